What follows belongs to an exercise in optimizing a design on an open flow for small area, a short achievable clock period and few clock cycles; a production flow would make more cautious choices.
RTL that was checked went through simulation tests only; none was proved equivalent to the original.
Runs are listed by start time; runs that overlapped did not see each other's results, and the first one shown may already differ from the original design.
The series may have gaps, and a smaller design here may also do less where the tests do not look.
No functional check of the RTL was part of runs 3, 4, 7 to 11 and 15 to 21.
Power figures rest on the tool's default switching activity, not on a simulated workload.

$ cat design/flow/design.v
package rse_pkg;
	localparam int STACK_DEPTH = 64;
	localparam int WORD_W      = 32;
	localparam int SYM_W       = 8;
	localparam int CNT_W       = $clog2(STACK_DEPTH + 1);
	localparam int ADDR_W      = $clog2(STACK_DEPTH);
	localparam int DIV_CNT_W   = $clog2(WORD_W);
	localparam logic [SYM_W-1:0] CH_PLUS  = 8'h2B;
	localparam logic [SYM_W-1:0] CH_MINUS = 8'h2D;
	localparam logic [SYM_W-1:0] CH_STAR  = 8'h2A;
	localparam logic [SYM_W-1:0] CH_SLASH = 8'h2F;
	localparam logic [SYM_W-1:0] CH_ZERO  = 8'h30;
	localparam logic [SYM_W-1:0] CH_NINE  = 8'h39;
	typedef enum logic [1:0] {
		OP_ADD,
		OP_SUB,
		OP_MUL,
		OP_DIV
	} op_t;
	typedef enum logic [10:0] {
		ST_IDLE = 11'b000_0000_0001,
		ST_SYM  = 11'b000_0000_0010,
		ST_LAST = 11'b000_0000_0100,
		ST_POP1 = 11'b000_0000_1000,
		ST_POP2 = 11'b000_0001_0000,
		ST_EXEC = 11'b000_0010_0000,
		ST_DIV  = 11'b000_0100_0000,
		ST_SIGN = 11'b000_1000_0000,
		ST_PUSH = 11'b001_0000_0000,
		ST_TOP  = 11'b010_0000_0000,
		ST_EMIT = 11'b100_0000_0000
	} state_t;
endpackage
module rpn_stack_evaluator (
	input  logic                           clk,
	input  logic                           arst_n,
	input  logic                           s_tvalid,
	output logic                           s_tready,
	input  logic [rse_pkg::SYM_W-1:0]      s_tdata,    
	input  logic                           s_tlast,
	output logic                           m_tvalid,
	input  logic                           m_tready,
	output logic [rse_pkg::WORD_W-1:0]     m_tdata,    
	output logic                           m_tuser     
);
	localparam int W = rse_pkg::WORD_W;
	logic [10:0]                  state_q;
	logic [10:0]                  ret_q;
	logic [1:0]                       op_q;
	logic [rse_pkg::SYM_W-1:0]        sym_q;
	logic                             last_q;
	logic [rse_pkg::CNT_W-1:0]        count_q;
	logic [W-1:0]                     acc_q;
	logic                             in_num_q;
	logic                             neg_q;
	logic                             pend_q;
	logic                             err_q;
	logic                             rz_q;
	logic [W-1:0]                     right_q;
	logic [W-1:0]                     res_q;
	logic [W-1:0]                     rem_q;
	logic [W-1:0]                     quo_q;
	logic [W-1:0]                     dvs_q;
	logic                             qneg_q;
	logic [rse_pkg::DIV_CNT_W-1:0]    dcnt_q;
	logic [W-1:0]                     rd_q;
	logic [W-1:0]                     mem_q [rse_pkg::STACK_DEPTH];
	logic                             is_digit;
	logic [3:0]                       dig;
	logic [W-1:0]                     dig_ext;
	logic [W-1:0]                     acc_x10;
	logic [W-1:0]                     num_val;
	logic                             not_full;
	logic                             push_num;
	logic [W-1:0]                     left;
	logic [W:0]                       trial;
	logic                             ge;
	logic                             we;
	logic [W-1:0]                     wdata;
	logic                             re;
	logic [rse_pkg::ADDR_W-1:0]       waddr;
	logic [rse_pkg::ADDR_W-1:0]       raddr;
	logic [rse_pkg::CNT_W-1:0]        cnt_m1;
	assign s_tready = (state_q == rse_pkg::ST_IDLE);
	always_comb begin
		is_digit = (sym_q >= rse_pkg::CH_ZERO) && (sym_q <= rse_pkg::CH_NINE);
		dig      = 4'(sym_q - rse_pkg::CH_ZERO);
		dig_ext  = W'(dig);
		acc_x10  = (acc_q << 3) + (acc_q << 1) + dig_ext;
		num_val  = neg_q ? (W'(0) - acc_q) : acc_q;
		not_full = (count_q < rse_pkg::CNT_W'(rse_pkg::STACK_DEPTH));
		push_num = in_num_q && not_full;
		left     = rz_q ? '0 : rd_q;
		trial    = {rem_q, quo_q[W-1]} - {1'b0, dvs_q};
		ge       = !trial[W];
		cnt_m1   = count_q - rse_pkg::CNT_W'(1);
		raddr    = cnt_m1[rse_pkg::ADDR_W-1:0];
		waddr    = count_q[rse_pkg::ADDR_W-1:0];
		re       = (count_q != '0) && ((state_q == rse_pkg::ST_POP1) ||
			(state_q == rse_pkg::ST_POP2) || (state_q == rse_pkg::ST_TOP));
		we       = 1'b0;
		wdata    = num_val;
		case (state_q)
			rse_pkg::ST_SYM: begin
				we = !pend_q && !is_digit && push_num;
			end
			rse_pkg::ST_LAST: begin
				we = last_q && push_num;
			end
			rse_pkg::ST_PUSH: begin
				we    = not_full;
				wdata = res_q;
			end
			default: begin
				we = 1'b0;
			end
		endcase
	end
	always_ff @(posedge clk) begin
		if (we) begin
			mem_q[waddr] <= wdata;
		end
		if (re) begin
			rd_q <= mem_q[raddr];
		end
	end
	always_ff @(posedge clk or negedge arst_n) begin
		if (!arst_n) begin
			state_q  <= rse_pkg::ST_IDLE;
			ret_q    <= rse_pkg::ST_IDLE;
			op_q     <= rse_pkg::OP_ADD;
			sym_q    <= '0;
			last_q   <= 1'b0;
			count_q  <= '0;
			acc_q    <= '0;
			in_num_q <= 1'b0;
			neg_q    <= 1'b0;
			pend_q   <= 1'b0;
			err_q    <= 1'b0;
			rz_q     <= 1'b0;
			right_q  <= '0;
			res_q    <= '0;
			rem_q    <= '0;
			quo_q    <= '0;
			dvs_q    <= '0;
			qneg_q   <= 1'b0;
			dcnt_q   <= '0;
			m_tvalid <= 1'b0;
			m_tdata  <= '0;
			m_tuser  <= 1'b0;
		end else begin
			if (m_tvalid && m_tready && (state_q != rse_pkg::ST_EMIT)) begin
				m_tvalid <= 1'b0;
			end
			case (state_q)
				rse_pkg::ST_IDLE: begin
					if (s_tvalid) begin
						sym_q   <= s_tdata;
						last_q  <= s_tlast;
						state_q <= rse_pkg::ST_SYM;
					end
				end
				rse_pkg::ST_SYM: begin
					if (pend_q) begin
						pend_q <= 1'b0;
						if (is_digit) begin
							in_num_q <= 1'b1;
							neg_q    <= 1'b1;
							acc_q    <= dig_ext;
							state_q  <= rse_pkg::ST_LAST;
						end else begin
							op_q    <= rse_pkg::OP_SUB;
							ret_q   <= rse_pkg::ST_SYM;
							state_q <= rse_pkg::ST_POP1;
						end
					end else if (is_digit) begin
						acc_q    <= in_num_q ? acc_x10 : dig_ext;
						neg_q    <= in_num_q && neg_q;
						in_num_q <= 1'b1;
						state_q  <= rse_pkg::ST_LAST;
					end else begin
						if (push_num) begin
							count_q <= count_q + rse_pkg::CNT_W'(1);
						end
						in_num_q <= 1'b0;
						neg_q    <= 1'b0;
						acc_q    <= '0;
						ret_q    <= rse_pkg::ST_LAST;
						case (sym_q)
							rse_pkg::CH_PLUS: begin
								op_q    <= rse_pkg::OP_ADD;
								state_q <= rse_pkg::ST_POP1;
							end
							rse_pkg::CH_STAR: begin
								op_q    <= rse_pkg::OP_MUL;
								state_q <= rse_pkg::ST_POP1;
							end
							rse_pkg::CH_SLASH: begin
								op_q    <= rse_pkg::OP_DIV;
								state_q <= rse_pkg::ST_POP1;
							end
							rse_pkg::CH_MINUS: begin
								pend_q  <= 1'b1;
								state_q <= rse_pkg::ST_LAST;
							end
							default: begin
								state_q <= rse_pkg::ST_LAST;
							end
						endcase
					end
				end
				rse_pkg::ST_LAST: begin
					if (!last_q) begin
						state_q <= rse_pkg::ST_IDLE;
					end else begin
						if (push_num) begin
							count_q <= count_q + rse_pkg::CNT_W'(1);
						end
						in_num_q <= 1'b0;
						neg_q    <= 1'b0;
						acc_q    <= '0;
						if (pend_q) begin
							pend_q  <= 1'b0;
							op_q    <= rse_pkg::OP_SUB;
							ret_q   <= rse_pkg::ST_TOP;
							state_q <= rse_pkg::ST_POP1;
						end else begin
							state_q <= rse_pkg::ST_TOP;
						end
					end
				end
				rse_pkg::ST_POP1: begin
					rz_q <= (count_q == '0);
					if (count_q != '0) begin
						count_q <= cnt_m1;
					end
					state_q <= rse_pkg::ST_POP2;
				end
				rse_pkg::ST_POP2: begin
					right_q <= left;
					rz_q    <= (count_q == '0);
					if (count_q != '0) begin
						count_q <= cnt_m1;
					end
					state_q <= rse_pkg::ST_EXEC;
				end
				rse_pkg::ST_EXEC: begin
					state_q <= rse_pkg::ST_PUSH;
					case (op_q)
						rse_pkg::OP_ADD: begin
							res_q <= left + right_q;
						end
						rse_pkg::OP_SUB: begin
							res_q <= left - right_q;
						end
						rse_pkg::OP_MUL: begin
							res_q <= W'(left * right_q);
						end
						default: begin
							if (right_q == '0) begin
								err_q <= 1'b1;
								res_q <= '0;
							end else begin
								quo_q   <= left[W-1] ? (W'(0) - left) : left;
								dvs_q   <= right_q[W-1] ? (W'(0) - right_q) : right_q;
								rem_q   <= '0;
								qneg_q  <= left[W-1] ^ right_q[W-1];
								dcnt_q  <= '0;
								state_q <= rse_pkg::ST_DIV;
							end
						end
					endcase
				end
				rse_pkg::ST_DIV: begin
					rem_q  <= ge ? trial[W-1:0] : {rem_q[W-2:0], quo_q[W-1]};
					quo_q  <= {quo_q[W-2:0], ge};
					dcnt_q <= dcnt_q + rse_pkg::DIV_CNT_W'(1);
					if (dcnt_q == rse_pkg::DIV_CNT_W'(W - 1)) begin
						state_q <= rse_pkg::ST_SIGN;
					end
				end
				rse_pkg::ST_SIGN: begin
					res_q   <= qneg_q ? (W'(0) - quo_q) : quo_q;
					state_q <= rse_pkg::ST_PUSH;
				end
				rse_pkg::ST_PUSH: begin
					if (not_full) begin
						count_q <= count_q + rse_pkg::CNT_W'(1);
					end
					state_q <= ret_q;
				end
				rse_pkg::ST_TOP: begin
					rz_q    <= (count_q == '0);
					state_q <= rse_pkg::ST_EMIT;
				end
				rse_pkg::ST_EMIT: begin
					if (!m_tvalid || m_tready) begin
						m_tdata  <= (err_q || rz_q) ? '0 : rd_q;
						m_tuser  <= err_q;
						m_tvalid <= 1'b1;
						count_q  <= '0;
						acc_q    <= '0;
						in_num_q <= 1'b0;
						neg_q    <= 1'b0;
						pend_q   <= 1'b0;
						err_q    <= 1'b0;
						state_q  <= rse_pkg::ST_IDLE;
					end
				end
				default: begin
					state_q <= rse_pkg::ST_IDLE;
				end
			endcase
		end
	end
endmodule
$ cat design/flow/run.sh
#!/bin/bash
# synth_recipe.tcl (not shown) runs the flow's synth.tcl, then flattens the netlist and writes it again
# the make line also repeats each setting of config.mk as NAME=value (left out here)
make -C /OpenROAD-flow-scripts/flow DESIGN_CONFIG=/design/flow/config.mk WORK_HOME=/design/flow/orfs CLKGATE_MAP_FILE= SYNTH_SCRIPT=/design/flow/synth_recipe.tcl finish
$ cat design/flow/config.mk
export PLATFORM = sky130hd
export DESIGN_NAME = rpn_stack_evaluator
export DESIGN_NICKNAME = rpn_stack_evaluator
export VERILOG_FILES = /design/flow/design.v
export SDC_FILE = /design/flow/constraint.sdc
export NUM_CORES = 4
export LEC_CHECK = 0
export CAP_MARGIN = 20
export CORE_MARGIN = 2
export CORE_UTILIZATION = 40
export SLEW_MARGIN = 20
$ cat design/flow/constraint.sdc
create_clock -name core_clock -period 10.0 [get_ports {clk}]
set_input_delay 2.0000 -clock core_clock [delete_from_list [all_inputs] [get_ports {clk}]]
set_output_delay 2.0000 -clock core_clock [all_outputs]
set_load 0.01 [all_outputs]
==> key figures, run 1 <==
Placement
  • PortBufs: 47
  • Final GP Congestion: 0.917
  • Place WS: 1.64 ns
  • Dpl cell area: 0.121 mm^2
  • Placed Instances: 11.0k
  • Hpwl dp: 198000 um

GRT
  • Largest net degree at the start of global routing: 148
  • Vias in the first global route: 68.0k
  • Antenna violations before repair: 11
  • Gr usage total: 0.222
  • First-pass GRT wire length: 471000 um
  • GR Overflow Total: 0

Logic synthesis
  • Share of flip-flops with an asynchronous set or reset: 0.115
  • XOR/XNOR Fraction of Synth Area: 0.0236
  • Post-synth cell types: 96
  • Largest family of logic cells by synthesized area: multiplexers
  • Mux cell area share after synthesis: 0.130
  • Syn_nets: 8008
  • Main synth FF type: edfxtp_1
  • Synth Warn #: 1
  • Syn Inst Count: 7328
  • Yosys reg bits: 2350
  • Syn_area_per_cell: 15.7 um^2
  • Seq/Total Area, Yosys: 0.603
  • Synthesized cell area: 0.115 mm^2
  • Post-synth EDFFs: 2080
  • Adder-cell share of the synthesized area: 0.0996
  • Compound-Gate Fraction of Synth Area: 0.0459
  • Simple-gate share of the synthesized area: 0.0688

Min path
  • Hold Crit Class: reg2reg

Die
  • Starting Density: 0.402
  • Die ar.: 0.291 mm^2
  • Rows: 196
  • Core area: 0.285 mm^2
  • Die height: 540 um
  • IO Pins: 48
  • Die width: 540 um

CTS
  • Post-CTS sizing: 0
  • Post-CTS Setup Repair Bufs: 0
  • Num CTS Buffers: 233
  • Hold Buf Count CTS: 0
  • CTS root buffer: clkbuf_16
  • Max Buffers Root-to-Sink: 3
  • CTS clk-pin slew, worst paths: 0.07 ns
  • Clk latency of the worst-skew pair: 0.90 ns
  • CTS tree: done
  • Clock sink count: 2350
  • H-tree depth: 4

Timing
  • RSZ-0062 raised after global routing: no
  • Maximum achievable frequency: 117 MHz
  • Setup violators final: 0
  • Min setup slack post-route: 1.45 ns
  • Clock skew: 0.0700 ns
  • Setup TNS: 0 ns
  • Hold WS: 0.484 ns
  • Fin. Hold Viols: 0
  • Max-slew headroom: 0.115
  • Final Critical Period: 8.55 ns
  • Worst-Margin Slew: 1.32 ns
  • Period utilization: 0.855
  • Slew Viols, Final: 0

Drt
  • DR pass1 iterations: 6
  • Total number of vias: 65.7k
  • Routed Antenna Nets: 0
  • Routed wire length: 323000 um
  • Drt drc: 0
  • Avg WL per Cell: 28.4 um
  • DRT iter0 DRCs: 6639
  • Via/cell ratio: 5.77

Layout
  • Final net count: 8112
  • Post-Layout Cell Count: 11.4k
  • Share of cells above drive strength 1: 0.184
  • Area Growth Syn to Fin: 12.4%
  • Post-route cell area: 0.129 mm^2
  • Commonest non-fill, non-tap cell in the layout: edfxtp_1
  • Commonest non-fill, non-tap cells in the layout: 2080 x edfxtp_1, 652 x nand2_1, 640 x mux4_2

Critical path
  • Arr. time, crit path: 9.31 ns
  • Critical path required time: 10.76 ns
  • Worst setup EP type: flop
  • Critical path type: reg2reg
  • Crit path launch type: flop
  • CP Max Fanout: 31

Power
  • Max IR drop VDD: 0.256 mV
  • Leakage: 48.6 nW
  • Power Density: 211 mW/mm^2

Flow run
  • Max cap viols: 0

Status
  • Status: no timing/DRC/antenna violations
[per-layer routing]
metal	routed length, um	part of all wire	global-route usage
met1	127000	0.39	0.291
met4	15000	0.046	0.0950
met3	22800	0.071	0.0338
met2	158000	0.49	0.368
met5	92	0.00028	0
[power breakdown]
| part | internal [W] | leakage [nW] | switching, W |
|---|---|---|---|
| logic | 0.00293 | 19.6 | 0.00436 |
| registers | 0.0109 | 25.2 | 0.000142 |
| clock network | 0.00509 | 3.77 | 0.00380 |
| total | 0.0189 | 48.6 | 0.00831 |
[metrics by stage]
step / util / total power [W]
final: 0.452 / 0.0272
after global routing: 0.452 / 0.0280
after CTS: 0.452 / 0.0274
after detailed placement: 0.425 / 0.0185
after global placement: 0.425 / 0.0185
after floorplan: - / 0.0158
[cells in the mapped netlist (all sizes together) (14+ instances only)]
cell type	number	area, um^2
nand4	17	106
o21ai	271	1360
xnor2	160	1400
mux2i	36	360
a211oi	51	383
a31oi	55	350
mux4	640	14400
o21a	19	143
edfxtp	2080	62500
o22ai	15	93.8
dfrtp	268	6710
o31ai	52	409
nor2b	57	357
nand2b	36	233
or3	31	209
mux2	17	191
a21oi	125	626
xor2	147	1290
and3	17	106
a221oi	26	228
nand3	70	350
clkbuf	331	1240
nand2	654	2460
o211ai	23	173
fa	412	8250
ha	255	3190
a21o	50	375
inv	460	1730
and2	349	2180
nor4	14	93.8
nor3	62	337
or4	17	131
nor2	243	912
buf	85	363
a22o	26	228
[kinds of logic (layout without fill, tap and decap cells)]
logic type,count (synthesis),count (layout)
XOR/XNOR,308,308
other,0,9
AND/OR/NAND/NOR,1620,1620
flip-flops,2350,2350
buffers and inverters,876,1175
AO/OA/AOI/OAI,814,814
multiplexers,693,693
adder cells (fa/ha/maj),667,667
[layout make-up]
type	count	area (um^2)
fillers	24691	156000
flip-flops and latches	2350	69200
multi-input cells	4102	43300
clock buffers	282	6100
well taps	3762	4710
repair buffers	285	2350
inverters	460	1730
clock inverters	148	1640
diodes	9	22.5
[worst max-delay path, stage by stage, from the launching register on]
cell and delay, ns:
dfrtp_2 0.89, nand2b_1 0.42, inv_1 0.39, and2_1 0.30
fa_1 0.50, inv_1 0.05, fa_1 0.50, fa_1 0.46
fa_1 0.56, inv_1 0.06, fa_1 0.48, fa_1 0.58
fa_1 0.45, fa_1 0.47, ha_1 0.38, a21oi_1 0.17
nor2_1 0.06, a211oi_1 0.20, o21ai_0 0.19, o31ai_1 0.42
a21oi_1 0.18, a31oi_1 0.25, xnor2_1 0.16, o221ai_1 0.14
o221a_2 0.18
[registers in the layout, indices dropped and copies added, names as in the netlist]
signal    count
acc_q        32
count_q       7
dcnt_q        5
dvs_q        32
err_q         1
in_num_q      1
last_q        1
m_tdata      32
m_tuser       1
m_tvalid      1
mem_q      2048
neg_q         1
op_q          2
pend_q        1
qneg_q        1
quo_q        32
rd_q         32
rem_q        32
res_q        32
ret_q         4
right_q      32
rz_q          1
state_q      11
sym_q         8
[worst paths after layout]
path	startpoint	to	slack, ns	cells past startpoint
max	rz_q$_DFFE_PN0N_	res_q[31]$_DFFE_PN0P_	1.45	24
min	dvs_q[18]$_DFFE_PN0P_	dvs_q[18]$_DFFE_PN0P_	0.48	2
max reg2reg	rz_q$_DFFE_PN0N_	res_q[31]$_DFFE_PN0P_	1.45	24
min reg2reg	dvs_q[18]$_DFFE_PN0P_	dvs_q[18]$_DFFE_PN0P_	0.48	2
max in group asynchronous	arst_n	rem_q[3]$_DFFE_PN0P_	6.79	3
min in group asynchronous	arst_n	m_tdata[14]$_DFFE_PN0P_	1.18	1
Testbench counts, summed over its fixed seeds: cycles 150,566.
==> inputs of run 2 (changes only) <==
==> design/flow/design.v (replaced) <==
package rse_pkg;
	localparam int STACK_DEPTH = 64;
	localparam int WORD_W      = 32;
	localparam int SYM_W       = 8;
	localparam int CNT_W       = $clog2(STACK_DEPTH + 1);
	localparam logic [SYM_W-1:0] CH_PLUS  = 8'h2B;
	localparam logic [SYM_W-1:0] CH_MINUS = 8'h2D;
	localparam logic [SYM_W-1:0] CH_STAR  = 8'h2A;
	localparam logic [SYM_W-1:0] CH_SLASH = 8'h2F;
	localparam logic [SYM_W-1:0] CH_ZERO  = 8'h30;
	localparam logic [SYM_W-1:0] CH_NINE  = 8'h39;
endpackage
module rpn_stack_evaluator (
	input  logic                           clk,
	input  logic                           arst_n,
	input  logic                           s_tvalid,
	output logic                           s_tready,
	input  logic [rse_pkg::SYM_W-1:0]      s_tdata,    
	input  logic                           s_tlast,
	output logic                           m_tvalid,
	input  logic                           m_tready,
	output logic [rse_pkg::WORD_W-1:0]     m_tdata,    
	output logic                           m_tuser     
);
	localparam int W   = rse_pkg::WORD_W;
	localparam int D   = rse_pkg::STACK_DEPTH;
	localparam int CW  = rse_pkg::CNT_W;
	localparam int K   = 7;           
	localparam int R   = D - K;       
	localparam int PHW = 6;
	localparam logic [1:0] S_CH    = 2'd0;
	localparam logic [1:0] S_MUL   = 2'd1;
	localparam logic [1:0] S_DNORM = 2'd2;
	localparam logic [1:0] S_DIV   = 2'd3;
	localparam logic [1:0] C_HOLD = 2'd0;
	localparam logic [1:0] C_WR0  = 2'd1;    
	localparam logic [1:0] C_PUSH = 2'd2;    
	localparam logic [1:0] C_POP  = 2'd3;    
	localparam logic [2:0] V_ACC  = 3'd0;
	localparam logic [2:0] V_ALU  = 3'd1;
	localparam logic [2:0] V_MUL  = 3'd2;
	localparam logic [2:0] V_DIV  = 3'd3;
	localparam logic [2:0] V_ZERO = 3'd4;
	localparam logic [2:0] V_KEEP = 3'd5;
	function automatic logic [5:0] blen(input logic [W-1:0] x);
		blen = '0;
		for (int i = 0; i < W; i++) begin
			if (x[i]) begin
				blen = 6'(i + 1);
			end
		end
	endfunction
	logic          pv;
	logic          plast;
	logic          pdig;
	logic          pplus;
	logic          pminus;
	logic          pstar;
	logic          pslash;
	logic [3:0]    pdv;
	logic [CW-1:0] cnt;
	logic          in_num;
	logic          neg;
	logic          drop;
	logic          pend;
	logic          err;
	logic [1:0]    st;
	logic [W*K-1:0] tc;
	logic [W*R-1:0] ring;
	logic [PHW-1:0] ph;
	logic [W-1:0]  wm;
	logic [W-1:0]  wn;
	logic [W-1:0]  wz;
	logic          nb;
	logic          qs;
	logic [5:0]    itc;
	logic [W-1:0]  t0;
	logic [W-1:0]  t1;
	logic [W-1:0]  tk;
	logic [W-1:0]  rout;
	logic [W-1:0]  t0m;
	logic [W-1:0]  t1m;
	logic [CW-1:0] cnt_pop;
	logic          fill_ok;
	logic          spill_ok;
	logic          spill;
	logic          go;
	logic          consume;
	logic [1:0]    cop;
	logic [2:0]    vsel;
	logic          alu_sub;
	logic [CW-1:0] cnt_n;
	logic          in_num_n;
	logic          neg_n;
	logic          drop_n;
	logic          pend_n;
	logic          err_n;
	logic [1:0]    st_n;
	logic          mul_setup;
	logic          div_setup;
	logic          mul_step;
	logic          div_norm;
	logic          div_step;
	logic [W-1:0]  alu_res;
	logic [W-1:0]  acc_x;
	logic [W-1:0]  acc_d;
	logic [W-1:0]  acc_res;
	logic [W-1:0]  t0_new;
	logic [W-1:0]  mul_add;
	logic          mul_neg;
	logic [W-1:0]  mul_sum;
	logic          mul_done;
	logic [5:0]    la;
	logic [5:0]    lb;
	logic [W:0]    trial;
	logic          ge;
	logic [W-1:0]  qv;
	logic [W-1:0]  div_res;
	logic          mswap;
	assign t0      = tc[W-1:0];
	assign t1      = tc[2*W-1:W];
	assign tk      = tc[W*K-1:W*(K-1)];
	assign rout    = ring[W*R-1:W*(R-1)];
	assign t0m     = (cnt != '0) ? t0 : '0;
	assign t1m     = (cnt > CW'(1)) ? t1 : '0;
	assign cnt_pop = (cnt > CW'(1)) ? (cnt - CW'(1)) : CW'(1);
	assign fill_ok  = (cnt <= CW'(K)) || (ph == PHW'(cnt - CW'(K + 1)));
	assign spill_ok = (cnt < CW'(K)) || (ph == PHW'(cnt - CW'(K)));
	assign alu_res = t1m + (alu_sub ? ~t0m : t0m) + W'(alu_sub);
	assign acc_x   = in_num ? t0 : '0;
	assign acc_d   = (in_num ? neg : pend) ? (W'(0) - W'(pdv)) : W'(pdv);
	assign acc_res = (acc_x << 3) + (acc_x << 1) + acc_d;
	always_comb begin
		mul_add = '0;
		mul_neg = 1'b0;
		case ({wn[1:0], nb})
			3'b001, 3'b010: mul_add = wm;
			3'b011:         mul_add = {wm[W-2:0], 1'b0};
			3'b100: begin
				mul_add = {wm[W-2:0], 1'b0};
				mul_neg = 1'b1;
			end
			3'b101, 3'b110: begin
				mul_add = wm;
				mul_neg = 1'b1;
			end
			default: mul_add = '0;
		endcase
	end
	assign mul_sum  = wz + (mul_neg ? ~mul_add : mul_add) + W'(mul_neg);
	assign mul_done = (wn[W-1:2] == {(W-2){wn[1]}});
	assign mswap    = ((t1m ^ {W{t1m[W-1]}}) < (t0m ^ {W{t0m[W-1]}}));
	assign la      = blen(wn);
	assign lb      = blen(wm);
	assign trial   = {1'b0, wn} - {1'b0, wm};
	assign ge      = !trial[W];
	assign qv      = {wz[W-2:0], ge};
	assign div_res = qs ? (W'(0) - qv) : qv;
	always_comb begin
		case (vsel)
			V_ACC:   t0_new = acc_res;
			V_ALU:   t0_new = alu_res;
			V_MUL:   t0_new = mul_sum;
			V_DIV:   t0_new = div_res;
			V_ZERO:  t0_new = '0;
			default: t0_new = t0;
		endcase
	end
	always_comb begin
		go        = pv && !(plast && m_tvalid);
		consume   = 1'b0;
		cop       = C_HOLD;
		vsel      = V_KEEP;
		alu_sub   = 1'b0;
		cnt_n     = cnt;
		in_num_n  = in_num;
		neg_n     = neg;
		drop_n    = drop;
		pend_n    = pend;
		err_n     = err;
		st_n      = st;
		spill     = 1'b0;
		mul_setup = 1'b0;
		div_setup = 1'b0;
		mul_step  = 1'b0;
		div_norm  = 1'b0;
		div_step  = 1'b0;
		if (go) begin
			case (st)
				S_CH: begin
					if (pend && !pdig) begin
						if (fill_ok) begin
							cop     = C_POP;
							vsel    = V_ALU;
							alu_sub = 1'b1;
							cnt_n   = cnt_pop;
							pend_n  = 1'b0;
							if (!(pplus || pstar || pslash || (pminus && plast))) begin
								consume = 1'b1;
								pend_n  = pminus;
							end
						end
					end else if (pdig) begin
						if (in_num) begin
							if (!drop) begin
								cop  = C_WR0;
								vsel = V_ACC;
							end
							consume = 1'b1;
						end else if (cnt == CW'(D)) begin
							in_num_n = 1'b1;
							drop_n   = 1'b1;
							neg_n    = pend;
							pend_n   = 1'b0;
							consume  = 1'b1;
						end else if (spill_ok) begin
							cop      = C_PUSH;
							vsel     = V_ACC;
							spill    = (cnt >= CW'(K));
							cnt_n    = cnt + CW'(1);
							in_num_n = 1'b1;
							neg_n    = pend;
							pend_n   = 1'b0;
							consume  = 1'b1;
						end
					end else if (pminus && !plast) begin
						in_num_n = 1'b0;
						drop_n   = 1'b0;
						neg_n    = 1'b0;
						pend_n   = 1'b1;
						consume  = 1'b1;
					end else if (pplus || pminus || pstar || pslash) begin
						if (fill_ok) begin
							in_num_n = 1'b0;
							drop_n   = 1'b0;
							neg_n    = 1'b0;
							cnt_n    = cnt_pop;
							cop      = C_POP;
							if (pplus || pminus) begin
								vsel    = V_ALU;
								alu_sub = pminus;
								consume = 1'b1;
							end else if (pstar) begin
								mul_setup = 1'b1;
								st_n      = S_MUL;
							end else if (t0m == '0) begin
								vsel    = V_ZERO;
								err_n   = 1'b1;
								consume = 1'b1;
							end else begin
								div_setup = 1'b1;
								st_n      = S_DNORM;
							end
						end
					end else begin
						in_num_n = 1'b0;
						drop_n   = 1'b0;
						neg_n    = 1'b0;
						consume  = 1'b1;
					end
				end
				S_MUL: begin
					mul_step = 1'b1;
					if (mul_done) begin
						cop     = C_WR0;
						vsel    = V_MUL;
						consume = 1'b1;
						st_n    = S_CH;
					end
				end
				S_DNORM: begin
					if (la < lb) begin
						cop     = C_WR0;
						vsel    = V_ZERO;
						consume = 1'b1;
						st_n    = S_CH;
					end else begin
						div_norm = 1'b1;
						st_n     = S_DIV;
					end
				end
				default: begin
					div_step = 1'b1;
					if (itc == '0) begin
						cop     = C_WR0;
						vsel    = V_DIV;
						consume = 1'b1;
						st_n    = S_CH;
					end
				end
			endcase
		end
	end
	assign s_tready = !pv || consume;
	always_ff @(posedge clk) begin
		ring <= {ring[W*(R-1)-1:0], (spill ? tk : rout)};
		case (cop)
			C_WR0: tc[W-1:0] <= t0_new;
			C_PUSH: tc <= {tc[W*(K-1)-1:0], t0_new};
			C_POP: tc <= {rout, tc[W*K-1:2*W], t0_new};
			default: ;
		endcase
	end
	always_ff @(posedge clk) begin
		if (mul_setup) begin
			wm <= mswap ? t0m : t1m;
			wn <= mswap ? t1m : t0m;
			wz <= '0;
			nb <= 1'b0;
		end else if (mul_step) begin
			wm <= {wm[W-3:0], 2'b00};
			wn <= {{2{wn[W-1]}}, wn[W-1:2]};
			wz <= mul_sum;
			nb <= wn[1];
		end else if (div_setup) begin
			wn <= t1m[W-1] ? (W'(0) - t1m) : t1m;
			wm <= t0m[W-1] ? (W'(0) - t0m) : t0m;
			qs <= t1m[W-1] ^ t0m[W-1];
		end else if (div_norm) begin
			wm  <= wm << (la - lb);
			itc <= la - lb;
			wz  <= '0;
		end else if (div_step) begin
			if (ge) begin
				wn <= trial[W-1:0];
			end
			wm  <= {1'b0, wm[W-1:1]};
			wz  <= qv;
			itc <= itc - 6'd1;
		end
	end
	always_ff @(posedge clk or negedge arst_n) begin
		if (!arst_n) begin
			pv       <= 1'b0;
			plast    <= 1'b0;
			pdig     <= 1'b0;
			pplus    <= 1'b0;
			pminus   <= 1'b0;
			pstar    <= 1'b0;
			pslash   <= 1'b0;
			pdv      <= '0;
			cnt      <= '0;
			in_num   <= 1'b0;
			neg      <= 1'b0;
			drop     <= 1'b0;
			pend     <= 1'b0;
			err      <= 1'b0;
			st       <= S_CH;
			ph       <= '0;
			m_tvalid <= 1'b0;
			m_tdata  <= '0;
			m_tuser  <= 1'b0;
		end else begin
			ph <= (ph == PHW'(R - 1)) ? '0 : (ph + PHW'(1));
			if (s_tvalid && s_tready) begin
				pv     <= 1'b1;
				plast  <= s_tlast;
				pdig   <= (s_tdata >= rse_pkg::CH_ZERO) && (s_tdata <= rse_pkg::CH_NINE);
				pplus  <= (s_tdata == rse_pkg::CH_PLUS);
				pminus <= (s_tdata == rse_pkg::CH_MINUS);
				pstar  <= (s_tdata == rse_pkg::CH_STAR);
				pslash <= (s_tdata == rse_pkg::CH_SLASH);
				pdv    <= s_tdata[3:0];
			end else if (consume) begin
				pv <= 1'b0;
			end
			st <= st_n;
			if (consume && plast) begin
				m_tvalid <= 1'b1;
				m_tdata  <= (err_n || (cnt_n == '0)) ? '0 : t0_new;
				m_tuser  <= err_n;
				cnt      <= '0;
				in_num   <= 1'b0;
				neg      <= 1'b0;
				drop     <= 1'b0;
				pend     <= 1'b0;
				err      <= 1'b0;
			end else begin
				if (m_tready) begin
					m_tvalid <= 1'b0;
				end
				cnt    <= cnt_n;
				in_num <= in_num_n;
				neg    <= neg_n;
				drop   <= drop_n;
				pend   <= pend_n;
				err    <= err_n;
			end
		end
	end
endmodule
==> run 2 against run 1 <==
Against the previous run:
- worst hold slack got worse by 0.20 ns
- global-route usage decreased by 2.7 points
- fmax decreased by 1.9%
- still clean on timing, DRC and antenna
- sequential share of layout area increased by 4.6 points
- area after synthesis decreased by 38%
- routed wire length decreased by 44%
- clock-buffer cell count decreased by 1
- highest routed layer unchanged
- setup slack got worse by 0.16 ns
- synthesized cell count decreased by 21%
- register-to-register slack improved by 1.4 ns
==> key figures, run 2 <==
CTS
  • Clk latency of the worst-skew pair: 0.87 ns
  • CTS clk-pin slew, worst paths: 0.07 ns
  • Post-CTS Setup Repair Bufs: 0
  • Clock sink count: 2217
  • H-tree depth: 4
  • Max Buffers Root-to-Sink: 3
  • Post-CTS sizing: 0
  • CTS tree: done
  • CTS root buffer: clkbuf_16
  • Num CTS Buffers: 203
  • Hold Buf Count CTS: 0

Logic synthesis
  • Seq/Total Area, Yosys: 0.666
  • Syn_nets: 5995
  • Synthesized cell area: 0.0716 mm^2
  • Top post-synthesis cells by count: 1857 x dfxtp_1, 400 x nand2_1, 295 x edfxtp_1
  • Yosys reg bits: 2217
  • Syn_area_per_cell: 12.4 um^2
  • Yosys top cell area share: 0.519
  • Share of flip-flops with an asynchronous set or reset: 0.0293
  • Ranking of synthesized cells by area: dfxtp_1 52%, edfxtp_1 12%, mux2_2 3.8%
  • Count leader, synth: dfxtp_1
  • Post-synth EDFFs: 295
  • Synth Warn #: 1
  • Post-synth cell types: 95
  • Syn Inst Count: 5777
  • Main synth FF type: dfxtp_1
  • Synth area leader: dfxtp_1

GRT
  • GR Overflow Total: 0
  • Largest net degree at the start of global routing: 88
  • Gr usage total: 0.195
  • First-pass GRT wire length: 269000 um
  • Vias in the first global route: 41.8k
  • Antenna violations before repair: 8

Layout
  • Largest register FFs: 1824
  • Commonest non-fill, non-tap cell in the layout: dfxtp_1
  • Top flop regs: ring: 1824 flops, tc: 224 flops
  • Share of cells above drive strength 1: 0.128
  • Register bank with the most flops: ring
  • FILL cells: 15.9k
  • Commonest non-fill, non-tap cells in the layout: 1857 x dfxtp_1, 396 x nand2_1, 295 x edfxtp_1
  • Post-route cell area: 0.0818 mm^2
  • Area Growth Syn to Fin: 14.3%
  • Final net count: 6033

Timing
  • Hold WS: 0.284 ns
  • RSZ-0062 raised after global routing: no
  • Maximum achievable frequency: 115 MHz
  • Fin. Hold Viols: 0
  • Worst-Margin Slew: 1.14 ns
  • Max-slew headroom: 0.236
  • Period utilization: 0.871
  • Setup violators final: 0
  • Slew Viols, Final: 0
  • Clock skew: 0.112 ns
  • Final Critical Period: 8.71 ns
  • Setup TNS: 0 ns

Critical path
  • Crit path launch type: flop
  • Critical path required time: 8.00 ns
  • Worst setup EP type: primary output
  • Critical path type: reg2out
  • CP Max Fanout: 11
  • Arr. time, crit path: 6.71 ns

Die
  • Die ar.: 0.182 mm^2
  • Rows: 155
  • Core area: 0.178 mm^2
  • Starting Density: 0.402
  • Die height: 427 um
  • IO Pins: 48
  • Die width: 427 um

Drt
  • Routed wire length: 180000 um
  • Avg WL per Cell: 21.5 um
  • Routed Antenna Nets: 0
  • Via/cell ratio: 5.21
  • DR pass1 iterations: 9
  • DRT iter0 DRCs: 4445
  • Total number of vias: 43.5k
  • Drt drc: 0

Placement
  • Final GP Congestion: 0.981
  • Hpwl dp: 122000 um
  • Dpl cell area: 0.0747 mm^2
  • PortBufs: 47

Min path
  • Hold Crit Class: reg2reg

Flow run
  • Max cap viols: 0

Status
  • Status: no timing/DRC/antenna violations
run 2: cell types whose count changed after synthesis, moves of 130 or more:
cell	delta
nand2_1	-253
fa_1	-379
dfxtp_1	+1857
and2_1	-307
dfrtp_1	-203
inv_1	-334
mux4_2	-620
a21oi_1	+130
edfxtp_1	-1785
mux2_2	+222
run 2: path summary, 6_finish.rpt:
path,slack (ns),start,depth (start not counted),end
hold reg to reg,0.28,ring[517]$_DFF_P_,0,ring[549]$_DFF_P_
setup reg to reg,2.88,wm[1]$_DFFE_PP_,25,wm[2]$_DFFE_PP_
setup / recovery,1.29,wm[1]$_DFFE_PP_,20,s_tready
max in group asynchronous,7.96,arst_n,2,m_tdata[11]$_DFFE_PN0N_
min in group asynchronous,1.37,arst_n,2,m_tvalid$_DFFE_PN0P_
hold / removal,0.28,ring[517]$_DFF_P_,0,ring[549]$_DFF_P_
run 2: routing by layer:
layer | global-route usage | share of wire
met1 | 0.282 | 0.47
met2 | 0.277 | 0.41
met3 | 0.0407 | 0.073
met4 | 0.0916 | 0.047
met5 | 0 | 0.00030
run 2: logic make-up after synthesis:
| kind of cell | share of synthesized area |
|---|---|
| flip-flops | 0.666 |
| buffers and inverters | 0.0230 |
| XOR/XNOR | 0.0417 |
| multiplexers | 0.0496 |
| AO/OA/AOI/OAI | 0.107 |
| AND/OR/NAND/NOR | 0.0740 |
| adder cells (fa/ha/maj) | 0.0393 |
run 2: cell type report:
type | instances | area, um^2 | share of cell area
antenna | 6 | 15.0 | 0.000184
clock buffer | 281 | 5940 | 0.0726
clock inverter | 96 | 1180 | 0.0144
inverter | 129 | 484 | 0.00592
multi-input combinational | 3132 | 22500 | 0.275
sequential | 2217 | 47700 | 0.583
tap | 2355 | 2950 | 0.0360
timing repair buffer | 132 | 1120 | 0.0136
run 2: metrics by stage:
| step | util | std cells | setup WS (ns) |
|---|---|---|---|
| floorplan | - | 5777 | 0.723 |
| global route | 0.459 | 8342 | 0.951 |
| finish | 0.459 | 8348 | 1.29 |
| detailed placement | 0.419 | 7965 | 2.19 |
| global placement | 0.419 | 7965 | 2.14 |
| CTS | 0.459 | 8342 | 1.21 |
run 2: critical path: stages, from the launching register on:
cell and delay, ns:
edfxtp_1 0.67, nor2_1 0.10, o311ai_0 0.35, a311oi_1 0.15, nor3_1 0.23, nor3_1 0.09, nor3_1 0.17, nor3_1 0.08
o31ai_1 0.27, a311oi_1 0.13, o311ai_0 0.42, and2_1 0.22, fa_1 0.35, nor2b_1 0.11, o31a_1 0.29, o21ai_0 0.55
buf_4 0.26, nand3_1 0.11, a31oi_1 0.55, nand2b_1 0.23, clkdlybuf4s50_1 0.55
Testbench counts for the RTL of run 2, summed over its fixed seeds: cycles 47,668.
Power of run 2 is not shown: the default activity estimate is doubtful for this run.
==> inputs of run 3 (changes only) <==
--- a/design/flow/design.v
+++ b/design/flow/design.v
@@ -28,10 +28,9 @@
 	localparam int K   = 7;           
 	localparam int R   = D - K;       
 	localparam int PHW = 6;
-	localparam logic [1:0] S_CH    = 2'd0;
-	localparam logic [1:0] S_MUL   = 2'd1;
-	localparam logic [1:0] S_DNORM = 2'd2;
-	localparam logic [1:0] S_DIV   = 2'd3;
+	localparam logic [1:0] S_CH  = 2'd0;
+	localparam logic [1:0] S_MUL = 2'd1;
+	localparam logic [1:0] S_DIV = 2'd2;
 	localparam logic [1:0] C_HOLD = 2'd0;
 	localparam logic [1:0] C_WR0  = 2'd1;    
 	localparam logic [1:0] C_PUSH = 2'd2;    
@@ -40,8 +39,7 @@
 	localparam logic [2:0] V_ALU  = 3'd1;
 	localparam logic [2:0] V_MUL  = 3'd2;
 	localparam logic [2:0] V_DIV  = 3'd3;
-	localparam logic [2:0] V_ZERO = 3'd4;
-	localparam logic [2:0] V_KEEP = 3'd5;
+	localparam logic [2:0] V_KEEP = 3'd4;
 	function automatic logic [5:0] blen(input logic [W-1:0] x);
 		blen = '0;
 		for (int i = 0; i < W; i++) begin
@@ -50,6 +48,18 @@
 			end
 		end
 	endfunction
+	function automatic logic [W:0] booth(input logic [2:0] d, input logic [W-1:0] m);
+		logic [W-1:0] a;
+		logic         n;
+		case (d)
+			3'b001, 3'b010: begin a = m;                 n = 1'b0; end
+			3'b011:         begin a = {m[W-2:0], 1'b0};  n = 1'b0; end
+			3'b100:         begin a = {m[W-2:0], 1'b0};  n = 1'b1; end
+			3'b101, 3'b110: begin a = m;                 n = 1'b1; end
+			default:        begin a = '0;                n = 1'b0; end
+		endcase
+		booth = {n, n ? ~a : a};
+	endfunction
 	logic          pv;
 	logic          plast;
 	logic          pdig;
@@ -59,6 +69,9 @@
 	logic          pslash;
 	logic [3:0]    pdv;
 	logic [CW-1:0] cnt;
+	logic          c1;       
+	logic          c2;       
+	logic          ck;       
 	logic          in_num;
 	logic          neg;
 	logic          drop;
@@ -68,11 +81,14 @@
 	logic [W*K-1:0] tc;
 	logic [W*R-1:0] ring;
 	logic [PHW-1:0] ph;
-	logic [W-1:0]  wm;
+	logic [CW-1:0]  phf;     
+	logic [W:0]    wm;
 	logic [W-1:0]  wn;
 	logic [W-1:0]  wz;
 	logic          nb;
+	logic          mlast;
 	logic          qs;
+	logic          dz;
 	logic [5:0]    itc;
 	logic [W-1:0]  t0;
 	logic [W-1:0]  t1;
@@ -99,70 +115,73 @@
 	logic          mul_setup;
 	logic          div_setup;
 	logic          mul_step;
-	logic          div_norm;
 	logic          div_step;
 	logic [W-1:0]  alu_res;
 	logic [W-1:0]  acc_x;
 	logic [W-1:0]  acc_d;
 	logic [W-1:0]  acc_res;
 	logic [W-1:0]  t0_new;
-	logic [W-1:0]  mul_add;
-	logic          mul_neg;
+	logic [W:0]    pp0;
+	logic [W:0]    pp1;
 	logic [W-1:0]  mul_sum;
-	logic          mul_done;
+	logic          mswap;
+	logic [W-1:0]  mn;
+	logic [W-1:0]  abs_a;
+	logic [W-1:0]  abs_b;
 	logic [5:0]    la;
 	logic [5:0]    lb;
-	logic [W:0]    trial;
+	logic [5:0]    dk;
+	logic          bz;
+	logic [W+1:0]  trial;
 	logic          ge;
 	logic [W-1:0]  qv;
+	logic [W-2:0]  negz;
 	logic [W-1:0]  div_res;
-	logic          mswap;
 	assign t0      = tc[W-1:0];
 	assign t1      = tc[2*W-1:W];
 	assign tk      = tc[W*K-1:W*(K-1)];
 	assign rout    = ring[W*R-1:W*(R-1)];
-	assign t0m     = (cnt != '0) ? t0 : '0;
-	assign t1m     = (cnt > CW'(1)) ? t1 : '0;
-	assign cnt_pop = (cnt > CW'(1)) ? (cnt - CW'(1)) : CW'(1);
-	assign fill_ok  = (cnt <= CW'(K)) || (ph == PHW'(cnt - CW'(K + 1)));
-	assign spill_ok = (cnt < CW'(K)) || (ph == PHW'(cnt - CW'(K)));
+	assign t0m     = c1 ? t0 : '0;
+	assign t1m     = c2 ? t1 : '0;
+	assign cnt_pop = c2 ? (cnt - CW'(1)) : CW'(1);
+	assign fill_ok  = ck || (cnt == phf);
+	assign spill_ok = (cnt < CW'(K)) || (cnt == (phf - CW'(1)));
 	assign alu_res = t1m + (alu_sub ? ~t0m : t0m) + W'(alu_sub);
 	assign acc_x   = in_num ? t0 : '0;
 	assign acc_d   = (in_num ? neg : pend) ? (W'(0) - W'(pdv)) : W'(pdv);
 	assign acc_res = (acc_x << 3) + (acc_x << 1) + acc_d;
+	assign pp0     = booth({wn[1:0], nb}, wm[W-1:0]);
+	assign pp1     = booth(wn[3:1], {wm[W-3:0], 2'b00});
+	assign mul_sum = wz + pp0[W-1:0] + pp1[W-1:0] + W'(pp0[W]) + W'(pp1[W]);
+	assign mswap   = ((t1m ^ {W{t1m[W-1]}}) < (t0m ^ {W{t0m[W-1]}}));
+	assign mn      = mswap ? t1m : t0m;
+	assign abs_a   = t1m[W-1] ? (W'(0) - t1m) : t1m;
+	assign abs_b   = t0m[W-1] ? (W'(0) - t0m) : t0m;
+	assign la      = blen(t1m ^ {W{t1m[W-1]}}) + 6'(t1m[W-1]);
+	assign lb      = blen(t0m ^ {W{t0m[W-1]}});
+	assign bz      = (t0m == '0);
+	assign dk      = (bz || (la < lb)) ? 6'd0 : (la - lb);
+	assign trial   = {2'b00, wn} - {1'b0, wm};
+	assign ge      = !trial[W+1];
+	assign qv      = {wz[W-2:0], ge};
+	assign negz    = W'(0) - wz[W-2:0];
 	always_comb begin
-		mul_add = '0;
-		mul_neg = 1'b0;
-		case ({wn[1:0], nb})
-			3'b001, 3'b010: mul_add = wm;
-			3'b011:         mul_add = {wm[W-2:0], 1'b0};
-			3'b100: begin
-				mul_add = {wm[W-2:0], 1'b0};
-				mul_neg = 1'b1;
-			end
-			3'b101, 3'b110: begin
-				mul_add = wm;
-				mul_neg = 1'b1;
-			end
-			default: mul_add = '0;
-		endcase
+		if (dz) begin
+			div_res = '0;
+		end else if (!qs) begin
+			div_res = qv;
+		end else if (ge) begin
+			div_res = {~wz[W-2:0], 1'b1};
+		end else begin
+			div_res = {negz, 1'b0};
+		end
 	end
-	assign mul_sum  = wz + (mul_neg ? ~mul_add : mul_add) + W'(mul_neg);
-	assign mul_done = (wn[W-1:2] == {(W-2){wn[1]}});
-	assign mswap    = ((t1m ^ {W{t1m[W-1]}}) < (t0m ^ {W{t0m[W-1]}}));
-	assign la      = blen(wn);
-	assign lb      = blen(wm);
-	assign trial   = {1'b0, wn} - {1'b0, wm};
-	assign ge      = !trial[W];
-	assign qv      = {wz[W-2:0], ge};
-	assign div_res = qs ? (W'(0) - qv) : qv;
 	always_comb begin
 		case (vsel)
 			V_ACC:   t0_new = acc_res;
 			V_ALU:   t0_new = alu_res;
 			V_MUL:   t0_new = mul_sum;
 			V_DIV:   t0_new = div_res;
-			V_ZERO:  t0_new = '0;
 			default: t0_new = t0;
 		endcase
 	end
@@ -183,7 +202,6 @@
 		mul_setup = 1'b0;
 		div_setup = 1'b0;
 		mul_step  = 1'b0;
-		div_norm  = 1'b0;
 		div_step  = 1'b0;
 		if (go) begin
 			case (st)
@@ -216,7 +234,7 @@
 						end else if (spill_ok) begin
 							cop      = C_PUSH;
 							vsel     = V_ACC;
-							spill    = (cnt >= CW'(K));
+							spill    = !(cnt < CW'(K));
 							cnt_n    = cnt + CW'(1);
 							in_num_n = 1'b1;
 							neg_n    = pend;
@@ -243,13 +261,9 @@
 							end else if (pstar) begin
 								mul_setup = 1'b1;
 								st_n      = S_MUL;
-							end else if (t0m == '0) begin
-								vsel    = V_ZERO;
-								err_n   = 1'b1;
-								consume = 1'b1;
 							end else begin
 								div_setup = 1'b1;
-								st_n      = S_DNORM;
+								st_n      = S_DIV;
 							end
 						end
 					end else begin
@@ -261,29 +275,19 @@
 				end
 				S_MUL: begin
 					mul_step = 1'b1;
-					if (mul_done) begin
+					if (mlast) begin
 						cop     = C_WR0;
 						vsel    = V_MUL;
 						consume = 1'b1;
 						st_n    = S_CH;
 					end
 				end
-				S_DNORM: begin
-					if (la < lb) begin
-						cop     = C_WR0;
-						vsel    = V_ZERO;
-						consume = 1'b1;
-						st_n    = S_CH;
-					end else begin
-						div_norm = 1'b1;
-						st_n     = S_DIV;
-					end
-				end
 				default: begin
 					div_step = 1'b1;
 					if (itc == '0) begin
 						cop     = C_WR0;
 						vsel    = V_DIV;
+						err_n   = err || dz;
 						consume = 1'b1;
 						st_n    = S_CH;
 					end
@@ -303,28 +307,29 @@
 	end
 	always_ff @(posedge clk) begin
 		if (mul_setup) begin
-			wm <= mswap ? t0m : t1m;
-			wn <= mswap ? t1m : t0m;
-			wz <= '0;
-			nb <= 1'b0;
+			wm    <= {1'b0, mswap ? t0m : t1m};
+			wn    <= mn;
+			wz    <= '0;
+			nb    <= 1'b0;
+			mlast <= (&mn[W-1:3]) || !(|mn[W-1:3]);
 		end else if (mul_step) begin
-			wm <= {wm[W-3:0], 2'b00};
-			wn <= {{2{wn[W-1]}}, wn[W-1:2]};
-			wz <= mul_sum;
-			nb <= wn[1];
+			wm    <= {wm[W-4:0], 4'b0000};
+			wn    <= {{4{wn[W-1]}}, wn[W-1:4]};
+			wz    <= mul_sum;
+			nb    <= wn[3];
+			mlast <= (&wn[W-1:7]) || !(|wn[W-1:7]);
 		end else if (div_setup) begin
-			wn <= t1m[W-1] ? (W'(0) - t1m) : t1m;
-			wm <= t0m[W-1] ? (W'(0) - t0m) : t0m;
-			qs <= t1m[W-1] ^ t0m[W-1];
-		end else if (div_norm) begin
-			wm  <= wm << (la - lb);
-			itc <= la - lb;
+			wn  <= abs_a;
+			wm  <= {1'b0, abs_b} << dk;
 			wz  <= '0;
+			itc <= dk;
+			qs  <= t1m[W-1] ^ t0m[W-1];
+			dz  <= bz;
 		end else if (div_step) begin
 			if (ge) begin
 				wn <= trial[W-1:0];
 			end
-			wm  <= {1'b0, wm[W-1:1]};
+			wm  <= {1'b0, wm[W:1]};
 			wz  <= qv;
 			itc <= itc - 6'd1;
 		end
@@ -340,6 +345,9 @@
 			pslash   <= 1'b0;
 			pdv      <= '0;
 			cnt      <= '0;
+			c1       <= 1'b0;
+			c2       <= 1'b0;
+			ck       <= 1'b1;
 			in_num   <= 1'b0;
 			neg      <= 1'b0;
 			drop     <= 1'b0;
@@ -347,11 +355,18 @@
 			err      <= 1'b0;
 			st       <= S_CH;
 			ph       <= '0;
+			phf      <= CW'(K + 1);
 			m_tvalid <= 1'b0;
 			m_tdata  <= '0;
 			m_tuser  <= 1'b0;
 		end else begin
-			ph <= (ph == PHW'(R - 1)) ? '0 : (ph + PHW'(1));
+			if (ph == PHW'(R - 1)) begin
+				ph  <= '0;
+				phf <= CW'(K + 1);
+			end else begin
+				ph  <= ph + PHW'(1);
+				phf <= phf + CW'(1);
+			end
 			if (s_tvalid && s_tready) begin
 				pv     <= 1'b1;
 				plast  <= s_tlast;
@@ -367,9 +382,12 @@
 			st <= st_n;
 			if (consume && plast) begin
 				m_tvalid <= 1'b1;
-				m_tdata  <= (err_n || (cnt_n == '0)) ? '0 : t0_new;
+				m_tdata  <= (err_n || (!c1 && (cop == C_HOLD))) ? '0 : t0_new;
 				m_tuser  <= err_n;
 				cnt      <= '0;
+				c1       <= 1'b0;
+				c2       <= 1'b0;
+				ck       <= 1'b1;
 				in_num   <= 1'b0;
 				neg      <= 1'b0;
 				drop     <= 1'b0;
@@ -380,6 +398,9 @@
 					m_tvalid <= 1'b0;
 				end
 				cnt    <= cnt_n;
+				c1     <= (cnt_n != '0);
+				c2     <= (cnt_n > CW'(1));
+				ck     <= (cnt_n <= CW'(K));
 				in_num <= in_num_n;
 				neg    <= neg_n;
 				drop   <= drop_n;
==> run 3 against run 2 <==
Against the previous run:
- critical path depth up 3
- design area up 3.4%
- setup slack better by 1.3 ns
- cell count up 4.4%
- largest cell class unchanged
==> key figures, run 3 <==
Power
  • Net Sw Power: 0.00972 W
  • Power Density: 316 mW/mm^2
  • Switching share of power: 0.364
  • Leakage: 33.5 nW
  • Int Pwr: 0.0170 W
  • Clock share of power: 0.316
  • Total Power: 0.0267 W
  • Sequential share of power: 0.365
  • Gate power share: 0.319
  • Max IR drop VDD: 0.445 mV

CTS
  • CTS tree: done
  • Num CTS Buffers: 209
  • H-tree depth: 4
  • Clk latency of the worst-skew pair: 0.89 ns
  • CTS clk-pin slew, worst paths: 0.07 ns
  • Max Buffers Root-to-Sink: 3
  • Post-CTS Setup Repair Bufs: 0
  • Hold Buf Count CTS: 0
  • Post-CTS sizing: 0
  • Clock sink count: 2230
  • CTS root buffer: clkbuf_16

Critical path
  • Critical path required time: 10.58 ns
  • Worst path max stage delay: 0.77 ns
  • Critical path type: reg2reg
  • CP max stage cell: nand2_1
  • CP Max Fanout: 46
  • CP dominant cell by count: o21ai_0
  • Crit-path cells: buf_4, inv_1, a211oi_1, nor4_1, nor3_1, o21ai_0, a2111oi_0, o21ai_0, a21bo_2, a21oi_1, ha_1, fa_1, a21o_1, a21oi_1, o21ai_1, o21a_1, nand2_1, nor2_1, o21ai_0, mux2i_1, mux2_2, a2111oi_0, o221ai_1
  • Arr. time, crit path: 7.96 ns
  • Worst setup EP type: flop
  • Crit path launch type: flop

Status
  • Status: no timing/DRC/antenna violations

Drt
  • Total number of vias: 45.8k
  • DR pass1 iterations: 9
  • Routed Antenna Nets: 0
  • DRT iter0 DRCs: 4793
  • Drt drc: 0
  • Via/cell ratio: 5.26
  • Routed wire length: 203000 um
  • Avg WL per Cell: 23.3 um

Logic synthesis
  • Synth area leader: dfxtp_1
  • Ranking of synthesized cells by area: dfxtp_1 51%, edfxtp_1 12%, mux2_2 3.7%
  • Post-synth EDFFs: 297
  • Yosys top cell area share: 0.505
  • Seq/Total Area, Yosys: 0.652
  • Top post-synthesis cells by count: 1858 x dfxtp_1, 371 x nand2_1, 309 x nor2_1
  • Syn Inst Count: 6007
  • Synthesized cell area: 0.0737 mm^2
  • Syn_area_per_cell: 12.3 um^2
  • Main synth FF type: dfxtp_1
  • Post-synth cell types: 90
  • Count leader, synth: dfxtp_1
  • Share of flip-flops with an asynchronous set or reset: 0.0336
  • Syn_nets: 6257
  • Synth Warn #: 1
  • Yosys reg bits: 2230

Layout
  • Register bank with the most flops: ring
  • FILL cells: 16.6k
  • Final net count: 6307
  • Largest register FFs: 1824
  • Share of cells above drive strength 1: 0.123
  • Commonest non-fill, non-tap cells in the layout: 1858 x dfxtp_1, 368 x nand2_1, 305 x nor2_1
  • Area Growth Syn to Fin: 14.8%
  • Top flop regs: ring: 1824 flops, tc: 224 flops, wm: 33 flops
  • Final core occ: 0.462
  • Commonest non-fill, non-tap cell in the layout: dfxtp_1

Flow run
  • Max cap viols: 0

Die
  • Die width: 433 um
  • Core area: 0.183 mm^2
  • IO Pins: 48
  • Rows: 157
  • Starting Density: 0.402
  • Die height: 433 um
  • Die ar.: 0.188 mm^2

Timing
  • Period utilization: 0.738
  • Final Critical Period: 7.38 ns
  • RSZ-0062 raised after global routing: no
  • Slew Viols, Final: 0
  • Clock skew: 0.0730 ns
  • Max-slew headroom: 0.265
  • Maximum achievable frequency: 136 MHz
  • Fin. Hold Viols: 0
  • Worst-Margin Slew: 1.09 ns
  • Hold WS: 0.277 ns
  • Setup TNS: 0 ns
  • Setup violators final: 0

GRT
  • Antenna violations before repair: 9
  • GR Overflow Total: 0
  • Largest net degree at the start of global routing: 134
  • Vias in the first global route: 43.7k
  • Gr usage total: 0.215
  • First-pass GRT wire length: 297000 um

Placement
  • PortBufs: 47
  • Hpwl dp: 142000 um
  • Final GP Congestion: 0.994

Min path
  • Hold Crit Class: reg2reg
==> run 3: worst paths after layout <==
path,from,endpoint,slack (ns),cells past startpoint
hold reg to reg,ring[1639]$_DFF_P_,ring[1671]$_DFF_P_,0.28,0
hold / removal,ring[1639]$_DFF_P_,ring[1671]$_DFF_P_,0.28,0
setup reg to reg,tc[63]$_DFFE_PP_,wm[29]$_DFFE_PP_,2.62,23
min in group asynchronous,arst_n,m_tdata[12]$_DFFE_PN0P_,1.00,1
max in group asynchronous,arst_n,c2$_DFF_PN0_,7.81,2
setup / recovery,tc[63]$_DFFE_PP_,wm[29]$_DFFE_PP_,2.62,23
==> run 3: power by group through the flow <==
stage                     logic [W]  clock network (W)  registers (W)
after global routing        0.00904            0.00906        0.00977
after CTS                   0.00826            0.00867        0.00974
after floorplan             0.00533                  0        0.00973
after global placement      0.00828                  0        0.00994
final                       0.00852            0.00843        0.00976
after detailed placement    0.00821                  0        0.00994
==> run 3: metal layers <==
layer / global-route usage / vias to the layer above / part of all wire
met4: 0.116 / 2 / 0.057
met3: 0.0426 / 437 / 0.072
met1: 0.303 / 22344 / 0.45
met5: 0 / - / 0.000064
li1: - / 21283 / -
met2: 0.310 / 1779 / 0.42
==> run 3: per-stage QoR <==
step	std cells	instance area, um^2	setup WS, ns
global route	8709	84600	2.04
global placement	8310	76900	2.37
detailed placement	8310	76900	2.42
floorplan	6007	73700	3.53
finish	8712	84600	2.62
CTS	8709	84600	2.35
==> run 3: layout make-up <==
type / instances / area, um^2 / area share
Antenna cell: 3 / 7.51 / 0.0000888
Clock buffer: 268 / 5900 / 0.0698
Clock inverter: 131 / 1740 / 0.0206
Inverter: 161 / 612 / 0.00723
Multi-Input combinational cell: 3307 / 24000 / 0.283
Sequential cell: 2230 / 48000 / 0.568
Tap cell: 2464 / 3080 / 0.0365
Timing Repair Buffer: 148 / 1250 / 0.0148
==> run 3: cell families after synthesis <==
| kind of cell | share of synthesized area |
|---|---|
| mux | 0.0517 |
| buf+inv | 0.0242 |
| xor+xnor | 0.0410 |
| simple gates | 0.0779 |
| fa+ha+maj | 0.0468 |
| compound gates | 0.107 |
| flops | 0.652 |
==> run 3: critical path: cells and delay by family (launching register included) <==
family / cells / cell delay [ns]
AOI/OAI and AO/OA: 13 / 3.51
adders and majority gates: 2 / 0.77
buffers and inverters: 2 / 0.70
DFF: 1 / 0.32
muxes: 2 / 0.54
and+or+nand+nor: 4 / 1.17
==> inputs of run 4 (changes only) <==
--- a/design/flow/config.mk
+++ b/design/flow/config.mk
@@ -5,7 +5,9 @@
 export SDC_FILE = /design/flow/constraint.sdc
 export NUM_CORES = 4
 export LEC_CHECK = 0
+export ABC_CLOCK_PERIOD_IN_PS = 4500
 export CAP_MARGIN = 20
 export CORE_MARGIN = 2
 export CORE_UTILIZATION = 40
+export SETUP_SLACK_MARGIN = 5
 export SLEW_MARGIN = 20
==> run 4 against run 3 <==
Against the previous run:
- largest cell class unchanged
- clock power decreased by 5.6%
- largest power group is now combinational cells
- clock skew grew 0.0019 ns
- sequential share of layout area decreased by 2.3 points
==> key figures, run 4 <==
Die
  • IO Pins: 48
  • Core area: 0.183 mm^2
  • Die height: 433 um
  • Rows: 157
  • Die width: 433 um
  • Starting Density: 0.402
  • Die ar.: 0.188 mm^2

Drt
  • Drt drc: 0
  • DR pass1 iterations: 7
  • Routed Antenna Nets: 0
  • DRT iter0 DRCs: 4910
  • Via/cell ratio: 5.32
  • Total number of vias: 47.3k
  • Avg WL per Cell: 23.5 um
  • Routed wire length: 209000 um

Logic synthesis
  • Seq/Total Area, Yosys: 0.652
  • Syn Inst Count: 6007
  • Post-synth cell types: 90
  • Synth Warn #: 1
  • Share of flip-flops with an asynchronous set or reset: 0.0336
  • Yosys top cell area share: 0.505
  • Count leader, synth: dfxtp_1
  • Main synth FF type: dfxtp_1
  • Post-synth EDFFs: 297
  • Syn_nets: 6257
  • Yosys reg bits: 2230
  • Synthesized cell area: 0.0737 mm^2
  • Top post-synthesis cells by count: 1858 x dfxtp_1, 371 x nand2_1, 309 x nor2_1
  • Synth area leader: dfxtp_1
  • Ranking of synthesized cells by area: dfxtp_1 51%, edfxtp_1 12%, mux2_2 3.7%
  • Syn_area_per_cell: 12.3 um^2

Power
  • Max IR drop VDD: 0.344 mV
  • Leakage: 34.7 nW
  • Total Power: 0.0292 W
  • Power Density: 331 mW/mm^2

Critical path
  • CP dominant cell by count: o21ai_1
  • CP max stage cell: edfxtp_1
  • Worst path max stage delay: 0.50 ns
  • Worst setup EP type: flop
  • Critical path type: reg2reg
  • Critical path required time: 10.58 ns
  • Crit path max-delay family: compound AO/OA/AOI/OAI gates
  • Arr. time, crit path: 6.24 ns
  • Crit path launch type: flop
  • Crit path buffers/inverters: 4
  • CP Max Fanout: 7

Layout
  • Post-route cell area: 0.0881 mm^2
  • Commonest non-fill, non-tap cells in the layout: 1858 x dfxtp_1, 358 x nand2_1, 297 x edfxtp_1
  • Final net count: 6495
  • Largest register FFs: 1824
  • Share of cells above drive strength 1: 0.189
  • FILL cells: 16.4k
  • Register bank with the most flops: ring
  • Commonest non-fill, non-tap cell in the layout: dfxtp_1
  • Top flop regs: ring: 1824 flops, tc: 224 flops, wm: 33 flops
  • Area Growth Syn to Fin: 19.6%

Placement
  • PortBufs: 47
  • Dpl cell area: 0.0770 mm^2
  • Hpwl dp: 141000 um
  • Final GP Congestion: 1.04

CTS
  • Hold Buf Count CTS: 0
  • CTS tree: done
  • CTS root buffer: clkbuf_16
  • Num CTS Buffers: 206
  • Max Buffers Root-to-Sink: 3
  • CTS clk-pin slew, worst paths: 0.06 ns
  • Clock sink count: 2230
  • Clk latency of the worst-skew pair: 0.88 ns
  • H-tree depth: 4

GRT
  • First-pass GRT wire length: 305000 um
  • Gr usage total: 0.219
  • Vias in the first global route: 45.3k
  • Antenna violations before repair: 7
  • Largest net degree at the start of global routing: 114
  • GR Overflow Total: 0

Timing
  • Fin. Hold Viols: 0
  • RSZ-0062 raised after global routing: yes
  • Slew Viols, Final: 0
  • Max-slew headroom: 0.276
  • Maximum achievable frequency: 177 MHz
  • Period utilization: 0.566
  • Clock skew: 0.0749 ns
  • Setup violators final: 0
  • Final Critical Period: 5.66 ns
  • Worst-Margin Slew: 1.09 ns
  • Setup TNS: 0 ns

Min path
  • Hold Crit Class: reg2reg

Flow run
  • Max cap viols: 0

Status
  • Status: no timing/DRC/antenna violations
-- run 4: cell counts after synthesis --
No cell type changed its count.
-- run 4: layout make-up --
cell class                 count  area (um^2)  area share
antenna                        3         7.51   0.0000852
clock buffer                 303         6040      0.0686
clock inverter                79         1100      0.0125
inverter                     161          616     0.00699
multi-input combinational   3308        26000       0.295
sequential                  2230        48000       0.545
tap                         2464         3080      0.0350
timing repair buffer         338         3280      0.0372
-- run 4: worst paths after layout --
path                               startpoint                     end  slack (ns)  cells after the start
max                          tc[32]$_DFFE_PP_        wm[26]$_DFFE_PP_        4.34                     28
min                        ring[1446]$_DFF_P_      ring[1478]$_DFF_P_        0.28                      0
max reg2reg                  tc[32]$_DFFE_PP_        wm[26]$_DFFE_PP_        4.34                     28
min reg2reg                ring[1446]$_DFF_P_      ring[1478]$_DFF_P_        0.28                      0
max in group asynchronous              arst_n        cnt[6]$_DFF_PN0_        8.16                      1
min in group asynchronous              arst_n  m_tdata[3]$_DFFE_PN0P_        1.18                      1
-- run 4: kinds of logic after synthesis --
kind of cell	count (synthesis)	share of synthesized area
buffers and inverters	470	0.0242
multiplexers	350	0.0517
AND/OR/NAND/NOR	1200	0.0779
AO/OA/AOI/OAI	1177	0.107
XOR/XNOR	343	0.0410
flip-flops	2230	0.652
adder cells (fa/ha/maj)	237	0.0468
-- run 4: timing repair --
action / in CTS / in global routing
setup buffers: 99 / 80
setup endpoints to repair: 159 / 112
resized for setup: 296 / 228
gates cloned: 8 / 4
pin swaps: 89 / 119
-- run 4: per-stage QoR --
| stage | utilization | instances | hold slack (ns) | setup WS, ns |
|---|---|---|---|---|
| global placement | 0.420 | 8310 | 0.310 | 3.27 |
| CTS | 0.471 | 8799 | 0.270 | 4.36 |
| floorplan | - | 6007 | 0.310 | 4.89 |
| global route | 0.481 | 8883 | 0.284 | 4.17 |
| detailed placement | 0.420 | 8310 | 0.312 | 3.17 |
| finish | 0.481 | 8886 | 0.284 | 4.34 |
-- run 4: report_power, final --
group	switching [W]	internal, W	total [W]
combinational	0.00699	0.00450	0.0115
sequential	0.000378	0.00935	0.00973
clock	0.00344	0.00452	0.00796
-- run 4: routing by layer --
metal | GRT usage | vias up | wire, um
met5 | 0 | - | 0
met4 | 0.127 | 0 | 13400
met3 | 0.0445 | 522 | 16800
met2 | 0.309 | 2002 | 85200
met1 | 0.309 | 23139 | 93800
li1 | - | 21645 | -
==> inputs of run 5 (changes only) <==
--- a/design/flow/design.v
+++ b/design/flow/design.v
@@ -31,6 +31,7 @@
 	localparam logic [1:0] S_CH  = 2'd0;
 	localparam logic [1:0] S_MUL = 2'd1;
 	localparam logic [1:0] S_DIV = 2'd2;
+	localparam logic [1:0] S_DNORM = 2'd3;
 	localparam logic [1:0] C_HOLD = 2'd0;
 	localparam logic [1:0] C_WR0  = 2'd1;    
 	localparam logic [1:0] C_PUSH = 2'd2;    
@@ -116,6 +117,7 @@
 	logic          div_setup;
 	logic          mul_step;
 	logic          div_step;
+	logic          div_norm;
 	logic [W-1:0]  alu_res;
 	logic [W-1:0]  acc_x;
 	logic [W-1:0]  acc_d;
@@ -203,6 +205,7 @@
 		div_setup = 1'b0;
 		mul_step  = 1'b0;
 		div_step  = 1'b0;
+		div_norm  = 1'b0;
 		if (go) begin
 			case (st)
 				S_CH: begin
@@ -263,7 +266,7 @@
 								st_n      = S_MUL;
 							end else begin
 								div_setup = 1'b1;
-								st_n      = S_DIV;
+								st_n      = S_DNORM;
 							end
 						end
 					end else begin
@@ -282,6 +285,10 @@
 						st_n    = S_CH;
 					end
 				end
+				S_DNORM: begin
+					div_norm = 1'b1;
+					st_n     = S_DIV;
+				end
 				default: begin
 					div_step = 1'b1;
 					if (itc == '0) begin
@@ -320,11 +327,13 @@
 			mlast <= (&wn[W-1:7]) || !(|wn[W-1:7]);
 		end else if (div_setup) begin
 			wn  <= abs_a;
-			wm  <= {1'b0, abs_b} << dk;
+			wm  <= {1'b0, abs_b};
 			wz  <= '0;
 			itc <= dk;
 			qs  <= t1m[W-1] ^ t0m[W-1];
 			dz  <= bz;
+		end else if (div_norm) begin
+			wm <= wm << itc;
 		end else if (div_step) begin
 			if (ge) begin
 				wn <= trial[W-1:0];
--- a/design/flow/config.mk
+++ b/design/flow/config.mk
@@ -5,7 +5,7 @@
 export SDC_FILE = /design/flow/constraint.sdc
 export NUM_CORES = 4
 export LEC_CHECK = 0
-export ABC_CLOCK_PERIOD_IN_PS = 4500
+export ABC_CLOCK_PERIOD_IN_PS = 3500
 export CAP_MARGIN = 20
 export CORE_MARGIN = 2
 export CORE_UTILIZATION = 40
==> run 5 against run 4 <==
Against the previous run:
- fmax rose by 14%
- register-to-register slack improved by 0.77 ns
- cell count fell by 2.5%
- non-clock buffer count fell by 127
- still clean on timing, DRC and antenna
==> key figures, run 5 <==
CTS
  • Num CTS Buffers: 208
  • Clock sink count: 2230
  • CTS root buffer: clkbuf_16
  • Clk latency of the worst-skew pair: 0.86 ns
  • CTS clk-pin slew, worst paths: 0.06 ns
  • Max Buffers Root-to-Sink: 3
  • Hold Buf Count CTS: 0
  • CTS tree: done
  • H-tree depth: 4

Logic synthesis
  • Ranking of synthesized cells by area: dfxtp_1 51%, edfxtp_1 12%, mux2_2 3.6%
  • Syn Inst Count: 5995
  • Main synth FF type: dfxtp_1
  • Synth area leader: dfxtp_1
  • Post-synth EDFFs: 297
  • Top post-synthesis cells by count: 1858 x dfxtp_1, 419 x nand2_1, 327 x nor2_1
  • Synthesized cell area: 0.0734 mm^2
  • Count leader, synth: dfxtp_1
  • Seq/Total Area, Yosys: 0.654
  • Share of flip-flops with an asynchronous set or reset: 0.0336
  • Synth Warn #: 1
  • Syn_area_per_cell: 12.2 um^2
  • Post-synth cell types: 88
  • Yosys top cell area share: 0.507
  • Syn_nets: 6248
  • Yosys reg bits: 2230

Critical path
  • Critical path type: reg2out
  • Worst setup EP type: primary output
  • Critical path required time: 8.00 ns
  • CP Max Fanout: 29
  • Crit path launch type: flop
  • Arr. time, crit path: 2.96 ns

Die
  • Die height: 432 um
  • Starting Density: 0.402
  • IO Pins: 48
  • Rows: 157
  • Core area: 0.183 mm^2
  • Die ar.: 0.187 mm^2
  • Die width: 432 um

Timing
  • Maximum achievable frequency: 202 MHz
  • RSZ-0062 raised after global routing: yes
  • Slew Viols, Final: 0
  • Final Critical Period: 4.96 ns
  • Worst-Margin Slew: 1.06 ns
  • Period utilization: 0.496
  • Clock skew: 0.0963 ns
  • Fin. Hold Viols: 0
  • Max-slew headroom: 0.290
  • Setup TNS: 0 ns
  • Setup violators final: 0

Layout
  • Final net count: 6352
  • Register bank with the most flops: ring
  • Largest register FFs: 1824
  • Top flop regs: ring: 1824 flops, tc: 224 flops, wm: 33 flops
  • Commonest non-fill, non-tap cell in the layout: dfxtp_1
  • Commonest non-fill, non-tap cells in the layout: 1857 x dfxtp_1, 409 x nand2_1, 320 x nor2_1
  • Share of cells above drive strength 1: 0.145
  • Area Growth Syn to Fin: 15.9%

Placement
  • PortBufs: 47
  • Hpwl dp: 127000 um
  • Final GP Congestion: 1.00

Drt
  • Routed Antenna Nets: 0
  • DR pass1 iterations: 9
  • Avg WL per Cell: 21.7 um
  • Total number of vias: 45.4k
  • Routed wire length: 188000 um
  • Via/cell ratio: 5.24
  • DRT iter0 DRCs: 4085
  • Drt drc: 0

GRT
  • Gr usage total: 0.197
  • Largest net degree at the start of global routing: 135
  • GR Overflow Total: 0
  • Vias in the first global route: 43.7k
  • First-pass GRT wire length: 279000 um
  • Antenna violations before repair: 5

Flow run
  • Max cap viols: 0

Status
  • Status: no timing/DRC/antenna violations

Min path
  • Hold Crit Class: reg2reg
==> run 5: worst paths after layout <==
path / slack [ns] / start / cells past startpoint / endpoint
min in group asynchronous: 1.18 / arst_n / 1 / pdv[3]$_DFFE_PN0P_
max in group asynchronous: 8.17 / arst_n / 1 / cnt[6]$_DFF_PN0_
worst min register to register: 0.24 / ring[789]$_DFF_P_ / 0 / ring[821]$_DFF_P_
worst min-delay path: 0.24 / ring[789]$_DFF_P_ / 0 / ring[821]$_DFF_P_
worst max register to register: 5.11 / wn[0]$_DFFE_PP_ / 19 / tc[30]$_DFFE_PP_
worst max-delay path: 5.04 / itc[2]$_DFFE_PP_ / 10 / s_tready
==> run 5: kinds of logic (layout without fill, tap and decap cells) <==
group,after synthesis,count (layout),share of synthesized area
adders and majority gates,240,240,0.0475
buffers and inverters,464,747,0.0239
muxes,314,314,0.0491
DFF,2230,2230,0.654
other,0,2,0
AOI/OAI and AO/OA,1228,1228,0.110
xor gates and xnor gates,379,379,0.0454
and+or+nand+nor,1140,1140,0.0705
==> run 5: worst max-delay path, stage by stage (launching register included) <==
cell and delay, ns:
edfxtp_1 0.36, buf_4 0.24, inv_1 0.10, buf_6 0.26
nand2_1 0.11, nor4_1 0.23, buf_4 0.28, o21a_2 0.25
nand2_4 0.10, nand2_4 0.07, buf_6 0.10
==> run 5: cell type report <==
cell class / instances / area, um^2
multi-input cells: 3301 / 24300
repair buffers: 211 / 1940
clock buffers: 293 / 6120
flip-flops and latches: 2230 / 48000
clock inverters: 96 / 1170
diodes: 2 / 5.00
inverters: 147 / 566
well taps: 2385 / 2980
fillers: 16378 / 97600
==> run 5: metrics by stage <==
stage                     hold WS [ns]  cells  utilization  setup WS (ns)  area, um^2
after global routing             0.247   8664        0.466           4.87       85100
after CTS                        0.245   8627        0.462           4.93       84400
after global placement           0.310   8209        0.419           3.54       76500
final                            0.236   8665        0.466           5.04       85100
after floorplan                  0.310   5995            -           1.69       73500
after detailed placement         0.312   8209        0.419           3.47       76500
==> run 5: repair_timing <==
| action | 4_1_cts | 5_1_grt |
|---|---|---|
| setup endpoints to repair | 198 | 99 |
| setup buffers | 27 | 32 |
| resized for setup | 85 | 75 |
| pin swaps | 16 | 19 |
| gates cloned | 2 | 4 |
==> run 5: metal layers <==
metal	track usage	vias to the layer above	part of all wire	routed length (um)
met1	0.279	22156	0.45	85400
li1	-	21135	-	-
met3	0.0400	402	0.075	14100
met4	0.0905	2	0.047	8810
met2	0.290	1675	0.42	79700
met5	0	-	0.000069	13
Testbench counts for the RTL of run 5, summed over its fixed seeds: cycles 45,392.
Power of run 5 is not shown: the default activity estimate is doubtful for this run.
==> inputs of run 6 (changes only) <==
--- a/design/flow/config.mk
+++ b/design/flow/config.mk
@@ -5,7 +5,7 @@
 export SDC_FILE = /design/flow/constraint.sdc
 export NUM_CORES = 4
 export LEC_CHECK = 0
-export ABC_CLOCK_PERIOD_IN_PS = 3500
+export ABC_CLOCK_PERIOD_IN_PS = 4500
 export CAP_MARGIN = 20
 export CORE_MARGIN = 2
 export CORE_UTILIZATION = 40
==> run 6 against run 5 <==
Against the previous run:
- fmax did not move
- critical path type unchanged
- non-clock buffer count is the same
- first-iteration DRC count unchanged
- highest routed layer unchanged
- utilization did not move
- still clean
- largest cell class unchanged
- clock-buffer cell count is the same
==> key figures, run 6 <==
Status
  • Status: no timing/DRC/antenna violations

GRT
  • Vias in the first global route: 43.7k
  • Largest net degree at the start of global routing: 135
  • Antenna violations before repair: 5
  • First-pass GRT wire length: 279000 um
  • Gr usage total: 0.197
  • GR Overflow Total: 0

Critical path
  • Critical path required time: 8.00 ns
  • Worst Setup SP: itc[2]$_DFFE_PP_
  • Critical path type: reg2out
  • Arr. time, crit path: 2.96 ns
  • Crit path launch type: flop
  • Crit path to: s_tready
  • Worst R2R Start: wn[0]$_DFFE_PP_
  • R2R cell count: 19
  • CP Max Fanout: 29
  • Worst setup EP type: primary output
  • Slack of the worst reg-to-reg path: 5.11 ns
  • Worst R2R End: tc[30]$_DFFE_PP_

Die
  • Die ar.: 0.187 mm^2
  • Die height: 432 um
  • Starting Density: 0.402
  • Die width: 432 um
  • IO Pins: 48
  • Rows: 157
  • Core area: 0.183 mm^2

Logic synthesis
  • Top post-synthesis cells by count: 1858 x dfxtp_1, 419 x nand2_1, 327 x nor2_1
  • Syn Inst Count: 5995
  • Seq/Total Area, Yosys: 0.654
  • Post-synth EDFFs: 297
  • Share of flip-flops with an asynchronous set or reset: 0.0336
  • Post-synth cell types: 88
  • Main synth FF type: dfxtp_1
  • Synth Warn #: 1
  • Ranking of synthesized cells by area: dfxtp_1 51%, edfxtp_1 12%, mux2_2 3.6%
  • Synthesized cell area: 0.0734 mm^2
  • Syn_nets: 6248
  • Yosys reg bits: 2230
  • Synth area leader: dfxtp_1
  • Count leader, synth: dfxtp_1
  • Yosys top cell area share: 0.507
  • Syn_area_per_cell: 12.2 um^2

Layout
  • Final net count: 6352
  • Top flop regs: ring: 1824 flops, tc: 224 flops, wm: 33 flops
  • Register bank with the most flops: ring
  • Area Growth Syn to Fin: 15.9%
  • Multi-input gate area: 0.0243 mm^2
  • FILL cells: 16.4k
  • Register area: 0.0480 mm^2
  • Commonest non-fill, non-tap cells in the layout: 1857 x dfxtp_1, 409 x nand2_1, 320 x nor2_1
  • Share of cells above drive strength 1: 0.145
  • Commonest non-fill, non-tap cell in the layout: dfxtp_1
  • Largest register FFs: 1824

Drt
  • Via/cell ratio: 5.24
  • Total number of vias: 45.4k
  • Routed Antenna Nets: 0
  • Avg WL per Cell: 21.7 um
  • DRT iter0 DRCs: 4085
  • DR pass1 iterations: 9
  • Routed wire length: 188000 um
  • Drt drc: 0

Timing
  • Maximum achievable frequency: 202 MHz
  • Setup TNS: 0 ns
  • Clock skew: 0.0963 ns
  • Final Critical Period: 4.96 ns
  • Period utilization: 0.496
  • Fin. Hold Viols: 0
  • Worst-Margin Slew: 1.06 ns
  • RSZ-0062 raised after global routing: yes
  • Setup violators final: 0
  • Slew Viols, Final: 0
  • Hold WS: 0.236 ns
  • Max-slew headroom: 0.290

CTS
  • Hold Buf Count CTS: 0
  • Clock sink count: 2230
  • Num CTS Buffers: 208
  • CTS tree: done
  • Clk latency of the worst-skew pair: 0.86 ns
  • H-tree depth: 4
  • CTS root buffer: clkbuf_16
  • CTS clk-pin slew, worst paths: 0.06 ns
  • Max Buffers Root-to-Sink: 3

Min path
  • Hold Crit Depth: 0
  • Hold Crit Class: reg2reg

Placement
  • PortBufs: 47
  • Final GP Congestion: 1.00
  • Hpwl dp: 127000 um

Flow run
  • Max cap viols: 0
run 6: routing by layer:
metal / global-route usage / share of wire
met1: 0.279 / 0.45
met5: 0 / 0.000069
met2: 0.290 / 0.42
met3: 0.0400 / 0.075
met4: 0.0905 / 0.047
run 6: cell families (layout without fill, tap and decap cells):
family | Yosys count | count (layout) | synth area share
xor+xnor | 379 | 379 | 0.0454
mux | 314 | 314 | 0.0491
simple gates | 1140 | 1140 | 0.0705
buf+inv | 464 | 747 | 0.0239
compound gates | 1228 | 1228 | 0.110
other cells | 0 | 2 | 0
flops | 2230 | 2230 | 0.654
fa+ha+maj | 240 | 240 | 0.0475
run 6: area by class of cell:
| type | instances | area share |
|---|---|---|
| flip-flops and latches | 2230 | 0.564 |
| clock inverters | 96 | 0.0138 |
| clock buffers | 293 | 0.0720 |
| diodes | 2 | 0.0000588 |
| well taps | 2385 | 0.0351 |
| repair buffers | 211 | 0.0228 |
| multi-input cells | 3301 | 0.285 |
| inverters | 147 | 0.00665 |
run 6: metrics by stage:
stage               instances   util  area (um^2)  worst slack (ns)
global placement         8209  0.419        76500              3.54
CTS                      8627  0.462        84400              4.93
detailed placement       8209  0.419        76500              3.47
finish                   8665  0.466        85100              5.04
floorplan                5995      -        73500              1.69
global route             8664  0.466        85100              4.87
run 6: worst max-delay path: stages, from the launching register on:
cell and delay, ns:
edfxtp_1 0.36, buf_4 0.24, inv_1 0.10, buf_6 0.26, nand2_1 0.11, nor4_1 0.23, buf_4 0.28, o21a_2 0.25
nand2_4 0.10, nand2_4 0.07, buf_6 0.10
run 6: repair_timing:
action / 4_1_cts / 5_1_grt
resized for setup: 85 / 75
setup buffers: 27 / 32
cloned: 2 / 4
endpoints found under the setup margin: 198 / 99
pin swaps: 16 / 19
run 6: worst min path at each step:
stage	slack, ns	to	start
2_1_floorplan	0.31	ring[1000]$_DFF_P_	ring[968]$_DFF_P_
3_3_place_gp	0.31	ring[58]$_DFF_P_	ring[26]$_DFF_P_
3_5_place_dp	0.31	ring[1269]$_DFF_P_	ring[1237]$_DFF_P_
4_1_cts	0.24	ring[821]$_DFF_P_	ring[789]$_DFF_P_
5_1_grt	0.25	ring[821]$_DFF_P_	ring[789]$_DFF_P_
6_report	0.24	ring[821]$_DFF_P_	ring[789]$_DFF_P_
Power of run 6 is not shown: the default activity estimate is doubtful for this run.
==> inputs of run 7 (changes only) <==
--- a/design/flow/design.v
+++ b/design/flow/design.v
@@ -49,18 +49,36 @@
 			end
 		end
 	endfunction
-	function automatic logic [W:0] booth(input logic [2:0] d, input logic [W-1:0] m);
-		logic [W-1:0] a;
-		logic         n;
+	function automatic logic [2:0] bdec(input logic [2:0] d);
 		case (d)
-			3'b001, 3'b010: begin a = m;                 n = 1'b0; end
-			3'b011:         begin a = {m[W-2:0], 1'b0};  n = 1'b0; end
-			3'b100:         begin a = {m[W-2:0], 1'b0};  n = 1'b1; end
-			3'b101, 3'b110: begin a = m;                 n = 1'b1; end
-			default:        begin a = '0;                n = 1'b0; end
+			3'b001, 3'b010: bdec = 3'b001;
+			3'b011:         bdec = 3'b010;
+			3'b100:         bdec = 3'b110;
+			3'b101, 3'b110: bdec = 3'b101;
+			default:        bdec = 3'b000;
 		endcase
-		booth = {n, n ? ~a : a};
 	endfunction
+	function automatic logic [W-1:0] bsel(input logic [2:0] c, input logic [W-1:0] m);
+		logic [W-1:0] a;
+		a = ({W{c[0]}} & m) | ({W{c[1]}} & {m[W-2:0], 1'b0});
+		bsel = c[2] ? ~a : a;
+	endfunction
+	logic          rdy;
+	logic          bv;
+	logic          blast;
+	logic          bdig;
+	logic          bplus;
+	logic          bminus;
+	logic          bstar;
+	logic          bslash;
+	logic [3:0]    bdv;
+	logic          in_take;
+	logic          in_dig;
+	logic          in_plus;
+	logic          in_minus;
+	logic          in_star;
+	logic          in_slash;
+	logic          ld_p;
 	logic          pv;
 	logic          plast;
 	logic          pdig;
@@ -86,7 +104,8 @@
 	logic [W:0]    wm;
 	logic [W-1:0]  wn;
 	logic [W-1:0]  wz;
-	logic          nb;
+	logic [2:0]    bd0;
+	logic [2:0]    bd1;
 	logic          mlast;
 	logic          qs;
 	logic          dz;
@@ -123,8 +142,8 @@
 	logic [W-1:0]  acc_d;
 	logic [W-1:0]  acc_res;
 	logic [W-1:0]  t0_new;
-	logic [W:0]    pp0;
-	logic [W:0]    pp1;
+	logic [W-1:0]  pp0;
+	logic [W-1:0]  pp1;
 	logic [W-1:0]  mul_sum;
 	logic          mswap;
 	logic [W-1:0]  mn;
@@ -152,9 +171,9 @@
 	assign acc_x   = in_num ? t0 : '0;
 	assign acc_d   = (in_num ? neg : pend) ? (W'(0) - W'(pdv)) : W'(pdv);
 	assign acc_res = (acc_x << 3) + (acc_x << 1) + acc_d;
-	assign pp0     = booth({wn[1:0], nb}, wm[W-1:0]);
-	assign pp1     = booth(wn[3:1], {wm[W-3:0], 2'b00});
-	assign mul_sum = wz + pp0[W-1:0] + pp1[W-1:0] + W'(pp0[W]) + W'(pp1[W]);
+	assign pp0     = bsel(bd0, wm[W-1:0]);
+	assign pp1     = bsel(bd1, {wm[W-3:0], 2'b00});
+	assign mul_sum = wz + pp0 + pp1 + W'(bd0[2]) + W'(bd1[2]);
 	assign mswap   = ((t1m ^ {W{t1m[W-1]}}) < (t0m ^ {W{t0m[W-1]}}));
 	assign mn      = mswap ? t1m : t0m;
 	assign abs_a   = t1m[W-1] ? (W'(0) - t1m) : t1m;
@@ -302,7 +321,14 @@
 			endcase
 		end
 	end
-	assign s_tready = !pv || consume;
+	assign s_tready = rdy;
+	assign in_take  = s_tvalid && rdy;
+	assign in_dig   = (s_tdata >= rse_pkg::CH_ZERO) && (s_tdata <= rse_pkg::CH_NINE);
+	assign in_plus  = (s_tdata == rse_pkg::CH_PLUS);
+	assign in_minus = (s_tdata == rse_pkg::CH_MINUS);
+	assign in_star  = (s_tdata == rse_pkg::CH_STAR);
+	assign in_slash = (s_tdata == rse_pkg::CH_SLASH);
+	assign ld_p     = !pv || consume;
 	always_ff @(posedge clk) begin
 		ring <= {ring[W*(R-1)-1:0], (spill ? tk : rout)};
 		case (cop)
@@ -317,13 +343,15 @@
 			wm    <= {1'b0, mswap ? t0m : t1m};
 			wn    <= mn;
 			wz    <= '0;
-			nb    <= 1'b0;
+			bd0   <= bdec({mn[1:0], 1'b0});
+			bd1   <= bdec(mn[3:1]);
 			mlast <= (&mn[W-1:3]) || !(|mn[W-1:3]);
 		end else if (mul_step) begin
 			wm    <= {wm[W-4:0], 4'b0000};
 			wn    <= {{4{wn[W-1]}}, wn[W-1:4]};
 			wz    <= mul_sum;
-			nb    <= wn[3];
+			bd0   <= bdec(wn[5:3]);
+			bd1   <= bdec(wn[7:5]);
 			mlast <= (&wn[W-1:7]) || !(|wn[W-1:7]);
 		end else if (div_setup) begin
 			wn  <= abs_a;
@@ -345,6 +373,15 @@
 	end
 	always_ff @(posedge clk or negedge arst_n) begin
 		if (!arst_n) begin
+			rdy      <= 1'b0;
+			bv       <= 1'b0;
+			blast    <= 1'b0;
+			bdig     <= 1'b0;
+			bplus    <= 1'b0;
+			bminus   <= 1'b0;
+			bstar    <= 1'b0;
+			bslash   <= 1'b0;
+			bdv      <= '0;
 			pv       <= 1'b0;
 			plast    <= 1'b0;
 			pdig     <= 1'b0;
@@ -376,18 +413,38 @@
 				ph  <= ph + PHW'(1);
 				phf <= phf + CW'(1);
 			end
-			if (s_tvalid && s_tready) begin
-				pv     <= 1'b1;
-				plast  <= s_tlast;
-				pdig   <= (s_tdata >= rse_pkg::CH_ZERO) && (s_tdata <= rse_pkg::CH_NINE);
-				pplus  <= (s_tdata == rse_pkg::CH_PLUS);
-				pminus <= (s_tdata == rse_pkg::CH_MINUS);
-				pstar  <= (s_tdata == rse_pkg::CH_STAR);
-				pslash <= (s_tdata == rse_pkg::CH_SLASH);
-				pdv    <= s_tdata[3:0];
-			end else if (consume) begin
-				pv <= 1'b0;
+			if (ld_p) begin
+				if (bv) begin
+					pv     <= 1'b1;
+					plast  <= blast;
+					pdig   <= bdig;
+					pplus  <= bplus;
+					pminus <= bminus;
+					pstar  <= bstar;
+					pslash <= bslash;
+					pdv    <= bdv;
+				end else begin
+					pv     <= in_take;
+					plast  <= s_tlast;
+					pdig   <= in_dig;
+					pplus  <= in_plus;
+					pminus <= in_minus;
+					pstar  <= in_star;
+					pslash <= in_slash;
+					pdv    <= s_tdata[3:0];
+				end
+			end
+			if (in_take && (bv || !ld_p)) begin
+				blast  <= s_tlast;
+				bdig   <= in_dig;
+				bplus  <= in_plus;
+				bminus <= in_minus;
+				bstar  <= in_star;
+				bslash <= in_slash;
+				bdv    <= s_tdata[3:0];
 			end
+			bv  <= ld_p ? (bv && in_take) : (bv || in_take);
+			rdy <= !((ld_p ? (bv || in_take) : 1'b1) && (ld_p ? (bv && in_take) : (bv || in_take)));
 			st <= st_n;
 			if (consume && plast) begin
 				m_tvalid <= 1'b1;
--- a/design/flow/config.mk
+++ b/design/flow/config.mk
@@ -5,7 +5,6 @@
 export SDC_FILE = /design/flow/constraint.sdc
 export NUM_CORES = 4
 export LEC_CHECK = 0
-export ABC_CLOCK_PERIOD_IN_PS = 4500
 export CAP_MARGIN = 20
 export CORE_MARGIN = 2
 export CORE_UTILIZATION = 40
==> run 7 against run 6 <==
Against the previous run:
- design area increased by 1.6%
- utilization about the same
- register-to-register slack got worse by 0.03 ns
- routed wire length increased by 9.6%
- die area increased by 1.9%
- first-iteration DRC count increased by 6.1%
- sequential share of layout area decreased by 0.36 points
- synthesized cell count increased by 2.7%
- fmax increased by 0.74%
- area after synthesis increased by 1.9%
- via count increased by 3.3%
- still clean on timing, DRC and antenna
- clock-buffer cell count decreased by 16
==> key figures, run 7 <==
Layout
  • Register bank with the most flops: ring
  • Share of cells above drive strength 1: 0.138
  • Register area: 0.0485 mm^2
  • Post-Layout Cell Count: 8907
  • Commonest non-fill, non-tap cells in the layout: 1857 x dfxtp_1, 412 x nand2_1, 357 x nor2_1
  • FILL cells: 16.7k
  • Largest register FFs: 1824
  • Commonest non-fill, non-tap cell in the layout: dfxtp_1
  • Multi-input gate area: 0.0247 mm^2
  • Final net count: 6493
  • Area Growth Syn to Fin: 15.5%
  • Top flop regs: ring: 1824 flops, tc: 224 flops, wm: 33 flops

CTS
  • Clock sink count: 2247
  • CTS tree: done
  • Num CTS Buffers: 210
  • H-tree depth: 4
  • Clk latency of the worst-skew pair: 0.88 ns
  • Hold Buf Count CTS: 0
  • Max Buffers Root-to-Sink: 3
  • CTS clk-pin slew, worst paths: 0.07 ns
  • CTS root buffer: clkbuf_16

Critical path
  • Arr. time, crit path: 5.67 ns
  • Worst R2R Start: wm[1]$_DFFE_PP_
  • Crit path launch type: flop
  • Crit-path cells: buf_4, inv_1, ha_1, nor2b_1, o2111ai_1, a211oi_1, o2111ai_2, nand4_1, nand2_1, and2_1, o21ai_0, a41oi_1, a22o_1
  • CP Max Fanout: 9
  • CP max stage cell: o21ai_0
  • Critical path type: reg2reg
  • Worst path max stage delay: 0.65 ns
  • Worst setup EP type: flop
  • Critical path required time: 10.75 ns
  • Worst Setup SP: wm[1]$_DFFE_PP_

Logic synthesis
  • Main synth FF type: dfxtp_1
  • Syn Inst Count: 6158
  • Synthesized cell area: 0.0748 mm^2
  • Syn_area_per_cell: 12.1 um^2
  • Synth area leader: dfxtp_1
  • Synth Warn #: 1
  • Post-synth EDFFs: 303
  • Post-synth cell types: 94
  • Seq/Total Area, Yosys: 0.648
  • Count leader, synth: dfxtp_1
  • Share of flip-flops with an asynchronous set or reset: 0.0387
  • Syn_nets: 6411
  • Yosys top cell area share: 0.497
  • Top post-synthesis cells by count: 1857 x dfxtp_1, 416 x nand2_1, 361 x nor2_1
  • Yosys reg bits: 2247
  • Ranking of synthesized cells by area: dfxtp_1 50%, edfxtp_1 12%, mux2_2 3.7%

Timing
  • Fin. Hold Viols: 0
  • Max-slew headroom: 0.215
  • Slew Viols, Final: 0
  • Worst-Margin Slew: 1.17 ns
  • Maximum achievable frequency: 203 MHz
  • Setup violators final: 0
  • Setup TNS: 0 ns
  • Clock skew: 0.0896 ns
  • Hold WS: 0.290 ns
  • RSZ-0062 raised after global routing: no
  • Period utilization: 0.492
  • Final Critical Period: 4.92 ns

Drt
  • DR pass1 iterations: 8
  • Routed Antenna Nets: 0
  • Via/cell ratio: 5.26
  • Routed wire length: 206000 um
  • DRT iter0 DRCs: 4335
  • Total number of vias: 46.9k
  • Avg WL per Cell: 23.1 um
  • Drt drc: 0

GRT
  • Largest net degree at the start of global routing: 92
  • Vias in the first global route: 45.5k
  • First-pass GRT wire length: 304000 um
  • GR Overflow Total: 0
  • Antenna violations before repair: 4
  • Gr usage total: 0.212

Power
  • Leakage: 34.2 nW
  • Max IR drop VDD: 0.222 mV
  • Power Density: 349 mW/mm^2
  • Total Power: 0.0302 W

Die
  • Die width: 436 um
  • Core area: 0.186 mm^2
  • Die ar.: 0.190 mm^2
  • Starting Density: 0.403
  • IO Pins: 48
  • Die height: 436 um
  • Rows: 158

Placement
  • PortBufs: 47
  • Placed Instances: 8452
  • Hpwl dp: 142000 um
  • Final GP Congestion: 0.974

Min path
  • Hold_sp: ring[855]$_DFF_P_
  • Hold Crit Class: reg2reg

Status
  • Status: no timing/DRC/antenna violations

Flow run
  • Max cap viols: 0
## run 7: cell types whose count changed in the layout (fill, tap and decap cells not counted), sizes merged, moves of 18 or more
cell / delta
a211oi: +40
clkbuf: -19
inv: +34
nand3: +25
nor2: +34
nor3: +18
o211ai: +24
o21ai: -33
xnor2: +43
xor2: -75
## run 7: layout make-up
| class | count | share of cell area |
|---|---|---|
| inverters | 170 | 0.00746 |
| well taps | 2480 | 0.0359 |
| diodes | 3 | 0.0000869 |
| clock buffers | 277 | 0.0701 |
| flip-flops and latches | 2247 | 0.561 |
| repair buffers | 198 | 0.0205 |
| clock inverters | 119 | 0.0188 |
| multi-input cells | 3413 | 0.286 |
## run 7: cell families (layout without fill, tap and decap cells)
group / count (synthesis) / after routing / share of synthesized area
and+or+nand+nor: 1261 / 1262 / 0.0783
AOI/OAI and AO/OA: 1225 / 1225 / 0.109
DFF: 2247 / 2247 / 0.648
other: 0 / 3 / 0
muxes: 339 / 339 / 0.0522
adders and majority gates: 240 / 240 / 0.0464
buffers and inverters: 499 / 764 / 0.0257
xor gates and xnor gates: 347 / 347 / 0.0408
## run 7: routing by layer
layer	GRT usage	wire (um)
met5	0	13
met4	0.0870	8460
met3	0.0443	14700
met2	0.316	88600
met1	0.300	94400
## run 7: power by group
| part | leakage, nW | switching [W] | internal (W) |
|---|---|---|---|
| sequential | 18.8 | 0.000665 | 0.00979 |
| combinational | 11.6 | 0.00751 | 0.00374 |
| clock | 3.75 | 0.00353 | 0.00497 |
| total | 34.2 | 0.0117 | 0.0185 |
## run 7: timing repair
| action | 4_1_cts | 5_1_grt |
|---|---|---|
| endpoints found under the setup margin | 177 | 262 |
| setup buffers | 28 | 25 |
| cloned | 1 | 2 |
| resized for setup | 31 | 51 |
| pin swaps | 3 | 0 |
## run 7: through the flow
step | utilization | cell area (um^2) | setup WS, ns
3_5_place_dp | 0.420 | 77900 | 4.09
3_3_place_gp | 0.420 | 77900 | 4.16
2_1_floorplan | - | 74800 | 5.02
5_1_grt | 0.465 | 86400 | 4.97
6_report | 0.466 | 86400 | 5.08
4_1_cts | 0.463 | 85900 | 5.00
## run 7: worst max-delay path, delay by kind of cell (launching register included)
kind	cells	cell delay, ns
AO/OA/AOI/OAI	6	2.57
AND/OR/NAND/NOR	4	1.06
flip-flops	1	0.60
buffers and inverters	2	0.30
adder cells (fa/ha/maj)	1	0.26
## run 7: final timing paths
kind / end / slack (ns) / depth (start not counted)
worst min register to register: ring[887]$_DFF_P_ / 0.29 / 0
min in group asynchronous: m_tdata[11]$_DFFE_PN0P_ / 1.16 / 1
worst max-delay path: m_tdata[3]$_DFFE_PN0P_ / 5.08 / 13
max in group asynchronous: cnt[0]$_DFF_PN0_ / 7.62 / 2
worst max register to register: m_tdata[3]$_DFFE_PN0P_ / 5.08 / 13
worst min-delay path: ring[887]$_DFF_P_ / 0.29 / 0
==> inputs of run 8 (changes only) <==
==> design/flow/flow/run.sh (new file) <==
#!/bin/bash
set -euo pipefail
bash standard.sh SETUP_SLACK_MARGIN=6.5 finish > flow_make.log 2>&1
==> design/flow/standard.sh (new file) <==
#!/bin/bash
# synth_recipe.tcl (not shown) runs the flow's synth.tcl, then flattens the netlist and writes it again
# the make line also repeats each setting of config.mk as NAME=value (left out here)
make -C /OpenROAD-flow-scripts/flow DESIGN_CONFIG=/design/flow/config.mk WORK_HOME=/design/flow/orfs CLKGATE_MAP_FILE= SYNTH_SCRIPT=/design/flow/synth_recipe.tcl "${@:-finish}"
--- a/design/flow/config.mk
+++ b/design/flow/config.mk
@@ -8,5 +8,4 @@
 export CAP_MARGIN = 20
 export CORE_MARGIN = 2
 export CORE_UTILIZATION = 40
-export SETUP_SLACK_MARGIN = 5
 export SLEW_MARGIN = 20
removed: design/flow/run.sh
==> run 8 against run 7 <==
Against the previous run:
- still clean on timing, DRC and antenna
- fmax rose by 9.6%
- highest routed layer unchanged
- setup slack improved by 0.43 ns
- critical path type unchanged
- clock skew fell by 0.027 ns
==> key figures, run 8 <==
Critical path
  • Crit path buffers/inverters: 5
  • R2R cell count: 21
  • Worst path max stage delay: 0.49 ns
  • Crit-path cells: xor2_2, or3_4, o21ai_4, nand2b_4, buf_6, buf_6, xor2_1, ha_1, nand4_1, nor2_2, a211oi_1, o21a_2, buf_4, nor3_4, buf_4, buf_6, o21ai_4, mux2i_2, a21oi_2, a31oi_4, a22o_1
  • Critical Path Stages: 21
  • Crit path max-delay family: simple AND/OR/NAND/NOR gates
  • CP max stage cell: dfrtp_2
  • CP dominant cell by count: buf_6
  • Critical path type: reg2reg
  • Critical path required time: 10.74 ns
  • Slack of the worst reg-to-reg path: 5.51 ns
  • Arr. time, crit path: 5.24 ns
  • CP Max Fanout: 10
  • Crit path launch type: flop
  • Worst setup EP type: flop

Timing
  • Final Critical Period: 4.49 ns
  • Maximum achievable frequency: 223 MHz
  • Worst-Margin Slew: 1.06 ns
  • Max-slew headroom: 0.290
  • RSZ-0062 raised after global routing: yes
  • Clock skew: 0.0622 ns
  • Setup TNS: 0 ns
  • Period utilization: 0.449
  • Setup violators final: 0
  • Slew Viols, Final: 0
  • Fin. Hold Viols: 0

GRT
  • Vias in the first global route: 48.5k
  • Antenna violations before repair: 12
  • Largest net degree at the start of global routing: 80
  • First-pass GRT wire length: 324000 um
  • GR Overflow Total: 0
  • Gr usage total: 0.226

Logic synthesis
  • Yosys top cell area share: 0.497
  • Count leader, synth: dfxtp_1
  • Top post-synthesis cells by count: 1857 x dfxtp_1, 416 x nand2_1, 361 x nor2_1
  • Adder-cell share of the synthesized area: 0.0464
  • Syn_area_per_cell: 12.1 um^2
  • Post-synth EDFFs: 303
  • Syn_nets: 6411
  • Seq/Total Area, Yosys: 0.648
  • Post-synth cell types: 94
  • Share of flip-flops with an asynchronous set or reset: 0.0387
  • Mux cell area share after synthesis: 0.0522
  • Simple-gate share of the synthesized area: 0.0783
  • Syn Inst Count: 6158
  • Synth Warn #: 1
  • Synthesized cell area: 0.0748 mm^2
  • XOR/XNOR Fraction of Synth Area: 0.0408
  • Compound-Gate Fraction of Synth Area: 0.109
  • Ranking of synthesized cells by area: dfxtp_1 50%, edfxtp_1 12%, mux2_2 3.7%
  • Main synth FF type: dfxtp_1
  • Yosys reg bits: 2247
  • Synth area leader: dfxtp_1
  • Largest family of logic cells by synthesized area: compound AO/OA/AOI/OAI gates

Die
  • Core area: 0.186 mm^2
  • Rows: 158
  • Die width: 436 um
  • Starting Density: 0.403
  • Die height: 436 um
  • IO Pins: 48
  • Die ar.: 0.190 mm^2

Layout
  • Final net count: 6884
  • Post-route cell area: 0.0952 mm^2
  • Area Growth Syn to Fin: 27.3%
  • Commonest non-fill, non-tap cells in the layout: 1857 x dfxtp_1, 384 x nand2_1, 348 x buf_4
  • Commonest non-fill, non-tap cell in the layout: dfxtp_1
  • Top flop regs: ring: 1824 flops, tc: 224 flops, wm: 33 flops
  • Register bank with the most flops: ring
  • Largest register FFs: 1824
  • Share of cells above drive strength 1: 0.276

Drt
  • DR WL met2: 91700 um
  • Via/cell ratio: 5.41
  • Routed wire length: 224000 um
  • Drt drc: 0
  • Total number of vias: 50.3k
  • M1 WL: 96300 um
  • Routed met3 length: 20500 um
  • Routed Antenna Nets: 0
  • Uppermost layer routed: met5
  • Avg WL per Cell: 24.1 um
  • DR pass1 iterations: 10
  • DRT iter0 DRCs: 5052

CTS
  • H-tree depth: 4
  • Num CTS Buffers: 210
  • Clk latency of the worst-skew pair: 0.85 ns
  • Clock sink count: 2247
  • Max Buffers Root-to-Sink: 3
  • CTS root buffer: clkbuf_16
  • CTS tree: done
  • CTS clk-pin slew, worst paths: 0.07 ns

Placement
  • Hpwl dp: 139000 um
  • Dpl cell area: 0.0785 mm^2
  • Final GP Congestion: 0.984
  • PortBufs: 47

Min path
  • Hold Crit Depth: 0
  • Hold Crit Class: reg2reg

Flow run
  • Max cap viols: 0

Status
  • Status: no timing/DRC/antenna violations
[run 8: area by class of cell]
cell class,instances,area (um^2)
flip-flops and latches,2247,48500
clock buffers,282,6060
repair buffers,573,6200
well taps,2480,3100
clock inverters,108,1250
multi-input cells,3421,29300
fillers,15916,90400
repair inverters,8,141
diodes,9,22.5
inverters,170,701
[run 8: per-stage QoR]
step | worst slack [ns] | utilization | std cells | hold slack (ns)
after global placement | 4.36 | 0.423 | 8443 | 0.310
after floorplan | 5.24 | - | 6158 | 0.310
after global routing | 5.41 | 0.513 | 9290 | 0.287
after detailed placement | 4.23 | 0.423 | 8445 | 0.312
final | 5.51 | 0.513 | 9298 | 0.289
after CTS | 5.51 | 0.497 | 9171 | 0.278
[run 8: path summary, 6_finish.rpt]
check,from,end
setup / recovery,cnt[5]$_DFF_PN0_,m_tdata[31]$_DFFE_PN0P_
hold / removal,ring[171]$_DFF_P_,ring[203]$_DFF_P_
setup reg to reg,cnt[5]$_DFF_PN0_,m_tdata[31]$_DFFE_PN0P_
hold reg to reg,ring[171]$_DFF_P_,ring[203]$_DFF_P_
max in group asynchronous,arst_n,phf[1]$_DFF_PN0_
min in group asynchronous,arst_n,m_tdata[8]$_DFFE_PN0P_
[run 8: cells by family (layout without fill, tap and decap cells)]
group           Yosys count  count (layout)
other cells               0               9
fa+ha+maj               240             240
buf+inv                 499            1141
xor+xnor                347             347
mux                     339             339
flops                  2247            2247
compound gates         1225            1225
simple gates           1261            1270
[run 8: layer usage]
layer / track usage / vias to the layer above
met5: 0 / -
met4: 0.133 / 4
met3: 0.0558 / 744
met2: 0.324 / 2373
met1: 0.309 / 24542
li1: - / 22631
[run 8: timing repair]
item                                   CTS  global route
resized for setup                      785           415
hold buffers                             0             0
setup buffers                          293           101
pin swaps                              286           181
setup endpoints to repair              666           628
gates cloned                            43            16
endpoints found under the hold margin    0             0
Power of run 8 is not shown: the default activity estimate is doubtful for this run.
==> inputs of run 9 (changes only) <==
--- a/design/flow/design.v
+++ b/design/flow/design.v
@@ -91,6 +91,11 @@
 	logic          c1;       
 	logic          c2;       
 	logic          ck;       
+	logic          ckm;      
+	logic          cfull;    
+	logic          fok;      
+	logic          sok;      
+	logic [CW-1:0] phf_n;
 	logic          in_num;
 	logic          neg;
 	logic          drop;
@@ -165,8 +170,10 @@
 	assign t0m     = c1 ? t0 : '0;
 	assign t1m     = c2 ? t1 : '0;
 	assign cnt_pop = c2 ? (cnt - CW'(1)) : CW'(1);
-	assign fill_ok  = ck || (cnt == phf);
-	assign spill_ok = (cnt < CW'(K)) || (cnt == (phf - CW'(1)));
+	assign fill_ok  = ck || fok;
+	assign spill_ok = ckm || sok;
+	assign phf_n    = (ph == PHW'(R - 1)) ? CW'(K + 1) : (phf + CW'(1));
+	assign alu_sub = pend || pminus;
 	assign alu_res = t1m + (alu_sub ? ~t0m : t0m) + W'(alu_sub);
 	assign acc_x   = in_num ? t0 : '0;
 	assign acc_d   = (in_num ? neg : pend) ? (W'(0) - W'(pdv)) : W'(pdv);
@@ -211,7 +218,6 @@
 		consume   = 1'b0;
 		cop       = C_HOLD;
 		vsel      = V_KEEP;
-		alu_sub   = 1'b0;
 		cnt_n     = cnt;
 		in_num_n  = in_num;
 		neg_n     = neg;
@@ -232,7 +238,6 @@
 						if (fill_ok) begin
 							cop     = C_POP;
 							vsel    = V_ALU;
-							alu_sub = 1'b1;
 							cnt_n   = cnt_pop;
 							pend_n  = 1'b0;
 							if (!(pplus || pstar || pslash || (pminus && plast))) begin
@@ -247,7 +252,7 @@
 								vsel = V_ACC;
 							end
 							consume = 1'b1;
-						end else if (cnt == CW'(D)) begin
+						end else if (cfull) begin
 							in_num_n = 1'b1;
 							drop_n   = 1'b1;
 							neg_n    = pend;
@@ -256,7 +261,7 @@
 						end else if (spill_ok) begin
 							cop      = C_PUSH;
 							vsel     = V_ACC;
-							spill    = !(cnt < CW'(K));
+							spill    = !ckm;
 							cnt_n    = cnt + CW'(1);
 							in_num_n = 1'b1;
 							neg_n    = pend;
@@ -278,7 +283,6 @@
 							cop      = C_POP;
 							if (pplus || pminus) begin
 								vsel    = V_ALU;
-								alu_sub = pminus;
 								consume = 1'b1;
 							end else if (pstar) begin
 								mul_setup = 1'b1;
@@ -394,6 +398,10 @@
 			c1       <= 1'b0;
 			c2       <= 1'b0;
 			ck       <= 1'b1;
+			ckm      <= 1'b1;
+			cfull    <= 1'b0;
+			fok      <= 1'b0;
+			sok      <= 1'b0;
 			in_num   <= 1'b0;
 			neg      <= 1'b0;
 			drop     <= 1'b0;
@@ -406,13 +414,8 @@
 			m_tdata  <= '0;
 			m_tuser  <= 1'b0;
 		end else begin
-			if (ph == PHW'(R - 1)) begin
-				ph  <= '0;
-				phf <= CW'(K + 1);
-			end else begin
-				ph  <= ph + PHW'(1);
-				phf <= phf + CW'(1);
-			end
+			ph  <= (ph == PHW'(R - 1)) ? '0 : (ph + PHW'(1));
+			phf <= phf_n;
 			if (ld_p) begin
 				if (bv) begin
 					pv     <= 1'b1;
@@ -454,6 +457,10 @@
 				c1       <= 1'b0;
 				c2       <= 1'b0;
 				ck       <= 1'b1;
+				ckm      <= 1'b1;
+				cfull    <= 1'b0;
+				fok      <= (phf_n == '0);
+				sok      <= (phf_n == CW'(1));
 				in_num   <= 1'b0;
 				neg      <= 1'b0;
 				drop     <= 1'b0;
@@ -467,6 +474,10 @@
 				c1     <= (cnt_n != '0);
 				c2     <= (cnt_n > CW'(1));
 				ck     <= (cnt_n <= CW'(K));
+				ckm    <= (cnt_n < CW'(K));
+				cfull  <= (cnt_n == CW'(D));
+				fok    <= (cnt_n == phf_n);
+				sok    <= (cnt_n == (phf_n - CW'(1)));
 				in_num <= in_num_n;
 				neg    <= neg_n;
 				drop   <= drop_n;
==> design/flow/run.sh (new file) <==
#!/bin/bash
# synth_recipe.tcl (not shown) runs the flow's synth.tcl, then flattens the netlist and writes it again
# the make line also repeats each setting of config.mk as NAME=value (left out here)
make -C /OpenROAD-flow-scripts/flow DESIGN_CONFIG=/design/flow/config.mk WORK_HOME=/design/flow/orfs CLKGATE_MAP_FILE= SYNTH_SCRIPT=/design/flow/synth_recipe.tcl finish
--- a/design/flow/config.mk
+++ b/design/flow/config.mk
@@ -8,4 +8,7 @@
 export CAP_MARGIN = 20
 export CORE_MARGIN = 2
 export CORE_UTILIZATION = 40
+export CTS_CLUSTER_DIAMETER = 100
+export CTS_CLUSTER_SIZE = 30
+export SETUP_SLACK_MARGIN = 5
 export SLEW_MARGIN = 20
removed: design/flow/flow/run.sh
removed: design/flow/standard.sh
==> run 9 against run 8 <==
Against the previous run:
- non-clock buffer count decreased by 396
- clock-buffer cell count is 171 lower
- routed wire length fell by 11%
- cell count fell by 6.8%
- first-iteration DRC count is essentially flat
- flip-flop and latch count increased by 4
- die area increased by 0.45%
- design area fell by 14%
- register-to-register slack got worse by 0.43 ns
==> key figures, run 9 <==
Logic synthesis
  • Yosys top cell area share: 0.495
  • Main synth FF type: dfxtp_1
  • Synth area leader: dfxtp_1
  • Syn Inst Count: 6184
  • Count leader, synth: dfxtp_1
  • Seq/Total Area, Yosys: 0.646
  • Syn_nets: 6438
  • Ranking of synthesized cells by area: dfxtp_1 49%, edfxtp_1 12%, mux2_2 3.6%
  • Syn_area_per_cell: 12.2 um^2
  • Top post-synthesis cells by count: 1857 x dfxtp_1, 398 x nand2_1, 363 x nor2_1
  • Post-synth EDFFs: 303
  • Synth Warn #: 1
  • Synthesized cell area: 0.0751 mm^2
  • Share of flip-flops with an asynchronous set or reset: 0.0404
  • Post-synth cell types: 86
  • Yosys reg bits: 2251

Critical path
  • Critical path required time: 10.71 ns
  • Arr. time, crit path: 5.63 ns
  • Crit path launch type: flop
  • CP Max Fanout: 10
  • Worst setup EP type: flop
  • Critical path type: reg2reg
  • Worst R2R Start: wm[26]$_DFFE_PP_
  • Worst Setup SP: wm[26]$_DFFE_PP_

Layout
  • Largest register FFs: 1824
  • Commonest non-fill, non-tap cells in the layout: 1857 x dfxtp_1, 397 x nand2_1, 359 x nor2_1
  • Final net count: 6377
  • Area Growth Syn to Fin: 8.79%
  • Share of cells above drive strength 1: 0.0965
  • Commonest non-fill, non-tap cell in the layout: dfxtp_1
  • Register bank with the most flops: ring
  • Top flop regs: ring: 1824 flops, tc: 224 flops, wm: 33 flops

Drt
  • DRT iter0 DRCs: 5048
  • Drt drc: 0
  • Total number of vias: 46.6k
  • DR pass1 iterations: 7
  • Routed Antenna Nets: 0
  • Routed wire length: 199000 um
  • Avg WL per Cell: 23.0 um
  • Via/cell ratio: 5.38

Die
  • Core area: 0.187 mm^2
  • Die width: 437 um
  • Die height: 437 um
  • Rows: 159
  • IO Pins: 48
  • Die ar.: 0.191 mm^2
  • Starting Density: 0.401

Placement
  • PortBufs: 47
  • Place WS: 4.26 ns
  • Hpwl dp: 139000 um
  • Final GP Congestion: 1.03

Timing
  • Setup TNS: 0 ns
  • Worst-Margin Slew: 1.15 ns
  • Period utilization: 0.492
  • RSZ-0062 raised after global routing: yes
  • Slew Viols, Final: 0
  • Clock skew: 0.0659 ns
  • Fin. Hold Viols: 0
  • Final Critical Period: 4.92 ns
  • Min setup slack post-route: 5.08 ns
  • Setup violators final: 0
  • Max-slew headroom: 0.235
  • Maximum achievable frequency: 203 MHz

GRT
  • GR Overflow Total: 0
  • Gr usage total: 0.204
  • Antenna violations before repair: 9
  • First-pass GRT wire length: 295000 um
  • Largest net degree at the start of global routing: 157
  • Vias in the first global route: 44.7k

CTS
  • CTS clk-pin slew, worst paths: 0.12 ns
  • H-tree depth: 3
  • Clock sink count: 2251
  • Clk latency of the worst-skew pair: 0.83 ns
  • Max Buffers Root-to-Sink: 3
  • CTS tree: done
  • Num CTS Buffers: 93
  • CTS root buffer: clkbuf_16

Status
  • Status: no timing/DRC/antenna violations

Min path
  • Hold_sp: ring[113]$_DFF_P_
  • Hold Crit Class: reg2reg

Flow run
  • Max cap viols: 0
[run 9: cell count changes after synthesis, moves of 14 or more]
cell and delta:
o221ai_1 +20, a31oi_1 +14, xnor2_1 +31, nand2_1 -18, o21a_1 +16, mux2i_1 +21
clkbuf_1 +39, buf_2 -33, xor2_1 -28
[run 9: final cells by class]
class	instances	area, um^2
inverter	160	601
fill	17236	105000
timing repair buffer	177	1560
sequential	2251	48600
tap	2495	3120
antenna	2	5.00
multi-input combinational	3440	25000
clock inverter	26	528
clock buffer	111	2390
[run 9: repair_timing]
action | in CTS | in global routing
hold buffers | 0 | 0
pin swaps | 1 | 4
setup buffers | 10 | 5
resized for setup | 15 | 38
setup endpoints to repair | 63 | 67
[run 9: per-stage QoR]
stage,hold WS [ns],utilization,instances,instance area [um^2]
detailed placement,0.312,0.419,8508,78500
CTS,0.304,0.436,8655,81600
floorplan,0.310,-,6184,75200
global route,0.310,0.437,8660,81700
global placement,0.310,0.419,8508,78500
finish,0.303,0.437,8662,81700
[run 9: kinds of logic (layout without fill, tap and decap cells)]
family | after synthesis | count (layout) | synth area share
simple gates | 1275 | 1275 | 0.0794
buf+inv | 493 | 474 | 0.0248
mux | 362 | 362 | 0.0559
other cells | 0 | 2 | 0
compound gates | 1213 | 1213 | 0.107
xor+xnor | 349 | 349 | 0.0407
fa+ha+maj | 241 | 241 | 0.0463
flops | 2251 | 2251 | 0.646
[run 9: final timing paths]
| path | endpoint | slack (ns) | cells past startpoint |
|---|---|---|---|
| min in group asynchronous | m_tdata[7]$_DFFE_PN0P_ | 1.10 | 1 |
| hold reg to reg | ring[145]$_DFF_P_ | 0.30 | 0 |
| setup / recovery | m_tdata[19]$_DFFE_PN0P_ | 5.08 | 13 |
| hold / removal | ring[145]$_DFF_P_ | 0.30 | 0 |
| max in group asynchronous | c1$_DFF_PN0_ | 7.54 | 2 |
| setup reg to reg | m_tdata[19]$_DFFE_PN0P_ | 5.08 | 13 |
[run 9: critical path, stage by stage, from the launching register on]
cell,delay (ns)
edfxtp_1,0.93
inv_1,0.13
ha_1,0.41
a21oi_1,0.23
o21bai_1,0.19
a31oi_1,0.32
a211oi_2,0.11
buf_4,0.22
nand2b_1,0.40
o21ai_0,0.83
o21ai_0,0.31
a221oi_1,0.35
a21oi_1,0.14
a22o_1,0.21
[run 9: per-layer routing]
layer / vias up / share of wire / global-route usage
met5: - / 0.00021 / 0
met4: 6 / 0.061 / 0.110
met3: 567 / 0.080 / 0.0448
met2: 1913 / 0.41 / 0.292
met1: 22622 / 0.45 / 0.286
li1: 21496 / - / -
Power of run 9 is not shown: the default activity estimate is doubtful for this run.
==> inputs of run 10 (changes only) <==
--- a/design/flow/design.v
+++ b/design/flow/design.v
@@ -113,6 +113,8 @@
 	logic [2:0]    bd1;
 	logic          mlast;
 	logic          qs;
+	logic [5:0]    la;
+	logic [5:0]    lb;
 	logic          dz;
 	logic [5:0]    itc;
 	logic [W-1:0]  t0;
@@ -137,11 +139,6 @@
 	logic          pend_n;
 	logic          err_n;
 	logic [1:0]    st_n;
-	logic          mul_setup;
-	logic          div_setup;
-	logic          mul_step;
-	logic          div_step;
-	logic          div_norm;
 	logic [W-1:0]  alu_res;
 	logic [W-1:0]  acc_x;
 	logic [W-1:0]  acc_d;
@@ -154,8 +151,8 @@
 	logic [W-1:0]  mn;
 	logic [W-1:0]  abs_a;
 	logic [W-1:0]  abs_b;
-	logic [5:0]    la;
-	logic [5:0]    lb;
+	logic [5:0]    l1;
+	logic [5:0]    l0;
 	logic [5:0]    dk;
 	logic          bz;
 	logic [W+1:0]  trial;
@@ -181,14 +178,14 @@
 	assign pp0     = bsel(bd0, wm[W-1:0]);
 	assign pp1     = bsel(bd1, {wm[W-3:0], 2'b00});
 	assign mul_sum = wz + pp0 + pp1 + W'(bd0[2]) + W'(bd1[2]);
-	assign mswap   = ((t1m ^ {W{t1m[W-1]}}) < (t0m ^ {W{t0m[W-1]}}));
+	assign l1      = blen(t1m ^ {W{t1m[W-1]}});
+	assign l0      = blen(t0m ^ {W{t0m[W-1]}});
+	assign mswap   = (l1 < l0);
 	assign mn      = mswap ? t1m : t0m;
 	assign abs_a   = t1m[W-1] ? (W'(0) - t1m) : t1m;
 	assign abs_b   = t0m[W-1] ? (W'(0) - t0m) : t0m;
-	assign la      = blen(t1m ^ {W{t1m[W-1]}}) + 6'(t1m[W-1]);
-	assign lb      = blen(t0m ^ {W{t0m[W-1]}});
 	assign bz      = (t0m == '0);
-	assign dk      = (bz || (la < lb)) ? 6'd0 : (la - lb);
+	assign dk      = (dz || (la < lb)) ? 6'd0 : (la - lb);
 	assign trial   = {2'b00, wn} - {1'b0, wm};
 	assign ge      = !trial[W+1];
 	assign qv      = {wz[W-2:0], ge};
@@ -226,11 +223,6 @@
 		err_n     = err;
 		st_n      = st;
 		spill     = 1'b0;
-		mul_setup = 1'b0;
-		div_setup = 1'b0;
-		mul_step  = 1'b0;
-		div_step  = 1'b0;
-		div_norm  = 1'b0;
 		if (go) begin
 			case (st)
 				S_CH: begin
@@ -285,10 +277,8 @@
 								vsel    = V_ALU;
 								consume = 1'b1;
 							end else if (pstar) begin
-								mul_setup = 1'b1;
 								st_n      = S_MUL;
 							end else begin
-								div_setup = 1'b1;
 								st_n      = S_DNORM;
 							end
 						end
@@ -300,7 +290,6 @@
 					end
 				end
 				S_MUL: begin
-					mul_step = 1'b1;
 					if (mlast) begin
 						cop     = C_WR0;
 						vsel    = V_MUL;
@@ -309,11 +298,9 @@
 					end
 				end
 				S_DNORM: begin
-					div_norm = 1'b1;
 					st_n     = S_DIV;
 				end
 				default: begin
-					div_step = 1'b1;
 					if (itc == '0) begin
 						cop     = C_WR0;
 						vsel    = V_DIV;
@@ -343,36 +330,45 @@
 		endcase
 	end
 	always_ff @(posedge clk) begin
-		if (mul_setup) begin
-			wm    <= {1'b0, mswap ? t0m : t1m};
-			wn    <= mn;
-			wz    <= '0;
-			bd0   <= bdec({mn[1:0], 1'b0});
-			bd1   <= bdec(mn[3:1]);
-			mlast <= (&mn[W-1:3]) || !(|mn[W-1:3]);
-		end else if (mul_step) begin
-			wm    <= {wm[W-4:0], 4'b0000};
-			wn    <= {{4{wn[W-1]}}, wn[W-1:4]};
-			wz    <= mul_sum;
-			bd0   <= bdec(wn[5:3]);
-			bd1   <= bdec(wn[7:5]);
-			mlast <= (&wn[W-1:7]) || !(|wn[W-1:7]);
-		end else if (div_setup) begin
-			wn  <= abs_a;
-			wm  <= {1'b0, abs_b};
-			wz  <= '0;
-			itc <= dk;
-			qs  <= t1m[W-1] ^ t0m[W-1];
-			dz  <= bz;
-		end else if (div_norm) begin
-			wm <= wm << itc;
-		end else if (div_step) begin
-			if (ge) begin
-				wn <= trial[W-1:0];
+		if (st == S_CH) begin
+			wz <= '0;
+			if (pstar) begin
+				wm    <= {1'b0, mswap ? t0m : t1m};
+				wn    <= mn;
+				bd0   <= bdec({mn[1:0], 1'b0});
+				bd1   <= bdec(mn[3:1]);
+				mlast <= ((mswap ? l1 : l0) <= 6'd3);
+			end else begin
+				wn    <= abs_a;
+				wm    <= {1'b0, abs_b};
+				la    <= l1 + 6'(t1m[W-1]);
+				lb    <= l0;
+				qs    <= t1m[W-1] ^ t0m[W-1];
+				dz    <= bz;
 			end
-			wm  <= {1'b0, wm[W:1]};
-			wz  <= qv;
-			itc <= itc - 6'd1;
+		end else if (go) begin
+			case (st)
+				S_MUL: begin
+					wm    <= {wm[W-4:0], 4'b0000};
+					wn    <= {{4{wn[W-1]}}, wn[W-1:4]};
+					wz    <= mul_sum;
+					bd0   <= bdec(wn[5:3]);
+					bd1   <= bdec(wn[7:5]);
+					mlast <= (&wn[W-1:7]) || !(|wn[W-1:7]);
+				end
+				S_DNORM: begin
+					wm  <= wm << dk;
+					itc <= dk;
+				end
+				default: begin
+					if (ge) begin
+						wn <= trial[W-1:0];
+					end
+					wm  <= {1'b0, wm[W:1]};
+					wz  <= qv;
+					itc <= itc - 6'd1;
+				end
+			endcase
 		end
 	end
 	always_ff @(posedge clk or negedge arst_n) begin
--- a/design/flow/config.mk
+++ b/design/flow/config.mk
@@ -9,6 +9,6 @@
 export CORE_MARGIN = 2
 export CORE_UTILIZATION = 40
 export CTS_CLUSTER_DIAMETER = 100
-export CTS_CLUSTER_SIZE = 30
+export CTS_CLUSTER_SIZE = 25
 export SETUP_SLACK_MARGIN = 5
 export SLEW_MARGIN = 20
==> run 10 against run 9 <==
Against the previous run:
- still clean
- design area shrank 0.49%
- die area shrank 0.87%
- worst hold slack worse by 0.012 ns
- clock-buffer cell count grew 30
- critical path depth decreased by 5
- sequential share of layout area grew 0.72 points
- critical endpoint is now wm[6]$_DFFE_PN_
==> key figures, run 10 <==
Die
  • Die width: 436 um
  • IO Pins: 48
  • Starting Density: 0.402
  • Die height: 436 um
  • Core area: 0.185 mm^2
  • Rows: 158
  • Die ar.: 0.190 mm^2

Timing
  • Period utilization: 0.502
  • Slew Viols, Final: 0
  • Setup TNS: 0 ns
  • Fin. Hold Viols: 0
  • Max-slew headroom: 0.255
  • Clock skew: 0.0952 ns
  • Worst-Margin Slew: 1.12 ns
  • Setup violators final: 0
  • RSZ-0062 raised after global routing: yes
  • Final Critical Period: 5.02 ns
  • Maximum achievable frequency: 199 MHz

Logic synthesis
  • Ranking of synthesized cells by area: dfxtp_1 50%, edfxtp_1 13%, mux2_2 3.3%
  • Synthesized cell area: 0.0745 mm^2
  • Yosys top cell area share: 0.499
  • Post-synth cell types: 92
  • Synth Warn #: 1
  • Main synth FF type: dfxtp_1
  • Syn Inst Count: 6138
  • Seq/Total Area, Yosys: 0.656
  • Yosys reg bits: 2262
  • Syn_area_per_cell: 12.1 um^2
  • Count leader, synth: dfxtp_1
  • Post-synth EDFFs: 315
  • Syn_nets: 6370
  • Synth area leader: dfxtp_1
  • Top post-synthesis cells by count: 1856 x dfxtp_1, 422 x nand2_1, 315 x edfxtp_1
  • Share of flip-flops with an asynchronous set or reset: 0.0402

CTS
  • CTS clk-pin slew, worst paths: 0.12 ns
  • Max Buffers Root-to-Sink: 3
  • Clk latency of the worst-skew pair: 0.85 ns
  • H-tree depth: 3
  • CTS root buffer: clkbuf_16
  • CTS tree: done
  • Clock sink count: 2262
  • Num CTS Buffers: 108

Drt
  • Via/cell ratio: 5.38
  • Avg WL per Cell: 24.2 um
  • Drt drc: 0
  • DR pass1 iterations: 7
  • Routed wire length: 209000 um
  • Total number of vias: 46.4k
  • DRT iter0 DRCs: 4809
  • Routed Antenna Nets: 0

GRT
  • Vias in the first global route: 44.2k
  • First-pass GRT wire length: 306000 um
  • Antenna violations before repair: 11
  • Gr usage total: 0.215
  • Largest net degree at the start of global routing: 126
  • GR Overflow Total: 0

Layout
  • Commonest non-fill, non-tap cell in the layout: dfxtp_1
  • Multi-input gate area: 0.0239 mm^2
  • Largest register FFs: 1824
  • Share of cells above drive strength 1: 0.0936
  • Top flop regs: ring: 1824 flops, tc: 224 flops, wm: 33 flops
  • Register bank with the most flops: ring
  • Area Growth Syn to Fin: 9.21%
  • Register area: 0.0489 mm^2
  • FILL cells: 17.2k
  • Final net count: 6324
  • Commonest non-fill, non-tap cells in the layout: 1856 x dfxtp_1, 415 x nand2_1, 315 x edfxtp_1

Placement
  • Hpwl dp: 147000 um
  • PortBufs: 47
  • Final GP Congestion: 0.986

Critical path
  • Critical path required time: 10.55 ns
  • CP max stage cell: edfxtp_1
  • Worst path max stage delay: 1.02 ns
  • Crit path launch type: flop
  • Worst setup EP type: flop
  • Arr. time, crit path: 5.57 ns
  • Crit path max-delay family: compound AO/OA/AOI/OAI gates
  • CP Max Fanout: 14
  • Crit-path cells: o21ai_0, or4_1, a222oi_1, o31ai_1, a31oi_1, nor2_1, o311ai_0, o221ai_1
  • Critical path type: reg2reg
  • Crit path buffers/inverters: 0

Min path
  • Hold Crit Class: reg2reg

Flow run
  • Max cap viols: 0

Status
  • Status: no timing/DRC/antenna violations
-- run 10: cell types whose count changed after synthesis, moves of 24 or more --
cell,delta
nand2_1,+24
mux2i_1,-43
xor2_1,-47
o21ai_0,+35
nor2_1,-49
mux2_2,-25
-- run 10: stage by stage --
stage	hold WS (ns)	instance area, um^2	util	setup WS (ns)	std cells
floorplan	0.310	74500	-	5.07	6138
global placement	0.310	77700	0.420	4.28	8442
detailed placement	0.312	77700	0.420	4.23	8442
CTS	0.283	81100	0.438	4.99	8608
global route	0.287	81300	0.439	4.95	8624
finish	0.290	81300	0.439	4.98	8626
-- run 10: metal layers --
| metal | up-vias | GRT usage | routed length, um |
|---|---|---|---|
| met5 | - | 0 | 42 |
| met4 | 6 | 0.0888 | 9300 |
| met3 | 376 | 0.0389 | 15300 |
| met2 | 1762 | 0.310 | 86500 |
| met1 | 22832 | 0.316 | 97700 |
| li1 | 21473 | - | - |
-- run 10: cells by family (layout without fill, tap and decap cells) --
logic type,count (synthesis),after routing,share of synthesized area
xor gates and xnor gates,291,291,0.0342
and+or+nand+nor,1268,1268,0.0804
AOI/OAI and AO/OA,1326,1326,0.120
DFF,2262,2262,0.656
adders and majority gates,219,219,0.0430
buffers and inverters,500,506,0.0254
other,0,2,0
muxes,272,272,0.0402
-- run 10: worst paths after layout --
check / start / to / slack (ns) / cells past startpoint
setup / recovery: tc[21]$_DFFE_PP_ / wm[6]$_DFFE_PN_ / 4.98 / 8
hold / removal: ring[501]$_DFF_P_ / ring[533]$_DFF_P_ / 0.29 / 0
setup reg to reg: tc[21]$_DFFE_PP_ / wm[6]$_DFFE_PN_ / 4.98 / 8
hold reg to reg: ring[501]$_DFF_P_ / ring[533]$_DFF_P_ / 0.29 / 0
max in group asynchronous: arst_n / c1$_DFF_PN0_ / 7.50 / 2
min in group asynchronous: arst_n / m_tdata[5]$_DFFE_PN0P_ / 1.07 / 1
-- run 10: cell type report --
| class | instances | share of cell area |
|---|---|---|
| clock buffers | 141 | 0.0354 |
| multi-input cells | 3376 | 0.294 |
| well taps | 2480 | 0.0381 |
| inverters | 168 | 0.00775 |
| diodes | 2 | 0.0000615 |
| clock inverters | 21 | 0.00451 |
| repair buffers | 176 | 0.0188 |
| flip-flops and latches | 2262 | 0.601 |
-- run 10: timing repair --
| item | CTS | global route |
|---|---|---|
| gates cloned | 0 | 0 |
| hold buffers | 0 | 0 |
| endpoints found under the setup margin | 91 | 83 |
| setup buffers | 4 | 16 |
| pin swaps | 0 | 2 |
| resized for setup | 19 | 35 |
-- run 10: worst register-to-register path, cell delays in order (launching register included) --
cell      delay [ns]
edfxtp_1        1.02
o21ai_0         0.32
or4_1           0.53
a222oi_1        0.54
o31ai_1         0.32
a31oi_1         0.64
nor2_1          0.17
o311ai_0        0.93
o221ai_1        0.27
Power of run 10 is left out: the tool's default activity adds up to more than one toggle a clock period on the data nets, which glitch-free logic cannot reach.
==> inputs of run 11 (changes only) <==
--- a/design/flow/config.mk
+++ b/design/flow/config.mk
@@ -8,7 +8,7 @@
 export CAP_MARGIN = 20
 export CORE_MARGIN = 2
 export CORE_UTILIZATION = 40
-export CTS_CLUSTER_DIAMETER = 100
-export CTS_CLUSTER_SIZE = 25
+export CTS_CLUSTER_DIAMETER = 50
+export CTS_CLUSTER_SIZE = 30
 export SETUP_SLACK_MARGIN = 5
 export SLEW_MARGIN = 20
==> run 11 against run 10 <==
Against the previous run:
- still clean on timing, DRC and antenna
- clock skew decreased by 0.037 ns
- register-to-register slack got worse by 0.04 ns
- routed wire length up 0.43%
==> key figures, run 11 <==
Die
  • Rows: 158
  • Core area: 0.185 mm^2
  • Die ar.: 0.190 mm^2
  • Die width: 436 um
  • Starting Density: 0.402
  • Die height: 436 um
  • IO Pins: 48

GRT
  • Vias in the first global route: 44.9k
  • Routing usage on met1: 0.315
  • Largest net degree at the start of global routing: 126
  • Gr usage total: 0.217
  • GR Overflow Total: 0
  • Antenna violations before repair: 14
  • Top Usage Layer GRT: met1
  • First-pass GRT wire length: 308000 um
  • Met3 Usage GRT: 0.0421
  • Met2 Usage GRT: 0.312

Logic synthesis
  • Count leader, synth: dfxtp_1
  • Synthesized cell area: 0.0745 mm^2
  • Ranking of synthesized cells by area: dfxtp_1 50%, edfxtp_1 13%, mux2_2 3.3%
  • Yosys reg bits: 2262
  • Top post-synthesis cells by count: 1856 x dfxtp_1, 422 x nand2_1, 315 x edfxtp_1
  • Post-synth cell types: 92
  • Syn_area_per_cell: 12.1 um^2
  • XOR/XNOR Fraction of Synth Area: 0.0342
  • Seq/Total Area, Yosys: 0.656
  • Largest family of logic cells by synthesized area: compound AO/OA/AOI/OAI gates
  • Main synth FF type: dfxtp_1
  • Compound-Gate Fraction of Synth Area: 0.120
  • Synth area leader: dfxtp_1
  • Simple-gate share of the synthesized area: 0.0804
  • Adder-cell share of the synthesized area: 0.0430
  • Post-synth EDFFs: 315
  • Share of flip-flops with an asynchronous set or reset: 0.0402
  • Mux cell area share after synthesis: 0.0402
  • Yosys top cell area share: 0.499
  • Syn_nets: 6370
  • Synth Warn #: 1
  • Syn Inst Count: 6138

Timing
  • Worst-Margin Slew: 1.13 ns
  • Clock skew: 0.0580 ns
  • Maximum achievable frequency: 198 MHz
  • Final Critical Period: 5.06 ns
  • Setup TNS: 0 ns
  • Max-slew headroom: 0.247
  • Slew Viols, Final: 0
  • Period utilization: 0.506
  • RSZ-0062 raised after global routing: yes
  • Setup violators final: 0
  • Fin. Hold Viols: 0

Critical path
  • CP Max Fanout: 14
  • R2R cell count: 8
  • Critical path required time: 10.51 ns
  • Worst path max stage delay: 0.99 ns
  • Slack of the worst reg-to-reg path: 4.94 ns
  • Arr. time, crit path: 5.57 ns
  • Crit path max-delay family: compound AO/OA/AOI/OAI gates
  • Worst setup EP type: flop
  • Worst R2R End: wm[6]$_DFFE_PN_
  • CP max stage cell: edfxtp_1
  • Crit path buffers/inverters: 0
  • Critical path type: reg2reg
  • Worst R2R Start: tc[21]$_DFFE_PP_
  • Crit path launch type: flop
  • Crit-path cells: o21ai_0, or4_1, a222oi_1, o31ai_1, a31oi_1, nor2_1, o311ai_0, o221ai_1

Placement
  • Dpl cell area: 0.0777 mm^2
  • Hpwl dp: 147000 um
  • PortBufs: 47
  • Final GP Congestion: 0.986
  • Placed Instances: 8442

Layout
  • FILL cells: 16.9k
  • Register area: 0.0489 mm^2
  • Post-route cell area: 0.0845 mm^2
  • Final net count: 6379
  • Top flop regs: ring: 1824 flops, tc: 224 flops, wm: 33 flops
  • Final core occ: 0.456
  • Multi-input gate area: 0.0239 mm^2
  • Area Growth Syn to Fin: 13.4%
  • Register bank with the most flops: ring
  • Largest register FFs: 1824
  • Post-Layout Cell Count: 8773
  • Commonest non-fill, non-tap cell in the layout: dfxtp_1
  • Share of cells above drive strength 1: 0.118
  • Commonest non-fill, non-tap cells in the layout: 1856 x dfxtp_1, 416 x nand2_1, 315 x edfxtp_1

CTS
  • CTS tree: done
  • Clk latency of the worst-skew pair: 0.85 ns
  • Hold Buf Count CTS: 0
  • Max Buffers Root-to-Sink: 3
  • Clock sink count: 2262
  • H-tree depth: 4
  • CTS clk-pin slew, worst paths: 0.09 ns
  • CTS root buffer: clkbuf_16
  • Num CTS Buffers: 164

Flow run
  • Max cap viols: 0

Min path
  • Hold Crit Class: reg2reg
  • Hold Crit Depth: 0
  • Hold_sp: ring[46]$_DFF_P_
  • Worst Hold End: ring[78]$_DFF_P_

Drt
  • Routed wire length: 210000 um
  • Total number of vias: 47.0k
  • Drt drc: 0
  • DR pass1 iterations: 8
  • Routed Antenna Nets: 0
  • Avg WL per Cell: 23.9 um
  • DRT iter0 DRCs: 4758
  • Via/cell ratio: 5.36

Status
  • Status: no timing/DRC/antenna violations
==> run 11: worst max path at each step <==
stage	start	to	slack, ns	depth (start not counted)
final	tc[21]$_DFFE_PP_	wm[6]$_DFFE_PN_	4.94	8
after global routing	tc[31]$_DFFE_PP_	wm[11]$_DFFE_PN_	4.97	13
after CTS	in_num$_DFFE_PN0P_	m_tdata[24]$_DFFE_PN0P_	5.01	15
after detailed placement	in_num$_DFFE_PN0P_	m_tdata[24]$_DFFE_PN0P_	4.23	15
after global placement	in_num$_DFFE_PN0P_	m_tdata[24]$_DFFE_PN0P_	4.28	15
after floorplan	pend$_DFFE_PN0P_	m_tdata[30]$_DFFE_PN0P_	5.07	15
==> run 11: metrics by stage <==
step / setup WS (ns) / hold WS (ns)
after global routing: 4.97 / 0.289
after floorplan: 5.07 / 0.310
after global placement: 4.28 / 0.310
final: 4.94 / 0.299
after detailed placement: 4.23 / 0.312
after CTS: 5.01 / 0.289
==> run 11: cell families after synthesis <==
family / after synthesis
AO/OA/AOI/OAI: 1326
adder cells (fa/ha/maj): 219
AND/OR/NAND/NOR: 1268
multiplexers: 272
flip-flops: 2262
XOR/XNOR: 291
buffers and inverters: 500
==> run 11: final cells by class <==
class	instances	share of cell area
Timing Repair Buffer	175	0.0179
Multi-Input combinational cell	3376	0.283
Inverter	168	0.00747
Clock inverter	128	0.0246
Sequential cell	2262	0.579
Tap cell	2480	0.0367
Clock buffer	181	0.0511
Antenna cell	3	0.0000889
==> run 11: what timing repair did <==
item,in CTS,in global routing
pin swaps,0,1
setup buffers,4,15
endpoints found under the setup margin,92,64
resized for setup,21,31
==> run 11: metal layers <==
layer	vias up	wire (um)
met4	10	9440
met5	-	59
met3	426	15700
met2	1826	86900
li1	21699	-
met1	23057	97600
Power of run 11 is left out for the same reason.
==> inputs of run 12 (changes only) <==
--- a/design/flow/design.v
+++ b/design/flow/design.v
@@ -25,22 +25,13 @@
 	localparam int W   = rse_pkg::WORD_W;
 	localparam int D   = rse_pkg::STACK_DEPTH;
 	localparam int CW  = rse_pkg::CNT_W;
-	localparam int K   = 7;           
+	localparam int K   = 6;           
 	localparam int R   = D - K;       
 	localparam int PHW = 6;
 	localparam logic [1:0] S_CH  = 2'd0;
 	localparam logic [1:0] S_MUL = 2'd1;
 	localparam logic [1:0] S_DIV = 2'd2;
 	localparam logic [1:0] S_DNORM = 2'd3;
-	localparam logic [1:0] C_HOLD = 2'd0;
-	localparam logic [1:0] C_WR0  = 2'd1;    
-	localparam logic [1:0] C_PUSH = 2'd2;    
-	localparam logic [1:0] C_POP  = 2'd3;    
-	localparam logic [2:0] V_ACC  = 3'd0;
-	localparam logic [2:0] V_ALU  = 3'd1;
-	localparam logic [2:0] V_MUL  = 3'd2;
-	localparam logic [2:0] V_DIV  = 3'd3;
-	localparam logic [2:0] V_KEEP = 3'd4;
 	function automatic logic [5:0] blen(input logic [W-1:0] x);
 		blen = '0;
 		for (int i = 0; i < W; i++) begin
@@ -128,9 +119,23 @@
 	logic          spill_ok;
 	logic          spill;
 	logic          go;
+	logic          in_ch;
+	logic          psep;
+	logic          keep_dig;
+	logic          pd_sub;
+	logic          op2;
+	logic          pd_keep;
+	logic          do_push;
+	logic          do_drop;
+	logic          do_acc;
+	logic          do_pop;
+	logic          do_hold;
+	logic          do_sep;
+	logic          do_close;
+	logic          mul_fin;
+	logic          div_fin;
+	logic          t0_we;
 	logic          consume;
-	logic [1:0]    cop;
-	logic [2:0]    vsel;
 	logic          alu_sub;
 	logic [CW-1:0] cnt_n;
 	logic          in_num_n;
@@ -189,7 +194,7 @@
 	assign trial   = {2'b00, wn} - {1'b0, wm};
 	assign ge      = !trial[W+1];
 	assign qv      = {wz[W-2:0], ge};
-	assign negz    = W'(0) - wz[W-2:0];
+	assign negz    = (W-1)'(0) - wz[W-2:0];
 	always_comb begin
 		if (dz) begin
 			div_res = '0;
@@ -201,116 +206,81 @@
 			div_res = {negz, 1'b0};
 		end
 	end
+	assign psep     = !(pdig || pplus || pminus || pstar || pslash);
+	assign keep_dig = drop || (!in_num && cfull);
 	always_comb begin
-		case (vsel)
-			V_ACC:   t0_new = acc_res;
-			V_ALU:   t0_new = alu_res;
-			V_MUL:   t0_new = mul_sum;
-			V_DIV:   t0_new = div_res;
-			default: t0_new = t0;
+		case (st)
+			S_MUL:   t0_new = mul_sum;
+			S_DIV:   t0_new = div_res;
+			default: begin
+				if (pdig) begin
+					t0_new = keep_dig ? t0 : acc_res;
+				end else if (psep && !pend) begin
+					t0_new = t0;
+				end else begin
+					t0_new = alu_res;
+				end
+			end
 		endcase
 	end
+	assign go        = pv && !(plast && m_tvalid);
+	assign in_ch     = go && (st == S_CH);
+	assign pd_sub    = pend && !pdig;
+	assign op2       = pplus || (pminus && plast);
+	assign pd_keep   = op2 || pstar || pslash;
+	assign do_push   = in_ch && pdig && !in_num && !cfull && spill_ok;
+	assign do_drop   = in_ch && pdig && !in_num && cfull;
+	assign do_acc    = in_ch && pdig && in_num;
+	assign do_pop    = in_ch && fill_ok && (pd_sub || (!pend && pd_keep));
+	assign do_hold   = in_ch && !pend && pminus && !plast;
+	assign do_sep    = in_ch && !pend && psep;
+	assign do_close  = do_hold || do_sep || (do_pop && !pend);
+	assign mul_fin   = (st == S_MUL) && mlast;
+	assign div_fin   = (st == S_DIV) && (itc == '0);
+	assign spill     = do_push && !ckm;
+	assign t0_we     = do_push || do_pop || (do_acc && !drop) || mul_fin || div_fin;
+	assign consume   = do_push || do_drop || do_acc || do_hold || do_sep || mul_fin || div_fin
+		|| (do_pop && (pend ? !pd_keep : op2));
 	always_comb begin
-		go        = pv && !(plast && m_tvalid);
-		consume   = 1'b0;
-		cop       = C_HOLD;
-		vsel      = V_KEEP;
-		cnt_n     = cnt;
-		in_num_n  = in_num;
-		neg_n     = neg;
-		drop_n    = drop;
-		pend_n    = pend;
-		err_n     = err;
-		st_n      = st;
-		spill     = 1'b0;
-		if (go) begin
-			case (st)
-				S_CH: begin
-					if (pend && !pdig) begin
-						if (fill_ok) begin
-							cop     = C_POP;
-							vsel    = V_ALU;
-							cnt_n   = cnt_pop;
-							pend_n  = 1'b0;
-							if (!(pplus || pstar || pslash || (pminus && plast))) begin
-								consume = 1'b1;
-								pend_n  = pminus;
-							end
-						end
-					end else if (pdig) begin
-						if (in_num) begin
-							if (!drop) begin
-								cop  = C_WR0;
-								vsel = V_ACC;
-							end
-							consume = 1'b1;
-						end else if (cfull) begin
-							in_num_n = 1'b1;
-							drop_n   = 1'b1;
-							neg_n    = pend;
-							pend_n   = 1'b0;
-							consume  = 1'b1;
-						end else if (spill_ok) begin
-							cop      = C_PUSH;
-							vsel     = V_ACC;
-							spill    = !ckm;
-							cnt_n    = cnt + CW'(1);
-							in_num_n = 1'b1;
-							neg_n    = pend;
-							pend_n   = 1'b0;
-							consume  = 1'b1;
-						end
-					end else if (pminus && !plast) begin
-						in_num_n = 1'b0;
-						drop_n   = 1'b0;
-						neg_n    = 1'b0;
-						pend_n   = 1'b1;
-						consume  = 1'b1;
-					end else if (pplus || pminus || pstar || pslash) begin
-						if (fill_ok) begin
-							in_num_n = 1'b0;
-							drop_n   = 1'b0;
-							neg_n    = 1'b0;
-							cnt_n    = cnt_pop;
-							cop      = C_POP;
-							if (pplus || pminus) begin
-								vsel    = V_ALU;
-								consume = 1'b1;
-							end else if (pstar) begin
-								st_n      = S_MUL;
-							end else begin
-								st_n      = S_DNORM;
-							end
-						end
-					end else begin
-						in_num_n = 1'b0;
-						drop_n   = 1'b0;
-						neg_n    = 1'b0;
-						consume  = 1'b1;
-					end
-				end
-				S_MUL: begin
-					if (mlast) begin
-						cop     = C_WR0;
-						vsel    = V_MUL;
-						consume = 1'b1;
-						st_n    = S_CH;
-					end
-				end
-				S_DNORM: begin
-					st_n     = S_DIV;
-				end
-				default: begin
-					if (itc == '0) begin
-						cop     = C_WR0;
-						vsel    = V_DIV;
-						err_n   = err || dz;
-						consume = 1'b1;
-						st_n    = S_CH;
-					end
-				end
-			endcase
+		cnt_n    = cnt;
+		in_num_n = in_num;
+		neg_n    = neg;
+		drop_n   = drop;
+		pend_n   = pend;
+		err_n    = err || (div_fin && dz);
+		st_n     = st;
+		if (do_push) begin
+			cnt_n = cnt + CW'(1);
+		end else if (do_pop) begin
+			cnt_n = cnt_pop;
 		end
+		if (do_push || do_drop) begin
+			in_num_n = 1'b1;
+			neg_n    = pend;
+			drop_n   = do_drop;
+			pend_n   = 1'b0;
+		end else if (do_close) begin
+			in_num_n = 1'b0;
+			neg_n    = 1'b0;
+			drop_n   = 1'b0;
+		end
+		if (do_hold) begin
+			pend_n = 1'b1;
+		end else if (do_pop && pend) begin
+			pend_n = pminus && !plast;
+		end
+		case (st)
+			S_CH: begin
+				if (do_pop && !pend && pstar) begin
+					st_n = S_MUL;
+				end else if (do_pop && !pend && pslash) begin
+					st_n = S_DNORM;
+				end
+			end
+			S_MUL:   st_n = mlast ? S_CH : S_MUL;
+			S_DNORM: st_n = S_DIV;
+			default: st_n = (itc == '0) ? S_CH : S_DIV;
+		endcase
 	end
 	assign s_tready = rdy;
 	assign in_take  = s_tvalid && rdy;
@@ -322,12 +292,14 @@
 	assign ld_p     = !pv || consume;
 	always_ff @(posedge clk) begin
 		ring <= {ring[W*(R-1)-1:0], (spill ? tk : rout)};
-		case (cop)
-			C_WR0: tc[W-1:0] <= t0_new;
-			C_PUSH: tc <= {tc[W*(K-1)-1:0], t0_new};
-			C_POP: tc <= {rout, tc[W*K-1:2*W], t0_new};
-			default: ;
-		endcase
+		if (t0_we) begin
+			tc[W-1:0] <= t0_new;
+		end
+		if (do_push) begin
+			tc[W*K-1:W] <= tc[W*(K-1)-1:0];
+		end else if (do_pop) begin
+			tc[W*K-1:W] <= {rout, tc[W*K-1:2*W]};
+		end
 	end
 	always_ff @(posedge clk) begin
 		if (st == S_CH) begin
@@ -346,7 +318,7 @@
 				qs    <= t1m[W-1] ^ t0m[W-1];
 				dz    <= bz;
 			end
-		end else if (go) begin
+		end else begin
 			case (st)
 				S_MUL: begin
 					wm    <= {wm[W-4:0], 4'b0000};
@@ -447,7 +419,7 @@
 			st <= st_n;
 			if (consume && plast) begin
 				m_tvalid <= 1'b1;
-				m_tdata  <= (err_n || (!c1 && (cop == C_HOLD))) ? '0 : t0_new;
+				m_tdata  <= (err_n || (!c1 && !t0_we)) ? '0 : t0_new;
 				m_tuser  <= err_n;
 				cnt      <= '0;
 				c1       <= 1'b0;
--- a/design/flow/config.mk
+++ b/design/flow/config.mk
@@ -8,7 +8,7 @@
 export CAP_MARGIN = 20
 export CORE_MARGIN = 2
 export CORE_UTILIZATION = 40
-export CTS_CLUSTER_DIAMETER = 50
-export CTS_CLUSTER_SIZE = 30
+export CTS_CLUSTER_DIAMETER = 100
+export CTS_CLUSTER_SIZE = 28
 export SETUP_SLACK_MARGIN = 5
 export SLEW_MARGIN = 20
==> run 12 against run 11 <==
Against the previous run:
- still clean on timing, DRC and antenna
- fmax increased by 6.3%
- routed wire length decreased by 8.3%
- clock skew decreased by 0.0055 ns
- sequential share of layout area increased by 2.7 points
- flip-flop and latch count unchanged
- worst hold slack got worse by 0.0088 ns
- area after synthesis decreased by 1.4%
- via count decreased by 1.6%
- first-iteration DRC count decreased by 8.4%
==> key figures, run 12 <==
Flow run
  • Max cap viols: 0

Logic synthesis
  • Synthesized cell area: 0.0734 mm^2
  • Share of flip-flops with an asynchronous set or reset: 0.0402
  • Top post-synthesis cells by count: 1921 x dfxtp_1, 865 x nand2_1, 327 x nor2_1
  • Post-synth cell types: 99
  • Yosys top cell area share: 0.524
  • Synth area leader: dfxtp_1
  • Synth Warn #: 1
  • Ranking of synthesized cells by area: dfxtp_1 52%, edfxtp_1 10%, nand2_1 4.4%
  • Syn_nets: 6639
  • Main synth FF type: dfxtp_1
  • Seq/Total Area, Yosys: 0.657
  • Post-synth EDFFs: 250
  • Syn Inst Count: 6408
  • Count leader, synth: dfxtp_1
  • Syn_area_per_cell: 11.5 um^2
  • Yosys reg bits: 2262

Placement
  • Hpwl dp: 134000 um
  • Final GP Congestion: 0.950
  • PortBufs: 47

Layout
  • Register bank with the most flops: ring
  • Final net count: 6559
  • Share of cells above drive strength 1: 0.0507
  • Top flop regs: ring: 1856 flops, tc: 192 flops, wm: 33 flops
  • Commonest non-fill, non-tap cells in the layout: 1910 x dfxtp_1, 863 x nand2_1, 325 x nor2_1
  • Largest register FFs: 1856
  • Area Growth Syn to Fin: 8.51%
  • Commonest non-fill, non-tap cell in the layout: dfxtp_1

Die
  • Die height: 432 um
  • Core area: 0.183 mm^2
  • Die width: 432 um
  • Starting Density: 0.402
  • IO Pins: 48
  • Rows: 157
  • Die ar.: 0.187 mm^2

CTS
  • Clk latency of the worst-skew pair: 0.79 ns
  • Max Buffers Root-to-Sink: 3
  • Hold Buf Count CTS: 0
  • H-tree depth: 3
  • Num CTS Buffers: 98
  • CTS tree: done
  • CTS root buffer: clkbuf_16
  • Clock sink count: 2262
  • CTS clk-pin slew, worst paths: 0.11 ns

Critical path
  • R2R cell count: 14
  • Arr. time, crit path: 5.37 ns
  • Crit path launch type: flop
  • Critical path type: reg2reg
  • Worst R2R Start: lb[0]$_DFFE_PP_
  • Critical path required time: 10.61 ns
  • Slack of the worst reg-to-reg path: 5.24 ns
  • Worst path max stage delay: 0.90 ns
  • Worst setup EP type: flop
  • Crit-path cells: ha_1, inv_1, fa_1, a211oi_1, o21ai_1, nand2_1, nor4b_1, a31oi_1, buf_4, and3_1, nand2_1, o22ai_1, a2111oi_0, a31oi_1
  • Worst R2R End: wm[24]$_DFF_P_
  • CP max stage cell: a2111oi_0
  • CP Max Fanout: 16

Status
  • Status: no timing/DRC/antenna violations

Timing
  • Period utilization: 0.476
  • Final Critical Period: 4.76 ns
  • Slew Viols, Final: 0
  • Max-slew headroom: 0.240
  • Fin. Hold Viols: 0
  • Maximum achievable frequency: 210 MHz
  • Clock skew: 0.0525 ns
  • Worst-Margin Slew: 1.11 ns
  • Setup violators final: 0
  • Setup TNS: 0 ns
  • RSZ-0062 raised after global routing: no

Drt
  • Via/cell ratio: 5.29
  • Avg WL per Cell: 22.0 um
  • Routed Antenna Nets: 0
  • Routed wire length: 192000 um
  • Drt drc: 0
  • DRT iter0 DRCs: 4356
  • Total number of vias: 46.3k
  • DR pass1 iterations: 9

GRT
  • First-pass GRT wire length: 288000 um
  • GR Overflow Total: 0
  • Gr usage total: 0.203
  • Largest net degree at the start of global routing: 99
  • Vias in the first global route: 43.9k
  • Antenna violations before repair: 5

Min path
  • Hold_sp: ring[1443]$_DFF_P_
  • Worst Hold End: ring[1475]$_DFF_P_
  • Hold Crit Class: reg2reg
  • Hold Crit Depth: 0
-- run 12: changes by cell type in the layout (fill, tap and decap cells not counted), sizes merged, moves of 40 or more --
| cell | delta |
|---|---|
| nand2 | +444 |
| o21ai | -67 |
| mux2 | -171 |
| clkbuf | -67 |
| dfxtp | +65 |
| xor2 | +40 |
| edfxtp | -65 |
| clkinv | -44 |
| xnor2 | -43 |
-- run 12: final cells by class --
type	count	area, um^2
Sequential cell	2262	48300
Fill cell	17080	103000
Inverter	203	762
Antenna cell	3	7.51
Tap cell	2385	2980
Multi-Input combinational cell	3607	23300
Timing Repair Buffer	156	1400
Clock inverter	23	422
Clock buffer	114	2520
-- run 12: layer usage --
| layer | part of all wire | global-route usage | wire length [um] |
|---|---|---|---|
| met1 | 0.47 | 0.295 | 90800 |
| met2 | 0.42 | 0.299 | 80800 |
| met3 | 0.068 | 0.0339 | 13000 |
| met4 | 0.041 | 0.0777 | 7830 |
| met5 | 0.00015 | 0 | 28 |
-- run 12: per-stage QoR --
stage	utilization	setup WS [ns]	instance area, um^2	instances	hold WS [ns]
final	0.436	5.24	79700	8753	0.290
after global routing	0.436	4.99	79700	8750	0.293
after CTS	0.435	4.99	79400	8731	0.281
after detailed placement	0.418	4.12	76400	8590	0.312
after global placement	0.418	4.37	76400	8589	0.310
after floorplan	-	5.12	73400	6408	0.310
-- run 12: cells by family after synthesis --
family / share of synthesized area
simple gates: 0.103
compound gates: 0.118
xor+xnor: 0.0343
buf+inv: 0.0277
fa+ha+maj: 0.0435
flops: 0.657
mux: 0.0163
-- run 12: critical path, delay by kind of cell (launching register included) --
kind	cells	cell delay [ns]
compound gates	6	1.78
simple gates	4	1.54
flops	1	0.49
fa+ha+maj	2	0.49
buf+inv	2	0.27
-- run 12: worst max-delay path by stage --
stage / from / to / slack (ns) / cells past startpoint
floorplan: pend$_DFFE_PN0P_ / m_tdata[29]$_DFFE_PN0P_ / 5.12 / 17
global placement: in_num$_DFFE_PN0P_ / m_tdata[29]$_DFFE_PN0P_ / 4.37 / 15
detailed placement: in_num$_DFFE_PN0P_ / m_tdata[29]$_DFFE_PN0P_ / 4.12 / 15
CTS: pend$_DFFE_PN0P_ / m_tdata[29]$_DFFE_PN0P_ / 4.99 / 15
global route: bd0[1]$_DFFE_PP_ / tc[31]$_DFFE_PP_ / 4.99 / 16
finish: lb[0]$_DFFE_PP_ / wm[24]$_DFF_P_ / 5.24 / 14
-- run 12: timing repair --
action                                  CTS  global route
hold endpoints to repair                  0             0
endpoints found under the setup margin   87            52
setup buffers                             4            19
resized for setup                         9            30
Testbench counts for the RTL of run 12, summed over its fixed seeds: cycles 45,572.
Power of run 12 is left out for the same reason.
==> inputs of run 13 (changes only) <==
==> design/flow/flow/run.sh (new file) <==
#!/bin/bash
set -euo pipefail
bash standard.sh SETUP_SLACK_MARGIN=6 finish > flow_make.log 2>&1
==> design/flow/standard.sh (new file) <==
#!/bin/bash
# synth_recipe.tcl (not shown) runs the flow's synth.tcl, then flattens the netlist and writes it again
# the make line also repeats each setting of config.mk as NAME=value (left out here)
make -C /OpenROAD-flow-scripts/flow DESIGN_CONFIG=/design/flow/config.mk WORK_HOME=/design/flow/orfs CLKGATE_MAP_FILE= SYNTH_SCRIPT=/design/flow/synth_recipe.tcl "${@:-finish}"
--- a/design/flow/config.mk
+++ b/design/flow/config.mk
@@ -9,6 +9,5 @@
 export CORE_MARGIN = 2
 export CORE_UTILIZATION = 40
 export CTS_CLUSTER_DIAMETER = 100
-export CTS_CLUSTER_SIZE = 28
-export SETUP_SLACK_MARGIN = 5
+export CTS_CLUSTER_SIZE = 25
 export SLEW_MARGIN = 20
removed: design/flow/run.sh
==> run 13 against run 12 <==
Against the previous run:
- still clean
- worst hold slack worse by 0.0034 ns
- clock-buffer cell count is 19 higher
- first-iteration DRC count is 0.62% lower
- sequential share of layout area is 3.1 points lower
- non-clock buffer count is 163 higher
- largest cell class unchanged
==> key figures, run 13 <==
Status
  • Status: no timing/DRC/antenna violations

Drt
  • Routed met3 length: 13900 um
  • DR WL met2: 84400 um
  • Routed Antenna Nets: 0
  • Routed wire length: 198000 um
  • DR pass1 iterations: 5
  • Drt drc: 0
  • Uppermost layer routed: met5
  • Via/cell ratio: 5.34
  • M1 WL: 90300 um
  • Avg WL per Cell: 22.1 um
  • Total number of vias: 47.7k
  • DRT iter0 DRCs: 4329

Critical path
  • Critical path required time: 10.53 ns
  • Arr. time, crit path: 4.72 ns
  • Critical Path Stages: 17
  • Worst setup EP type: flop
  • Crit-path cells: buf_12, buf_4, a22oi_2, xnor2_2, fa_1, ha_4, o211ai_1, nor4b_4, o211ai_1, nand3_2, o31ai_4, a21boi_2, a311oi_2, mux2i_1, buf_4, a211oi_4, nor2_1
  • Worst Setup SP: bd1[0]$_DFFE_PP_
  • R2R cell count: 17
  • CP Max Fanout: 14
  • Worst path max stage delay: 0.49 ns
  • Critical path type: reg2reg
  • Worst R2R End: tc[31]$_DFFE_PP_
  • Crit path max-delay family: compound AO/OA/AOI/OAI gates
  • Crit path launch type: flop
  • Worst R2R Start: bd1[0]$_DFFE_PP_
  • Crit path to: tc[31]$_DFFE_PP_
  • Slack of the worst reg-to-reg path: 5.81 ns
  • Crit path buffers/inverters: 3
  • CP max stage cell: fa_1

Logic synthesis
  • Yosys top cell area share: 0.524
  • Synthesized cell area: 0.0734 mm^2
  • Share of flip-flops with an asynchronous set or reset: 0.0402
  • Synth area leader: dfxtp_1
  • Post-synth EDFFs: 250
  • Syn_nets: 6639
  • Ranking of synthesized cells by area: dfxtp_1 52%, edfxtp_1 10%, nand2_1 4.4%
  • Post-synth cell types: 99
  • Top post-synthesis cells by count: 1921 x dfxtp_1, 865 x nand2_1, 327 x nor2_1
  • Synth Warn #: 1
  • Count leader, synth: dfxtp_1
  • Syn_area_per_cell: 11.5 um^2
  • Syn Inst Count: 6408
  • Main synth FF type: dfxtp_1
  • Seq/Total Area, Yosys: 0.657
  • Yosys reg bits: 2262

Layout
  • Register bank with the most flops: ring
  • FILL cells: 16.6k
  • Area Growth Syn to Fin: 14.4%
  • Share of cells above drive strength 1: 0.127
  • Commonest non-fill, non-tap cell in the layout: dfxtp_1
  • Multi-input gate area: 0.0255 mm^2
  • Register area: 0.0483 mm^2
  • Largest register FFs: 1856
  • Top flop regs: ring: 1856 flops, tc: 192 flops, wm: 33 flops
  • Post-Layout Cell Count: 8932
  • Commonest non-fill, non-tap cells in the layout: 1902 x dfxtp_1, 848 x nand2_1, 300 x nor2_1
  • Final net count: 6734

Timing
  • Fin. Hold Viols: 0
  • Clock skew: 0.0521 ns
  • Maximum achievable frequency: 238 MHz
  • RSZ-0062 raised after global routing: yes
  • Hold WS: 0.287 ns
  • Slew Viols, Final: 0
  • Period utilization: 0.419
  • Setup TNS: 0 ns
  • Setup violators final: 0
  • Max-slew headroom: 0.313
  • Min setup slack post-route: 5.81 ns
  • Worst-Margin Slew: 1.02 ns
  • Final Critical Period: 4.19 ns

Die
  • Rows: 157
  • Die width: 432 um
  • Die ar.: 0.187 mm^2
  • Starting Density: 0.402
  • IO Pins: 48
  • Core area: 0.183 mm^2
  • Die height: 432 um

GRT
  • Gr usage total: 0.205
  • First-pass GRT wire length: 293000 um
  • Largest net degree at the start of global routing: 99
  • GR Overflow Total: 0
  • Vias in the first global route: 45.6k
  • Antenna violations before repair: 4

CTS
  • Max Buffers Root-to-Sink: 3
  • Num CTS Buffers: 107
  • Hold Buf Count CTS: 0
  • CTS root buffer: clkbuf_16
  • Clock sink count: 2262
  • Clk latency of the worst-skew pair: 0.78 ns
  • CTS tree: done
  • H-tree depth: 3
  • CTS clk-pin slew, worst paths: 0.11 ns

Min path
  • Hold_sp: ring[1786]$_DFF_P_
  • Hold Crit Class: reg2reg

Placement
  • Place WS: 4.42 ns
  • Final GP Congestion: 0.967
  • Hpwl dp: 131000 um
  • Placed Instances: 8593
  • PortBufs: 47

Flow run
  • Max cap viols: 0
## run 13: cell count changes in the layout (fill, tap and decap cells not counted), sizes merged, moves of 2 or more
cell      previous run  this run
bufbuf               0         3
clkinv              16         8
clkinvlp             0         5
clkbuf             114       142
inv                210       208
buf                110       261
## run 13: metrics by stage
step	utilization	cell area, um^2
final	0.460	84000
after global routing	0.460	84000
after CTS	0.449	82100
after detailed placement	0.419	76600
after global placement	0.419	76600
after floorplan	-	73700
## run 13: kinds of logic after synthesis
group,Yosys count,synth area share
buffers and inverters,539,0.0277
and+or+nand+nor,1700,0.103
AOI/OAI and AO/OA,1287,0.118
adders and majority gates,218,0.0435
xor gates and xnor gates,288,0.0343
muxes,114,0.0163
DFF,2262,0.657
## run 13: how the worst min path moves through the flow
stage / to / slack [ns] / depth (start not counted)
floorplan: ring[1000]$_DFF_P_ / 0.31 / 0
global placement: ring[1320]$_DFF_P_ / 0.31 / 0
detailed placement: ring[1282]$_DFF_P_ / 0.31 / 0
CTS: ring[546]$_DFF_P_ / 0.29 / 0
global route: ring[546]$_DFF_P_ / 0.30 / 0
finish: ring[1818]$_DFF_P_ / 0.29 / 0
## run 13: worst register-to-register path, stage by stage (launching register included)
cell and delay (ns):
edfxtp_1 0.44, buf_12 0.18, buf_4 0.15, a22oi_2 0.20
xnor2_2 0.16, fa_1 0.49, ha_4 0.33, o211ai_1 0.16
nor4b_4 0.39, o211ai_1 0.20, nand3_2 0.16, o31ai_4 0.08
a21boi_2 0.20, a311oi_2 0.14, mux2i_1 0.14, buf_4 0.17
a211oi_4 0.29, nor2_1 0.08
## run 13: final cells by class
type                    instances  area share
flip-flops and latches       2262       0.575
repair buffers                319      0.0386
diodes                          2   0.0000596
well taps                    2385      0.0355
clock inverters                18     0.00383
clock buffers                 133      0.0339
multi-input cells            3610       0.304
inverters                     203     0.00933
## run 13: metal layers
layer	up-vias	global-route usage
li1	22256	-
met1	23287	0.293
met2	1733	0.306
met3	390	0.0363
met4	6	0.0857
met5	-	0
## run 13: repair_timing
item,CTS,global route
setup endpoints to repair,449,239
resized for setup,263,261
pin swaps,84,81
setup buffers,113,54
cloned,9,10
Power of run 13 is left out for the same reason.
==> inputs of run 14 (changes only) <==
==> design/flow/flow/run.sh (replaced) <==
#!/bin/bash
set -euo pipefail
bash standard.sh SETUP_SLACK_MARGIN=6.5 finish > flow_make.log 2>&1
--- a/design/flow/config.mk
+++ b/design/flow/config.mk
@@ -11,3 +11,4 @@
 export CTS_CLUSTER_DIAMETER = 100
 export CTS_CLUSTER_SIZE = 25
 export SLEW_MARGIN = 20
+export TNS_END_PERCENT = 5
==> run 14 against run 13 <==
Against the previous run:
- still clean
- global-route usage grew 0.084 points
- largest cell class unchanged
- design area fell by 0.24%
- setup slack got worse by 0.11 ns
- worst hold slack improved by 0.0031 ns
==> key figures, run 14 <==
Layout
  • Register bank with the most flops: ring
  • Area Growth Syn to Fin: 14.1%
  • Commonest non-fill, non-tap cell in the layout: dfxtp_1
  • Largest register FFs: 1856
  • Top flop regs: ring: 1856 flops, tc: 192 flops, wm: 33 flops
  • Final net count: 6746
  • Post-route cell area: 0.0838 mm^2
  • Commonest non-fill, non-tap cells in the layout: 1901 x dfxtp_1, 851 x nand2_1, 306 x nor2_1
  • Share of cells above drive strength 1: 0.120

Die
  • IO Pins: 48
  • Core area: 0.183 mm^2
  • Die ar.: 0.187 mm^2
  • Die height: 432 um
  • Starting Density: 0.402
  • Rows: 157
  • Die width: 432 um

Logic synthesis
  • Top post-synthesis cells by count: 1921 x dfxtp_1, 865 x nand2_1, 327 x nor2_1
  • Seq/Total Area, Yosys: 0.657
  • Syn_nets: 6639
  • Main synth FF type: dfxtp_1
  • Share of flip-flops with an asynchronous set or reset: 0.0402
  • Yosys reg bits: 2262
  • Syn_area_per_cell: 11.5 um^2
  • Count leader, synth: dfxtp_1
  • Synth Warn #: 1
  • Ranking of synthesized cells by area: dfxtp_1 52%, edfxtp_1 10%, nand2_1 4.4%
  • Synth area leader: dfxtp_1
  • Syn Inst Count: 6408
  • Post-synth EDFFs: 250
  • Yosys top cell area share: 0.524
  • Post-synth cell types: 99
  • Synthesized cell area: 0.0734 mm^2

Drt
  • Avg WL per Cell: 22.0 um
  • Via/cell ratio: 5.35
  • Routed wire length: 197000 um
  • Total number of vias: 47.8k
  • DRT iter0 DRCs: 5023
  • Drt drc: 0
  • Routed Antenna Nets: 0
  • DR pass1 iterations: 9

GRT
  • Antenna violations before repair: 3
  • First-pass GRT wire length: 294000 um
  • GR Overflow Total: 0
  • Largest net degree at the start of global routing: 111
  • Vias in the first global route: 45.5k
  • Gr usage total: 0.206

Flow run
  • Max cap viols: 0

Timing
  • Setup TNS: 0 ns
  • Clock skew: 0.0626 ns
  • Setup violators final: 0
  • Maximum achievable frequency: 232 MHz
  • Final Critical Period: 4.31 ns
  • Worst-Margin Slew: 1.14 ns
  • Period utilization: 0.431
  • Fin. Hold Viols: 0
  • RSZ-0062 raised after global routing: yes
  • Max-slew headroom: 0.233
  • Slew Viols, Final: 0

Critical path
  • Slack of the worst reg-to-reg path: 5.69 ns
  • Critical path type: reg2reg
  • Worst setup EP type: flop
  • Crit path launch type: flop
  • CP Max Fanout: 4
  • Arr. time, crit path: 4.80 ns
  • Critical path required time: 10.49 ns

CTS
  • Clk latency of the worst-skew pair: 0.80 ns
  • CTS root buffer: clkbuf_16
  • CTS tree: done
  • Max Buffers Root-to-Sink: 3
  • Clock sink count: 2262
  • CTS clk-pin slew, worst paths: 0.11 ns
  • H-tree depth: 3
  • Hold Buf Count CTS: 0
  • Num CTS Buffers: 108

Placement
  • Dpl cell area: 0.0764 mm^2
  • Hpwl dp: 131000 um
  • Final GP Congestion: 0.975
  • PortBufs: 47

Min path
  • Hold Crit Class: reg2reg

Status
  • Status: no timing/DRC/antenna violations
==> run 14: worst paths after layout <==
| path | start | to | cells after the start |
|---|---|---|---|
| max reg2reg | tc[3]$_DFFE_PP_ | wn[20]$_DFFE_PP_ | 19 |
| max in group asynchronous | arst_n | c1$_DFF_PN0_ | 2 |
| min in group asynchronous | arst_n | m_tdata[23]$_DFFE_PN0P_ | 1 |
| max | tc[3]$_DFFE_PP_ | wn[20]$_DFFE_PP_ | 19 |
| min | ring[1184]$_DFF_P_ | ring[1216]$_DFF_P_ | 0 |
| min reg2reg | ring[1184]$_DFF_P_ | ring[1216]$_DFF_P_ | 0 |
==> run 14: area by class of cell <==
cell class	count	area, um^2
inverter	203	777
clock inverter	22	397
sequential	2262	48300
tap	2385	2980
clock buffer	132	2810
timing repair buffer	331	3220
antenna	1	2.50
multi-input combinational	3609	25300
fill	16785	98900
==> run 14: repair_timing <==
action | in CTS | in global routing
gates resized for setup | 312 | 171
setup buffers | 142 | 56
setup endpoints to repair | 462 | 458
gates cloned | 10 | 2
pin swaps | 120 | 45
==> run 14: per-layer routing <==
metal / GRT usage / up-vias / part of all wire / wire (um)
met4: 0.0931 / 4 / 0.051 / 9980
li1: - / 22284 / - / -
met5: 0 / - / 0.00013 / 25
met1: 0.294 / 23245 / 0.45 / 89400
met3: 0.0343 / 470 / 0.072 / 14300
met2: 0.306 / 1830 / 0.42 / 83500
==> run 14: kinds of logic after synthesis <==
kind of cell	after synthesis	synth area share
adder cells (fa/ha/maj)	218	0.0435
AND/OR/NAND/NOR	1700	0.103
flip-flops	2262	0.657
XOR/XNOR	288	0.0343
multiplexers	114	0.0163
buffers and inverters	539	0.0277
AO/OA/AOI/OAI	1287	0.118
==> run 14: critical path, stage by stage, from the launching register on <==
cell and delay, ns:
edfxtp_1 0.56, buf_6 0.19, or4_1 0.50, nand3_1 0.10, a22oi_1 0.08, o22ai_1 0.15
o21ai_1 0.09, a32oi_1 0.18, o22ai_1 0.12, nand2_1 0.14, a21oi_2 0.09, ha_4 0.16
a21o_1 0.16, a21oi_2 0.13, nor2_2 0.07, a31oi_4 0.22, nand3_4 0.18, mux2i_4 0.24
a222oi_1 0.49, o31ai_1 0.16
==> run 14: through the flow <==
step	utilization	worst slack, ns	std cells	hold WS, ns
finish	0.459	5.69	8945	0.290
global route	0.459	5.57	8944	0.299
floorplan	-	5.81	6408	0.310
detailed placement	0.418	4.60	8580	0.312
global placement	0.418	4.32	8578	0.310
CTS	0.452	5.78	8886	0.296
Power of run 14 is left out for the same reason.
==> inputs of run 15 (changes only) <==
--- a/design/flow/design.v
+++ b/design/flow/design.v
@@ -147,7 +147,9 @@
 	logic [W-1:0]  alu_res;
 	logic [W-1:0]  acc_x;
 	logic [W-1:0]  acc_d;
-	logic [W-1:0]  acc_res;
+	logic [W-1:0]  add_a;
+	logic [W-1:0]  add_b;
+	logic [W-1:0]  add_c;
 	logic [W-1:0]  t0_new;
 	logic [W-1:0]  pp0;
 	logic [W-1:0]  pp1;
@@ -176,10 +178,12 @@
 	assign spill_ok = ckm || sok;
 	assign phf_n    = (ph == PHW'(R - 1)) ? CW'(K + 1) : (phf + CW'(1));
 	assign alu_sub = pend || pminus;
-	assign alu_res = t1m + (alu_sub ? ~t0m : t0m) + W'(alu_sub);
+	assign add_a   = pdig ? (acc_x << 3) : t1m;
+	assign add_b   = pdig ? (acc_x << 1) : (alu_sub ? ~t0m : t0m);
+	assign add_c   = pdig ? acc_d : W'(alu_sub);
+	assign alu_res = add_a + add_b + add_c;
 	assign acc_x   = in_num ? t0 : '0;
 	assign acc_d   = (in_num ? neg : pend) ? (W'(0) - W'(pdv)) : W'(pdv);
-	assign acc_res = (acc_x << 3) + (acc_x << 1) + acc_d;
 	assign pp0     = bsel(bd0, wm[W-1:0]);
 	assign pp1     = bsel(bd1, {wm[W-3:0], 2'b00});
 	assign mul_sum = wz + pp0 + pp1 + W'(bd0[2]) + W'(bd1[2]);
@@ -214,7 +218,7 @@
 			S_DIV:   t0_new = div_res;
 			default: begin
 				if (pdig) begin
-					t0_new = keep_dig ? t0 : acc_res;
+					t0_new = keep_dig ? t0 : alu_res;
 				end else if (psep && !pend) begin
 					t0_new = t0;
 				end else begin
==> design/flow/flow/run.sh (replaced) <==
#!/bin/bash
set -euo pipefail
bash standard.sh SETUP_SLACK_MARGIN=6 finish > flow_make.log 2>&1
==> run 15 against run 14 <==
Against the previous run:
- via count down 2.3%
- cell count shrank 2.0%
- first-iteration DRC count decreased by 5.4%
- area after synthesis decreased by 1.2%
- largest cell class unchanged
- global-route usage is 0.36 points higher
- flip-flop and latch count did not move
- routed wire length grew 0.74%
- critical path depth is 7 lower
- critical path type unchanged
- clock-buffer cell count is 1 lower
==> key figures, run 15 <==
Layout
  • Largest register FFs: 1856
  • Commonest non-fill, non-tap cells in the layout: 1898 x dfxtp_1, 825 x nand2_1, 276 x nor2_1
  • Top flop regs: ring: 1856 flops, tc: 192 flops, wm: 33 flops
  • Register bank with the most flops: ring
  • Commonest non-fill, non-tap cell in the layout: dfxtp_1
  • Final net count: 6551
  • FILL cells: 16.4k
  • Area Growth Syn to Fin: 14.1%
  • Final core occ: 0.458
  • Share of cells above drive strength 1: 0.128

Die
  • Starting Density: 0.402
  • Rows: 156
  • IO Pins: 48
  • Die width: 430 um
  • Die ar.: 0.185 mm^2
  • Die height: 430 um
  • Core area: 0.181 mm^2

Logic synthesis
  • Yosys top cell area share: 0.530
  • Ranking of synthesized cells by area: dfxtp_1 53%, edfxtp_1 10%, nand2_1 4.4%
  • Seq/Total Area, Yosys: 0.665
  • Share of flip-flops with an asynchronous set or reset: 0.0402
  • Synth area leader: dfxtp_1
  • Post-synth cell types: 89
  • Top post-synthesis cells by count: 1921 x dfxtp_1, 846 x nand2_1, 315 x clkbuf_1
  • Syn Inst Count: 6263
  • Count leader, synth: dfxtp_1
  • Syn_area_per_cell: 11.6 um^2
  • Post-synth EDFFs: 250
  • Synth Warn #: 1
  • Syn_nets: 6465
  • Yosys reg bits: 2262
  • Synthesized cell area: 0.0725 mm^2
  • Main synth FF type: dfxtp_1

CTS
  • Max Buffers Root-to-Sink: 3
  • H-tree depth: 3
  • Clk latency of the worst-skew pair: 0.77 ns
  • CTS tree: done
  • Clock sink count: 2262
  • Num CTS Buffers: 108
  • CTS clk-pin slew, worst paths: 0.11 ns
  • CTS root buffer: clkbuf_16

Timing
  • Setup violators final: 0
  • Period utilization: 0.436
  • RSZ-0062 raised after global routing: yes
  • Final Critical Period: 4.36 ns
  • Clock skew: 0.0501 ns
  • Slew Viols, Final: 0
  • Fin. Hold Viols: 0
  • Maximum achievable frequency: 229 MHz
  • Max-slew headroom: 0.146
  • Setup TNS: 0 ns
  • Worst-Margin Slew: 1.28 ns

Status
  • Status: no timing/DRC/antenna violations

Placement
  • Final GP Congestion: 0.956
  • PortBufs: 47
  • Hpwl dp: 130000 um

Critical path
  • CP Max Fanout: 13
  • Crit path launch type: flop
  • Worst path max stage delay: 0.64 ns
  • R2R cell count: 12
  • Critical path required time: 10.68 ns
  • Worst R2R Start: wm[29]$_DFF_P_
  • Worst R2R End: m_tdata[20]$_DFFE_PN0P_
  • CP max stage cell: dfxtp_1
  • Worst setup EP type: flop
  • Crit-path cells: inv_1, ha_1, and3b_1, o21ai_0, o22ai_1, buf_4, or3_4, or4_4, or4_1, mux2_2, o211a_1, o31ai_2
  • Arr. time, crit path: 5.04 ns
  • Critical path type: reg2reg
  • Slack of the worst reg-to-reg path: 5.64 ns

Drt
  • Drt drc: 0
  • Routed Antenna Nets: 0
  • Routed wire length: 199000 um
  • DR pass1 iterations: 8
  • Via/cell ratio: 5.33
  • Avg WL per Cell: 22.7 um
  • Total number of vias: 46.8k
  • DRT iter0 DRCs: 4751

GRT
  • Largest net degree at the start of global routing: 161
  • Vias in the first global route: 45.4k
  • GR Overflow Total: 0
  • First-pass GRT wire length: 295000 um
  • Gr usage total: 0.210
  • Antenna violations before repair: 4

Min path
  • Worst Hold End: ring[1142]$_DFF_P_
  • Hold Crit Depth: 0
  • Hold_sp: ring[1110]$_DFF_P_
  • Hold Crit Class: reg2reg

Flow run
  • Max cap viols: 0
run 15: cell types whose count changed after synthesis, sizes merged, moves of 20 or more:
| cell | previous run | this run |
|---|---|---|
| a21o | 67 | 39 |
| a21oi | 296 | 250 |
| clkbuf | 290 | 315 |
| ha | 156 | 125 |
| inv | 201 | 163 |
| mux2i | 68 | 103 |
| nand2 | 866 | 846 |
| nor2 | 327 | 287 |
| nor3 | 72 | 96 |
| o21ai | 243 | 315 |
| o221ai | 37 | 16 |
| xor2 | 118 | 84 |
run 15: layout make-up:
class	instances	area (um^2)	share of cell area
Sequential cell	2262	48300	0.584
Multi-Input combinational cell	3488	24400	0.295
Timing Repair Buffer	325	3280	0.0396
Tap cell	2370	2970	0.0358
Clock buffer	131	2830	0.0342
Inverter	164	638	0.00771
Clock inverter	22	354	0.00428
Antenna cell	1	2.50	0.0000302
run 15: per-layer routing:
layer / GRT usage / wire (um) / part of all wire
met5: 0 / 42 / 0.00021
met4: 0.0974 / 9900 / 0.050
met3: 0.0415 / 15000 / 0.075
met2: 0.312 / 85000 / 0.43
met1: 0.293 / 88700 / 0.45
run 15: kinds of logic after synthesis:
family,count (synthesis),synth area share
compound gates,1204,0.109
xor+xnor,259,0.0315
flops,2262,0.665
mux,164,0.0249
fa+ha+maj,189,0.0392
buf+inv,518,0.0269
simple gates,1667,0.103
run 15: timing repair:
| action | CTS | global route |
|---|---|---|
| resized for setup | 339 | 86 |
| gates cloned | 18 | 0 |
| endpoints found under the setup margin | 534 | 182 |
| pin swaps | 118 | 52 |
| hold buffers | 0 | 0 |
| setup buffers | 156 | 20 |
run 15: worst max path at each step:
stage / start / depth (start not counted) / slack, ns / endpoint
floorplan: tc[31]$_DFFE_PP_ / 19 / 5.64 / wn[25]$_DFFE_PP_
global placement: c2$_DFF_PN0_ / 14 / 4.16 / m_tdata[23]$_DFFE_PN0P_
detailed placement: c2$_DFF_PN0_ / 14 / 4.20 / m_tdata[23]$_DFFE_PN0P_
CTS: pend$_DFFE_PN0P_ / 16 / 5.75 / m_tdata[22]$_DFFE_PN0P_
global route: wm[29]$_DFF_P_ / 12 / 5.57 / m_tdata[20]$_DFFE_PN0P_
finish: wm[29]$_DFF_P_ / 12 / 5.64 / m_tdata[20]$_DFFE_PN0P_
run 15: metrics by stage:
step	std cells	hold slack, ns	worst slack [ns]	cell area (um^2)
global route	8762	0.290	5.57	82700
CTS	8741	0.289	5.75	82000
global placement	8414	0.309	4.16	75700
floorplan	6263	0.310	5.64	73000
detailed placement	8414	0.312	4.20	75700
finish	8763	0.300	5.64	82800
run 15: critical path: cells and delay by family (launching register included):
kind | cells | cell delay, ns
AOI/OAI and AO/OA | 4 | 0.73
adders and majority gates | 1 | 0.41
buffers and inverters | 2 | 0.48
DFF | 1 | 0.64
muxes | 1 | 0.27
and+or+nand+nor | 4 | 1.70
Power of run 15 is left out for the same reason.
==> inputs of run 16 (changes only) <==
--- a/design/flow/design.v
+++ b/design/flow/design.v
@@ -31,7 +31,6 @@
 	localparam logic [1:0] S_CH  = 2'd0;
 	localparam logic [1:0] S_MUL = 2'd1;
 	localparam logic [1:0] S_DIV = 2'd2;
-	localparam logic [1:0] S_DNORM = 2'd3;
 	function automatic logic [5:0] blen(input logic [W-1:0] x);
 		blen = '0;
 		for (int i = 0; i < W; i++) begin
@@ -97,7 +96,8 @@
 	logic [W*R-1:0] ring;
 	logic [PHW-1:0] ph;
 	logic [CW-1:0]  phf;     
-	logic [W:0]    wm;
+	logic [W+1:0]  wm;
+	logic          bneg;    
 	logic [W-1:0]  wn;
 	logic [W-1:0]  wz;
 	logic [2:0]    bd0;
@@ -105,7 +105,6 @@
 	logic          mlast;
 	logic          qs;
 	logic [5:0]    la;
-	logic [5:0]    lb;
 	logic          dz;
 	logic [5:0]    itc;
 	logic [W-1:0]  t0;
@@ -157,7 +156,6 @@
 	logic          mswap;
 	logic [W-1:0]  mn;
 	logic [W-1:0]  abs_a;
-	logic [W-1:0]  abs_b;
 	logic [5:0]    l1;
 	logic [5:0]    l0;
 	logic [5:0]    dk;
@@ -192,10 +190,10 @@
 	assign mswap   = (l1 < l0);
 	assign mn      = mswap ? t1m : t0m;
 	assign abs_a   = t1m[W-1] ? (W'(0) - t1m) : t1m;
-	assign abs_b   = t0m[W-1] ? (W'(0) - t0m) : t0m;
 	assign bz      = (t0m == '0);
-	assign dk      = (dz || (la < lb)) ? 6'd0 : (la - lb);
-	assign trial   = {2'b00, wn} - {1'b0, wm};
+	assign la      = l1 + 6'(t1m[W-1]);
+	assign dk      = (bz || (la < l0)) ? 6'd0 : (la - l0);
+	assign trial   = bneg ? ({2'b00, wn} + wm) : ({2'b00, wn} - wm);
 	assign ge      = !trial[W+1];
 	assign qv      = {wz[W-2:0], ge};
 	assign negz    = (W-1)'(0) - wz[W-2:0];
@@ -278,11 +276,10 @@
 				if (do_pop && !pend && pstar) begin
 					st_n = S_MUL;
 				end else if (do_pop && !pend && pslash) begin
-					st_n = S_DNORM;
+					st_n = S_DIV;
 				end
 			end
 			S_MUL:   st_n = mlast ? S_CH : S_MUL;
-			S_DNORM: st_n = S_DIV;
 			default: st_n = (itc == '0) ? S_CH : S_DIV;
 		endcase
 	end
@@ -309,38 +306,34 @@
 		if (st == S_CH) begin
 			wz <= '0;
 			if (pstar) begin
-				wm    <= {1'b0, mswap ? t0m : t1m};
+				wm    <= {2'b00, mswap ? t0m : t1m};
 				wn    <= mn;
 				bd0   <= bdec({mn[1:0], 1'b0});
 				bd1   <= bdec(mn[3:1]);
 				mlast <= ((mswap ? l1 : l0) <= 6'd3);
 			end else begin
 				wn    <= abs_a;
-				wm    <= {1'b0, abs_b};
-				la    <= l1 + 6'(t1m[W-1]);
-				lb    <= l0;
+				wm    <= {{2{t0[W-1]}}, t0} << dk;
+				itc   <= dk;
+				bneg  <= t0[W-1];
 				qs    <= t1m[W-1] ^ t0m[W-1];
 				dz    <= bz;
 			end
 		end else begin
 			case (st)
 				S_MUL: begin
-					wm    <= {wm[W-4:0], 4'b0000};
+					wm    <= {wm[W-3:0], 4'b0000};
 					wn    <= {{4{wn[W-1]}}, wn[W-1:4]};
 					wz    <= mul_sum;
 					bd0   <= bdec(wn[5:3]);
 					bd1   <= bdec(wn[7:5]);
 					mlast <= (&wn[W-1:7]) || !(|wn[W-1:7]);
 				end
-				S_DNORM: begin
-					wm  <= wm << dk;
-					itc <= dk;
-				end
 				default: begin
 					if (ge) begin
 						wn <= trial[W-1:0];
 					end
-					wm  <= {1'b0, wm[W:1]};
+					wm  <= {wm[W+1], wm[W+1:1]};
 					wz  <= qv;
 					itc <= itc - 6'd1;
 				end
==> run 16 against run 15 <==
Against the previous run:
- fmax is 13% lower
- first-iteration DRC count decreased by 15%
- design area down 2.7%
- clock-buffer cell count is 4 lower
- via count down 6.5%
- utilization shrank 0.13 points
- worst hold slack lost 0.0025 ns
- routed wire length down 8.0%
- critical path depth increased by 12
- largest cell class unchanged
==> key figures, run 16 <==
Layout
  • Share of cells above drive strength 1: 0.121
  • Post-route cell area: 0.0805 mm^2
  • Final net count: 6266
  • Register bank with the most flops: ring
  • Commonest non-fill, non-tap cell in the layout: dfxtp_1
  • Post-Layout Cell Count: 8447
  • Commonest non-fill, non-tap cells in the layout: 1910 x dfxtp_1, 815 x nand2_1, 242 x nor2_1
  • Top flop regs: ring: 1856 flops, tc: 192 flops, wm: 34 flops
  • FILL cells: 16.2k
  • Area Growth Syn to Fin: 13.6%
  • Largest register FFs: 1856

Drt
  • Routed Antenna Nets: 0
  • DR pass1 iterations: 7
  • DR WL met2: 74600 um
  • Avg WL per Cell: 21.6 um
  • M1 WL: 82600 um
  • Routed wire length: 183000 um
  • Uppermost layer routed: met5
  • Drt drc: 0
  • Via/cell ratio: 5.18
  • Routed met3 length: 14700 um
  • Total number of vias: 43.7k
  • DRT iter0 DRCs: 4053

Die
  • Rows: 154
  • IO Pins: 48
  • Die height: 425 um
  • Starting Density: 0.402
  • Die ar.: 0.180 mm^2
  • Core area: 0.176 mm^2
  • Die width: 425 um

Logic synthesis
  • Ranking of synthesized cells by area: dfxtp_1 54%, edfxtp_1 10%, nand2_1 4.4%
  • Yosys reg bits: 2253
  • Seq/Total Area, Yosys: 0.677
  • Synth area leader: dfxtp_1
  • Count leader, synth: dfxtp_1
  • Post-synth cell types: 96
  • Post-synth EDFFs: 241
  • Main synth FF type: dfxtp_1
  • Synthesized cell area: 0.0708 mm^2
  • Syn Inst Count: 5972
  • Yosys top cell area share: 0.543
  • Syn_area_per_cell: 11.9 um^2
  • Share of flip-flops with an asynchronous set or reset: 0.0404
  • Syn_nets: 6172
  • Synth Warn #: 1
  • Top post-synthesis cells by count: 1921 x dfxtp_1, 831 x nand2_1, 259 x a21oi_1

Timing
  • Worst-Margin Slew: 1.18 ns
  • Setup violators final: 0
  • Fin. Hold Viols: 0
  • Slew Viols, Final: 0
  • Max-slew headroom: 0.212
  • Maximum achievable frequency: 199 MHz
  • Period utilization: 0.501
  • Setup TNS: 0 ns
  • Final Critical Period: 5.01 ns
  • Clock skew: 0.0647 ns
  • RSZ-0062 raised after global routing: yes

CTS
  • Num CTS Buffers: 106
  • Clock sink count: 2253
  • CTS tree: done
  • Hold Buf Count CTS: 0
  • CTS clk-pin slew, worst paths: 0.10 ns
  • H-tree depth: 3
  • CTS root buffer: clkbuf_16
  • Clk latency of the worst-skew pair: 0.81 ns
  • Max Buffers Root-to-Sink: 3

Critical path
  • CP dominant cell by count: buf_4
  • Worst R2R Start: tc[2]$_DFFE_PP_
  • Critical path type: reg2reg
  • Crit path max-delay family: compound AO/OA/AOI/OAI gates
  • CP Max Fanout: 8
  • Crit path buffers/inverters: 5
  • Slack of the worst reg-to-reg path: 4.99 ns
  • Worst setup EP type: flop
  • Crit-path cells: buf_6, a21oi_2, o21bai_1, o31a_1, o221ai_2, a221oi_2, o221ai_1, a31oi_1, o221a_2, o21ai_2, a21oi_4, buf_4, ha_1, nor2b_1, o21ai_1, a21boi_1, o21a_1, or3_4, a21boi_4, buf_4, buf_6, nor3_4, buf_4, a211o_1
  • CP max stage cell: edfxtp_1
  • Worst R2R End: wm[32]$_DFF_P_
  • R2R cell count: 24
  • Arr. time, crit path: 5.65 ns
  • Crit path launch type: flop
  • Worst path max stage delay: 0.58 ns
  • Critical path required time: 10.63 ns

Placement
  • Placed Instances: 8122
  • Dpl cell area: 0.0739 mm^2
  • PortBufs: 47
  • Hpwl dp: 120000 um
  • Final GP Congestion: 0.996

GRT
  • Vias in the first global route: 41.6k
  • Antenna violations before repair: 4
  • Largest net degree at the start of global routing: 97
  • GR Overflow Total: 0
  • First-pass GRT wire length: 269000 um
  • Gr usage total: 0.197

Min path
  • Hold Crit Class: reg2reg
  • Hold Crit Depth: 0
  • Hold_sp: ring[380]$_DFF_P_
  • Worst Hold End: ring[412]$_DFF_P_

Status
  • Status: no timing/DRC/antenna violations

Flow run
  • Max cap viols: 0
run 16: cell types whose count changed after synthesis, sizes merged, moves of 15 or more:
cell     before  now
a2111oi      23    8
buf          39   64
clkbuf      315  246
mux2i       103  169
nand2       846  831
nor2        287  256
nor3         96   64
nor4         40   21
o211ai       35   20
o21ai       315  247
o22ai        36   21
o31ai        59   32
xor2         84  106
run 16: cell type report:
cell class | instances | area [um^2] | share of cell area
tap | 2340 | 2930 | 0.0364
inverter | 177 | 679 | 0.00844
clock inverter | 20 | 400 | 0.00497
multi-input combinational | 3236 | 22600 | 0.281
antenna | 2 | 5.00 | 0.0000622
clock buffer | 127 | 2760 | 0.0343
timing repair buffer | 292 | 3110 | 0.0386
sequential | 2253 | 48000 | 0.596
run 16: cells by family (layout without fill, tap and decap cells):
group	count (synthesis)	in the layout	synth area share
xor+xnor	294	294	0.0365
buf+inv	487	616	0.0267
compound gates	1031	1033	0.0952
flops	2253	2253	0.677
fa+ha+maj	187	187	0.0398
simple gates	1503	1505	0.0932
mux	217	217	0.0315
other cells	0	2	0
run 16: repair_timing:
action | CTS | global route
pin swaps | 37 | 66
gates resized for setup | 217 | 149
setup buffers | 87 | 61
cloned | 17 | 8
endpoints found under the setup margin | 347 | 282
run 16: how the worst max path moves through the flow:
| stage | startpoint | end | cells after the start |
|---|---|---|---|
| finish | tc[2]$_DFFE_PP_ | wm[32]$_DFF_P_ | 24 |
| global route | tc[2]$_DFFE_PP_ | wn[21]$_DFFE_PP_ | 25 |
| CTS | bd1[0]$_DFFE_PP_ | tc[29]$_DFFE_PP_ | 17 |
| detailed placement | tc[1]$_DFFE_PP_ | wn[10]$_DFFE_PP_ | 21 |
| global placement | tc[1]$_DFFE_PP_ | wm[21]$_DFF_P_ | 21 |
| floorplan | wm[4]$_DFF_P_ | tc[29]$_DFFE_PP_ | 20 |
run 16: stage by stage:
stage	hold WS [ns]	utilization	worst slack (ns)
floorplan	0.310	-	5.57
global placement	0.310	0.419	3.79
detailed placement	0.312	0.419	3.82
CTS	0.296	0.449	4.96
global route	0.303	0.457	4.89
finish	0.297	0.457	4.99
run 16: per-layer routing:
layer,up-vias,global-route usage
met5,-,0
met3,472,0.0436
met4,2,0.102
li1,20439,-
met2,1643,0.279
met1,21166,0.280
Power of run 16 is not shown: the default activity estimate is doubtful for this run.
==> inputs of run 17 (changes only) <==
--- a/design/flow/design.v
+++ b/design/flow/design.v
@@ -31,6 +31,7 @@
 	localparam logic [1:0] S_CH  = 2'd0;
 	localparam logic [1:0] S_MUL = 2'd1;
 	localparam logic [1:0] S_DIV = 2'd2;
+	localparam logic [1:0] S_DNORM = 2'd3;
 	function automatic logic [5:0] blen(input logic [W-1:0] x);
 		blen = '0;
 		for (int i = 0; i < W; i++) begin
@@ -105,6 +106,7 @@
 	logic          mlast;
 	logic          qs;
 	logic [5:0]    la;
+	logic [5:0]    lb;
 	logic          dz;
 	logic [5:0]    itc;
 	logic [W-1:0]  t0;
@@ -153,6 +155,9 @@
 	logic [W-1:0]  pp0;
 	logic [W-1:0]  pp1;
 	logic [W-1:0]  mul_sum;
+	logic [W-1:0]  mcs_s;
+	logic [W-1:0]  pp1x;
+	logic [W-1:0]  mcs_c;
 	logic          mswap;
 	logic [W-1:0]  mn;
 	logic [W-1:0]  abs_a;
@@ -183,16 +188,18 @@
 	assign acc_x   = in_num ? t0 : '0;
 	assign acc_d   = (in_num ? neg : pend) ? (W'(0) - W'(pdv)) : W'(pdv);
 	assign pp0     = bsel(bd0, wm[W-1:0]);
-	assign pp1     = bsel(bd1, {wm[W-3:0], 2'b00});
-	assign mul_sum = wz + pp0 + pp1 + W'(bd0[2]) + W'(bd1[2]);
+	assign pp1x    = bsel(bd1, wm[W-1:0]);
+	assign pp1     = {pp1x[W-3:0], bd1[2], bd1[2]};
+	assign mcs_s   = wz ^ pp0 ^ pp1;
+	assign mcs_c   = (wz & pp0) | (wz & pp1) | (pp0 & pp1);
+	assign mul_sum = mcs_s + {mcs_c[W-2:0], bd0[2]} + W'(bd1[2]);
 	assign l1      = blen(t1m ^ {W{t1m[W-1]}});
 	assign l0      = blen(t0m ^ {W{t0m[W-1]}});
 	assign mswap   = (l1 < l0);
 	assign mn      = mswap ? t1m : t0m;
 	assign abs_a   = t1m[W-1] ? (W'(0) - t1m) : t1m;
 	assign bz      = (t0m == '0);
-	assign la      = l1 + 6'(t1m[W-1]);
-	assign dk      = (bz || (la < l0)) ? 6'd0 : (la - l0);
+	assign dk      = (dz || (la < lb)) ? 6'd0 : (la - lb);
 	assign trial   = bneg ? ({2'b00, wn} + wm) : ({2'b00, wn} - wm);
 	assign ge      = !trial[W+1];
 	assign qv      = {wz[W-2:0], ge};
@@ -276,10 +283,11 @@
 				if (do_pop && !pend && pstar) begin
 					st_n = S_MUL;
 				end else if (do_pop && !pend && pslash) begin
-					st_n = S_DIV;
+					st_n = S_DNORM;
 				end
 			end
 			S_MUL:   st_n = mlast ? S_CH : S_MUL;
+			S_DNORM: st_n = S_DIV;
 			default: st_n = (itc == '0) ? S_CH : S_DIV;
 		endcase
 	end
@@ -308,19 +316,24 @@
 			if (pstar) begin
 				wm    <= {2'b00, mswap ? t0m : t1m};
 				wn    <= mn;
-				bd0   <= bdec({mn[1:0], 1'b0});
-				bd1   <= bdec(mn[3:1]);
-				mlast <= ((mswap ? l1 : l0) <= 6'd3);
+				bd0   <= mswap ? bdec({t1m[1:0], 1'b0}) : bdec({t0m[1:0], 1'b0});
+				bd1   <= mswap ? bdec(t1m[3:1]) : bdec(t0m[3:1]);
+				mlast <= mswap ? (l1 <= 6'd3) : (l0 <= 6'd3);
 			end else begin
 				wn    <= abs_a;
-				wm    <= {{2{t0[W-1]}}, t0} << dk;
-				itc   <= dk;
+				wm    <= {{2{t0[W-1]}}, t0};
+				la    <= l1 + 6'(t1m[W-1]);
+				lb    <= l0;
 				bneg  <= t0[W-1];
 				qs    <= t1m[W-1] ^ t0m[W-1];
 				dz    <= bz;
 			end
 		end else begin
 			case (st)
+				S_DNORM: begin
+					wm  <= wm << dk;
+					itc <= dk;
+				end
 				S_MUL: begin
 					wm    <= {wm[W-3:0], 4'b0000};
 					wn    <= {{4{wn[W-1]}}, wn[W-1:4]};
--- a/design/flow/config.mk
+++ b/design/flow/config.mk
@@ -11,4 +11,3 @@
 export CTS_CLUSTER_DIAMETER = 100
 export CTS_CLUSTER_SIZE = 25
 export SLEW_MARGIN = 20
-export TNS_END_PERCENT = 5
==> run 17 against run 16 <==
Against the previous run:
- area after synthesis is 1.8% higher
- design area rose by 5.9%
- setup slack improved by 0.23 ns
- critical path type unchanged
- still clean
- first-iteration DRC count rose by 3.6%
- sequential share of layout area is 2.9 points lower
- critical path depth shrank 3
- clock-buffer cell count decreased by 2
- global-route usage increased by 0.91 points
- synthesized cell count up 3.5%
- clock skew increased by 0.0024 ns
- routed wire length grew 6.6%
- utilization up 2.0 points
==> key figures, run 17 <==
Layout
  • Commonest non-fill, non-tap cells in the layout: 1901 x dfxtp_1, 846 x nand2_1, 256 x nor2_1
  • Share of cells above drive strength 1: 0.173
  • Commonest non-fill, non-tap cell in the layout: dfxtp_1
  • Top flop regs: ring: 1856 flops, tc: 192 flops, wm: 34 flops
  • Register bank with the most flops: ring
  • Largest register FFs: 1856
  • Area Growth Syn to Fin: 18.2%
  • Final net count: 6560

Logic synthesis
  • Mux cell area share after synthesis: 0.0232
  • Seq/Total Area, Yosys: 0.670
  • Ranking of synthesized cells by area: dfxtp_1 53%, edfxtp_1 10%, nand2_1 4.7%
  • Largest family of logic cells by synthesized area: compound AO/OA/AOI/OAI gates
  • Syn Inst Count: 6181
  • XOR/XNOR Fraction of Synth Area: 0.0337
  • Main synth FF type: dfxtp_1
  • Syn_nets: 6384
  • Yosys top cell area share: 0.533
  • Post-synth EDFFs: 252
  • Top post-synthesis cells by count: 1921 x dfxtp_1, 894 x nand2_1, 297 x clkbuf_1
  • Compound-Gate Fraction of Synth Area: 0.104
  • Synth Warn #: 1
  • Post-synth cell types: 98
  • Count leader, synth: dfxtp_1
  • Yosys reg bits: 2264
  • Syn_area_per_cell: 11.7 um^2
  • Synthesized cell area: 0.0721 mm^2
  • Adder-cell share of the synthesized area: 0.0398
  • Simple-gate share of the synthesized area: 0.104
  • Share of flip-flops with an asynchronous set or reset: 0.0402
  • Synth area leader: dfxtp_1

Critical path
  • Crit path buffers/inverters: 4
  • CP Max Fanout: 15
  • Crit path max-delay family: simple AND/OR/NAND/NOR gates
  • Worst setup EP type: flop
  • Slack of the worst reg-to-reg path: 5.21 ns
  • Crit-path cells: or4_4, nor3_4, and2_4, nor2b_4, a21oi_2, xor2_1, ha_1, and3_4, nand3_4, nand3b_1, a21oi_2, nor3_4, buf_12, a211oi_4, buf_12, buf_12, buf_16, a41oi_2, xor2_1, a21oi_2, nor2_1
  • Arr. time, crit path: 5.32 ns
  • CP max stage cell: or4_4
  • Worst path max stage delay: 0.53 ns
  • Critical path type: reg2reg
  • Crit path launch type: flop
  • Critical path required time: 10.54 ns

Status
  • Status: no timing/DRC/antenna violations

CTS
  • CTS tree: done
  • Clk latency of the worst-skew pair: 0.78 ns
  • Num CTS Buffers: 107
  • H-tree depth: 3
  • CTS root buffer: clkbuf_16
  • Max Buffers Root-to-Sink: 3
  • CTS clk-pin slew, worst paths: 0.11 ns
  • Clock sink count: 2264

Placement
  • Hpwl dp: 126000 um
  • PortBufs: 47
  • Final GP Congestion: 0.944

GRT
  • Gr usage total: 0.206
  • Vias in the first global route: 44.0k
  • Met2 Usage GRT: 0.304
  • Routing usage on met1: 0.291
  • Antenna violations before repair: 7
  • Top Usage Layer GRT: met2
  • Largest net degree at the start of global routing: 86
  • GR Overflow Total: 0
  • Met3 Usage GRT: 0.0367
  • First-pass GRT wire length: 288000 um

Drt
  • Total number of vias: 46.2k
  • Routed Antenna Nets: 0
  • DRT iter0 DRCs: 4199
  • DR pass1 iterations: 9
  • Via/cell ratio: 5.28
  • Routed wire length: 195000 um
  • Avg WL per Cell: 22.3 um
  • Drt drc: 0

Timing
  • Worst-Margin Slew: 1.27 ns
  • Max-slew headroom: 0.147
  • Fin. Hold Viols: 0
  • Setup violators final: 0
  • Clock skew: 0.0671 ns
  • Slew Viols, Final: 0
  • Maximum achievable frequency: 209 MHz
  • Setup TNS: 0 ns
  • Period utilization: 0.479
  • Final Critical Period: 4.79 ns
  • RSZ-0062 raised after global routing: yes

Die
  • Die ar.: 0.184 mm^2
  • Core area: 0.179 mm^2
  • IO Pins: 48
  • Die width: 429 um
  • Rows: 155
  • Die height: 429 um
  • Starting Density: 0.403

Flow run
  • Max cap viols: 0

Min path
  • Hold Crit Class: reg2reg
run 17: path summary, 6_finish.rpt:
check | from | cells after the start | end
min in group asynchronous | arst_n | 1 | bslash$_DFFE_PN0P_
setup reg to reg | wm[2]$_DFF_P_ | 21 | tc[30]$_DFFE_PP_
setup / recovery | wm[2]$_DFF_P_ | 21 | tc[30]$_DFFE_PP_
hold reg to reg | ring[1809]$_DFF_P_ | 0 | ring[1841]$_DFF_P_
hold / removal | ring[1809]$_DFF_P_ | 0 | ring[1841]$_DFF_P_
max in group asynchronous | arst_n | 2 | st[1]$_DFFE_PN0P_
run 17: what timing repair did:
item | in CTS | in global routing
pin swaps | 146 | 179
hold buffers | 0 | 0
cloned | 23 | 0
endpoints found under the setup margin | 258 | 271
resized for setup | 509 | 272
setup buffers | 171 | 87
run 17: layout make-up:
type / instances / area (um^2)
Multi-Input combinational cell: 3460 / 25900
Fill cell: 16053 / 93600
Inverter: 117 / 449
Clock buffer: 125 / 2750
Antenna cell: 2 / 5.00
Sequential cell: 2264 / 48400
Clock inverter: 24 / 468
Tap cell: 2355 / 2950
Timing Repair Buffer: 407 / 4340
run 17: per-layer routing:
| metal | wire [um] | share of wire |
|---|---|---|
| met1 | 88500 | 0.45 |
| met2 | 82800 | 0.42 |
| met3 | 13200 | 0.068 |
| met4 | 10400 | 0.054 |
| met5 | 55 | 0.00028 |
run 17: logic make-up after synthesis:
| family | Yosys count |
|---|---|
| mux | 158 |
| buf+inv | 463 |
| fa+ha+maj | 190 |
| simple gates | 1684 |
| flops | 2264 |
| xor+xnor | 276 |
| compound gates | 1146 |
run 17: metrics by stage:
step	cell area, um^2	utilization	hold WS [ns]	std cells	worst slack [ns]
global route	85200	0.477	0.311	8753	5.05
CTS	83000	0.464	0.296	8664	5.24
detailed placement	75400	0.422	0.312	8321	4.34
floorplan	72700	-	0.310	6181	5.63
finish	85200	0.477	0.291	8754	5.21
global placement	75400	0.422	0.309	8321	4.41
Power of run 17 is left out: the tool's default activity adds up to more than one toggle a clock period on the data nets, which glitch-free logic cannot reach.
==> inputs of run 18 (changes only) <==
--- a/design/flow/config.mk
+++ b/design/flow/config.mk
@@ -11,3 +11,4 @@
 export CTS_CLUSTER_DIAMETER = 100
 export CTS_CLUSTER_SIZE = 25
 export SLEW_MARGIN = 20
+export TNS_END_PERCENT = 5
==> run 18 against run 17 <==
Against the previous run:
- routed wire length down 4.2%
- register-to-register slack about the same
- via count down 1.8%
- flip-flop and latch count unchanged
- design area down 4.4%
- largest cell class unchanged
- die area unchanged
==> key figures, run 18 <==
Status
  • Status: no timing/DRC/antenna violations

Critical path
  • Crit path buffers/inverters: 2
  • Crit path launch type: flop
  • Critical path type: reg2reg
  • Crit path max-delay family: compound AO/OA/AOI/OAI gates
  • Critical Path Stages: 14
  • R2R cell count: 14
  • CP Max Fanout: 35
  • Critical path required time: 10.61 ns
  • CP max stage cell: and2_2
  • Worst path max stage delay: 0.90 ns
  • Arr. time, crit path: 5.40 ns
  • Worst setup EP type: flop
  • Crit-path cells: ha_1, inv_1, fa_1, a21oi_1, o221ai_2, buf_4, and2_2, mux2i_1, mux2i_1, mux2_2, nor2_1, nor2_1, a2111oi_0, a21oi_1

Timing
  • Setup TNS: 0 ns
  • RSZ-0062 raised after global routing: yes
  • Setup violators final: 0
  • Worst-Margin Slew: 1.14 ns
  • Period utilization: 0.479
  • Clock skew: 0.0823 ns
  • Final Critical Period: 4.79 ns
  • Fin. Hold Viols: 0
  • Maximum achievable frequency: 209 MHz
  • Max-slew headroom: 0.219
  • Slew Viols, Final: 0

Placement
  • Final GP Congestion: 0.953
  • PortBufs: 47
  • Hpwl dp: 122000 um
  • Dpl cell area: 0.0749 mm^2

GRT
  • GR Overflow Total: 0
  • Largest net degree at the start of global routing: 100
  • Antenna violations before repair: 5
  • First-pass GRT wire length: 275000 um
  • Gr usage total: 0.195
  • Vias in the first global route: 43.0k

Layout
  • Largest register FFs: 1856
  • Register bank with the most flops: ring
  • FILL cells: 16.4k
  • Share of cells above drive strength 1: 0.115
  • Commonest non-fill, non-tap cells in the layout: 1902 x dfxtp_1, 888 x nand2_1, 273 x a21oi_1
  • Post-route cell area: 0.0815 mm^2
  • Top flop regs: ring: 1856 flops, tc: 192 flops, wm: 34 flops
  • Area Growth Syn to Fin: 13.0%
  • Final net count: 6469
  • Commonest non-fill, non-tap cell in the layout: dfxtp_1

Drt
  • Via/cell ratio: 5.24
  • DRT iter0 DRCs: 3940
  • Routed Antenna Nets: 0
  • Routed wire length: 187000 um
  • DR pass1 iterations: 8
  • Total number of vias: 45.4k
  • Avg WL per Cell: 21.6 um
  • Drt drc: 0

Die
  • Die width: 429 um
  • Starting Density: 0.403
  • Die height: 429 um
  • Core area: 0.179 mm^2
  • Rows: 155
  • IO Pins: 48
  • Die ar.: 0.184 mm^2

Logic synthesis
  • Yosys top cell area share: 0.533
  • Synthesized cell area: 0.0721 mm^2
  • Syn_area_per_cell: 11.7 um^2
  • Yosys reg bits: 2264
  • Mux cell area share after synthesis: 0.0232
  • XOR/XNOR Fraction of Synth Area: 0.0337
  • Post-synth cell types: 98
  • Syn Inst Count: 6181
  • Compound-Gate Fraction of Synth Area: 0.104
  • Count leader, synth: dfxtp_1
  • Post-synth EDFFs: 252
  • Synth area leader: dfxtp_1
  • Seq/Total Area, Yosys: 0.670
  • Synth Warn #: 1
  • Share of flip-flops with an asynchronous set or reset: 0.0402
  • Largest family of logic cells by synthesized area: compound AO/OA/AOI/OAI gates
  • Simple-gate share of the synthesized area: 0.104
  • Adder-cell share of the synthesized area: 0.0398
  • Main synth FF type: dfxtp_1
  • Top post-synthesis cells by count: 1921 x dfxtp_1, 894 x nand2_1, 297 x clkbuf_1
  • Ranking of synthesized cells by area: dfxtp_1 53%, edfxtp_1 10%, nand2_1 4.7%
  • Syn_nets: 6384

Flow run
  • Max cap viols: 0

Min path
  • Hold Crit Class: reg2reg
  • Hold Crit Depth: 0

CTS
  • CTS tree: done
  • Clock sink count: 2264
  • H-tree depth: 3
  • CTS clk-pin slew, worst paths: 0.11 ns
  • Clk latency of the worst-skew pair: 0.79 ns
  • Num CTS Buffers: 108
  • CTS root buffer: clkbuf_16
  • Max Buffers Root-to-Sink: 3
==> run 18: per-stage QoR <==
step	hold slack, ns	utilization	instances	worst slack [ns]
3_3_place_gp	0.310	0.419	8315	3.73
6_report	0.264	0.456	8663	5.21
3_5_place_dp	0.312	0.419	8315	3.75
4_1_cts	0.266	0.445	8544	5.23
5_1_grt	0.280	0.456	8662	5.07
2_1_floorplan	0.310	-	6181	5.18
==> run 18: worst paths after layout <==
path | to | slack, ns | start
setup / recovery | wm[10]$_DFF_P_ | 5.21 | lb[0]$_DFFE_PP_
hold / removal | ring[1809]$_DFF_P_ | 0.26 | ring[1777]$_DFF_P_
setup reg to reg | wm[10]$_DFF_P_ | 5.21 | lb[0]$_DFFE_PP_
hold reg to reg | ring[1809]$_DFF_P_ | 0.26 | ring[1777]$_DFF_P_
max in group asynchronous | c2$_DFF_PN0_ | 7.54 | arst_n
min in group asynchronous | fok$_DFF_PN0_ | 1.10 | arst_n
==> run 18: final cells by class <==
| class | instances | area [um^2] | area share |
|---|---|---|---|
| tap | 2355 | 2950 | 0.0362 |
| clock inverter | 23 | 403 | 0.00495 |
| inverter | 117 | 449 | 0.00551 |
| sequential | 2264 | 48400 | 0.594 |
| multi-input combinational | 3458 | 23400 | 0.287 |
| antenna | 1 | 2.50 | 0.0000307 |
| clock buffer | 128 | 2800 | 0.0343 |
| timing repair buffer | 317 | 3090 | 0.0379 |
==> run 18: worst register-to-register path: stages, from the launching register on <==
cell and delay (ns):
edfxtp_1 0.38, ha_1 0.21, inv_1 0.07, fa_1 0.20, a21oi_1 0.11, o221ai_2 0.18
buf_4 0.27, and2_2 0.92, mux2i_1 0.49, mux2i_1 0.19, mux2_2 0.35, nor2_1 0.10
nor2_1 0.08, a2111oi_0 0.90, a21oi_1 0.19
==> run 18: logic make-up after synthesis <==
logic type      after synthesis
mux                         158
compound gates             1146
simple gates               1684
flops                      2264
xor+xnor                    276
buf+inv                     463
fa+ha+maj                   190
==> run 18: layer usage <==
layer / GRT usage / vias up / routed length, um
met3: 0.0292 / 360 / 12000
met4: 0.0780 / 6 / 8400
met2: 0.292 / 1512 / 79100
li1: - / 21352 / -
met5: 0 / - / 38
met1: 0.282 / 22162 / 87200
==> run 18: repair_timing <==
item | 4_1_cts | 5_1_grt
setup buffers | 70 | 109
cloned | 8 | 9
resized for setup | 178 | 167
hold buffers | 0 | 0
pin swaps | 54 | 64
endpoints found under the setup margin | 303 | 421
Power of run 18 is left out for the same reason.
==> inputs of run 19 (changes only) <==
--- a/design/flow/design.v
+++ b/design/flow/design.v
@@ -148,9 +148,7 @@
 	logic [W-1:0]  alu_res;
 	logic [W-1:0]  acc_x;
 	logic [W-1:0]  acc_d;
-	logic [W-1:0]  add_a;
-	logic [W-1:0]  add_b;
-	logic [W-1:0]  add_c;
+	logic [W-1:0]  acc_res;
 	logic [W-1:0]  t0_new;
 	logic [W-1:0]  pp0;
 	logic [W-1:0]  pp1;
@@ -181,12 +179,10 @@
 	assign spill_ok = ckm || sok;
 	assign phf_n    = (ph == PHW'(R - 1)) ? CW'(K + 1) : (phf + CW'(1));
 	assign alu_sub = pend || pminus;
-	assign add_a   = pdig ? (acc_x << 3) : t1m;
-	assign add_b   = pdig ? (acc_x << 1) : (alu_sub ? ~t0m : t0m);
-	assign add_c   = pdig ? acc_d : W'(alu_sub);
-	assign alu_res = add_a + add_b + add_c;
+	assign alu_res = t1m + (alu_sub ? ~t0m : t0m) + W'(alu_sub);
 	assign acc_x   = in_num ? t0 : '0;
 	assign acc_d   = (in_num ? neg : pend) ? (W'(0) - W'(pdv)) : W'(pdv);
+	assign acc_res = (acc_x << 3) + (acc_x << 1) + acc_d;
 	assign pp0     = bsel(bd0, wm[W-1:0]);
 	assign pp1x    = bsel(bd1, wm[W-1:0]);
 	assign pp1     = {pp1x[W-3:0], bd1[2], bd1[2]};
@@ -223,7 +219,7 @@
 			S_DIV:   t0_new = div_res;
 			default: begin
 				if (pdig) begin
-					t0_new = keep_dig ? t0 : alu_res;
+					t0_new = keep_dig ? t0 : acc_res;
 				end else if (psep && !pend) begin
 					t0_new = t0;
 				end else begin
==> run 19 against run 18 <==
Against the previous run:
- clock skew decreased by 0.026 ns
- die area increased by 2.9%
- fmax decreased by 3.5%
- largest cell class unchanged
- global-route usage increased by 0.42 points
- cell count increased by 4.1%
- highest routed layer is now met4
- clock-buffer cell count increased by 3
- routed wire length increased by 4.8%
- critical path type unchanged
- flip-flop and latch count unchanged
- worst hold slack improved by 0.050 ns
==> key figures, run 19 <==
CTS
  • Num CTS Buffers: 108
  • Clock sink count: 2264
  • Clk latency of the worst-skew pair: 0.80 ns
  • Max Buffers Root-to-Sink: 3
  • CTS root buffer: clkbuf_16
  • CTS tree: done
  • H-tree depth: 3
  • Hold Buf Count CTS: 0
  • CTS clk-pin slew, worst paths: 0.11 ns

Logic synthesis
  • Main synth FF type: dfxtp_1
  • Top post-synthesis cells by count: 1921 x dfxtp_1, 879 x nand2_1, 320 x nor2_1
  • Synthesized cell area: 0.0742 mm^2
  • Synth Warn #: 1
  • Adder-cell share of the synthesized area: 0.0434
  • Yosys reg bits: 2264
  • Syn_area_per_cell: 11.5 um^2
  • Synth area leader: dfxtp_1
  • Seq/Total Area, Yosys: 0.651
  • Post-synth cell types: 101
  • Ranking of synthesized cells by area: dfxtp_1 52%, edfxtp_1 10%, nand2_1 4.4%
  • Yosys top cell area share: 0.518
  • Count leader, synth: dfxtp_1
  • Post-synth EDFFs: 252
  • Syn Inst Count: 6462
  • Largest family of logic cells by synthesized area: simple AND/OR/NAND/NOR gates
  • XOR/XNOR Fraction of Synth Area: 0.0348
  • Compound-Gate Fraction of Synth Area: 0.105
  • Share of flip-flops with an asynchronous set or reset: 0.0402
  • Syn_nets: 6694
  • Mux cell area share after synthesis: 0.0289
  • Simple-gate share of the synthesized area: 0.111

Timing
  • Min setup slack post-route: 5.03 ns
  • Max-slew headroom: 0.250
  • Period utilization: 0.497
  • Clock skew: 0.0563 ns
  • Worst-Margin Slew: 1.11 ns
  • Setup violators final: 0
  • Final Critical Period: 4.97 ns
  • Maximum achievable frequency: 201 MHz
  • Fin. Hold Viols: 0
  • Hold WS: 0.314 ns
  • Slew Viols, Final: 0
  • RSZ-0062 raised after global routing: yes
  • Setup TNS: 0 ns

Drt
  • DRT iter0 DRCs: 4715
  • Drt drc: 0
  • Total number of vias: 47.4k
  • Routed Antenna Nets: 0
  • Via/cell ratio: 5.26
  • DR pass1 iterations: 6
  • Avg WL per Cell: 21.7 um
  • Routed wire length: 196000 um

Critical path
  • Worst R2R Start: wm[7]$_DFF_P_
  • Arr. time, crit path: 5.69 ns
  • Worst Setup SP: wm[7]$_DFF_P_
  • Crit path launch type: flop
  • Critical path type: reg2reg
  • Slack of the worst reg-to-reg path: 5.03 ns
  • Worst setup EP type: flop
  • Critical path required time: 10.72 ns
  • CP Max Fanout: 14
  • R2R cell count: 14
  • Worst R2R End: m_tdata[19]$_DFFE_PN0P_
  • Crit path to: m_tdata[19]$_DFFE_PN0P_

Min path
  • Hold Crit Class: reg2reg

Die
  • Die height: 435 um
  • Core area: 0.185 mm^2
  • Die ar.: 0.189 mm^2
  • Die width: 435 um
  • Starting Density: 0.401
  • IO Pins: 48
  • Rows: 158

GRT
  • Antenna violations before repair: 0
  • Vias in the first global route: 44.7k
  • First-pass GRT wire length: 289000 um
  • Largest net degree at the start of global routing: 135
  • Gr usage total: 0.199
  • GR Overflow Total: 0

Placement
  • Place WS: 3.98 ns
  • Hpwl dp: 132000 um
  • Placed Instances: 8724
  • PortBufs: 47
  • Final GP Congestion: 0.982

Layout
  • Commonest non-fill, non-tap cells in the layout: 1903 x dfxtp_1, 872 x nand2_1, 306 x nor2_1
  • Largest register FFs: 1856
  • Register bank with the most flops: ring
  • Top flop regs: ring: 1856 flops, tc: 192 flops, wm: 34 flops
  • Share of cells above drive strength 1: 0.101
  • Post-Layout Cell Count: 9021
  • Commonest non-fill, non-tap cell in the layout: dfxtp_1
  • Area Growth Syn to Fin: 12.1%
  • Final net count: 6724
  • FILL cells: 17.0k

Flow run
  • Max cap viols: 0

Status
  • Status: no timing/DRC/antenna violations
[run 19: layer usage]
layer	part of all wire	GRT usage
met5	0	0
met4	0.036	0.0702
met3	0.077	0.0379
met2	0.42	0.292
met1	0.46	0.291
[run 19: layout make-up]
cell class | instances | area, um^2 | area share
inverters | 164 | 627 | 0.00753
diodes | 4 | 10.0 | 0.000120
repair buffers | 263 | 2570 | 0.0308
clock buffers | 131 | 2790 | 0.0335
clock inverters | 24 | 432 | 0.00519
multi-input cells | 3691 | 25300 | 0.304
well taps | 2480 | 3100 | 0.0373
flip-flops and latches | 2264 | 48400 | 0.581
[run 19: cells by family (layout without fill, tap and decap cells)]
logic type                 after synthesis  count (layout)
DFF                                   2264            2264
and+or+nand+nor                       1800            1803
AOI/OAI and AO/OA                     1166            1168
buffers and inverters                  512             582
xor gates and xnor gates               295             295
adders and majority gates              219             219
muxes                                  206             206
other                                    0               4
[run 19: worst min-delay path by stage]
stage / start / slack [ns] / cells past startpoint / endpoint
after floorplan: ring[968]$_DFF_P_ / 0.31 / 0 / ring[1000]$_DFF_P_
after global placement: ring[730]$_DFF_P_ / 0.31 / 0 / ring[762]$_DFF_P_
after detailed placement: ring[1048]$_DFF_P_ / 0.31 / 0 / ring[1080]$_DFF_P_
final: ring[856]$_DFF_P_ / 0.31 / 0 / ring[888]$_DFF_P_
after CTS: ring[1795]$_DFF_P_ / 0.31 / 0 / ring[1827]$_DFF_P_
after global routing: ring[1800]$_DFF_P_ / 0.31 / 0 / ring[1832]$_DFF_P_
[run 19: worst max-delay path, cell delays in order (launching register included)]
cell and delay, ns:
dfxtp_1 0.86, a22oi_1 0.23, xnor2_1 0.20, fa_1 0.42
ha_1 0.40, a21o_1 0.22, a21o_1 0.19, a2111o_1 0.48
o22ai_1 0.19, a21oi_1 0.10, a31oi_1 0.25, mux2i_2 0.60
o211ai_1 0.19, a211oi_1 0.38, a22o_1 0.19
[run 19: stage by stage]
stage / area (um^2) / utilization
5_1_grt: 83200 / 0.450
3_5_place_dp: 77500 / 0.419
4_1_cts: 82000 / 0.443
6_report: 83200 / 0.450
2_1_floorplan: 74500 / -
3_3_place_gp: 77500 / 0.419
[run 19: repair_timing]
action                     4_1_cts  5_1_grt
gates resized for setup        132      135
setup endpoints to repair      332      420
setup buffers                   76       45
pin swaps                       61       41
cloned                           5       11
Power of run 19 is left out for the same reason.
==> inputs of run 20 (changes only) <==
--- a/design/flow/design.v
+++ b/design/flow/design.v
@@ -97,8 +97,7 @@
 	logic [W*R-1:0] ring;
 	logic [PHW-1:0] ph;
 	logic [CW-1:0]  phf;     
-	logic [W+1:0]  wm;
-	logic          bneg;    
+	logic [W:0]    wm;
 	logic [W-1:0]  wn;
 	logic [W-1:0]  wz;
 	logic [2:0]    bd0;
@@ -146,19 +145,16 @@
 	logic          err_n;
 	logic [1:0]    st_n;
 	logic [W-1:0]  alu_res;
-	logic [W-1:0]  acc_x;
 	logic [W-1:0]  acc_d;
 	logic [W-1:0]  acc_res;
 	logic [W-1:0]  t0_new;
 	logic [W-1:0]  pp0;
 	logic [W-1:0]  pp1;
 	logic [W-1:0]  mul_sum;
-	logic [W-1:0]  mcs_s;
-	logic [W-1:0]  pp1x;
-	logic [W-1:0]  mcs_c;
 	logic          mswap;
 	logic [W-1:0]  mn;
 	logic [W-1:0]  abs_a;
+	logic [W-1:0]  abs_b;
 	logic [5:0]    l1;
 	logic [5:0]    l0;
 	logic [5:0]    dk;
@@ -180,23 +176,20 @@
 	assign phf_n    = (ph == PHW'(R - 1)) ? CW'(K + 1) : (phf + CW'(1));
 	assign alu_sub = pend || pminus;
 	assign alu_res = t1m + (alu_sub ? ~t0m : t0m) + W'(alu_sub);
-	assign acc_x   = in_num ? t0 : '0;
 	assign acc_d   = (in_num ? neg : pend) ? (W'(0) - W'(pdv)) : W'(pdv);
-	assign acc_res = (acc_x << 3) + (acc_x << 1) + acc_d;
+	assign acc_res = (t0 << 3) + (t0 << 1) + acc_d;
 	assign pp0     = bsel(bd0, wm[W-1:0]);
-	assign pp1x    = bsel(bd1, wm[W-1:0]);
-	assign pp1     = {pp1x[W-3:0], bd1[2], bd1[2]};
-	assign mcs_s   = wz ^ pp0 ^ pp1;
-	assign mcs_c   = (wz & pp0) | (wz & pp1) | (pp0 & pp1);
-	assign mul_sum = mcs_s + {mcs_c[W-2:0], bd0[2]} + W'(bd1[2]);
+	assign pp1     = bsel(bd1, {wm[W-3:0], 2'b00});
+	assign mul_sum = wz + pp0 + pp1 + W'(bd0[2]) + W'(bd1[2]);
 	assign l1      = blen(t1m ^ {W{t1m[W-1]}});
 	assign l0      = blen(t0m ^ {W{t0m[W-1]}});
 	assign mswap   = (l1 < l0);
 	assign mn      = mswap ? t1m : t0m;
 	assign abs_a   = t1m[W-1] ? (W'(0) - t1m) : t1m;
+	assign abs_b   = t0m[W-1] ? (W'(0) - t0m) : t0m;
 	assign bz      = (t0m == '0);
 	assign dk      = (dz || (la < lb)) ? 6'd0 : (la - lb);
-	assign trial   = bneg ? ({2'b00, wn} + wm) : ({2'b00, wn} - wm);
+	assign trial   = {2'b00, wn} - {1'b0, wm};
 	assign ge      = !trial[W+1];
 	assign qv      = {wz[W-2:0], ge};
 	assign negz    = (W-1)'(0) - wz[W-2:0];
@@ -219,7 +212,7 @@
 			S_DIV:   t0_new = div_res;
 			default: begin
 				if (pdig) begin
-					t0_new = keep_dig ? t0 : acc_res;
+					t0_new = keep_dig ? t0 : (in_num ? acc_res : acc_d);
 				end else if (psep && !pend) begin
 					t0_new = t0;
 				end else begin
@@ -310,39 +303,38 @@
 		if (st == S_CH) begin
 			wz <= '0;
 			if (pstar) begin
-				wm    <= {2'b00, mswap ? t0m : t1m};
+				wm    <= {1'b0, mswap ? t0m : t1m};
 				wn    <= mn;
-				bd0   <= mswap ? bdec({t1m[1:0], 1'b0}) : bdec({t0m[1:0], 1'b0});
-				bd1   <= mswap ? bdec(t1m[3:1]) : bdec(t0m[3:1]);
-				mlast <= mswap ? (l1 <= 6'd3) : (l0 <= 6'd3);
+				bd0   <= bdec({mn[1:0], 1'b0});
+				bd1   <= bdec(mn[3:1]);
+				mlast <= ((mswap ? l1 : l0) <= 6'd3);
 			end else begin
 				wn    <= abs_a;
-				wm    <= {{2{t0[W-1]}}, t0};
+				wm    <= {1'b0, abs_b};
 				la    <= l1 + 6'(t1m[W-1]);
 				lb    <= l0;
-				bneg  <= t0[W-1];
 				qs    <= t1m[W-1] ^ t0m[W-1];
 				dz    <= bz;
 			end
 		end else begin
 			case (st)
-				S_DNORM: begin
-					wm  <= wm << dk;
-					itc <= dk;
-				end
 				S_MUL: begin
-					wm    <= {wm[W-3:0], 4'b0000};
+					wm    <= {wm[W-4:0], 4'b0000};
 					wn    <= {{4{wn[W-1]}}, wn[W-1:4]};
 					wz    <= mul_sum;
 					bd0   <= bdec(wn[5:3]);
 					bd1   <= bdec(wn[7:5]);
 					mlast <= (&wn[W-1:7]) || !(|wn[W-1:7]);
 				end
+				S_DNORM: begin
+					wm  <= wm << dk;
+					itc <= dk;
+				end
 				default: begin
 					if (ge) begin
 						wn <= trial[W-1:0];
 					end
-					wm  <= {wm[W+1], wm[W+1:1]};
+					wm  <= {1'b0, wm[W:1]};
 					wz  <= qv;
 					itc <= itc - 6'd1;
 				end
==> run 20 against run 19 <==
Against the previous run:
- clock skew is 0.0071 ns lower
- critical path type unchanged
- design area fell by 1.2%
- setup slack better by 0.58 ns
- non-clock buffer count down 11
- critical path depth is 4 higher
- critical endpoint is now m_tdata[26]$_DFFE_PN0P_
==> key figures, run 20 <==
Status
  • Status: no timing/DRC/antenna violations

Timing
  • Min setup slack post-route: 5.61 ns
  • Max-slew headroom: 0.222
  • Fin. Hold Viols: 0
  • Maximum achievable frequency: 228 MHz
  • Setup violators final: 0
  • Hold WS: 0.294 ns
  • Setup TNS: 0 ns
  • RSZ-0062 raised after global routing: yes
  • Clock skew: 0.0491 ns
  • Worst-Margin Slew: 1.17 ns
  • Final Critical Period: 4.39 ns
  • Slew Viols, Final: 0
  • Period utilization: 0.439

Drt
  • Drt drc: 0
  • Routed wire length: 193000 um
  • Via/cell ratio: 5.30
  • Routed Antenna Nets: 0
  • DRT iter0 DRCs: 4761
  • DR pass1 iterations: 9
  • Total number of vias: 47.4k
  • Avg WL per Cell: 21.6 um

CTS
  • Max Buffers Root-to-Sink: 3
  • Clk latency of the worst-skew pair: 0.78 ns
  • H-tree depth: 3
  • CTS tree: done
  • CTS root buffer: clkbuf_16
  • CTS clk-pin slew, worst paths: 0.10 ns
  • Hold Buf Count CTS: 0
  • Clock sink count: 2262
  • Num CTS Buffers: 106

Placement
  • Placed Instances: 8666
  • Final GP Congestion: 0.995
  • Hpwl dp: 130000 um
  • PortBufs: 47
  • Place WS: 4.34 ns

Die
  • IO Pins: 48
  • Starting Density: 0.402
  • Core area: 0.183 mm^2
  • Die height: 433 um
  • Die width: 433 um
  • Rows: 157
  • Die ar.: 0.187 mm^2

Layout
  • Commonest non-fill, non-tap cell in the layout: dfxtp_1
  • Share of cells above drive strength 1: 0.0974
  • Top flop regs: ring: 1856 flops, tc: 192 flops, wm: 33 flops
  • Final net count: 6659
  • Area Growth Syn to Fin: 11.9%
  • FILL cells: 16.8k
  • Commonest non-fill, non-tap cells in the layout: 1909 x dfxtp_1, 840 x nand2_1, 310 x a21oi_1
  • Largest register FFs: 1856
  • Register bank with the most flops: ring
  • Post-Layout Cell Count: 8936

Logic synthesis
  • Syn_area_per_cell: 11.4 um^2
  • Ranking of synthesized cells by area: dfxtp_1 52%, edfxtp_1 10%, nand2_1 4.3%
  • Yosys reg bits: 2262
  • Synth Warn #: 1
  • Top post-synthesis cells by count: 1921 x dfxtp_1, 848 x nand2_1, 334 x a21oi_1
  • Post-synth cell types: 93
  • Synth area leader: dfxtp_1
  • Count leader, synth: dfxtp_1
  • Synthesized cell area: 0.0735 mm^2
  • Yosys top cell area share: 0.523
  • Syn_nets: 6648
  • Post-synth EDFFs: 250
  • Share of flip-flops with an asynchronous set or reset: 0.0402
  • Seq/Total Area, Yosys: 0.657
  • Syn Inst Count: 6417
  • Main synth FF type: dfxtp_1

Critical path
  • R2R cell count: 18
  • Worst path max stage delay: 0.52 ns
  • Critical path type: reg2reg
  • Worst setup EP type: flop
  • CP max stage cell: fa_1
  • Crit-path cells: inv_2, ha_4, or3b_4, nor2b_4, buf_12, buf_12, fa_1, ha_4, a21oi_2, o21ai_2, a221o_1, o211ai_1, a21oi_2, mux2i_1, a21oi_2, a2111oi_4, a311o_2, a22o_1
  • CP Max Fanout: 8
  • Crit path launch type: flop
  • Critical path required time: 10.66 ns
  • CP dominant cell by count: a21oi_2
  • Arr. time, crit path: 5.05 ns

Flow run
  • Max cap viols: 0

Min path
  • Hold Crit Depth: 0
  • Hold Crit Class: reg2reg

GRT
  • Antenna violations before repair: 9
  • Gr usage total: 0.203
  • Largest net degree at the start of global routing: 113
  • Vias in the first global route: 45.1k
  • First-pass GRT wire length: 289000 um
  • GR Overflow Total: 0
[run 20: cell count changes after synthesis, sizes merged, moves of 24 or more]
cell   before  now
nand2     880  849
mux2i     147   52
o21ai     206  270
xnor2     163  200
nand3      90  118
o31ai      28   52
inv       163  198
nor2      320  290
xor2      132  103
[run 20: layout make-up]
class                      count  area (um^2)  share of cell area
tap                         2464         3080              0.0375
multi-input combinational   3606        24400               0.296
inverter                     200          758             0.00922
timing repair buffer         252         2590              0.0315
clock inverter                23          407             0.00495
sequential                  2262        48300               0.587
clock buffer                 127         2730              0.0332
antenna                        2         5.00           0.0000609
[run 20: kinds of logic (layout without fill, tap and decap cells)]
logic type                 Yosys count  count (layout)  share of synthesized area
buffers and inverters              551             602                     0.0286
AOI/OAI and AO/OA                 1305            1306                      0.119
other                                0               2                          0
adders and majority gates          218             218                     0.0435
DFF                               2262            2262                      0.657
and+or+nand+nor                   1678            1679                      0.102
muxes                              100             100                     0.0146
xor gates and xnor gates           303             303                     0.0361
[run 20: worst paths after layout]
| kind | startpoint | end | slack, ns |
|---|---|---|---|
| worst min register to register | ring[1043]$_DFF_P_ | ring[1075]$_DFF_P_ | 0.29 |
| worst min-delay path | ring[1043]$_DFF_P_ | ring[1075]$_DFF_P_ | 0.29 |
| min in group asynchronous | arst_n | pdv[1]$_DFFE_PN0N_ | 1.22 |
| worst max-delay path | pdv[0]$_DFFE_PN0N_ | m_tdata[26]$_DFFE_PN0P_ | 5.61 |
| max in group asynchronous | arst_n | c1$_DFF_PN0_ | 7.43 |
| worst max register to register | pdv[0]$_DFFE_PN0N_ | m_tdata[26]$_DFFE_PN0P_ | 5.61 |
[run 20: stage by stage]
stage,utilization,area [um^2]
2_1_floorplan,-,73600
3_3_place_gp,0.418,76500
3_5_place_dp,0.418,76500
4_1_cts,0.445,81400
5_1_grt,0.450,82200
6_report,0.450,82200
[run 20: what timing repair did]
item,CTS,global route
cloned,12,1
resized for setup,162,125
endpoints found under the setup margin,259,279
setup buffers,88,16
pin swaps,39,43
[run 20: metal layers]
metal	GRT usage	wire, um	vias to the layer above
met3	0.0345	14000	415
met5	0	63	-
met2	0.290	80700	1760
met4	0.101	10200	10
li1	-	-	22039
met1	0.294	88500	23163
[run 20: worst max-delay path, delay by kind of cell (launching register included)]
kind / cells / cell delay (ns)
compound gates: 9 / 1.94
fa+ha+maj: 3 / 0.87
buf+inv: 3 / 0.36
flops: 1 / 0.44
mux: 1 / 0.16
simple gates: 2 / 0.52
Power of run 20 is left out for the same reason.
==> inputs of run 21 (changes only) <==
==> design/flow/flow/run.sh (replaced) <==
#!/bin/bash
set -euo pipefail
bash standard.sh SETUP_SLACK_MARGIN=6.25 finish > flow_make.log 2>&1
==> run 21 against run 20 <==
Against the previous run:
- worst hold slack got worse by 0.016 ns
- critical path depth decreased by 1
- non-clock buffer count increased by 3
- via count decreased by 0.36%
- area after synthesis unchanged
- clock-buffer cell count increased by 3
- clock skew increased by 0.031 ns
- die area unchanged
==> key figures, run 21 <==
Placement
  • Place WS: 4.33 ns
  • Hpwl dp: 130000 um
  • Final GP Congestion: 0.988
  • PortBufs: 47

Critical path
  • CP max stage cell: o311ai_0
  • Crit-path cells: inv_1, ha_1, or3b_4, buf_4, nor2b_4, fa_1, ha_1, a21o_1, a2111oi_4, o21ai_4, nand2_1, o21ai_0, xnor2_1, o311ai_0, a21oi_1, a21oi_1, a22o_1
  • Worst setup EP type: flop
  • Crit path launch type: flop
  • Critical Path Stages: 17
  • Worst path max stage delay: 0.52 ns
  • Critical path type: reg2reg
  • Crit path max-delay family: compound AO/OA/AOI/OAI gates
  • R2R cell count: 17
  • Crit path buffers/inverters: 2
  • Critical path required time: 10.76 ns
  • CP Max Fanout: 5
  • Arr. time, crit path: 5.12 ns

Logic synthesis
  • Post-synth EDFFs: 250
  • Seq/Total Area, Yosys: 0.657
  • Synth area leader: dfxtp_1
  • Syn Inst Count: 6417
  • Post-synth cell types: 93
  • Yosys reg bits: 2262
  • Synthesized cell area: 0.0735 mm^2
  • Main synth FF type: dfxtp_1
  • Count leader, synth: dfxtp_1
  • Ranking of synthesized cells by area: dfxtp_1 52%, edfxtp_1 10%, nand2_1 4.3%
  • Syn_nets: 6648
  • Synth Warn #: 1
  • Yosys top cell area share: 0.523
  • Share of flip-flops with an asynchronous set or reset: 0.0402
  • Top post-synthesis cells by count: 1921 x dfxtp_1, 848 x nand2_1, 334 x a21oi_1
  • Syn_area_per_cell: 11.4 um^2

Layout
  • Register bank with the most flops: ring
  • Area Growth Syn to Fin: 12.2%
  • Multi-input gate area: 0.0247 mm^2
  • Final net count: 6664
  • Commonest non-fill, non-tap cells in the layout: 1907 x dfxtp_1, 836 x nand2_1, 313 x a21oi_1
  • Commonest non-fill, non-tap cell in the layout: dfxtp_1
  • Share of cells above drive strength 1: 0.105
  • Top flop regs: ring: 1856 flops, tc: 192 flops, wm: 33 flops
  • Largest register FFs: 1856
  • FILL cells: 16.7k
  • Register area: 0.0483 mm^2

Timing
  • Setup violators final: 0
  • Period utilization: 0.437
  • Final Critical Period: 4.37 ns
  • Clock skew: 0.0797 ns
  • Max-slew headroom: 0.269
  • Min setup slack post-route: 5.63 ns
  • Setup TNS: 0 ns
  • Slew Viols, Final: 0
  • RSZ-0062 raised after global routing: yes
  • Worst-Margin Slew: 1.10 ns
  • Maximum achievable frequency: 229 MHz
  • Fin. Hold Viols: 0

Drt
  • DR WL met2: 82100 um
  • DRT iter0 DRCs: 5161
  • Routed Antenna Nets: 0
  • Avg WL per Cell: 21.7 um
  • M1 WL: 88300 um
  • Routed wire length: 194000 um
  • Via/cell ratio: 5.28
  • Routed met3 length: 14000 um
  • Total number of vias: 47.2k
  • DR pass1 iterations: 8
  • Uppermost layer routed: met5
  • Drt drc: 0

CTS
  • Max Buffers Root-to-Sink: 3
  • CTS tree: done
  • Hold Buf Count CTS: 0
  • Num CTS Buffers: 107
  • Clock sink count: 2262
  • H-tree depth: 3
  • CTS root buffer: clkbuf_16
  • Clk latency of the worst-skew pair: 0.81 ns
  • CTS clk-pin slew, worst paths: 0.10 ns

Min path
  • Hold Crit Depth: 0
  • Hold Crit Class: reg2reg

GRT
  • GR Overflow Total: 0
  • Largest net degree at the start of global routing: 110
  • First-pass GRT wire length: 289000 um
  • Vias in the first global route: 45.0k
  • Gr usage total: 0.202
  • Antenna violations before repair: 6

Die
  • IO Pins: 48
  • Die height: 433 um
  • Die ar.: 0.187 mm^2
  • Die width: 433 um
  • Rows: 157
  • Starting Density: 0.402
  • Core area: 0.183 mm^2

Flow run
  • Max cap viols: 0

Status
  • Status: no timing/DRC/antenna violations
[run 21: layer usage]
| layer | vias up | track usage |
|---|---|---|
| met1 | 22987 | 0.289 |
| met3 | 411 | 0.0358 |
| met5 | - | 0 |
| met4 | 8 | 0.0884 |
| li1 | 22066 | - |
| met2 | 1746 | 0.300 |
[run 21: worst paths after layout]
check                                          end  slack, ns               start
max                        m_tdata[23]$_DFFE_PN0P_       5.63  pdv[1]$_DFFE_PN0N_
max reg2reg                m_tdata[23]$_DFFE_PN0P_       5.63  pdv[1]$_DFFE_PN0N_
max in group asynchronous             c1$_DFF_PN0_       7.57              arst_n
min in group asynchronous      m_tuser$_DFFE_PN0P_       1.18              arst_n
min                             ring[1057]$_DFF_P_       0.28  ring[1025]$_DFF_P_
min reg2reg                     ring[1057]$_DFF_P_       0.28  ring[1025]$_DFF_P_
[run 21: per-stage QoR]
| step | area (um^2) | hold WS [ns] | utilization | instances |
|---|---|---|---|---|
| CTS | 81200 | 0.288 | 0.444 | 8883 |
| detailed placement | 76600 | 0.312 | 0.419 | 8657 |
| finish | 82500 | 0.278 | 0.451 | 8941 |
| floorplan | 73800 | 0.310 | - | 6417 |
| global placement | 76600 | 0.310 | 0.419 | 8656 |
| global route | 82400 | 0.296 | 0.451 | 8939 |
[run 21: final cells by class]
type / instances / area share
flip-flops and latches: 2262 / 0.585
multi-input cells: 3607 / 0.300
well taps: 2464 / 0.0374
clock buffers: 130 / 0.0340
repair buffers: 255 / 0.0299
inverters: 200 / 0.00920
clock inverters: 21 / 0.00448
diodes: 2 / 0.0000607
[run 21: timing repair]
item                       4_1_cts  5_1_grt
setup endpoints to repair      405      409
setup buffers                   64       55
pin swaps                       32       59
gates resized for setup        144      168
gates cloned                    11        1
[run 21: cell families after synthesis]
group / synth area share
simple gates: 0.102
compound gates: 0.119
xor+xnor: 0.0361
mux: 0.0146
buf+inv: 0.0286
flops: 0.657
fa+ha+maj: 0.0435
Power of run 21 is left out for the same reason.
==> inputs of run 22 (changes only) <==
--- a/design/flow/design.v
+++ b/design/flow/design.v
@@ -145,6 +145,7 @@
 	logic          err_n;
 	logic [1:0]    st_n;
 	logic [W-1:0]  alu_res;
+	logic [W-1:0]  acc_x;
 	logic [W-1:0]  acc_d;
 	logic [W-1:0]  acc_res;
 	logic [W-1:0]  t0_new;
@@ -176,8 +177,9 @@
 	assign phf_n    = (ph == PHW'(R - 1)) ? CW'(K + 1) : (phf + CW'(1));
 	assign alu_sub = pend || pminus;
 	assign alu_res = t1m + (alu_sub ? ~t0m : t0m) + W'(alu_sub);
+	assign acc_x   = in_num ? t0 : '0;
 	assign acc_d   = (in_num ? neg : pend) ? (W'(0) - W'(pdv)) : W'(pdv);
-	assign acc_res = (t0 << 3) + (t0 << 1) + acc_d;
+	assign acc_res = (acc_x << 3) + (acc_x << 1) + acc_d;
 	assign pp0     = bsel(bd0, wm[W-1:0]);
 	assign pp1     = bsel(bd1, {wm[W-3:0], 2'b00});
 	assign mul_sum = wz + pp0 + pp1 + W'(bd0[2]) + W'(bd1[2]);
@@ -212,7 +214,7 @@
 			S_DIV:   t0_new = div_res;
 			default: begin
 				if (pdig) begin
-					t0_new = keep_dig ? t0 : (in_num ? acc_res : acc_d);
+					t0_new = keep_dig ? t0 : acc_res;
 				end else if (psep && !pend) begin
 					t0_new = t0;
 				end else begin
==> design/flow/flow/run.sh (replaced) <==
#!/bin/bash
set -euo pipefail
bash standard.sh SETUP_SLACK_MARGIN=6 finish > flow_make.log 2>&1
==> run 22 against run 21 <==
Against the previous run:
- die area is essentially flat
- utilization grew 0.26 points
- flip-flop and latch count is the same
- largest cell class unchanged
==> key figures, run 22 <==
Logic synthesis
  • Syn_area_per_cell: 11.5 um^2
  • Synth Warn #: 1
  • Yosys reg bits: 2262
  • Share of flip-flops with an asynchronous set or reset: 0.0402
  • Top post-synthesis cells by count: 1921 x dfxtp_1, 865 x nand2_1, 327 x nor2_1
  • Seq/Total Area, Yosys: 0.657
  • Syn Inst Count: 6408
  • Post-synth EDFFs: 250
  • Synthesized cell area: 0.0734 mm^2
  • Yosys top cell area share: 0.524
  • Post-synth cell types: 99
  • Count leader, synth: dfxtp_1
  • Syn_nets: 6639
  • Main synth FF type: dfxtp_1
  • Synth area leader: dfxtp_1
  • Ranking of synthesized cells by area: dfxtp_1 52%, edfxtp_1 10%, nand2_1 4.4%

Critical path
  • Slack of the worst reg-to-reg path: 5.83 ns
  • CP Max Fanout: 11
  • Arr. time, crit path: 4.92 ns
  • Worst setup EP type: flop
  • Critical path type: reg2reg
  • R2R cell count: 17
  • Critical path required time: 10.75 ns
  • Worst R2R End: m_tdata[20]$_DFFE_PN0P_
  • Crit path launch type: flop
  • Worst R2R Start: bd0[0]$_DFFE_PP_
  • Worst Setup SP: bd0[0]$_DFFE_PP_

Layout
  • Largest register FFs: 1856
  • Commonest non-fill, non-tap cells in the layout: 1902 x dfxtp_1, 851 x nand2_1, 312 x nor2_1
  • Area Growth Syn to Fin: 12.8%
  • Top flop regs: ring: 1856 flops, tc: 192 flops, wm: 33 flops
  • Register bank with the most flops: ring
  • Final net count: 6686
  • Commonest non-fill, non-tap cell in the layout: dfxtp_1
  • Final core occ: 0.454
  • Post-Layout Cell Count: 8878
  • # diodes: 0
  • Share of cells above drive strength 1: 0.101

Placement
  • Final GP Congestion: 0.963
  • Place WS: 4.26 ns
  • PortBufs: 47
  • Placed Instances: 8588
  • Hpwl dp: 132000 um

Timing
  • Setup violators final: 0
  • Period utilization: 0.417
  • Slew Viols, Final: 0
  • Maximum achievable frequency: 240 MHz
  • Setup TNS: 0 ns
  • Clock skew: 0.0511 ns
  • RSZ-0062 raised after global routing: yes
  • Fin. Hold Viols: 0
  • Min setup slack post-route: 5.83 ns
  • Worst-Margin Slew: 1.24 ns
  • Final Critical Period: 4.17 ns
  • Max-slew headroom: 0.166

GRT
  • GR Overflow Total: 0
  • Antenna violations before repair: 3
  • Gr usage total: 0.205
  • First-pass GRT wire length: 293000 um
  • Largest net degree at the start of global routing: 111
  • Vias in the first global route: 45.2k

Die
  • Die width: 432 um
  • Die height: 432 um
  • Rows: 157
  • Starting Density: 0.402
  • Die ar.: 0.187 mm^2
  • Core area: 0.183 mm^2
  • IO Pins: 48

Min path
  • Hold Crit Class: reg2reg
  • Worst Hold End: ring[895]$_DFF_P_
  • Hold Crit Depth: 0
  • Hold_sp: ring[863]$_DFF_P_

CTS
  • Num CTS Buffers: 107
  • Max Buffers Root-to-Sink: 3
  • CTS clk-pin slew, worst paths: 0.11 ns
  • Clk latency of the worst-skew pair: 0.79 ns
  • CTS tree: done
  • Hold Buf Count CTS: 0
  • H-tree depth: 3
  • Clock sink count: 2262
  • CTS root buffer: clkbuf_16

Drt
  • Via/cell ratio: 5.33
  • Routed Antenna Nets: 0
  • DR pass1 iterations: 6
  • Total number of vias: 47.3k
  • Avg WL per Cell: 22.1 um
  • Drt drc: 0
  • DRT iter0 DRCs: 4083
  • Routed wire length: 196000 um

Status
  • Status: no timing/DRC/antenna violations

Flow run
  • Max cap viols: 0
==> run 22: changes by cell type after synthesis, moves of 16 or more <==
cell / previous run / this run
o21ai_1: 6 / 66
nor2b_1: 38 / 21
buf_2: 27 / 2
xnor2_1: 200 / 170
mux2_1: 0 / 38
nand2_1: 848 / 865
mux2_2: 47 / 8
nand3_1: 118 / 100
mux2i_1: 52 / 68
and3_1: 31 / 47
nor2_1: 290 / 327
o21ai_0: 264 / 177
a21oi_1: 334 / 296
nor3_1: 98 / 71
==> run 22: worst max-delay path by stage <==
stage	cells after the start	end	slack, ns
2_1_floorplan	17	m_tdata[29]$_DFFE_PN0P_	5.51
3_3_place_gp	15	m_tdata[29]$_DFFE_PN0P_	4.28
3_5_place_dp	15	m_tdata[29]$_DFFE_PN0P_	4.26
4_1_cts	17	m_tdata[16]$_DFFE_PN0P_	5.87
5_1_grt	18	m_tdata[29]$_DFFE_PN0P_	5.66
6_report	17	m_tdata[20]$_DFFE_PN0P_	5.83
==> run 22: critical path, cell delays in order (launching register included) <==
cell and delay (ns):
edfxtp_1 0.43, buf_12 0.16, buf_4 0.16, a22oi_2 0.22
xnor2_2 0.09, fa_1 0.57, ha_4 0.24, o2111a_2 0.28
o211ai_1 0.10, o32ai_2 0.11, buf_4 0.17, a311oi_4 0.38
o21ai_4 0.14, a2111oi_4 0.33, a41o_2 0.23, nor3_4 0.07
a211oi_2 0.30, a22o_1 0.16
==> run 22: logic make-up after synthesis <==
| kind of cell | after synthesis | synth area share |
|---|---|---|
| compound gates | 1287 | 0.118 |
| xor+xnor | 288 | 0.0343 |
| fa+ha+maj | 218 | 0.0435 |
| buf+inv | 539 | 0.0277 |
| flops | 2262 | 0.657 |
| mux | 114 | 0.0163 |
| simple gates | 1700 | 0.103 |
==> run 22: per-stage QoR <==
stage	hold slack [ns]	instance area, um^2
finish	0.293	82800
global route	0.306	82800
CTS	0.294	82100
detailed placement	0.312	76400
global placement	0.309	76400
floorplan	0.310	73500
==> run 22: final cells by class <==
type | instances | area, um^2
clock buffers | 128 | 2820
clock inverters | 19 | 327
repair buffers | 273 | 2850
fillers | 16802 | 99800
multi-input cells | 3608 | 24800
flip-flops and latches | 2262 | 48300
well taps | 2385 | 2980
inverters | 203 | 773
==> run 22: per-layer routing <==
| layer | GRT usage | part of all wire | vias to the layer above |
|---|---|---|---|
| li1 | - | - | 22157 |
| met1 | 0.296 | 0.46 | 23099 |
| met2 | 0.304 | 0.42 | 1634 |
| met3 | 0.0310 | 0.067 | 414 |
| met4 | 0.0900 | 0.048 | 4 |
| met5 | 0 | 0.00014 | - |
==> run 22: repair_timing <==
| action | in CTS | in global routing |
|---|---|---|
| endpoints found under the setup margin | 429 | 366 |
| pin swaps | 99 | 47 |
| resized for setup | 268 | 100 |
| gates cloned | 11 | 7 |
| setup buffers | 106 | 18 |
Testbench counts for the RTL of run 22, summed over its fixed seeds: cycles 45,572.
Power of run 22 is left out for the same reason.
==> inputs of run 23 (changes only) <==
--- a/design/flow/config.mk
+++ b/design/flow/config.mk
@@ -9,6 +9,6 @@
 export CORE_MARGIN = 2
 export CORE_UTILIZATION = 40
 export CTS_CLUSTER_DIAMETER = 100
-export CTS_CLUSTER_SIZE = 25
+export CTS_CLUSTER_SIZE = 28
 export SLEW_MARGIN = 20
 export TNS_END_PERCENT = 5
==> run 23 against run 22 <==
Against the previous run:
- routed wire length is 0.26% lower
- setup slack worse by 0.089 ns
- area after synthesis stayed put
- worst hold slack worse by 0.0048 ns
- die area stayed put
- cell count is 0.12% higher
- clock-buffer cell count is 13 lower
- synthesized cell count stayed put
- sequential share of layout area hardly changed
- critical path depth is 4 higher
- critical path type unchanged
- critical endpoint is now wm[13]$_DFF_P_
==> key figures, run 23 <==
Status
  • Status: no timing/DRC/antenna violations

Die
  • Die height: 432 um
  • Starting Density: 0.402
  • Core area: 0.183 mm^2
  • IO Pins: 48
  • Die width: 432 um
  • Rows: 157
  • Die ar.: 0.187 mm^2

Logic synthesis
  • Syn_area_per_cell: 11.5 um^2
  • Synth area leader: dfxtp_1
  • Syn Inst Count: 6408
  • Post-synth EDFFs: 250
  • Share of flip-flops with an asynchronous set or reset: 0.0402
  • Post-synth cell types: 99
  • Main synth FF type: dfxtp_1
  • Ranking of synthesized cells by area: dfxtp_1 52%, edfxtp_1 10%, nand2_1 4.4%
  • Synthesized cell area: 0.0734 mm^2
  • Synth Warn #: 1
  • Syn_nets: 6639
  • Count leader, synth: dfxtp_1
  • Yosys top cell area share: 0.524
  • Top post-synthesis cells by count: 1921 x dfxtp_1, 865 x nand2_1, 327 x nor2_1
  • Seq/Total Area, Yosys: 0.657
  • Yosys reg bits: 2262

Drt
  • Avg WL per Cell: 22.0 um
  • Routed wire length: 196000 um
  • Total number of vias: 47.2k
  • Routed Antenna Nets: 0
  • DR pass1 iterations: 8
  • Via/cell ratio: 5.31
  • DRT iter0 DRCs: 4356
  • Drt drc: 0

Layout
  • Area Growth Syn to Fin: 12.9%
  • FILL cells: 16.8k
  • Register bank with the most flops: ring
  • Final net count: 6699
  • Commonest non-fill, non-tap cells in the layout: 1901 x dfxtp_1, 852 x nand2_1, 310 x nor2_1
  • Post-route cell area: 0.0829 mm^2
  • Largest register FFs: 1856
  • Top flop regs: ring: 1856 flops, tc: 192 flops, wm: 33 flops
  • Multi-input gate area: 0.0249 mm^2
  • Share of cells above drive strength 1: 0.105
  • Commonest non-fill, non-tap cell in the layout: dfxtp_1
  • Register area: 0.0483 mm^2

GRT
  • GR Overflow Total: 0
  • First-pass GRT wire length: 292000 um
  • Antenna violations before repair: 3
  • Vias in the first global route: 44.9k
  • Gr usage total: 0.205
  • Largest net degree at the start of global routing: 111

Placement
  • PortBufs: 47
  • Dpl cell area: 0.0764 mm^2
  • Hpwl dp: 132000 um
  • Final GP Congestion: 0.963

Min path
  • Hold Crit Depth: 0
  • Hold Crit Class: reg2reg

Timing
  • Fin. Hold Viols: 0
  • Maximum achievable frequency: 235 MHz
  • RSZ-0062 raised after global routing: yes
  • Slew Viols, Final: 0
  • Max-slew headroom: 0.153
  • Clock skew: 0.0628 ns
  • Period utilization: 0.426
  • Worst-Margin Slew: 1.25 ns
  • Final Critical Period: 4.26 ns
  • Setup TNS: 0 ns
  • Setup violators final: 0

CTS
  • CTS tree: done
  • H-tree depth: 3
  • CTS clk-pin slew, worst paths: 0.11 ns
  • Clk latency of the worst-skew pair: 0.78 ns
  • Max Buffers Root-to-Sink: 3
  • CTS root buffer: clkbuf_16
  • Num CTS Buffers: 97
  • Clock sink count: 2262

Critical path
  • Worst R2R End: wm[13]$_DFF_P_
  • Arr. time, crit path: 4.89 ns
  • Slack of the worst reg-to-reg path: 5.74 ns
  • CP Max Fanout: 6
  • R2R cell count: 21
  • Crit path to: wm[13]$_DFF_P_
  • Worst R2R Start: tc[31]$_DFFE_PP_
  • Worst setup EP type: flop
  • Critical path required time: 10.63 ns
  • Worst Setup SP: tc[31]$_DFFE_PP_
  • Critical path type: reg2reg
  • Crit path launch type: flop

Flow run
  • Max cap viols: 0
==> run 23: cell counts after synthesis <==
Identical to the previous run, type by type.
==> run 23: cell families (layout without fill, tap and decap cells) <==
kind of cell | after synthesis | count (layout) | synth area share
DFF | 2262 | 2262 | 0.657
and+or+nand+nor | 1700 | 1701 | 0.103
AOI/OAI and AO/OA | 1287 | 1287 | 0.118
buffers and inverters | 539 | 633 | 0.0277
xor gates and xnor gates | 288 | 288 | 0.0343
adders and majority gates | 218 | 218 | 0.0435
muxes | 114 | 114 | 0.0163
other | 0 | 1 | 0
==> run 23: worst max-delay path, cell delays in order (launching register included) <==
cell	delay, ns
edfxtp_1	0.43
buf_12	0.16
buf_16	0.13
or4_4	0.47
nand3_2	0.07
a22oi_1	0.08
o22ai_1	0.18
o21ai_1	0.09
a32oi_1	0.16
o22ai_1	0.13
nand2_1	0.12
a21oi_2	0.06
ha_2	0.18
a21o_1	0.16
a21oi_2	0.15
nor2_2	0.06
a31oi_4	0.18
nand3_4	0.16
buf_4	0.18
bufbuf_16	0.28
a21oi_1	0.48
a221oi_1	0.17
==> run 23: per-stage QoR <==
step            util  worst slack, ns  cells  hold WS [ns]
2_1_floorplan      -             5.51   6408         0.310
3_3_place_gp   0.418             4.28   8588         0.309
4_1_cts        0.449             5.82   8845         0.301
5_1_grt        0.454             5.64   8888         0.297
3_5_place_dp   0.418             4.26   8588         0.312
6_report       0.454             5.74   8889         0.289
==> run 23: layout make-up <==
type	instances	share of cell area
timing repair buffer	296	0.0363
tap	2385	0.0360
inverter	203	0.00947
clock inverter	19	0.00462
sequential	2262	0.583
antenna	1	0.0000302
clock buffer	115	0.0306
multi-input combinational	3608	0.300
==> run 23: how the worst min path moves through the flow <==
stage	to	start
3_3_place_gp	ring[810]$_DFF_P_	ring[778]$_DFF_P_
3_5_place_dp	ring[1331]$_DFF_P_	ring[1299]$_DFF_P_
6_report	ring[1799]$_DFF_P_	ring[1767]$_DFF_P_
5_1_grt	ring[1799]$_DFF_P_	ring[1767]$_DFF_P_
2_1_floorplan	ring[1000]$_DFF_P_	ring[968]$_DFF_P_
4_1_cts	ring[1799]$_DFF_P_	ring[1767]$_DFF_P_
==> run 23: repair_timing <==
item / CTS / global route
hold buffers: 0 / 0
setup endpoints to repair: 431 / 373
gates resized for setup: 281 / 110
cloned: 13 / 3
pin swaps: 104 / 78
setup buffers: 110 / 39
==> run 23: per-layer routing <==
layer | GRT usage | vias to the layer above | part of all wire | wire length [um]
li1 | - | 22190 | - | -
met3 | 0.0303 | 381 | 0.065 | 12800
met2 | 0.304 | 1584 | 0.42 | 83200
met1 | 0.297 | 23035 | 0.47 | 91200
met4 | 0.0856 | 4 | 0.044 | 8550
met5 | 0 | - | 0.00012 | 23
Power of run 23 is left out for the same reason.
==> inputs of run 24 (changes only) <==
==> design/flow/flow/run.sh (replaced) <==
#!/bin/bash
set -euo pipefail
bash standard.sh SETUP_SLACK_MARGIN=5.75 finish > flow_make.log 2>&1
--- a/design/flow/config.mk
+++ b/design/flow/config.mk
@@ -9,6 +9,6 @@
 export CORE_MARGIN = 2
 export CORE_UTILIZATION = 40
 export CTS_CLUSTER_DIAMETER = 100
-export CTS_CLUSTER_SIZE = 28
+export CTS_CLUSTER_SIZE = 25
 export SLEW_MARGIN = 20
 export TNS_END_PERCENT = 5
==> run 24 against run 23 <==
Against the previous run:
- non-clock buffer count is 67 lower
- setup slack worse by 0.065 ns
- largest cell class unchanged
- critical path depth is 4 lower
- utilization is 0.71 points lower
- first-iteration DRC count is 2.0% lower
- via count is 0.51% lower
- clock skew is 0.0084 ns lower
- die area stayed put
- worst hold slack better by 0.0048 ns
- design area is 1.6% lower
- still clean
- global-route usage is 0.17 points lower
- clock-buffer cell count is 13 higher
==> key figures, run 24 <==
Status
  • Status: no timing/DRC/antenna violations

Die
  • IO Pins: 48
  • Rows: 157
  • Die height: 432 um
  • Die ar.: 0.187 mm^2
  • Starting Density: 0.402
  • Core area: 0.183 mm^2
  • Die width: 432 um

Layout
  • Top flop regs: ring: 1856 flops, tc: 192 flops, wm: 33 flops
  • Commonest non-fill, non-tap cell in the layout: dfxtp_1
  • Final net count: 6642
  • Area Growth Syn to Fin: 11.1%
  • Largest register FFs: 1856
  • Commonest non-fill, non-tap cells in the layout: 1902 x dfxtp_1, 858 x nand2_1, 317 x nor2_1
  • Register bank with the most flops: ring
  • # diodes: 0
  • Share of cells above drive strength 1: 0.0813

Logic synthesis
  • Main synth FF type: dfxtp_1
  • Post-synth EDFFs: 250
  • Syn_nets: 6639
  • Seq/Total Area, Yosys: 0.657
  • Yosys top cell area share: 0.524
  • Syn Inst Count: 6408
  • Share of flip-flops with an asynchronous set or reset: 0.0402
  • Synth Warn #: 1
  • Synth area leader: dfxtp_1
  • Count leader, synth: dfxtp_1
  • Yosys reg bits: 2262
  • Syn_area_per_cell: 11.5 um^2
  • Synthesized cell area: 0.0734 mm^2
  • Post-synth cell types: 99
  • Top post-synthesis cells by count: 1921 x dfxtp_1, 865 x nand2_1, 327 x nor2_1
  • Ranking of synthesized cells by area: dfxtp_1 52%, edfxtp_1 10%, nand2_1 4.4%

Critical path
  • Critical Path Stages: 17
  • Crit path buffers/inverters: 3
  • Critical path required time: 10.75 ns
  • CP dominant cell by count: buf_4
  • Slack of the worst reg-to-reg path: 5.67 ns
  • CP max stage cell: fa_1
  • Worst path max stage delay: 0.45 ns
  • CP Max Fanout: 9
  • Worst Setup SP: bd1[0]$_DFFE_PP_
  • Worst R2R Start: bd1[0]$_DFFE_PP_
  • Crit path launch type: flop
  • Worst setup EP type: flop
  • Crit-path cells: buf_12, buf_4, a22oi_1, xnor2_1, fa_1, ha_1, a21o_1, a21oi_1, o32ai_2, a311oi_2, buf_4, o21ai_2, a2111oi_2, a41o_1, nor3_2, a211oi_2, a22o_1
  • Arr. time, crit path: 5.07 ns
  • R2R cell count: 17
  • Worst R2R End: m_tdata[20]$_DFFE_PN0P_
  • Crit path max-delay family: compound AO/OA/AOI/OAI gates
  • Critical path type: reg2reg
  • Crit path to: m_tdata[20]$_DFFE_PN0P_

CTS
  • H-tree depth: 3
  • CTS clk-pin slew, worst paths: 0.11 ns
  • Clock sink count: 2262
  • Num CTS Buffers: 107
  • Hold Buf Count CTS: 0
  • CTS root buffer: clkbuf_16
  • Clk latency of the worst-skew pair: 0.80 ns
  • Max Buffers Root-to-Sink: 3
  • CTS tree: done

Timing
  • Maximum achievable frequency: 231 MHz
  • Setup TNS: 0 ns
  • Slew Viols, Final: 0
  • RSZ-0062 raised after global routing: yes
  • Setup violators final: 0
  • Period utilization: 0.433
  • Max-slew headroom: 0.320
  • Hold WS: 0.293 ns
  • Final Critical Period: 4.33 ns
  • Worst-Margin Slew: 1.01 ns
  • Fin. Hold Viols: 0
  • Clock skew: 0.0544 ns

Placement
  • PortBufs: 47
  • Final GP Congestion: 0.963
  • Hpwl dp: 132000 um

Drt
  • Routed Antenna Nets: 0
  • Via/cell ratio: 5.32
  • DR pass1 iterations: 6
  • Avg WL per Cell: 22.0 um
  • DRT iter0 DRCs: 4270
  • Routed wire length: 194000 um
  • Total number of vias: 47.0k
  • Drt drc: 0

GRT
  • Top Usage Layer GRT: met2
  • Vias in the first global route: 44.7k
  • Met2 Usage GRT: 0.299
  • Gr usage total: 0.203
  • Antenna violations before repair: 5
  • GR Overflow Total: 0
  • Largest net degree at the start of global routing: 111
  • Routing usage on met1: 0.295
  • Met3 Usage GRT: 0.0301
  • First-pass GRT wire length: 290000 um

Min path
  • Hold Crit Class: reg2reg

Flow run
  • Max cap viols: 0
[run 24: layer usage]
metal / vias to the layer above / wire [um] / part of all wire
li1: 22074 / - / -
met1: 22938 / 90600 / 0.47
met2: 1548 / 81800 / 0.42
met3: 392 / 12800 / 0.066
met4: 2 / 9220 / 0.047
met5: - / 13 / 0.000067
[run 24: final cells by class]
class	instances	area (um^2)
clock buffers	128	2820
clock inverters	19	327
fillers	16904	101000
inverters	203	769
multi-input cells	3608	24000
flip-flops and latches	2262	48300
well taps	2385	2980
repair buffers	229	2370
[run 24: per-stage QoR]
stage,instance area [um^2],utilization,cells,setup WS [ns]
2_1_floorplan,73500,-,6408,5.51
3_3_place_gp,76400,0.418,8588,4.28
3_5_place_dp,76400,0.418,8588,4.26
4_1_cts,80800,0.443,8803,5.62
5_1_grt,81600,0.446,8834,5.55
6_report,81600,0.446,8834,5.67
[run 24: repair_timing]
action                                  4_1_cts  5_1_grt
cloned                                        9        5
endpoints found under the setup margin      388      308
gates resized for setup                     121       93
pin swaps                                    21       33
setup buffers                                59       25
[run 24: logic make-up after synthesis]
group / count (synthesis) / synth area share
buffers and inverters: 539 / 0.0277
and+or+nand+nor: 1700 / 0.103
DFF: 2262 / 0.657
adders and majority gates: 218 / 0.0435
AOI/OAI and AO/OA: 1287 / 0.118
xor gates and xnor gates: 288 / 0.0343
muxes: 114 / 0.0163
[run 24: worst min-delay path by stage]
stage | start | endpoint | slack (ns) | cells after the start
floorplan | ring[968]$_DFF_P_ | ring[1000]$_DFF_P_ | 0.31 | 0
global placement | ring[778]$_DFF_P_ | ring[810]$_DFF_P_ | 0.31 | 0
detailed placement | ring[1299]$_DFF_P_ | ring[1331]$_DFF_P_ | 0.31 | 0
CTS | ring[1365]$_DFF_P_ | ring[1397]$_DFF_P_ | 0.29 | 0
global route | ring[1109]$_DFF_P_ | ring[1141]$_DFF_P_ | 0.31 | 0
finish | ring[863]$_DFF_P_ | ring[895]$_DFF_P_ | 0.29 | 0
Power of run 24 is left out for the same reason.
==> inputs of run 25 (changes only) <==
==> design/flow/flow/run.sh (replaced) <==
#!/bin/bash
set -euo pipefail
bash standard.sh SETUP_SLACK_MARGIN=6 finish > flow_make.log 2>&1
--- a/design/flow/config.mk
+++ b/design/flow/config.mk
@@ -10,5 +10,6 @@
 export CORE_UTILIZATION = 40
 export CTS_CLUSTER_DIAMETER = 100
 export CTS_CLUSTER_SIZE = 25
+export PLACE_DENSITY = 0.7
 export SLEW_MARGIN = 20
 export TNS_END_PERCENT = 5
==> run 25 against run 24 <==
Against the previous run:
- non-clock buffer count up 50
- flip-flop and latch count unchanged
- critical path depth up 1
- setup slack better by 0.13 ns
- clock skew up 0.023 ns
- area after synthesis unchanged
- cell count up 0.61%
- sequential share of layout area down 0.70 points
- still clean
- design area up 1.2%
==> key figures, run 25 <==
Min path
  • Hold Crit Class: reg2reg

Drt
  • Drt drc: 0
  • Total number of vias: 47.6k
  • DRT iter0 DRCs: 4949
  • Avg WL per Cell: 21.9 um
  • Routed Antenna Nets: 0
  • Via/cell ratio: 5.35
  • DR pass1 iterations: 9
  • Routed wire length: 195000 um

Layout
  • Top flop regs: ring: 1856 flops, tc: 192 flops, wm: 33 flops
  • FILL cells: 16.6k
  • Largest register FFs: 1856
  • Register bank with the most flops: ring
  • Register area: 0.0483 mm^2
  • Commonest non-fill, non-tap cells in the layout: 1908 x dfxtp_1, 858 x nand2_1, 314 x nor2_1
  • Multi-input gate area: 0.0246 mm^2
  • Commonest non-fill, non-tap cell in the layout: dfxtp_1
  • Final net count: 6692
  • Area Growth Syn to Fin: 12.4%
  • Share of cells above drive strength 1: 0.0975

Logic synthesis
  • Syn_nets: 6639
  • Yosys top cell area share: 0.524
  • Count leader, synth: dfxtp_1
  • Top post-synthesis cells by count: 1921 x dfxtp_1, 865 x nand2_1, 327 x nor2_1
  • Synth area leader: dfxtp_1
  • Seq/Total Area, Yosys: 0.657
  • Post-synth EDFFs: 250
  • Share of flip-flops with an asynchronous set or reset: 0.0402
  • Synth Warn #: 1
  • Yosys reg bits: 2262
  • Synthesized cell area: 0.0734 mm^2
  • Syn_area_per_cell: 11.5 um^2
  • Ranking of synthesized cells by area: dfxtp_1 52%, edfxtp_1 10%, nand2_1 4.4%
  • Post-synth cell types: 99
  • Main synth FF type: dfxtp_1
  • Syn Inst Count: 6408

CTS
  • Max Buffers Root-to-Sink: 3
  • Clk latency of the worst-skew pair: 0.78 ns
  • H-tree depth: 3
  • Num CTS Buffers: 106
  • CTS root buffer: clkbuf_16
  • Clock sink count: 2262
  • CTS clk-pin slew, worst paths: 0.11 ns
  • CTS tree: done

Timing
  • Setup TNS: 0 ns
  • Worst-Margin Slew: 1.05 ns
  • Final Critical Period: 4.20 ns
  • Period utilization: 0.420
  • Max-slew headroom: 0.299
  • Slew Viols, Final: 0
  • RSZ-0062 raised after global routing: yes
  • Maximum achievable frequency: 238 MHz
  • Setup violators final: 0
  • Clock skew: 0.0769 ns
  • Fin. Hold Viols: 0

GRT
  • First-pass GRT wire length: 289000 um
  • Antenna violations before repair: 5
  • Vias in the first global route: 45.2k
  • Gr usage total: 0.202
  • GR Overflow Total: 0
  • Largest net degree at the start of global routing: 105

Placement
  • Final GP Congestion: 0.987
  • PortBufs: 47
  • Hpwl dp: 128000 um

Die
  • Die width: 432 um
  • Die ar.: 0.187 mm^2
  • IO Pins: 48
  • Starting Density: 0.402
  • Core area: 0.183 mm^2
  • Die height: 432 um
  • Rows: 157

Status
  • Status: no timing/DRC/antenna violations

Critical path
  • Arr. time, crit path: 4.74 ns
  • Critical path required time: 10.54 ns
  • Critical path type: reg2reg
  • Crit path launch type: flop
  • Worst setup EP type: flop
  • CP Max Fanout: 13

Flow run
  • Max cap viols: 0
==> run 25: cell counts after synthesis <==
No cell type changed its count.
==> run 25: path summary, 6_finish.rpt <==
path | start | endpoint | slack (ns) | cells past startpoint
min reg2reg | ring[255]$_DFF_P_ | ring[287]$_DFF_P_ | 0.30 | 0
max | bd0[0]$_DFFE_PP_ | tc[31]$_DFFE_PP_ | 5.80 | 18
max in group asynchronous | arst_n | in_num$_DFFE_PN0P_ | 7.61 | 2
max reg2reg | bd0[0]$_DFFE_PP_ | tc[31]$_DFFE_PP_ | 5.80 | 18
min in group asynchronous | arst_n | m_tdata[22]$_DFFE_PN0P_ | 1.19 | 1
min | ring[255]$_DFF_P_ | ring[287]$_DFF_P_ | 0.30 | 0
==> run 25: timing repair <==
| action | CTS | global route |
|---|---|---|
| hold buffers | 0 | 0 |
| endpoints found under the setup margin | 193 | 184 |
| cloned | 9 | 4 |
| gates resized for setup | 212 | 100 |
| pin swaps | 68 | 58 |
| setup buffers | 92 | 40 |
==> run 25: area by class of cell <==
class	instances	share of cell area
clock inverters	20	0.00412
clock buffers	128	0.0335
multi-input cells	3609	0.298
inverters	203	0.00942
flip-flops and latches	2262	0.585
diodes	2	0.0000606
repair buffers	279	0.0341
well taps	2385	0.0362
==> run 25: worst max-delay path, stage by stage (launching register included) <==
cell	delay, ns
edfxtp_1	0.43
buf_12	0.18
buf_12	0.14
a22oi_1	0.19
xnor2_1	0.18
fa_1	0.49
ha_4	0.27
o211ai_1	0.34
nor4b_4	0.09
buf_4	0.15
o31ai_4	0.06
nand3_2	0.16
o31ai_4	0.28
a21boi_2	0.11
a311oi_2	0.31
mux2i_2	0.10
buf_4	0.17
a211oi_4	0.23
nor2_1	0.07
==> run 25: cell families (layout without fill, tap and decap cells) <==
group,after synthesis,after routing,share of synthesized area
AOI/OAI and AO/OA,1287,1288,0.118
xor gates and xnor gates,288,288,0.0343
adders and majority gates,218,218,0.0435
buffers and inverters,539,630,0.0277
DFF,2262,2262,0.657
muxes,114,114,0.0163
other,0,2,0
and+or+nand+nor,1700,1701,0.103
==> run 25: per-stage QoR <==
| step | utilization | area [um^2] | std cells | setup WS, ns | hold slack, ns |
|---|---|---|---|---|---|
| 6_report | 0.452 | 82500 | 8888 | 5.80 | 0.299 |
| 5_1_grt | 0.452 | 82500 | 8886 | 5.64 | 0.308 |
| 4_1_cts | 0.447 | 81700 | 8841 | 5.89 | 0.300 |
| 3_5_place_dp | 0.418 | 76400 | 8592 | 3.90 | 0.312 |
| 3_3_place_gp | 0.418 | 76400 | 8592 | 4.01 | 0.310 |
| 2_1_floorplan | - | 73500 | 6408 | 5.51 | 0.310 |
==> run 25: metal layers <==
metal / up-vias / part of all wire / GRT usage
li1: 22167 / - / -
met4: 6 / 0.052 / 0.0968
met2: 1890 / 0.42 / 0.297
met3: 444 / 0.072 / 0.0327
met1: 23079 / 0.45 / 0.289
met5: - / 0.00018 / 0
Power of run 25 is left out for the same reason.
==> inputs of run 26 (changes only) <==
--- a/design/flow/config.mk
+++ b/design/flow/config.mk
@@ -10,6 +10,6 @@
 export CORE_UTILIZATION = 40
 export CTS_CLUSTER_DIAMETER = 100
 export CTS_CLUSTER_SIZE = 25
-export PLACE_DENSITY = 0.7
+export PLACE_DENSITY = 0.5
 export SLEW_MARGIN = 20
 export TNS_END_PERCENT = 5
==> run 26 against run 25 <==
Against the previous run:
- first-iteration DRC count decreased by 11%
- global-route usage increased by 0.91 points
- setup slack got worse by 0.17 ns
- utilization increased by 0.12 points
- routed wire length increased by 4.0%
- design area increased by 0.26%
- sequential share of layout area decreased by 0.14 points
- register-to-register slack got worse by 0.17 ns
- die area unchanged
- critical path type unchanged
- critical endpoint is now wm[8]$_DFF_P_
- highest routed layer unchanged
==> key figures, run 26 <==
Timing
  • RSZ-0062 raised after global routing: yes
  • Final Critical Period: 4.36 ns
  • Fin. Hold Viols: 0
  • Period utilization: 0.436
  • Worst-Margin Slew: 1.09 ns
  • Slew Viols, Final: 0
  • Setup TNS: 0 ns
  • Maximum achievable frequency: 229 MHz
  • Clock skew: 0.0680 ns
  • Max-slew headroom: 0.269
  • Setup violators final: 0

CTS
  • CTS root buffer: clkbuf_16
  • Clock sink count: 2262
  • Max Buffers Root-to-Sink: 3
  • Clk latency of the worst-skew pair: 0.82 ns
  • Hold Buf Count CTS: 0
  • CTS tree: done
  • H-tree depth: 3
  • Num CTS Buffers: 107
  • CTS clk-pin slew, worst paths: 0.11 ns

Logic synthesis
  • Share of flip-flops with an asynchronous set or reset: 0.0402
  • Synth area leader: dfxtp_1
  • Syn_area_per_cell: 11.5 um^2
  • Top post-synthesis cells by count: 1921 x dfxtp_1, 865 x nand2_1, 327 x nor2_1
  • Synthesized cell area: 0.0734 mm^2
  • Synth Warn #: 1
  • Ranking of synthesized cells by area: dfxtp_1 52%, edfxtp_1 10%, nand2_1 4.4%
  • Post-synth EDFFs: 250
  • Main synth FF type: dfxtp_1
  • Post-synth cell types: 99
  • Syn_nets: 6639
  • Syn Inst Count: 6408
  • Yosys reg bits: 2262
  • Count leader, synth: dfxtp_1
  • Seq/Total Area, Yosys: 0.657
  • Yosys top cell area share: 0.524

GRT
  • Vias in the first global route: 45.1k
  • Gr usage total: 0.211
  • Largest net degree at the start of global routing: 107
  • First-pass GRT wire length: 298000 um
  • Antenna violations before repair: 9
  • GR Overflow Total: 0

Layout
  • Post-Layout Cell Count: 8890
  • Area Growth Syn to Fin: 12.7%
  • # diodes: 0
  • Commonest non-fill, non-tap cells in the layout: 1900 x dfxtp_1, 857 x nand2_1, 312 x nor2_1
  • Share of cells above drive strength 1: 0.103
  • Largest register FFs: 1856
  • Top flop regs: ring: 1856 flops, tc: 192 flops, wm: 33 flops
  • Final net count: 6693
  • Register bank with the most flops: ring
  • Commonest non-fill, non-tap cell in the layout: dfxtp_1

Die
  • Die width: 432 um
  • Die ar.: 0.187 mm^2
  • IO Pins: 48
  • Starting Density: 0.402
  • Rows: 157
  • Die height: 432 um
  • Core area: 0.183 mm^2

Drt
  • Via/cell ratio: 5.32
  • Routed wire length: 202000 um
  • DR pass1 iterations: 7
  • Avg WL per Cell: 22.8 um
  • Total number of vias: 47.3k
  • DRT iter0 DRCs: 4406
  • Drt drc: 0
  • Routed Antenna Nets: 0

Placement
  • Hpwl dp: 135000 um
  • Final GP Congestion: 0.946
  • PortBufs: 47
  • Placed Instances: 8591

Critical path
  • Worst setup EP type: flop
  • Crit path launch type: flop
  • Worst R2R Start: la[0]$_DFFE_PP_
  • CP Max Fanout: 33
  • Critical path type: reg2reg
  • Worst Setup SP: la[0]$_DFFE_PP_
  • Arr. time, crit path: 4.95 ns
  • Critical path required time: 10.59 ns

Min path
  • Hold Crit Class: reg2reg
  • Hold_sp: ring[124]$_DFF_P_

Flow run
  • Max cap viols: 0

Status
  • Status: no timing/DRC/antenna violations
run 26: kinds of logic after synthesis:
family	after synthesis	synth area share
AOI/OAI and AO/OA	1287	0.118
xor gates and xnor gates	288	0.0343
adders and majority gates	218	0.0435
buffers and inverters	539	0.0277
DFF	2262	0.657
muxes	114	0.0163
and+or+nand+nor	1700	0.103
run 26: metal layers:
layer  GRT usage  wire length (um)  vias to the layer above
met4      0.0784              7910                        4
li1            -                 -                    22177
met3      0.0318             12900                      357
met2       0.319             86900                     1511
met5           0                26                        -
met1       0.306             94600                    23230
run 26: worst paths after layout:
kind | to | slack [ns] | cells after the start
setup / recovery | wm[8]$_DFF_P_ | 5.64 | 14
hold / removal | ring[156]$_DFF_P_ | 0.28 | 0
setup reg to reg | wm[8]$_DFF_P_ | 5.64 | 14
hold reg to reg | ring[156]$_DFF_P_ | 0.28 | 0
max in group asynchronous | c1$_DFF_PN0_ | 7.52 | 2
min in group asynchronous | m_tdata[21]$_DFFE_PN0P_ | 1.15 | 1
run 26: critical path: stages, from the launching register on:
cell and delay, ns:
edfxtp_1 0.48, inv_1 0.09, ha_1 0.17, inv_1 0.06, fa_2 0.40, a211oi_2 0.30, o21a_2 0.36, nor2_1 0.07
buf_4 0.20, nand2_1 0.09, buf_6 0.29, o21a_1 0.22, mux2i_1 0.22, a222oi_1 0.82, o221ai_1 0.32
run 26: final cells by class:
| type | count | area [um^2] |
|---|---|---|
| Fill cell | 16960 | 99900 |
| Sequential cell | 2262 | 48300 |
| Multi-Input combinational cell | 3609 | 24700 |
| Tap cell | 2385 | 2980 |
| Timing Repair Buffer | 279 | 2850 |
| Clock buffer | 132 | 2790 |
| Inverter | 203 | 777 |
| Clock inverter | 20 | 357 |
run 26: repair_timing:
item / CTS / global route
setup endpoints to repair: 280 / 251
gates resized for setup: 243 / 110
setup buffers: 90 / 37
gates cloned: 8 / 12
pin swaps: 70 / 39
run 26: per-stage QoR:
step | hold WS (ns) | util | area, um^2 | worst slack [ns]
after detailed placement | 0.312 | 0.418 | 76400 | 4.35
final | 0.283 | 0.453 | 82700 | 5.64
after CTS | 0.280 | 0.447 | 81700 | 5.80
after global routing | 0.305 | 0.453 | 82700 | 5.54
after global placement | 0.310 | 0.418 | 76400 | 4.57
after floorplan | 0.310 | - | 73500 | 5.51
Power of run 26 is left out for the same reason.

port drivers added, routing unchanged:
The flow's constraints put no driver on any port. The routed layouts listed below were extracted and timed again, unchanged, in two steps.
Step 1: set_driving_cell puts a clkbuf_16 on clk and a buf_2 on each other input, an assumption about the parent block.
Step 2 times the ports against the registers' clock, not the clock port: input delays grow and output delays shrink by t, the midpoint of the rising clock arrivals with the driver on.
a / b / c = ideal / step 1 / step 2; a / b = the first two.
run | shift t [ns] | setup WS [ns] | clock arrival spread, ns | worst data-port slew with drivers (ns) | cell pins on the clock port's net
run 1 | 0.960 | 1.453 / 1.453 / 1.453 | 0.071 / 0.071 | 0.07 | 1
run 2 | 0.900 | 1.292 / 1.207 / 2.107 | 0.113 / 0.112 | 0.04 | 1
run 3 | 0.935 | 2.621 / 2.621 / 2.621 | 0.074 / 0.073 | 0.04 | 1
run 4 | 0.913 | 4.336 / 4.336 / 4.336 | 0.093 / 0.092 | 0.04 | 1
run 5 | 0.891 | 5.043 / 4.964 / 5.108 | 0.105 / 0.105 | 0.04 | 1
run 6 | 0.891 | 5.043 / 4.964 / 5.108 | 0.105 / 0.105 | 0.04 | 1
run 7 | 0.925 | 5.080 / 5.080 / 5.080 | 0.092 / 0.092 | 0.03 | 1
run 8 | 0.904 | 5.509 / 5.509 / 5.509 | 0.063 / 0.064 | 0.05 | 1
run 9 | 0.877 | 5.075 / 5.075 / 5.075 | 0.075 / 0.075 | 0.06 | 1
run 10 | 0.884 | 4.976 / 4.976 / 4.976 | 0.111 / 0.111 | 0.07 | 1
run 11 | 0.916 | 4.940 / 4.940 / 4.940 | 0.075 / 0.075 | 0.07 | 1
run 12 | 0.835 | 5.239 / 5.239 / 5.239 | 0.068 / 0.068 | 0.04 | 1
run 13 | 0.824 | 5.807 / 5.807 / 5.807 | 0.068 / 0.069 | 0.06 | 1
run 14 | 0.843 | 5.693 / 5.693 / 5.693 | 0.063 / 0.063 | 0.05 | 1
run 15 | 0.827 | 5.641 / 5.641 / 5.641 | 0.054 / 0.054 | 0.03 | 1
run 16 | 0.854 | 4.986 / 4.986 / 4.986 | 0.066 / 0.066 | 0.04 | 1
run 17 | 0.832 | 5.215 / 5.215 / 5.215 | 0.070 / 0.070 | 0.04 | 1
run 18 | 0.832 | 5.207 / 5.207 / 5.207 | 0.095 / 0.095 | 0.03 | 1
run 19 | 0.859 | 5.031 / 5.031 / 5.031 | 0.057 / 0.056 | 0.07 | 1
run 20 | 0.838 | 5.611 / 5.611 / 5.611 | 0.084 / 0.083 | 0.04 | 1
run 21 | 0.846 | 5.633 / 5.633 / 5.633 | 0.094 / 0.094 | 0.03 | 1
run 22 | 0.855 | 5.829 / 5.829 / 5.829 | 0.063 / 0.063 | 0.08 | 1
run 23 | 0.836 | 5.740 / 5.740 / 5.740 | 0.076 / 0.075 | 0.08 | 1
run 24 | 0.854 | 5.675 / 5.675 / 5.675 | 0.064 / 0.064 | 0.08 | 1
run 25 | 0.819 | 5.803 / 5.803 / 5.803 | 0.077 / 0.077 | 0.04 | 1
run 26 | 0.878 | 5.637 / 5.637 / 5.637 | 0.072 / 0.072 | 0.04 | 1
After both steps setup and hold are still met in every run listed.
